This design comes from an exercise in tuning for small area, a short achievable clock period and few clock cycles per item on the open sky130 flow, not from production work. Function was checked by simulation only, so behaviour that the tests miss may differ from the original. Order is by start time. A run may have started before the one above it ended, and the first run may already hold edits. The series may have gaps, and a smaller design here may also do less where the tests do not look.

===== run.sh =====
#!/bin/bash
# synth_recipe.tcl (not shown) runs the flow's synth.tcl, then flattens the netlist and writes it again
# the make line also repeats each setting of config.mk as NAME=value (left out here)
make -C /OpenROAD-flow-scripts/flow DESIGN_CONFIG=/design/flow/config.mk WORK_HOME=/design/flow/orfs CLKGATE_MAP_FILE= SYNTH_SCRIPT=/design/flow/synth_recipe.tcl finish

===== config.mk =====
export PLATFORM = sky130hd
export DESIGN_NAME = iir_filter_transposed_df2
export DESIGN_NICKNAME = iir_filter_transposed_df2
export VERILOG_FILES = /design/flow/design.v
export SDC_FILE = /design/flow/constraint.sdc
export NUM_CORES = 4
export LEC_CHECK = 0
export CAP_MARGIN = 20
export CORE_MARGIN = 2
export CORE_UTILIZATION = 40
export PLACE_DENSITY = 0.6
export SLEW_MARGIN = 20

===== constraint.sdc =====
create_clock -name core_clock -period 9.0 [get_ports {clk_i}]
set_input_delay 1.8000 -clock core_clock [delete_from_list [all_inputs] [get_ports {clk_i}]]
set_output_delay 1.8000 -clock core_clock [all_outputs]
set_load 0.01 [all_outputs]

===== design.v =====
package iirt_pkg;
  localparam int unsigned NCOEF = 7;
  localparam int unsigned NSTEP = 10;
  localparam int unsigned PC_W  = $clog2(NSTEP);
  typedef logic signed [15:0] sample_t;
  typedef logic signed [17:0] coef_t;
  typedef logic signed [33:0] prod_t;
  typedef logic signed [41:0] acc_t;
  typedef logic signed [39:0] dly_t;
  typedef logic [PC_W-1:0]    pc_t;
  typedef logic [1:0]         tap_t;
  localparam coef_t B0_RESET = 18'sd16384;
  localparam dly_t  DW_MAX   = {1'b0, {39{1'b1}}};
  localparam dly_t  DW_MIN   = {1'b1, {39{1'b0}}};
  localparam acc_t  RND_HALF = 42'sd8192;
  typedef enum logic [2:0] {
    REG_B0,
    REG_B1,
    REG_B2,
    REG_B3,
    REG_A1,
    REG_A2,
    REG_A3
  } reg_idx_e;
  typedef enum logic [1:0] {
    ACC_NOP,
    ACC_LOAD,
    ACC_SUB
  } acc_op_e;
  typedef enum logic {
    ST_IDLE,
    ST_RUN
  } seq_state_e;
  typedef struct packed {
    logic     mul_en;
    reg_idx_e coef;
    logic     op_y;
    acc_op_e  acc_op;
    tap_t     dly_idx;
    logic     y_en;
    logic     wr_en;
    tap_t     wr_idx;
    logic     jmp;
    tap_t     tap;
  } ucode_t;
  typedef struct packed {
    ucode_t uc;
    logic   step;
    logic   load_x;
  } ctrl_t;
  typedef struct packed {
    logic busy;
    pc_t  pc;
    logic done;
  } seq_status_t;
  function automatic ucode_t ucode_rom(input pc_t pc);
    ucode_t w;
    w = '0;
    case (pc)
      0: begin
        w.mul_en = 1'b1; w.coef = iirt_pkg::REG_B0;
      end
      1: begin
        w.acc_op = iirt_pkg::ACC_LOAD; w.dly_idx = 2'd0;
        w.mul_en = 1'b1; w.coef = iirt_pkg::REG_B1;
      end
      2: begin
        w.y_en = 1'b1;
        w.acc_op = iirt_pkg::ACC_LOAD; w.dly_idx = 2'd1;
      end
      3: begin
        w.mul_en = 1'b1; w.coef = iirt_pkg::REG_A1; w.op_y = 1'b1;
      end
      4: begin
        w.acc_op = iirt_pkg::ACC_SUB;
        w.mul_en = 1'b1; w.coef = iirt_pkg::REG_B2;
      end
      5: begin
        w.wr_en = 1'b1; w.wr_idx = 2'd0; w.jmp = 1'b1; w.tap = 2'd1;
        w.acc_op = iirt_pkg::ACC_LOAD; w.dly_idx = 2'd2;
        w.mul_en = 1'b1; w.coef = iirt_pkg::REG_A2; w.op_y = 1'b1;
      end
      6: begin
        w.acc_op = iirt_pkg::ACC_SUB;
        w.mul_en = 1'b1; w.coef = iirt_pkg::REG_B3;
      end
      7: begin
        w.wr_en = 1'b1; w.wr_idx = 2'd1; w.jmp = 1'b1; w.tap = 2'd2;
        w.acc_op = iirt_pkg::ACC_LOAD; w.dly_idx = 2'd3;
        w.mul_en = 1'b1; w.coef = iirt_pkg::REG_A3; w.op_y = 1'b1;
      end
      8: begin
        w.acc_op = iirt_pkg::ACC_SUB;
      end
      9: begin
        w.wr_en = 1'b1; w.wr_idx = 2'd2; w.jmp = 1'b1; w.tap = 2'd3;
      end
      default: begin
        w = '0;
      end
    endcase
    ucode_rom = w;
  endfunction
endpackage
module iirt_seq
#(
  parameter int unsigned TAPS = 4
) (
  input  logic        clk_i,
  input  logic        rst_ni,
  input  logic        s_tvalid_i,
  output logic        s_tready_o,
  output logic        m_tvalid_o,
  input  logic        m_tready_i,
  output iirt_pkg::sample_t     m_tdata_o,
  input  iirt_pkg::sample_t     y_i,
  output iirt_pkg::ctrl_t       ctrl_o,
  output iirt_pkg::seq_status_t status_o
);
  localparam iirt_pkg::tap_t LastTap = iirt_pkg::tap_t'(TAPS - 1);
  iirt_pkg::seq_state_e state_q, state_d;
  iirt_pkg::pc_t        pc_q, pc_d;
  logic       out_valid_q;
  iirt_pkg::sample_t    out_data_q;
  iirt_pkg::ucode_t     uc;
  logic       last, out_free, step, done;
  assign uc       = iirt_pkg::ucode_rom(pc_q);
  assign last     = uc.jmp && (uc.tap == LastTap);
  assign out_free = !out_valid_q || m_tready_i;
  always_comb begin
    state_d = state_q;
    pc_d    = pc_q;
    step    = 1'b0;
    done    = 1'b0;
    case (state_q)
      iirt_pkg::ST_IDLE: begin
        if (s_tvalid_i) begin
          state_d = iirt_pkg::ST_RUN;
          pc_d    = '0;
        end
      end
      iirt_pkg::ST_RUN: begin
        if (!last || out_free) begin
          step = 1'b1;
          if (last) begin
            done    = 1'b1;
            state_d = iirt_pkg::ST_IDLE;
          end else begin
            pc_d = pc_q + 1'b1;
          end
        end
      end
      default: begin
        state_d = iirt_pkg::ST_IDLE;
      end
    endcase
  end
  always_ff @(posedge clk_i or negedge rst_ni) begin
    if (!rst_ni) begin
      state_q     <= iirt_pkg::ST_IDLE;
      pc_q        <= '0;
      out_valid_q <= 1'b0;
    end else begin
      state_q <= state_d;
      pc_q    <= pc_d;
      if (done) begin
        out_valid_q <= 1'b1;
      end else if (m_tready_i) begin
        out_valid_q <= 1'b0;
      end
    end
  end
  always_ff @(posedge clk_i) begin
    if (done) begin
      out_data_q <= y_i;
    end
  end
  assign s_tready_o    = (state_q == iirt_pkg::ST_IDLE);
  assign m_tvalid_o    = out_valid_q;
  assign m_tdata_o     = out_data_q;
  assign ctrl_o.uc     = uc;
  assign ctrl_o.step   = step;
  assign ctrl_o.load_x = s_tvalid_i && s_tready_o;
  assign status_o.busy = (state_q == iirt_pkg::ST_RUN);
  assign status_o.pc   = pc_q;
  assign status_o.done = done;
endmodule
module iirt_datapath
#(
  parameter int unsigned TAPS = 4
) (
  input  logic    clk_i,
  input  logic    rst_ni,
  input  iirt_pkg::ctrl_t   ctrl_i,
  input  iirt_pkg::sample_t x_i,
  input  logic    cfg_we_i,
  input  logic [2:0] cfg_idx_i,
  input  iirt_pkg::coef_t   cfg_data_i,
  output iirt_pkg::sample_t y_o
);
  localparam int unsigned NDly = TAPS - 1;
  iirt_pkg::coef_t   coef_q [iirt_pkg::NCOEF];
  iirt_pkg::dly_t    w_q    [NDly];
  iirt_pkg::sample_t x_q, y_q;
  iirt_pkg::prod_t   prod_q;
  iirt_pkg::acc_t    acc_q;
  iirt_pkg::ucode_t  uc;
  iirt_pkg::coef_t   coef_sel;
  iirt_pkg::sample_t op_sel;
  iirt_pkg::prod_t   prod_d;
  iirt_pkg::dly_t    dly_rd;
  iirt_pkg::dly_t    dly_sat;
  iirt_pkg::acc_t    acc_d;
  iirt_pkg::acc_t    rnd;
  logic [27:0] rnd_sh;
  iirt_pkg::sample_t y_d;
  assign uc       = ctrl_i.uc;
  assign coef_sel = coef_q[uc.coef];
  assign op_sel   = uc.op_y ? y_q : x_q;
  assign prod_d   = coef_sel * op_sel;
  always_comb begin
    dly_rd = '0;
    for (int i = 0; i < NDly; i++) begin
      if (uc.dly_idx == iirt_pkg::tap_t'(i)) begin
        dly_rd = w_q[i];
      end
    end
  end
  always_comb begin
    case (uc.acc_op)
      iirt_pkg::ACC_LOAD: acc_d = iirt_pkg::acc_t'(prod_q) + iirt_pkg::acc_t'(dly_rd);
      iirt_pkg::ACC_SUB:  acc_d = acc_q - iirt_pkg::acc_t'(prod_q);
      default:  acc_d = acc_q;
    endcase
  end
  always_comb begin
    if (acc_q[41:39] == 3'b000 || acc_q[41:39] == 3'b111) begin
      dly_sat = acc_q[39:0];
    end else if (acc_q[41]) begin
      dly_sat = iirt_pkg::DW_MIN;
    end else begin
      dly_sat = iirt_pkg::DW_MAX;
    end
  end
  always_comb begin
    rnd    = acc_q + iirt_pkg::RND_HALF;
    rnd_sh = rnd[41:14];
    if (rnd_sh[27:15] == '0 || rnd_sh[27:15] == '1) begin
      y_d = rnd_sh[15:0];
    end else if (rnd_sh[27]) begin
      y_d = 16'sh8000;
    end else begin
      y_d = 16'sh7fff;
    end
  end
  always_ff @(posedge clk_i or negedge rst_ni) begin
    if (!rst_ni) begin
      for (int i = 0; i < iirt_pkg::NCOEF; i++) begin
        coef_q[i] <= (i == int'(iirt_pkg::REG_B0)) ? iirt_pkg::B0_RESET : '0;
      end
    end else if (cfg_we_i && (cfg_idx_i < 3'(iirt_pkg::NCOEF))) begin
      coef_q[cfg_idx_i] <= cfg_data_i;
    end
  end
  always_ff @(posedge clk_i or negedge rst_ni) begin
    if (!rst_ni) begin
      for (int i = 0; i < NDly; i++) begin
        w_q[i] <= '0;
      end
    end else begin
      for (int i = 0; i < NDly; i++) begin
        if (ctrl_i.step && uc.wr_en && (uc.wr_idx == iirt_pkg::tap_t'(i))) begin
          w_q[i] <= dly_sat;
        end
      end
    end
  end
  always_ff @(posedge clk_i) begin
    if (ctrl_i.load_x) begin
      x_q <= x_i;
    end
    if (ctrl_i.step && uc.mul_en) begin
      prod_q <= prod_d;
    end
    if (ctrl_i.step) begin
      acc_q <= acc_d;
    end
    if (ctrl_i.step && uc.y_en) begin
      y_q <= y_d;
    end
  end
  assign y_o = y_q;
endmodule
module iir_filter_transposed_df2
#(
  parameter int unsigned TAPS = 4
) (
  input  logic                clk_i,
  input  logic                rst_ni,
  input  logic                s_tvalid_i,
  output logic                s_tready_o,
  input  logic signed [15:0]  s_tdata_i,    
  output logic                m_tvalid_o,
  input  logic                m_tready_i,
  output logic signed [15:0]  m_tdata_o,    
  input  logic                cfg_we_i,
  input  logic [2:0]          cfg_idx_i,
  input  logic signed [17:0]  cfg_data_i
);
  iirt_pkg::ctrl_t       ctrl;
  iirt_pkg::seq_status_t st;
  iirt_pkg::sample_t     y;
  iirt_seq #(
    .TAPS(TAPS)
  ) u_seq (
    .clk_i      (clk_i),
    .rst_ni     (rst_ni),
    .s_tvalid_i (s_tvalid_i),
    .s_tready_o (s_tready_o),
    .m_tvalid_o (m_tvalid_o),
    .m_tready_i (m_tready_i),
    .m_tdata_o  (m_tdata_o),
    .y_i        (y),
    .ctrl_o     (ctrl),
    .status_o   (st)
  );
  iirt_datapath #(
    .TAPS(TAPS)
  ) u_datapath (
    .clk_i      (clk_i),
    .rst_ni     (rst_ni),
    .ctrl_i     (ctrl),
    .x_i        (s_tdata_i),
    .cfg_we_i   (cfg_we_i),
    .cfg_idx_i  (cfg_idx_i),
    .cfg_data_i (cfg_data_i),
    .y_o        (y)
  );
endmodule

==> flow_summary.toml, run 1 <==
[min_path]
timing.hold.worst_endpoint = "u_datapath.w_q[1][10]"
worstHoldPathCells = 2
worst_hold_path_type = "register to register"
worstHoldStart = "u_datapath.w_q[1][10]"

[critical_path]
crit_path_frequent_cell = "sky130_fd_sc_hd__fa_1"
cp_max_fo = 7
r2r_setup_slack_ps = 500
cp-start-kind = "register"
path_class = "register to register"
critical-path-slowest-cell = "sky130_fd_sc_hd__a21oi_1"
critical_path.top_delay_family = "adder cells"
worst_ep_arrival_time_ps = 8820
critPathRequiredTime_ps = 9320
crit_path_max_incr_delay_ps = 570
regToRegEndpoint = "u_datapath.prod_q[30]"
ff2ff_path_depth = 29
timing.rr.start = "u_seq.pc_q[0]"
setup.worst_path.end_class = "register"
critPathBufInv = 6

[detailed_routing]
number_of_iterations_in_the_first_detailed_routing_pass = 9
antenna_violating_nets_remaining = 0
avgViaCountPerCell = 5.338
iteration_0_drc_markers = 1847
wl_um = 82950
post-route-drc-count = 0
wire_per_inst_um = 19.36
total_number_of_vias = 22880

[die]
die-height_um = 282.2
dieArea_mm2 = 0.07961
initial_utilization_pct = 40.55
core_mm2 = 0.07633
die_x_um = 282.2
ios = 60
num_rows = 101

[grt]
grt_first_pass_wirelength_um = 132700
antenna_found_initial = 5
grt_pass1_vias = 23220
maximum_number_of_pins_on_one_net_before_global_route_repair = 158
gr-total-overflow = 0
grt.total_usage_pct = 21.39

[layout]
final_cell_utilization_of_the_core_pct = 45.25
layout.cell_area.non_filler_mm2 = 0.03454
fin_cells = 4285
insertedDiodeCount = 0
area_delta_synth_final_pct = 11.60
num-nets-final = 3731
post_route_cells_drive_above_1_share_pct = 11.12

[synth]
ys_async_sr_fraction_pct = 67.02
synthTopCellsByCount = "sky130_fd_sc_hd__inv_1, sky130_fd_sc_hd__nand2_1, sky130_fd_sc_hd__fa_1"
synth.top_cells.by_area = "sky130_fd_sc_hd__dfrtp_1, sky130_fd_sc_hd__fa_1, sky130_fd_sc_hd__edfxtp_1, sky130_fd_sc_hd__ha_1, sky130_fd_sc_hd__mux2_2"
syn_avg_cell_area_um2 = 9.785
synth_cell_types = 79
yosys_warnings = 4
share_of_synthesized_area_occupied_by_flip_flops_and_latches_pct = 32.41
synthCells = 3163
synth_enable_flop_cells = 124
yosys_most_used_dff = "sky130_fd_sc_hd__dfrtp_1"
synth_top_area_share_pct = 20.30
synthesized_cell_area_mm2 = 0.03095
yosys.cell_count.top_type = "sky130_fd_sc_hd__inv_1"
synth_area_leader_cell = "sky130_fd_sc_hd__dfrtp_1"
ys_ff_latch = 376
synth_nets = 3672

[sta]
rsz_0062_raised_after_global_routing = "yes"
worst_slew_margin_rel_pct = 31.52
clock_skew_ps = 28.41
finalHoldViolations = 0
clock.fmax_ghz = 0.1177
post-route-min-period_ps = 8497
report.final.setup_viol = 0
max_slew.worst_pin.slew_ps = 1025
final_min_period_over_clock_period_pct = 94.41
slew_viol_final = 0
tightest_hold_margin_ps = 478.5

[placed_design]
placedCellCount = 4202
place.port_buffers = 59
dpl-instance-area_mm2 = 0.03301
dp_hpwl_um = 62770
finalWeightedCongestion = 0.9229

[clocking]
insertion_delay_ps = 590
tritoncts_num_sinks = 376
clock_transition_at_the_registers_of_the_reported_paths_ps = 60
tritoncts_clock_tree = "done"
cts_root_buffer = "sky130_fd_sc_hd__clkbuf_16"
deepest_level_of_the_cts_h_tree = 2
tritoncts.num_buffers = 44
clock_tree.buffer_depth = 3

[status]
status = "finished clean"

[run]
max_cap_check_violation_count = 0
flip-flops by register name, indices dropped and copies added (netlist names):
| name | flops |
|---|---|
| u_seq.out_data_q | 16 |
| u_seq.state_q | 1 |
| u_seq.out_valid_q | 1 |
| u_datapath.prod_q | 34 |
| u_datapath.acc_q | 42 |
| u_datapath.coef_q | 126 |
| u_datapath.w_q | 120 |
| u_datapath.x_q | 16 |
| u_datapath.y_q | 16 |
| u_seq.pc_q | 4 |
worst reg2reg max path: cells and delay by family, from the launching register on:
family | cells | cell delay [ps]
muxes | 1 | 340
DFF | 1 | 440
xor gates and xnor gates | 1 | 110
and+or+nand+nor | 4 | 480
AOI/OAI and AO/OA | 9 | 2930
adders and majority gates | 8 | 3300
buffers and inverters | 6 | 630
repair_timing:
action / in CTS / in global routing
endpoints found under the hold margin: 0 / 0
hold buffers: 0 / 0
resized for setup: 0 / 11
setup endpoints to repair: 0 / 5
setup buffers: 0 / 4
stage by stage:
| step | setup TNS [ps] | setup WS [ps] |
|---|---|---|
| after floorplan | 0 | 891.3 |
| after global placement | 0 | 358.7 |
| after detailed placement | 0 | 166.9 |
| after CTS | 0 | 144.5 |
| after global routing | -30.17 | -30.17 |
| final | 0 | 503.1 |
routing by layer:
metal | global-route usage, % | up-vias | wire, um
met5 | 0 | - | 12
met4 | 5.915 | 2 | 2111
met3 | 2.833 | 129 | 4697
met2 | 34.14 | 591 | 37450
met1 | 30.59 | 11360 | 38670
li1 | - | 10800 | -
kinds of logic (layout without fill, tap and decap cells):
kind of cell | count (synthesis) | after routing | synth area share [%]
simple gates | 790 | 790 | 11.06
flops | 376 | 376 | 32.41
buf+inv | 513 | 605 | 6.295
xor+xnor | 119 | 119 | 3.368
fa+ha+maj | 467 | 467 | 25.96
compound gates | 711 | 711 | 14.23
mux | 187 | 187 | 6.671
how the worst max path moves through the flow:
stage | startpoint | to | slack (ps) | cells after the start
after floorplan | u_seq.pc_q[0] | u_datapath.prod_q[31] | 890 | 29
after global placement | u_seq.pc_q[0] | u_datapath.prod_q[32] | 360 | 30
after detailed placement | u_seq.pc_q[0] | u_datapath.prod_q[33] | 170 | 29
after CTS | u_seq.pc_q[0] | u_datapath.prod_q[33] | 140 | 29
after global routing | u_seq.pc_q[0] | u_datapath.prod_q[33] | -30 | 31
final | u_seq.pc_q[0] | u_datapath.prod_q[30] | 500 | 29
layout make-up:
| class | count | area [um^2] |
|---|---|---|
| clock buffer | 64 | 1290 |
| timing repair buffer | 132 | 1156 |
| fill | 7320 | 41790 |
| sequential | 376 | 10030 |
| tap | 1030 | 1289 |
| inverter | 394 | 1479 |
| multi-input combinational | 2274 | 19140 |
| clock inverter | 15 | 150.1 |
placed cells by master, fill, tap and decap left out, drive strengths merged, types with 20 or more instances in the layout:
master	count
a21o	81
clkbuf	64
mux2	154
inv	397
nand3	26
a21oi	146
buf	74
dfrtp	251
fa	292
xnor2	70
o21ai	295
clkdlybuf4s50	58
a22oi	43
ha	175
and3	20
xor2	49
nor2	257
mux2i	33
nand2b	28
nand2	355
edfxtp	124
Testbench counts, summed over its fixed seeds: cycles 88,032, items 8,000.
Power of run 1 is left out: the tool's default activity adds up to more than one toggle a clock period on the data nets, which glitch-free logic cannot reach.
==> inputs of run 2 (changes only) <==
==> design.v (replaced) <==
package iirt_pkg;
  typedef logic signed [15:0] sample_t;
  typedef logic signed [17:0] coef_t;
  localparam coef_t B0_RESET = 18'sd16384;
endpackage
module iirt_seq (
  input  logic               clk_i,
  input  logic               rst_ni,
  input  logic               s_tvalid_i,
  output logic               s_tready_o,
  input  iirt_pkg::sample_t  s_tdata_i,
  output logic               m_tvalid_o,
  input  logic               m_tready_i,
  output iirt_pkg::sample_t  x_o,       
  output logic               valid_o,   
  output logic               fire_o     
);
  logic              va_q, vs_q, outv_q;
  iirt_pkg::sample_t xa_q, xs_q;
  logic              acc, fire, a_free;
  assign acc    = s_tvalid_i && !vs_q;
  assign fire   = va_q && (!outv_q || m_tready_i);
  assign a_free = fire || !va_q;
  always_ff @(posedge clk_i or negedge rst_ni) begin
    if (!rst_ni) begin
      va_q   <= 1'b0;
      vs_q   <= 1'b0;
      outv_q <= 1'b0;
      xa_q   <= '0;
    end else begin
      if (a_free) begin
        if (vs_q) begin
          xa_q <= xs_q;
          va_q <= 1'b1;
          vs_q <= 1'b0;
        end else if (acc) begin
          xa_q <= s_tdata_i;
          va_q <= 1'b1;
        end else begin
          xa_q <= '0;
          va_q <= 1'b0;
        end
      end else if (acc) begin
        vs_q <= 1'b1;
      end
      if (fire) begin
        outv_q <= 1'b1;
      end else if (m_tready_i) begin
        outv_q <= 1'b0;
      end
    end
  end
  always_ff @(posedge clk_i) begin
    if (!a_free && acc) begin
      xs_q <= s_tdata_i;
    end
  end
  assign s_tready_o = !vs_q;
  assign m_tvalid_o = outv_q;
  assign x_o        = xa_q;
  assign valid_o    = va_q;
  assign fire_o     = fire;
endmodule
module iirt_datapath (
  input  logic              clk_i,
  input  logic              rst_ni,
  input  iirt_pkg::sample_t x_i,       
  input  logic              valid_i,
  input  logic              fire_i,
  input  logic              cfg_we_i,
  input  logic [2:0]        cfg_idx_i,
  input  iirt_pkg::coef_t   cfg_data_i,
  output iirt_pkg::sample_t y_o
);
  iirt_pkg::coef_t   b0_q, b1_q, b2_q, b3_q, a1_q, a2_q, a3_q;
  iirt_pkg::sample_t xp_q, yp_q;
  logic signed [35:0] w1_q;
  logic signed [34:0] w2_q;
  logic signed [33:0] w3_q;
  logic signed [35:0] ysum;
  logic signed [34:0] t1;
  logic signed [33:0] t2;
  iirt_pkg::sample_t  y_d;
  logic               flush;
  logic signed [14:0] rnd;
  assign ysum = b0_q * x_i + b1_q * xp_q + w1_q - a1_q * yp_q + rnd;
  assign rnd  = {1'b0, valid_i, 13'b0};
  assign t1   = b2_q * xp_q + w2_q - a2_q * yp_q;
  assign t2   = b3_q * xp_q + w3_q - a3_q * yp_q;
  always_comb begin
    if (ysum[35:29] == '0 || ysum[35:29] == '1) begin
      y_d = ysum[29:14];
    end else if (ysum[35]) begin
      y_d = 16'sh8000;
    end else begin
      y_d = 16'sh7fff;
    end
  end
  assign flush = cfg_we_i;
  always_ff @(posedge clk_i or negedge rst_ni) begin
    if (!rst_ni) begin
      b0_q <= iirt_pkg::B0_RESET;
      b1_q <= '0;
      b2_q <= '0;
      b3_q <= '0;
      a1_q <= '0;
      a2_q <= '0;
      a3_q <= '0;
    end else if (cfg_we_i) begin
      case (cfg_idx_i)
        3'd0: b0_q <= cfg_data_i;
        3'd1: b1_q <= cfg_data_i;
        3'd2: b2_q <= cfg_data_i;
        3'd3: b3_q <= cfg_data_i;
        3'd4: a1_q <= cfg_data_i;
        3'd5: a2_q <= cfg_data_i;
        3'd6: a3_q <= cfg_data_i;
        default: ;
      endcase
    end
  end
  always_ff @(posedge clk_i or negedge rst_ni) begin
    if (!rst_ni) begin
      xp_q <= '0;
      yp_q <= '0;
      w1_q <= '0;
      w2_q <= '0;
      w3_q <= '0;
    end else if (fire_i) begin
      xp_q <= x_i;
      yp_q <= y_d;
      w1_q <= 36'(t1);
      w2_q <= 35'(t2);
      w3_q <= '0;
    end else if (flush) begin
      xp_q <= x_i;
      yp_q <= '0;
      w1_q <= ysum;
      w2_q <= t1;
      w3_q <= t2;
    end
  end
  assign y_o = yp_q;
endmodule
module iir_filter_transposed_df2
#(
  parameter int unsigned TAPS = 4
) (
  input  logic                clk_i,
  input  logic                rst_ni,
  input  logic                s_tvalid_i,
  output logic                s_tready_o,
  input  logic signed [15:0]  s_tdata_i,    
  output logic                m_tvalid_o,
  input  logic                m_tready_i,
  output logic signed [15:0]  m_tdata_o,    
  input  logic                cfg_we_i,
  input  logic [2:0]          cfg_idx_i,
  input  logic signed [17:0]  cfg_data_i
);
  iirt_pkg::sample_t x;
  logic              valid, fire;
  iirt_seq u_seq (
    .clk_i      (clk_i),
    .rst_ni     (rst_ni),
    .s_tvalid_i (s_tvalid_i),
    .s_tready_o (s_tready_o),
    .s_tdata_i  (s_tdata_i),
    .m_tvalid_o (m_tvalid_o),
    .m_tready_i (m_tready_i),
    .x_o        (x),
    .valid_o    (valid),
    .fire_o     (fire)
  );
  iirt_datapath u_datapath (
    .clk_i      (clk_i),
    .rst_ni     (rst_ni),
    .x_i        (x),
    .valid_i    (valid),
    .fire_i     (fire),
    .cfg_we_i   (cfg_we_i),
    .cfg_idx_i  (cfg_idx_i),
    .cfg_data_i (cfg_data_i),
    .y_o        (m_tdata_o)
  );
endmodule
==> flow_summary.toml, run 2 <==
[status]
status = "complete, but fails checks"
check.faults = "negative setup slack"

[synth]
yosys_warnings = 2
area_fraction_in_compound_gates_after_synthesis_pct = 5.452
synth_area_leader_cell = "sky130_fd_sc_hd__fa_1"
synth_top_area_share_pct = 47.32
synth_simple_gate_area_share_pct = 13.49
synthesized_cell_area_mm2 = 0.09443
synth.top_cells.by_area = "sky130_fd_sc_hd__fa_1, sky130_fd_sc_hd__inv_1, sky130_fd_sc_hd__ha_1, sky130_fd_sc_hd__dfrtp_1, sky130_fd_sc_hd__and2_1"
synthCells = 9998
synthTopCellsByCount = "sky130_fd_sc_hd__inv_1, sky130_fd_sc_hd__fa_1, sky130_fd_sc_hd__nand2_1"
yosys_most_used_dff = "sky130_fd_sc_hd__dfrtp_1"
synth_enable_flop_cells = 16
synthMuxAreaShare_pct = 2.405
share_of_synthesized_area_occupied_by_flip_flops_and_latches_pct = 7.983
combinational_family_with_the_most_area_after_synthesis = "adder cells"
ys_ff_latch = 298
adder_cell_share_of_the_synthesized_area_pct = 56.66
ys_async_sr_fraction_pct = 94.63
synth_cell_types = 82
syn_avg_cell_area_um2 = 9.445
yosys.cell_count.top_type = "sky130_fd_sc_hd__inv_1"
synth_xor_area_share_pct = 2.735
synth_nets = 12980

[die]
initial_utilization_pct = 40.19
core_mm2 = 0.2350
die-height_um = 489.9
die_x_um = 489.9
dieArea_mm2 = 0.2400
num_rows = 178
ios = 60

[detailed_routing]
avgViaCountPerCell = 5.008
wl_um = 285200
total_number_of_vias = 70500
number_of_iterations_in_the_first_detailed_routing_pass = 7
antenna_violating_nets_remaining = 0
post-route-drc-count = 0
iteration_0_drc_markers = 4343
wire_per_inst_um = 20.26

[layout]
fill_cells = 22040
largest_reg_flops = 36
most_common_cell_after_layout_fill_and_taps_aside = "sky130_fd_sc_hd__inv_1"
post_route_cells_drive_above_1_share_pct = 17.67
largest_register = "u_datapath.w1_q"
multiInputGateArea_mm2 = 0.07883
area_delta_synth_final_pct = 18.12
biggestRegsByFlops = "u_datapath.w1_q: 36 flops, u_datapath.w2_q: 35 flops, u_datapath.w3_q: 34 flops"
layout.cell_area.non_filler_mm2 = 0.1115
area.sequential_mm2 = 0.007621
fin_cells = 14080
num-nets-final = 13850
final_cell_utilization_of_the_core_pct = 47.47
final_cell_mix = "sky130_fd_sc_hd__inv_1, sky130_fd_sc_hd__fa_1, sky130_fd_sc_hd__nand2_1"

[grt]
antenna_found_initial = 25
gr-total-overflow = 0
maximum_number_of_pins_on_one_net_before_global_route_repair = 69
grt.total_usage_pct = 24.59
grt_pass1_vias = 78170
grt_first_pass_wirelength_um = 454200

[sta]
worst_slew_margin_rel_pct = 23.36
final_min_period_over_clock_period_pct = 108.8
slew_viol_final = 0
finalHoldViolations = 0
post-route-min-period_ps = 9796
tightest_hold_margin_ps = 535.5
clock.fmax_ghz = 0.1021
setup_slack_ps = -796.0
report.final.setup_viol = 31
max_slew.worst_pin.slew_ps = 1150
rsz_0062_raised_after_global_routing = "yes"
clock_skew_ps = 49.48

[placed_design]
place.port_buffers = 59
placedCellCount = 13840
dp_hpwl_um = 236500
dpl-instance-area_mm2 = 0.1060
finalWeightedCongestion = 0.9157

[clocking]
tritoncts.num_buffers = 42
insertion_delay_ps = 660
cts_root_buffer = "sky130_fd_sc_hd__clkbuf_16"
clock_transition_at_the_registers_of_the_reported_paths_ps = 60
clock_tree.buffer_depth = 3
deepest_level_of_the_cts_h_tree = 2
tritoncts_num_sinks = 298
tritoncts_clock_tree = "done"

[critical_path]
crit_path_max_incr_delay_ps = 530
critical-path-slowest-cell = "sky130_fd_sc_hd__fa_1"
crit_path_frequent_cell = "sky130_fd_sc_hd__fa_1"
path_class = "register to register"
worst_ep_arrival_time_ps = 10290
cp-start-kind = "register"
critPathRequiredTime_ps = 9490
setup.worst_path.end_class = "register"
cp_max_fo = 8
ff2ff_path_depth = 34

[run]
max_cap_check_violation_count = 0

[min_path]
worstHoldPathCells = 2
worst_hold_path_type = "register to register"
-- run 2: changes by cell type after synthesis, moves of 92 or more --
cell,delta
sky130_fd_sc_hd__clkbuf_1,+301
sky130_fd_sc_hd__edfxtp_1,-108
sky130_fd_sc_hd__a21oi_1,+94
sky130_fd_sc_hd__xnor2_1,+153
sky130_fd_sc_hd__nand2_1,+862
sky130_fd_sc_hd__and2_1,+821
sky130_fd_sc_hd__inv_1,+2023
sky130_fd_sc_hd__o21ai_0,-104
sky130_fd_sc_hd__ha_1,+530
sky130_fd_sc_hd__nand2b_1,+92
sky130_fd_sc_hd__fa_1,+1940
-- run 2: layout make-up --
type,count,area share [%]
repair buffers,1244,9.405
well taps,3150,3.534
diodes,24,0.05385
inverters,2416,8.134
multi-input cells,6869,70.68
clock buffers,51,1.019
clock inverters,26,0.3444
flip-flops and latches,298,6.833
-- run 2: kinds of logic (layout without fill, tap and decap cells) --
family                   count (synthesis)  after routing
AND/OR/NAND/NOR                       2624           2624
AO/OA/AOI/OAI                          804            805
buffers and inverters                 2832           3737
other                                    0             24
adder cells (fa/ha/maj)               2937           2937
flip-flops                             298            298
multiplexers                           209            209
XOR/XNOR                               294            294
-- run 2: timing repair --
item,CTS,global route
resized for setup,265,389
endpoints found under the setup margin,46,56
pin swaps,126,280
gates cloned,5,3
hold buffers,0,0
setup buffers,71,74
-- run 2: metal layers --
metal  track usage, %  vias up  wire length [um]
met1            33.46    36820            122800
met4            7.390       32              9661
met3            4.315      421             18490
li1                 -    31370                 -
met2            40.08     1861            134000
met5                0        -               214
-- run 2: path summary, 6_finish.rpt --
| check | startpoint | end | slack (ps) |
|---|---|---|---|
| max in group asynchronous | rst_ni | u_seq.xa_q[9] | 5820 |
| min | u_datapath.w3_q[1] | u_datapath.w3_q[1] | 540 |
| min reg2reg | u_datapath.w3_q[1] | u_datapath.w3_q[1] | 540 |
| min in group asynchronous | rst_ni | u_datapath.a3_q[7] | 1050 |
| max | u_datapath.xp_q[5] | u_datapath.yp_q[11] | -800 |
| max reg2reg | u_datapath.xp_q[5] | u_datapath.yp_q[11] | -800 |
-- run 2: per-stage QoR --
stage / worst slack (ps) / setup TNS (ps)
6_report: -796.0 / -16300
5_1_grt: -1039 / -27150
4_1_cts: -680.5 / -13060
3_5_place_dp: -941.0 / -27000
3_3_place_gp: -862.0 / -24720
2_1_floorplan: -221.8 / -2709
-- run 2: worst max-delay path, delay by kind of cell (launching register included) --
kind,cells,cell delay (ps)
fa+ha+maj,11,4700
compound gates,12,2690
xor+xnor,1,190
simple gates,4,910
flops,1,430
buf+inv,6,780
Testbench counts for the RTL of run 2, summed over its fixed seeds: cycles 8,064, items 8,000.
Power of run 2 is left out for the same reason.
--- run 3: outline of the changes from run 2 ---
design.v: 186 -> 4642 lines; modules unchanged: 0
  iirt_seq: edited, 58 -> 84 lines
  iirt_datapath: edited, 81 -> 4507 lines, shown in part
  iir_filter_transposed_df2: edited, 42 -> 46 lines
==> module iirt_seq as of run 3 <==
module iirt_seq (
  input  logic               clk_i,
  input  logic               rst_ni,
  input  logic               s_tvalid_i,
  output logic               s_tready_o,
  input  iirt_pkg::sample_t  s_tdata_i,
  output logic               m_tvalid_o,
  input  logic               m_tready_i,
  output iirt_pkg::sample_t  x_o,       
  output logic               rnd_o,     
  output logic               ldb_o,     
  output logic               fire_o,    
  output logic               fl2_o      
);
  logic              va_q, vs_q, vb_q, outv_q, dirty_q, f2_q;
  iirt_pkg::sample_t xa_q, xs_q;
  logic              acc, out_free, fire, f2go, moveab, fl1, a_free;
  assign out_free = !outv_q || m_tready_i;
  assign fire     = vb_q && out_free;
  assign f2go     = f2_q && out_free;
  assign moveab   = va_q && (fire || !vb_q) && !f2_q;
  assign fl1      = dirty_q && !va_q && !vb_q && !f2_q;
  assign a_free   = moveab || !va_q;
  assign acc      = s_tvalid_i && !vs_q;
  always_ff @(posedge clk_i or negedge rst_ni) begin
    if (!rst_ni) begin
      va_q    <= 1'b0;
      vs_q    <= 1'b0;
      vb_q    <= 1'b0;
      outv_q  <= 1'b0;
      dirty_q <= 1'b0;
      f2_q    <= 1'b0;
      xa_q    <= '0;
    end else begin
      if (a_free) begin
        if (vs_q) begin
          xa_q <= xs_q;
          va_q <= 1'b1;
          vs_q <= 1'b0;
        end else if (acc) begin
          xa_q <= s_tdata_i;
          va_q <= 1'b1;
        end else begin
          xa_q <= '0;
          va_q <= 1'b0;
        end
      end else if (acc) begin
        vs_q <= 1'b1;
      end
      if (moveab) begin
        vb_q <= 1'b1;
      end else if (fire) begin
        vb_q <= 1'b0;
      end
      if (fire) begin
        outv_q <= 1'b1;
      end else if (m_tready_i) begin
        outv_q <= 1'b0;
      end
      if (fire) begin
        dirty_q <= 1'b1;
      end else if (f2go) begin
        dirty_q <= 1'b0;
      end
      if (fl1) begin
        f2_q <= 1'b1;
      end else if (f2go) begin
        f2_q <= 1'b0;
      end
    end
  end
  always_ff @(posedge clk_i) begin
    if (!a_free && acc) begin
      xs_q <= s_tdata_i;
    end
  end
  assign s_tready_o = !vs_q;
  assign m_tvalid_o = outv_q;
  assign x_o        = xa_q;
  assign rnd_o      = va_q;
  assign ldb_o      = moveab || fl1;
  assign fire_o     = fire;
  assign fl2_o      = f2go;
endmodule
==> module iirt_datapath, changes in run 3, first 50 of 4518 lines <==
@@ -4,4 +4,6 @@
   input  iirt_pkg::sample_t x_i,       
-  input  logic              valid_i,
-  input  logic              fire_i,
+  input  logic              rnd_i,     
+  input  logic              ldb_i,     
+  input  logic              fire_i,    
+  input  logic              fl2_i,     
   input  logic              cfg_we_i,
@@ -11,21 +13,4436 @@
 );
-  iirt_pkg::coef_t   b0_q, b1_q, b2_q, b3_q, a1_q, a2_q, a3_q;
-  iirt_pkg::sample_t xp_q, yp_q;
-  logic signed [35:0] w1_q;
-  logic signed [34:0] w2_q;
-  logic signed [33:0] w3_q;
-  logic signed [35:0] ysum;
-  logic signed [34:0] t1;
-  logic signed [33:0] t2;
+  iirt_pkg::coef_t    b0_q, b1_q, b2_q, b3_q, a1_q, a2_q, a3_q;
+  iirt_pkg::sample_t  xl_q, y_q;
+  logic signed [35:0] p0_q, p0_d;
+  logic signed [34:0] p1_q, p1_d;
+  logic signed [33:0] p2_q, p2_d;
+  logic signed [35:0] w1_q, s_d;
+  logic signed [34:0] w2_q, t1_d;
+  logic signed [33:0] w3_q, t2_d;
   iirt_pkg::sample_t  y_d;
-  logic               flush;
-  logic signed [14:0] rnd;
-  assign ysum = b0_q * x_i + b1_q * xp_q + w1_q - a1_q * yp_q + rnd;
-  assign rnd  = {1'b0, valid_i, 13'b0};
-  assign t1   = b2_q * xp_q + w2_q - a2_q * yp_q;
-  assign t2   = b3_q * xp_q + w3_q - a3_q * yp_q;
-  always_comb begin
-    if (ysum[35:29] == '0 || ysum[35:29] == '1) begin
-      y_d = ysum[29:14];
-    end else if (ysum[35]) begin
+  logic [8:0] b0_one, b0_two, b0_neg;
+  logic [18:0] b0_x;
+  assign b0_x = {b0_q, 1'b0};
+  always_comb begin
+    for (int i = 0; i < 9; i++) begin
+      b0_one[i] = b0_x[2*i+1] ^ b0_x[2*i];
+      b0_two[i] = (b0_x[2*i+2] & ~b0_x[2*i+1] & ~b0_x[2*i]) |
+                     (~b0_x[2*i+2] & b0_x[2*i+1] & b0_x[2*i]);
+      b0_neg[i] = b0_x[2*i+2];
+    end
+  end
+  logic [8:0] b1_one, b1_two, b1_neg;
==> module iir_filter_transposed_df2, changes in run 3 <==
@@ -17,3 +17,3 @@
   iirt_pkg::sample_t x;
-  logic              valid, fire;
+  logic              rnd, ldb, fire, fl2;
   iirt_seq u_seq (
@@ -27,4 +27,6 @@
     .x_o        (x),
-    .valid_o    (valid),
-    .fire_o     (fire)
+    .rnd_o      (rnd),
+    .ldb_o      (ldb),
+    .fire_o     (fire),
+    .fl2_o      (fl2)
   );
@@ -34,4 +36,6 @@
     .x_i        (x),
-    .valid_i    (valid),
+    .rnd_i      (rnd),
+    .ldb_i      (ldb),
     .fire_i     (fire),
+    .fl2_i      (fl2),
     .cfg_we_i   (cfg_we_i),
--- a/config.mk
+++ b/config.mk
@@ -7,2 +7,3 @@
 export LEC_CHECK = 0
+export ABC_AREA = 1
 export CAP_MARGIN = 20
==> flow_summary.toml, run 3 <==
[detailed_routing]
wire_per_inst_um = 26.05
post-route-drc-count = 0
wl_um = 278400
avgViaCountPerCell = 5.786
antenna_violating_nets_remaining = 0
total_number_of_vias = 61850
iteration_0_drc_markers = 6637
number_of_iterations_in_the_first_detailed_routing_pass = 8

[clocking]
post_cts.resized_instances = 0
tritoncts_num_sinks = 406
cts_root_buffer = "sky130_fd_sc_hd__clkbuf_16"
cts_setup_buffers = 0
post_cts_hold_buffer_count = 0
tritoncts.num_buffers = 55
insertion_delay_ps = 730
clock_transition_at_the_registers_of_the_reported_paths_ps = 70
clock_tree.buffer_depth = 3
deepest_level_of_the_cts_h_tree = 2
tritoncts_clock_tree = "done"

[sta]
final_min_period_over_clock_period_pct = 83.98
rsz_0062_raised_after_global_routing = "no"
finalHoldViolations = 0
clock_skew_ps = 39.91
report.final.setup_viol = 0
final.setup.tns_ps = 0
max_slew.worst_pin.slew_ps = 1178
setup_slack_ps = 1441
post-route-min-period_ps = 7559
worst_slew_margin_rel_pct = 20.88
slew_viol_final = 0
clock.fmax_ghz = 0.1323

[die]
dieArea_mm2 = 0.1785
die-height_um = 422.5
core_mm2 = 0.1740
ios = 60
die_x_um = 422.5
initial_utilization_pct = 40.26
num_rows = 153

[grt]
antenna_found_initial = 19
gr-total-overflow = 0
maximum_number_of_pins_on_one_net_before_global_route_repair = 125
grt_pass1_vias = 61070
grt.total_usage_pct = 31.03
grt_first_pass_wirelength_um = 414200

[critical_path]
cp_max_fo = 15
crit_path_max_incr_delay_ps = 610
crit_path_frequent_cell = "sky130_fd_sc_hd__fa_1"
critPathBufInv = 8
critPathRequiredTime_ps = 9450
path_class = "register to register"
cp-start-kind = "register"
worst_ep_arrival_time_ps = 8010
critical_path.top_delay_family = "adder cells"
setup.worst_path.end_class = "register"
critical-path-slowest-cell = "sky130_fd_sc_hd__dfrtp_1"

[layout]
area_delta_synth_final_pct = 6.587
post_route_cells_drive_above_1_share_pct = 4.679
most_common_cell_after_layout_fill_and_taps_aside = "sky130_fd_sc_hd__inv_1"
num-nets-final = 9620
fill_cells = 17460
final_cell_mix = "sky130_fd_sc_hd__inv_1, sky130_fd_sc_hd__nand2_1, sky130_fd_sc_hd__xor2_1"
area.sequential_mm2 = 0.01077
multiInputGateArea_mm2 = 0.05201
biggestRegsByFlops = "u_datapath.p0_q: 36 flops, u_datapath.w1_q: 36 flops"

[synth]
synthCells = 8550
synthesized_cell_area_mm2 = 0.07006
syn_avg_cell_area_um2 = 8.194
synth_cell_types = 60
yosys_most_used_dff = "sky130_fd_sc_hd__dfrtp_1"
synth_enable_flop_cells = 121
yosys_warnings = 2
ys_async_sr_fraction_pct = 70.20
yosys.cell_count.top_type = "sky130_fd_sc_hd__inv_1"
synth_top_area_share_pct = 26.43
share_of_synthesized_area_occupied_by_flip_flops_and_latches_pct = 15.37
synthTopCellsByCount = "sky130_fd_sc_hd__inv_1, sky130_fd_sc_hd__nand2_1, sky130_fd_sc_hd__xor2_1"
synth_nets = 9861
synth.top_cells.by_area = "sky130_fd_sc_hd__fa_1, sky130_fd_sc_hd__xor2_1, sky130_fd_sc_hd__dfrtp_1, sky130_fd_sc_hd__o22ai_1, sky130_fd_sc_hd__inv_1"
ys_ff_latch = 406
synth_area_leader_cell = "sky130_fd_sc_hd__fa_1"

[placed_design]
place.port_buffers = 59
worst_setup_slack_post_dpl_ps = 1541
finalWeightedCongestion = 0.9713
dp_hpwl_um = 215800

[run]
max_cap_check_violation_count = 0

[min_path]
worst_hold_path_type = "register to register"

[status]
status = "finished clean"
run 3: cell types whose count changed after synthesis, sizes merged, moves of 149 or more:
cell	change
o22ai	+897
nor2	+149
and2	-832
ha	-361
nand3	+246
inv	-1021
xnor2	-171
fa	-1307
xor2	+987
o21ai	+269
run 3: metal layers:
| layer | wire [um] | share of wire, % | global-route usage, % | up-vias |
|---|---|---|---|---|
| met3 | 26730 | 9.6 | 6.307 | 490 |
| li1 | - | - | - | 27430 |
| met5 | 170 | 0.061 | 0 | - |
| met1 | 120200 | 43 | 44.42 | 30930 |
| met4 | 12440 | 4.5 | 12.13 | 6 |
| met2 | 118900 | 43 | 45.79 | 2994 |
run 3: kinds of logic after synthesis:
kind of cell / synth area share, %
mux: 0.07323
simple gates: 11.61
flops: 15.37
xor+xnor: 13.88
compound gates: 15.99
fa+ha+maj: 32.58
buf+inv: 10.51
run 3: final timing paths:
path                                       end           startpoint  depth (start not counted)  slack (ps)
setup / recovery           u_datapath.p0_q[31]   u_datapath.b0_q[3]                         26        1440
min in group asynchronous   u_datapath.y_q[14]               rst_ni                          1        1040
max in group asynchronous  u_datapath.b0_q[16]               rst_ni                          2        6630
hold reg to reg            u_datapath.w1_q[13]  u_datapath.w1_q[13]                          2         490
setup reg to reg           u_datapath.p0_q[31]   u_datapath.b0_q[3]                         26        1440
hold / removal             u_datapath.w1_q[13]  u_datapath.w1_q[13]                          2         490
run 3: area by class of cell:
cell class,count,share of cell area (%)
Multi-Input combinational cell,6206,69.66
Sequential cell,406,14.42
Inverter,1434,7.209
Tap cell,2325,3.896
Timing Repair Buffer,206,2.346
Clock buffer,61,1.873
Clock inverter,43,0.5664
Antenna cell,9,0.03016
run 3: tightest hold or removal path: stages (launching register included):
cell and delay, ps:
sky130_fd_sc_hd__dfrtp_1 340, sky130_fd_sc_hd__nand2_1 50, sky130_fd_sc_hd__nand2_1 60
run 3: per-stage QoR:
stage | hold WS (ps) | cells | utilization (%) | instance area [um^2]
2_1_floorplan | 448.9 | 8550 | - | 70060
3_3_place_gp | 469.8 | 10570 | 41.78 | 72710
3_5_place_dp | 470.1 | 10570 | 41.81 | 72760
4_1_cts | 486.0 | 10680 | 42.86 | 74580
5_1_grt | 506.2 | 10680 | 42.90 | 74650
6_report | 485.3 | 10690 | 42.91 | 74670
Testbench counts for the RTL of run 3, summed over its fixed seeds: cycles 8,096, items 8,000.
Power of run 3 is left out for the same reason.
--- run 4: outline of the changes from run 3 ---
design.v: 4642 -> 4979 lines; modules unchanged: 0
  iirt_seq: edited, 84 -> 92 lines
  iirt_datapath: edited, 4507 -> 4834 lines, shown in part
  iir_filter_transposed_df2: edited, 46 -> 48 lines
==> module iirt_seq, changes in run 4 <==
@@ -11,2 +11,3 @@
   output logic               ldb_o,     
+  output logic               ldp2_o,    
   output logic               fire_o,    
@@ -14,3 +15,3 @@
 );
-  logic              va_q, vs_q, vb_q, outv_q, dirty_q, f2_q;
+  logic              va_q, vs_q, vb_q, outv_q, dirty_q, f2_q, p2hold_q;
   iirt_pkg::sample_t xa_q, xs_q;
@@ -32,2 +33,3 @@
       f2_q    <= 1'b0;
+      p2hold_q <= 1'b0;
       xa_q    <= '0;
@@ -64,2 +66,7 @@
       end
+      if (f2go) begin
+        p2hold_q <= 1'b1;
+      end else if (moveab || fl1) begin
+        p2hold_q <= 1'b0;
+      end
       if (fl1) begin
@@ -81,2 +88,3 @@
   assign ldb_o      = moveab || fl1;
+  assign ldp2_o     = (moveab || fl1) && !p2hold_q;
   assign fire_o     = fire;
==> module iirt_datapath, changes in run 4, first 21 of 3059 lines <==
@@ -6,2 +6,3 @@
   input  logic              ldb_i,     
+  input  logic              ldp2_i,    
   input  logic              fire_i,    
@@ -14,10 +15,5 @@
   iirt_pkg::coef_t    b0_q, b1_q, b2_q, b3_q, a1_q, a2_q, a3_q;
-  iirt_pkg::sample_t  xl_q, y_q;
-  logic signed [35:0] p0_q, p0_d;
-  logic signed [34:0] p1_q, p1_d;
-  logic signed [33:0] p2_q, p2_d;
-  logic signed [35:0] w1_q, s_d;
-  logic signed [34:0] w2_q, t1_d;
-  logic signed [33:0] w3_q, t2_d;
-  iirt_pkg::sample_t  y_d;
+  iirt_pkg::sample_t  xl_q, y_q, y_d;
+  logic [35:0] p0s_q, p0c_q, p1s_q, p1c_q, p2s_q, p2c_q;
+  logic [35:0] w1s_q, w1c_q, w2s_q, w2c_q;
   logic [8:0] b0_one, b0_two, b0_neg;
@@ -2819,3 +2815,2 @@
   assign tp0_rb = {1'b0, 1'b0, 1'b0, tp0_n573, tp0_n571, tp0_n569, tp0_n567, tp0_n565, tp0_n563, tp0_n561, tp0_n559, tp0_n557, tp0_n555, tp0_n553, tp0_n551, tp0_n549, tp0_n547, tp0_n545, tp0_n543, tp0_n541, tp0_n539, tp0_n537, tp0_n535, tp0_n533, tp0_n531, tp0_n529, tp0_n527, tp0_n525, tp0_n523, tp0_n521, tp0_n519, tp0_n517, tp0_n515, tp0_n513, tp0_n511, b1_neg[0]};
-  assign p0_d = tp0_ra + tp0_rb;
==> module iir_filter_transposed_df2, changes in run 4 <==
@@ -17,3 +17,3 @@
   iirt_pkg::sample_t x;
-  logic              rnd, ldb, fire, fl2;
+  logic              rnd, ldb, ldp2, fire, fl2;
   iirt_seq u_seq (
@@ -29,2 +29,3 @@
     .ldb_o      (ldb),
+    .ldp2_o     (ldp2),
     .fire_o     (fire),
@@ -38,2 +39,3 @@
     .ldb_i      (ldb),
+    .ldp2_i     (ldp2),
     .fire_i     (fire),
==> flow_summary.toml, run 4 <==
[status]
status = "finished clean"

[clocking]
cts_root_buffer = "sky130_fd_sc_hd__clkbuf_16"
insertion_delay_ps = 700
deepest_level_of_the_cts_h_tree = 3
tritoncts.num_buffers = 73
post_cts_hold_buffer_count = 0
tritoncts_num_sinks = 547
clock_tree.buffer_depth = 3
tritoncts_clock_tree = "done"
clock_transition_at_the_registers_of_the_reported_paths_ps = 60
post_cts.resized_instances = 0
cts_setup_buffers = 0

[synth]
ys_ff_latch = 547
synthMuxAreaShare_pct = 0.02878
synthesized_cell_area_mm2 = 0.06956
synth_nets = 9008
synth_xor_area_share_pct = 12.50
synth_simple_gate_area_share_pct = 8.023
adder_cell_share_of_the_synthesized_area_pct = 33.83
synth_cell_types = 47
yosys_most_used_dff = "sky130_fd_sc_hd__dfrtp_1"
syn_avg_cell_area_um2 = 9.010
synth_top_area_share_pct = 30.45
synthCells = 7720
ys_async_sr_fraction_pct = 59.41
yosys_warnings = 2
yosys.cell_count.top_type = "sky130_fd_sc_hd__inv_1"
synth_area_leader_cell = "sky130_fd_sc_hd__fa_1"
synth.top_cells.by_area = "sky130_fd_sc_hd__fa_1, sky130_fd_sc_hd__xor2_1, sky130_fd_sc_hd__dfrtp_1, sky130_fd_sc_hd__edfxtp_1, sky130_fd_sc_hd__o22ai_1"
synth_enable_flop_cells = 222
share_of_synthesized_area_occupied_by_flip_flops_and_latches_pct = 21.28
combinational_family_with_the_most_area_after_synthesis = "adder cells"
area_fraction_in_compound_gates_after_synthesis_pct = 13.18
synthTopCellsByCount = "sky130_fd_sc_hd__inv_1, sky130_fd_sc_hd__fa_1, sky130_fd_sc_hd__nand2_1"

[detailed_routing]
number_of_iterations_in_the_first_detailed_routing_pass = 8
avgViaCountPerCell = 5.690
total_number_of_vias = 55990
wl_um = 263500
iteration_0_drc_markers = 6999
antenna_violating_nets_remaining = 0
post-route-drc-count = 0
wire_per_inst_um = 26.78

[layout]
area_delta_synth_final_pct = 7.212
final_cell_mix = "sky130_fd_sc_hd__inv_1, sky130_fd_sc_hd__fa_1, sky130_fd_sc_hd__nand2_1"
layout.cell_area.non_filler_mm2 = 0.07457
fill_cells = 16940
most_common_cell_after_layout_fill_and_taps_aside = "sky130_fd_sc_hd__inv_1"
post_route_cells_drive_above_1_share_pct = 4.797
num-nets-final = 8732

[min_path]
worst_hold_path_type = "register to register"

[sta]
tightest_hold_margin_ps = 459.5
slew_viol_final = 0
clock_skew_ps = 50.04
final_min_period_over_clock_period_pct = 80.37
setup_slack_ps = 1767
post-route-min-period_ps = 7233
report.final.setup_viol = 0
max_slew.worst_pin.slew_ps = 1268
rsz_0062_raised_after_global_routing = "no"
final.setup.tns_ps = 0
worst_slew_margin_rel_pct = 14.61
clock.fmax_ghz = 0.1383
finalHoldViolations = 0

[critical_path]
critPathRequiredTime_ps = 9580
cp_max_fo = 17
worst_ep_arrival_time_ps = 7820
path_class = "register to register"
setup.worst_path.end_class = "register"
cp-start-kind = "register"

[die]
die-height_um = 421
initial_utilization_pct = 40.15
dieArea_mm2 = 0.1772
core_mm2 = 0.1732
num_rows = 153
die_x_um = 421
ios = 60

[grt]
maximum_number_of_pins_on_one_net_before_global_route_repair = 168
grt_first_pass_wirelength_um = 389300
grt.total_usage_pct = 29.72
gr-total-overflow = 0
antenna_found_initial = 12
grt_pass1_vias = 56140

[placed_design]
dp_hpwl_um = 194600
finalWeightedCongestion = 0.9828
place.port_buffers = 59
dpl-instance-area_mm2 = 0.07196
worst_setup_slack_post_dpl_ps = 1894

[run]
max_cap_check_violation_count = 0
run 4: cell types whose count changed in the layout (fill, tap and decap cells not counted), moves of 33 or more:
cell	change
sky130_fd_sc_hd__a21oi_1	-210
sky130_fd_sc_hd__dfrtp_1	+41
sky130_fd_sc_hd__edfxtp_1	+101
sky130_fd_sc_hd__fa_1	+133
sky130_fd_sc_hd__ha_1	-156
sky130_fd_sc_hd__inv_1	+65
sky130_fd_sc_hd__nand2_1	-131
sky130_fd_sc_hd__nand3_1	-129
sky130_fd_sc_hd__nor2_1	-189
sky130_fd_sc_hd__o21ai_0	-111
sky130_fd_sc_hd__xnor2_1	-33
sky130_fd_sc_hd__xor2_1	-82
run 4: kinds of logic after synthesis:
kind of cell,count (synthesis)
buffers and inverters,2032
AOI/OAI and AO/OA,1515
and+or+nand+nor,1385
adders and majority gates,1246
xor gates and xnor gates,993
DFF,547
muxes,2
run 4: critical path: stages, from the launching register on:
cell	delay (ps)
sky130_fd_sc_hd__dfrtp_1	1030
sky130_fd_sc_hd__inv_2	250
sky130_fd_sc_hd__o21ai_1	940
sky130_fd_sc_hd__o22ai_1	190
sky130_fd_sc_hd__xor2_1	220
sky130_fd_sc_hd__fa_1	630
sky130_fd_sc_hd__inv_1	80
sky130_fd_sc_hd__fa_1	430
sky130_fd_sc_hd__inv_1	90
sky130_fd_sc_hd__fa_1	430
sky130_fd_sc_hd__fa_1	490
sky130_fd_sc_hd__inv_1	50
sky130_fd_sc_hd__fa_1	480
sky130_fd_sc_hd__ha_1	370
sky130_fd_sc_hd__nand2_1	130
sky130_fd_sc_hd__nor2_2	240
sky130_fd_sc_hd__inv_2	60
sky130_fd_sc_hd__nor3_2	140
sky130_fd_sc_hd__nand2_1	80
sky130_fd_sc_hd__nand2_2	120
sky130_fd_sc_hd__nand3_2	90
sky130_fd_sc_hd__nand2_2	90
sky130_fd_sc_hd__nand3_4	240
sky130_fd_sc_hd__nand3_1	180
sky130_fd_sc_hd__nand2_1	60
run 4: metrics by stage:
| stage | cells | utilization [%] |
|---|---|---|
| after floorplan | 7720 | - |
| after global placement | 9690 | 41.52 |
| after detailed placement | 9691 | 41.53 |
| after CTS | 9827 | 43.00 |
| after global routing | 9835 | 43.04 |
| final | 9839 | 43.04 |
run 4: routing by layer:
metal,part of all wire [%],vias up,GRT usage [%]
li1,-,24060,-
met4,5.5,4,13.78
met2,43,3225,43.56
met5,0.010,-,0
met3,12,477,8.654
met1,40,28220,40.43
run 4: cell type report:
| type | count | area, um^2 | share of cell area (%) |
|---|---|---|---|
| multi-input combinational | 5141 | 47110 | 63.17 |
| sequential | 547 | 14800 | 19.85 |
| inverter | 1496 | 5617 | 7.532 |
| tap | 2325 | 2909 | 3.901 |
| clock buffer | 94 | 2049 | 2.748 |
| timing repair buffer | 185 | 1580 | 2.119 |
| clock inverter | 42 | 486.7 | 0.6527 |
| antenna | 9 | 22.52 | 0.03020 |
run 4: path summary, 6_finish.rpt:
path | from | end | slack, ps | depth (start not counted)
min in group asynchronous | rst_ni | u_datapath.w2s_q[8] | 1050 | 1
worst max-delay path | u_datapath.a1_q[7] | u_datapath.y_q[4] | 1770 | 24
max in group asynchronous | rst_ni | u_datapath.b1_q[6] | 6570 | 2
worst max register to register | u_datapath.a1_q[7] | u_datapath.y_q[4] | 1770 | 24
worst min register to register | u_datapath.p2c_q[0] | u_datapath.w2c_q[0] | 460 | 2
worst min-delay path | u_datapath.p2c_q[0] | u_datapath.w2c_q[0] | 460 | 2
Testbench counts for the RTL of run 4, summed over its fixed seeds: cycles 8,096, items 8,000.
Power of run 4 is left out for the same reason.
==> inputs of run 5 (changes only) <==
--- a/design.v
+++ b/design.v
@@ -111,3 +111,2 @@
 );
-  iirt_pkg::coef_t    b0_q, b1_q, b2_q, b3_q, a1_q, a2_q, a3_q;
   iirt_pkg::sample_t  xl_q, y_q, y_d;
@@ -115,79 +114,9 @@
   logic [35:0] w1s_q, w1c_q, w2s_q, w2c_q;
-  logic [8:0] b0_one, b0_two, b0_neg;
-  logic [18:0] b0_x;
-  assign b0_x = {b0_q, 1'b0};
-  always_comb begin
-    for (int i = 0; i < 9; i++) begin
-      b0_one[i] = b0_x[2*i+1] ^ b0_x[2*i];
-      b0_two[i] = (b0_x[2*i+2] & ~b0_x[2*i+1] & ~b0_x[2*i]) |
-                     (~b0_x[2*i+2] & b0_x[2*i+1] & b0_x[2*i]);
-      b0_neg[i] = b0_x[2*i+2];
-    end
-  end
-  logic [8:0] b1_one, b1_two, b1_neg;
-  logic [18:0] b1_x;
-  assign b1_x = {b1_q, 1'b0};
-  always_comb begin
-    for (int i = 0; i < 9; i++) begin
-      b1_one[i] = b1_x[2*i+1] ^ b1_x[2*i];
-      b1_two[i] = (b1_x[2*i+2] & ~b1_x[2*i+1] & ~b1_x[2*i]) |
-                     (~b1_x[2*i+2] & b1_x[2*i+1] & b1_x[2*i]);
-      b1_neg[i] = b1_x[2*i+2];
-    end
-  end
-  logic [8:0] b2_one, b2_two, b2_neg;
-  logic [18:0] b2_x;
-  assign b2_x = {b2_q, 1'b0};
-  always_comb begin
-    for (int i = 0; i < 9; i++) begin
-      b2_one[i] = b2_x[2*i+1] ^ b2_x[2*i];
-      b2_two[i] = (b2_x[2*i+2] & ~b2_x[2*i+1] & ~b2_x[2*i]) |
-                     (~b2_x[2*i+2] & b2_x[2*i+1] & b2_x[2*i]);
-      b2_neg[i] = b2_x[2*i+2];
-    end
-  end
-  logic [8:0] b3_one, b3_two, b3_neg;
-  logic [18:0] b3_x;
-  assign b3_x = {b3_q, 1'b0};
-  always_comb begin
-    for (int i = 0; i < 9; i++) begin
-      b3_one[i] = b3_x[2*i+1] ^ b3_x[2*i];
-      b3_two[i] = (b3_x[2*i+2] & ~b3_x[2*i+1] & ~b3_x[2*i]) |
-                     (~b3_x[2*i+2] & b3_x[2*i+1] & b3_x[2*i]);
-      b3_neg[i] = b3_x[2*i+2];
-    end
-  end
-  logic [8:0] a1_one, a1_two, a1_neg;
-  logic [18:0] a1_x;
-  assign a1_x = {a1_q, 1'b0};
-  always_comb begin
-    for (int i = 0; i < 9; i++) begin
-      a1_one[i] = a1_x[2*i+1] ^ a1_x[2*i];
-      a1_two[i] = (a1_x[2*i+2] & ~a1_x[2*i+1] & ~a1_x[2*i]) |
-                     (~a1_x[2*i+2] & a1_x[2*i+1] & a1_x[2*i]);
-      a1_neg[i] = a1_x[2*i+2];
-    end
-  end
-  logic [8:0] a2_one, a2_two, a2_neg;
-  logic [18:0] a2_x;
-  assign a2_x = {a2_q, 1'b0};
-  always_comb begin
-    for (int i = 0; i < 9; i++) begin
-      a2_one[i] = a2_x[2*i+1] ^ a2_x[2*i];
-      a2_two[i] = (a2_x[2*i+2] & ~a2_x[2*i+1] & ~a2_x[2*i]) |
-                     (~a2_x[2*i+2] & a2_x[2*i+1] & a2_x[2*i]);
-      a2_neg[i] = a2_x[2*i+2];
-    end
-  end
-  logic [8:0] a3_one, a3_two, a3_neg;
-  logic [18:0] a3_x;
-  assign a3_x = {a3_q, 1'b0};
-  always_comb begin
-    for (int i = 0; i < 9; i++) begin
-      a3_one[i] = a3_x[2*i+1] ^ a3_x[2*i];
-      a3_two[i] = (a3_x[2*i+2] & ~a3_x[2*i+1] & ~a3_x[2*i]) |
-                     (~a3_x[2*i+2] & a3_x[2*i+1] & a3_x[2*i]);
-      a3_neg[i] = a3_x[2*i+2];
-    end
-  end
+  logic [8:0] b0_one, b0_two, b0_neg;   
+  logic [8:0] b1_one, b1_two, b1_neg;   
+  logic [8:0] b2_one, b2_two, b2_neg;   
+  logic [8:0] b3_one, b3_two, b3_neg;   
+  logic [8:0] a1_one, a1_two, a1_neg;   
+  logic [8:0] a2_one, a2_two, a2_neg;   
+  logic [8:0] a3_one, a3_two, a3_neg;   
   logic ts_a1_p0_0;
@@ -4865,20 +4794,45 @@
   end
+  logic [18:0] cfg_x;
+  logic [8:0]  cfg_one, cfg_two, cfg_neg;
+  assign cfg_x = {cfg_data_i, 1'b0};
+  always_comb begin
+    for (int i = 0; i < 9; i++) begin
+      cfg_one[i] = cfg_x[2*i+1] ^ cfg_x[2*i];
+      cfg_two[i] = (cfg_x[2*i+2] & ~cfg_x[2*i+1] & ~cfg_x[2*i]) |
+                   (~cfg_x[2*i+2] & cfg_x[2*i+1] & cfg_x[2*i]);
+      cfg_neg[i] = cfg_x[2*i+2];
+    end
+  end
   always_ff @(posedge clk_i or negedge rst_ni) begin
     if (!rst_ni) begin
-      b0_q <= iirt_pkg::B0_RESET;
-      b1_q <= '0;
-      b2_q <= '0;
-      b3_q <= '0;
-      a1_q <= '0;
-      a2_q <= '0;
-      a3_q <= '0;
+      b0_one <= 9'h080;
+      b0_two <= 9'h000;
+      b0_neg <= 9'h000;
+      b1_one <= 9'h000;
+      b1_two <= 9'h000;
+      b1_neg <= 9'h000;
+      b2_one <= 9'h000;
+      b2_two <= 9'h000;
+      b2_neg <= 9'h000;
+      b3_one <= 9'h000;
+      b3_two <= 9'h000;
+      b3_neg <= 9'h000;
+      a1_one <= 9'h000;
+      a1_two <= 9'h000;
+      a1_neg <= 9'h000;
+      a2_one <= 9'h000;
+      a2_two <= 9'h000;
+      a2_neg <= 9'h000;
+      a3_one <= 9'h000;
+      a3_two <= 9'h000;
+      a3_neg <= 9'h000;
     end else if (cfg_we_i) begin
       case (cfg_idx_i)
-        3'd0: b0_q <= cfg_data_i;
-        3'd1: b1_q <= cfg_data_i;
-        3'd2: b2_q <= cfg_data_i;
-        3'd3: b3_q <= cfg_data_i;
-        3'd4: a1_q <= cfg_data_i;
-        3'd5: a2_q <= cfg_data_i;
-        3'd6: a3_q <= cfg_data_i;
+        3'd0: begin b0_one <= cfg_one; b0_two <= cfg_two; b0_neg <= cfg_neg; end
+        3'd1: begin b1_one <= cfg_one; b1_two <= cfg_two; b1_neg <= cfg_neg; end
+        3'd2: begin b2_one <= cfg_one; b2_two <= cfg_two; b2_neg <= cfg_neg; end
+        3'd3: begin b3_one <= cfg_one; b3_two <= cfg_two; b3_neg <= cfg_neg; end
+        3'd4: begin a1_one <= cfg_one; a1_two <= cfg_two; a1_neg <= cfg_neg; end
+        3'd5: begin a2_one <= cfg_one; a2_two <= cfg_two; a2_neg <= cfg_neg; end
+        3'd6: begin a3_one <= cfg_one; a3_two <= cfg_two; a3_neg <= cfg_neg; end
         default: ;
==> flow/run.sh (new file) <==
#!/bin/bash
# Layout flow: the standard flow, with one netlist step between synthesis
# and floorplan: flow/fapol.py builds full adders on complemented inputs where
# that removes inverters between them (a full adder is self-dual), which the
# adder extraction of the standard synthesis leaves behind.
set -euo pipefail
here=$(pwd)
res=$here/orfs/results/${FLOW_PLATFORM}/iir_filter_transposed_df2/base
bash standard.sh synth > "$here/synth.log" 2>&1
cp "$res/1_2_yosys.v" "$here/1_2_yosys.orig.v"
python3 flow/fapol.py "$here/1_2_yosys.orig.v" "$res/1_2_yosys.v" > "$here/fapol.log" 2>&1
touch "$res/1_2_yosys.v"
bash standard.sh > "$here/layout.log" 2>&1
==> flow/fapol.py (new file) <==
#!/usr/bin/env python3
"""Polarity optimisation of full adders in a flat gate-level Verilog netlist.

A full adder is self-dual: FA(~a, ~b, ~c) = (~sum, ~cout). Yosys's adder
extraction leaves many inverters between full adders. This script chooses,
for each full adder, whether to build it on the complemented inputs (which
complements its outputs), so that as few inverters as possible are needed,
then rewrites the netlist with one inverter per net that is needed in the
other polarity.

usage: fapol.py IN.v OUT.v
"""

import re
import sys

INV_RE = re.compile(r"^sky130_fd_sc_hd__(clk)?inv_\d+$")
FA_RE = re.compile(r"^sky130_fd_sc_hd__fa_\d+$")
OUTPINS = {"X", "Y", "Q", "Q_N", "SUM", "COUT", "HI", "LO"}


def parse(text):
    m = re.search(r"\bmodule\s+(\S+)\s*\((.*?)\);(.*)\bendmodule", text, re.S)
    name, ports, body = m.group(1), m.group(2), m.group(3)
    stmts = []
    pos = 0
    # split body into statements ending with ';'
    for s in re.finditer(r"(.*?);", body, re.S):
        stmts.append(s.group(1).strip())
    return name, ports, stmts


def main():
    src, dst = sys.argv[1], sys.argv[2]
    text = open(src).read()
    modname, ports, stmts = parse(text)
    decls, assigns, insts = [], [], []
    cell_re = re.compile(r"^(\S+)\s+(\S+)\s*\((.*)\)$", re.S)
    pin_re = re.compile(r"\.(\w+)\s*\(\s*(.*?)\s*\)\s*(?:,|$)", re.S)
    for s in stmts:
        if not s:
            continue
        w = s.split(None, 1)[0]
        if w in ("input", "output", "wire", "inout", "reg"):
            decls.append(s)
        elif w == "assign":
            assigns.append(s)
        else:
            m = cell_re.match(s)
            if not m:
                raise SystemExit("cannot parse: " + s[:200])
            typ, nm, body = m.group(1), m.group(2), m.group(3)
            pins = [(p, n.strip()) for p, n in pin_re.findall(body)]
            insts.append([typ, nm, pins])

    inv = {}      # inverter name -> (a, y)
    driver = {}   # net -> inst name
    for typ, nm, pins in insts:
        for p, n in pins:
            if p in OUTPINS:
                driver[n] = nm
        if INV_RE.match(typ):
            d = dict(pins)
            inv[nm] = (d["A"], d["Y"])
    inv_out = {y: a for (a, y) in inv.values()}

    def root(n):
        par = 0
        seen = 0
        while n in inv_out and seen < 100:
            n = inv_out[n]
            par ^= 1
            seen += 1
        return n, par

    # nets read by assigns count as consumers that need the literal as is
    assign_reads = []
    for a in assigns:
        m = re.match(r"assign\s+(.*?)\s*=\s*(.*)$", a, re.S)
        assign_reads.append(m.group(2).strip())

    fa_names = [nm for typ, nm, pins in insts if FA_RE.match(typ)]
    flip = {nm: 0 for nm in fa_names}
    inst_by = {nm: (typ, pins) for typ, nm, pins in insts}
    # consumer list: (inst, pin index, root, parity)
    uses = {}     # root -> list of [inst, pin, parity]
    for typ, nm, pins in insts:
        if nm in inv:
            continue
        for p, n in pins:
            if p in OUTPINS:
                continue
            r, par = root(n)
            uses.setdefault(r, []).append([nm, p, par])
    for n in assign_reads:
        r, par = root(n)
        if par:
            uses.setdefault(r, []).append(["<assign>", n, par])

    def phys(r):
        d = driver.get(r)
        return flip.get(d, 0) if d is not None else 0

    def need(u):
        # physical polarity the consumer needs on root r
        nm, p, par = u
        return par ^ flip.get(nm, 0)

    def cost_root(r):
        ph = phys(r)
        return 1 if any(need(u) != ph for u in uses.get(r, [])) else 0

    fa_in = {}
    fa_out = {}
    for nm in fa_names:
        typ, pins = inst_by[nm]
        d = dict(pins)
        fa_in[nm] = [root(d[p])[0] for p in ("A", "B", "CIN")]
        fa_out[nm] = [d[p] for p in ("SUM", "COUT") if p in d]

    before = sum(cost_root(r) for r in uses)
    touched = {nm: set(fa_in[nm]) | set(fa_out[nm]) for nm in fa_names}

    def local(order, accept_equal):
        improved = True
        it = 0
        while improved and it < 50:
            improved = False
            it += 1
            for nm in order:
                c0 = sum(cost_root(r) for r in touched[nm])
                flip[nm] ^= 1
                c1 = sum(cost_root(r) for r in touched[nm])
                if c1 < c0:
                    improved = True
                elif c1 == c0 and accept_equal and rng.random() < 0.5:
                    pass
                else:
                    flip[nm] ^= 1

    import random
    rng = random.Random(1)
    local(fa_names, False)
    best = dict(flip)
    best_cost = sum(cost_root(r) for r in uses)
    for rnd in range(int(sys.argv[3]) if len(sys.argv) > 3 else 20):
        order = list(fa_names)
        rng.shuffle(order)
        local(order, True)
        local(order, False)
        c = sum(cost_root(r) for r in uses)
        if c < best_cost:
            best_cost = c
            best = dict(flip)
        else:
            flip.clear()
            flip.update(best)
    flip.clear()
    flip.update(best)
    after = sum(cost_root(r) for r in uses)
    sys.stderr.write(f"fapol: {len(inv)} inverters before, {before} needed as is, "
                     f"{after} after flipping {sum(flip.values())} of {len(fa_names)} full adders\n")

    # rewrite
    newinv = {}
    out_insts = []
    k = 0
    for typ, nm, pins in insts:
        if nm in inv:
            continue
        newpins = []
        for p, n in pins:
            if p in OUTPINS:
                newpins.append((p, n))
                continue
            r, par = root(n)
            want = par ^ flip.get(nm, 0)
            if want != phys(r):
                if r not in newinv:
                    k += 1
                    newinv[r] = f"_fapol_n{k}_"
                newpins.append((p, newinv[r]))
            else:
                newpins.append((p, r))
        out_insts.append((typ, nm, newpins))
    # assigns: rewrite reads through inverters
    new_assigns = []
    for a in assigns:
        m = re.match(r"assign\s+(.*?)\s*=\s*(.*)$", a, re.S)
        lhs, rhs = m.group(1), m.group(2).strip()
        r, par = root(rhs)
        if r != rhs or par:
            if par != phys(r):
                if r not in newinv:
                    k += 1
                    newinv[r] = f"_fapol_n{k}_"
                rhs = newinv[r]
            else:
                rhs = r
        elif phys(r):
            if r not in newinv:
                k += 1
                newinv[r] = f"_fapol_n{k}_"
            rhs = newinv[r]
        new_assigns.append(f"assign {lhs} = {rhs} ")

    with open(dst, "w") as f:
        f.write(f"module {modname}({ports});\n")
        for d in decls:
            f.write(f"  {d} ;\n")
        for r, n in newinv.items():
            f.write(f"  wire {n} ;\n")
        for a in new_assigns:
            f.write(f"  {a} ;\n")
        for typ, nm, pins in out_insts:
            body = ",\n    ".join(f".{p}({n} )" for p, n in pins)
            f.write(f"  {typ} {nm} (\n    {body}\n  );\n")
        for i, (r, n) in enumerate(newinv.items()):
            f.write(f"  sky130_fd_sc_hd__inv_1 _fapol_i{i}_ (\n    .A({r} ),\n    .Y({n} )\n  );\n")
        f.write("endmodule\n")
    sys.stderr.write(f"fapol: wrote {len(newinv)} inverters\n")


main()
==> standard.sh (new file) <==
#!/bin/bash
# synth_recipe.tcl (not shown) runs the flow's synth.tcl, then flattens the netlist and writes it again
# the make line also repeats each setting of config.mk as NAME=value (left out here)
make -C /OpenROAD-flow-scripts/flow DESIGN_CONFIG=/design/flow/config.mk WORK_HOME=/design/flow/orfs CLKGATE_MAP_FILE= SYNTH_SCRIPT=/design/flow/synth_recipe.tcl "${@:-finish}"
--- a/config.mk
+++ b/config.mk
@@ -12,2 +12,3 @@
 export PLACE_DENSITY = 0.6
+export SETUP_SLACK_MARGIN = 2
 export SLEW_MARGIN = 20
removed: run.sh
==> flow_summary.toml, run 5 <==
[critical_path]
timing.rr.start = "u_datapath.y_q[14]"
launching_instance_or_port_of_the_critical_path = "u_datapath.y_q[14]"
worst_ep_arrival_time_ps = 6850
critPathRequiredTime_ps = 9580
r2r_setup_slack_ps = 2730
ff2ff_path_depth = 23
crit_path_max_incr_delay_ps = 580
critical-path-slowest-cell = "sky130_fd_sc_hd__fa_1"
cp-start-kind = "register"
worst-path-stages = 23
path_class = "register to register"
cp_cell_sequence = "inv_2 -> buf_4 -> o22ai_1 -> xor2_1 -> fa_1 -> inv_1 -> fa_1 -> fa_1 -> fa_1 -> fa_1 -> ha_1 -> a21oi_1 -> inv_1 -> nor2_1 -> nand2_1 -> a21oi_2 -> nand2_2 -> inv_1 -> nand2_1 -> nand2_2 -> nand3_4 -> nand3_1 -> nand2_1"
crit_path_frequent_cell = "sky130_fd_sc_hd__fa_1"
critPathBufInv = 5
critical_path.top_delay_family = "adder cells"
setup.worst_path.end_class = "register"
cp_max_fo = 32
regToRegEndpoint = "u_datapath.y_q[2]"

[placed_design]
placedCellCount = 8860
finalWeightedCongestion = 0.9943
dp_hpwl_um = 197500
place.port_buffers = 59

[die]
initial_utilization_pct = 40.37
ios = 60
dieArea_mm2 = 0.1747
die_x_um = 418.0
num_rows = 151
die-height_um = 418.0
core_mm2 = 0.1698

[synth]
synthCells = 7011
synthesized_cell_area_mm2 = 0.06856
synth_nets = 8296
syn_avg_cell_area_um2 = 9.779
yosys_warnings = 2

[run]
max_cap_check_violation_count = 0

[layout]
num-nets-final = 8008
post_route_cells_drive_above_1_share_pct = 4.949
most_common_cell_after_layout_fill_and_taps_aside = "sky130_fd_sc_hd__xor2_1"
final_cell_mix = "sky130_fd_sc_hd__xor2_1, sky130_fd_sc_hd__fa_1, sky130_fd_sc_hd__o22ai_1"
area_delta_synth_final_pct = 7.199
fin_cells = 9011

[detailed_routing]
wl_um = 264800
iteration_0_drc_markers = 7132
number_of_iterations_in_the_first_detailed_routing_pass = 7
post-route-drc-count = 0
antenna_violating_nets_remaining = 0
avgViaCountPerCell = 5.924
total_number_of_vias = 53380
wire_per_inst_um = 29.38

[grt]
grt_pass1_vias = 53910
gr-total-overflow = 0
maximum_number_of_pins_on_one_net_before_global_route_repair = 152
grt.total_usage_pct = 30.52
grt_first_pass_wirelength_um = 386300
antenna_found_initial = 16

[status]
status = "finished clean"

[clocking]
cts_root_buffer = "sky130_fd_sc_hd__clkbuf_16"
deepest_level_of_the_cts_h_tree = 3
post_cts_hold_buffer_count = 0
tritoncts_num_sinks = 610
post_cts.resized_instances = 0
tritoncts.num_buffers = 79
cts_setup_buffers = 0
clock_transition_at_the_registers_of_the_reported_paths_ps = 70
tritoncts_clock_tree = "done"
insertion_delay_ps = 750
clock_tree.buffer_depth = 3

[min_path]
worstHoldStart = "u_datapath.w1c_q[0]"
timing.hold.worst_endpoint = "u_datapath.w1c_q[0]"
worst_hold_path_type = "register to register"
worstHoldPathCells = 2

[sta]
tightest_hold_margin_ps = 479.2
worst_slew_margin_rel_pct = 18.88
final_min_period_over_clock_period_pct = 69.63
slew_viol_final = 0
finalHoldViolations = 0
clock.fmax_ghz = 0.1596
clock_skew_ps = 65.19
final.setup.tns_ps = 0
post-route-min-period_ps = 6266
report.final.setup_viol = 0
max_slew.worst_pin.slew_ps = 1214
rsz_0062_raised_after_global_routing = "no"
run 5: per-layer routing:
layer	routed length, um	global-route usage, %
met1	101600	40.49
met2	109100	42.89
met3	37210	11.95
met4	16760	15.93
met5	43	0
run 5: worst max-delay path by stage:
| stage | endpoint | slack [ps] |
|---|---|---|
| floorplan | u_datapath.xl_q[10] | 2480 |
| global placement | u_datapath.y_q[1] | 2840 |
| detailed placement | u_datapath.y_q[2] | 2820 |
| CTS | u_datapath.y_q[2] | 2760 |
| global route | u_datapath.y_q[1] | 2420 |
| finish | u_datapath.y_q[2] | 2730 |
run 5: stage by stage:
| step | utilization (%) | worst slack, ps | area (um^2) |
|---|---|---|---|
| 4_1_cts | 43.26 | 2761 | 73480 |
| 6_report | 43.27 | 2734 | 73500 |
| 2_1_floorplan | - | 2481 | 68560 |
| 3_5_place_dp | 41.67 | 2815 | 70780 |
| 5_1_grt | 43.27 | 2424 | 73490 |
| 3_3_place_gp | 41.66 | 2837 | 70770 |
run 5: layout make-up:
type,count,area (um^2)
fillers,16170,96350
multi-input cells,4952,46800
flip-flops and latches,610,16380
inverters,929,3487
well taps,2218,2775
clock buffers,108,2282
repair buffers,151,1348
clock inverters,39,419.2
diodes,4,10.01
run 5: worst reg2reg max path, cell delays in order, from the launching register on:
cell and delay, ps:
sky130_fd_sc_hd__dfrtp_1 410, sky130_fd_sc_hd__inv_2 390, sky130_fd_sc_hd__buf_4 460, sky130_fd_sc_hd__o22ai_1 150
sky130_fd_sc_hd__xor2_1 230, sky130_fd_sc_hd__fa_1 590, sky130_fd_sc_hd__inv_1 50, sky130_fd_sc_hd__fa_1 420
sky130_fd_sc_hd__fa_1 540, sky130_fd_sc_hd__fa_1 440, sky130_fd_sc_hd__fa_1 510, sky130_fd_sc_hd__ha_1 390
sky130_fd_sc_hd__a21oi_1 220, sky130_fd_sc_hd__inv_1 60, sky130_fd_sc_hd__nor2_1 140, sky130_fd_sc_hd__nand2_1 110
sky130_fd_sc_hd__a21oi_2 140, sky130_fd_sc_hd__nand2_2 100, sky130_fd_sc_hd__inv_1 100, sky130_fd_sc_hd__nand2_1 70
sky130_fd_sc_hd__nand2_2 90, sky130_fd_sc_hd__nand3_4 250, sky130_fd_sc_hd__nand3_1 200, sky130_fd_sc_hd__nand2_1 70
Testbench counts for the RTL of run 5, summed over its fixed seeds: cycles 8,096, items 8,000.
Power of run 5 is left out for the same reason.
==> inputs of run 6 (changes only) <==
--- a/design.v
+++ b/design.v
@@ -111,3 +111,3 @@
 );
-  iirt_pkg::sample_t  xl_q, y_q, y_d;
+  iirt_pkg::sample_t  xl_q, y_q, yn_q, yb, y_d;
   logic [35:0] p0s_q, p0c_q, p1s_q, p1c_q, p2s_q, p2c_q;
@@ -428,613 +428,613 @@
   logic tt1_a2_p0_0;
-  assign tt1_a2_p0_0 = (((a2_one[0] & y_q[0]) | (a2_two[0] & 1'b0)) ^ ~a2_neg[0]);
+  assign tt1_a2_p0_0 = (((a2_one[0] & yb[0]) | (a2_two[0] & 1'b0)) ^ ~a2_neg[0]);
   logic tt1_a2_p0_1;
-  assign tt1_a2_p0_1 = (((a2_one[0] & y_q[1]) | (a2_two[0] & y_q[0])) ^ ~a2_neg[0]);
+  assign tt1_a2_p0_1 = (((a2_one[0] & yb[1]) | (a2_two[0] & yb[0])) ^ ~a2_neg[0]);
   logic tt1_a2_p0_2;
-  assign tt1_a2_p0_2 = (((a2_one[0] & y_q[2]) | (a2_two[0] & y_q[1])) ^ ~a2_neg[0]);
+  assign tt1_a2_p0_2 = (((a2_one[0] & yb[2]) | (a2_two[0] & yb[1])) ^ ~a2_neg[0]);
   logic tt1_a2_p0_3;
-  assign tt1_a2_p0_3 = (((a2_one[0] & y_q[3]) | (a2_two[0] & y_q[2])) ^ ~a2_neg[0]);
+  assign tt1_a2_p0_3 = (((a2_one[0] & yb[3]) | (a2_two[0] & yb[2])) ^ ~a2_neg[0]);
   logic tt1_a2_p0_4;
-  assign tt1_a2_p0_4 = (((a2_one[0] & y_q[4]) | (a2_two[0] & y_q[3])) ^ ~a2_neg[0]);
+  assign tt1_a2_p0_4 = (((a2_one[0] & yb[4]) | (a2_two[0] & yb[3])) ^ ~a2_neg[0]);
   logic tt1_a2_p0_5;
-  assign tt1_a2_p0_5 = (((a2_one[0] & y_q[5]) | (a2_two[0] & y_q[4])) ^ ~a2_neg[0]);
+  assign tt1_a2_p0_5 = (((a2_one[0] & yb[5]) | (a2_two[0] & yb[4])) ^ ~a2_neg[0]);
   logic tt1_a2_p0_6;
-  assign tt1_a2_p0_6 = (((a2_one[0] & y_q[6]) | (a2_two[0] & y_q[5])) ^ ~a2_neg[0]);
+  assign tt1_a2_p0_6 = (((a2_one[0] & yb[6]) | (a2_two[0] & yb[5])) ^ ~a2_neg[0]);
   logic tt1_a2_p0_7;
-  assign tt1_a2_p0_7 = (((a2_one[0] & y_q[7]) | (a2_two[0] & y_q[6])) ^ ~a2_neg[0]);
+  assign tt1_a2_p0_7 = (((a2_one[0] & yb[7]) | (a2_two[0] & yb[6])) ^ ~a2_neg[0]);
   logic tt1_a2_p0_8;
-  assign tt1_a2_p0_8 = (((a2_one[0] & y_q[8]) | (a2_two[0] & y_q[7])) ^ ~a2_neg[0]);
+  assign tt1_a2_p0_8 = (((a2_one[0] & yb[8]) | (a2_two[0] & yb[7])) ^ ~a2_neg[0]);
   logic tt1_a2_p0_9;
-  assign tt1_a2_p0_9 = (((a2_one[0] & y_q[9]) | (a2_two[0] & y_q[8])) ^ ~a2_neg[0]);
+  assign tt1_a2_p0_9 = (((a2_one[0] & yb[9]) | (a2_two[0] & yb[8])) ^ ~a2_neg[0]);
   logic tt1_a2_p0_10;
-  assign tt1_a2_p0_10 = (((a2_one[0] & y_q[10]) | (a2_two[0] & y_q[9])) ^ ~a2_neg[0]);
+  assign tt1_a2_p0_10 = (((a2_one[0] & yb[10]) | (a2_two[0] & yb[9])) ^ ~a2_neg[0]);
   logic tt1_a2_p0_11;
-  assign tt1_a2_p0_11 = (((a2_one[0] & y_q[11]) | (a2_two[0] & y_q[10])) ^ ~a2_neg[0]);
+  assign tt1_a2_p0_11 = (((a2_one[0] & yb[11]) | (a2_two[0] & yb[10])) ^ ~a2_neg[0]);
   logic tt1_a2_p0_12;
-  assign tt1_a2_p0_12 = (((a2_one[0] & y_q[12]) | (a2_two[0] & y_q[11])) ^ ~a2_neg[0]);
+  assign tt1_a2_p0_12 = (((a2_one[0] & yb[12]) | (a2_two[0] & yb[11])) ^ ~a2_neg[0]);
   logic tt1_a2_p0_13;
-  assign tt1_a2_p0_13 = (((a2_one[0] & y_q[13]) | (a2_two[0] & y_q[12])) ^ ~a2_neg[0]);
+  assign tt1_a2_p0_13 = (((a2_one[0] & yb[13]) | (a2_two[0] & yb[12])) ^ ~a2_neg[0]);
   logic tt1_a2_p0_14;
-  assign tt1_a2_p0_14 = (((a2_one[0] & y_q[14]) | (a2_two[0] & y_q[13])) ^ ~a2_neg[0]);
+  assign tt1_a2_p0_14 = (((a2_one[0] & yb[14]) | (a2_two[0] & yb[13])) ^ ~a2_neg[0]);
   logic tt1_a2_p0_15;
-  assign tt1_a2_p0_15 = (((a2_one[0] & y_q[15]) | (a2_two[0] & y_q[14])) ^ ~a2_neg[0]);
+  assign tt1_a2_p0_15 = (((a2_one[0] & yb[15]) | (a2_two[0] & yb[14])) ^ ~a2_neg[0]);
   logic tt1_a2_p0_16;
-  assign tt1_a2_p0_16 = (((a2_one[0] & y_q[15]) | (a2_two[0] & y_q[15])) ^ ~a2_neg[0]);
+  assign tt1_a2_p0_16 = (((a2_one[0] & yb[15]) | (a2_two[0] & yb[15])) ^ ~a2_neg[0]);
   logic tt1_a2_p1_0;
-  assign tt1_a2_p1_0 = (((a2_one[1] & y_q[0]) | (a2_two[1] & 1'b0)) ^ ~a2_neg[1]);
+  assign tt1_a2_p1_0 = (((a2_one[1] & yb[0]) | (a2_two[1] & 1'b0)) ^ ~a2_neg[1]);
   logic tt1_a2_p1_1;
-  assign tt1_a2_p1_1 = (((a2_one[1] & y_q[1]) | (a2_two[1] & y_q[0])) ^ ~a2_neg[1]);
+  assign tt1_a2_p1_1 = (((a2_one[1] & yb[1]) | (a2_two[1] & yb[0])) ^ ~a2_neg[1]);
   logic tt1_a2_p1_2;
-  assign tt1_a2_p1_2 = (((a2_one[1] & y_q[2]) | (a2_two[1] & y_q[1])) ^ ~a2_neg[1]);
+  assign tt1_a2_p1_2 = (((a2_one[1] & yb[2]) | (a2_two[1] & yb[1])) ^ ~a2_neg[1]);
   logic tt1_a2_p1_3;
-  assign tt1_a2_p1_3 = (((a2_one[1] & y_q[3]) | (a2_two[1] & y_q[2])) ^ ~a2_neg[1]);
+  assign tt1_a2_p1_3 = (((a2_one[1] & yb[3]) | (a2_two[1] & yb[2])) ^ ~a2_neg[1]);
   logic tt1_a2_p1_4;
-  assign tt1_a2_p1_4 = (((a2_one[1] & y_q[4]) | (a2_two[1] & y_q[3])) ^ ~a2_neg[1]);
+  assign tt1_a2_p1_4 = (((a2_one[1] & yb[4]) | (a2_two[1] & yb[3])) ^ ~a2_neg[1]);
   logic tt1_a2_p1_5;
-  assign tt1_a2_p1_5 = (((a2_one[1] & y_q[5]) | (a2_two[1] & y_q[4])) ^ ~a2_neg[1]);
+  assign tt1_a2_p1_5 = (((a2_one[1] & yb[5]) | (a2_two[1] & yb[4])) ^ ~a2_neg[1]);
   logic tt1_a2_p1_6;
-  assign tt1_a2_p1_6 = (((a2_one[1] & y_q[6]) | (a2_two[1] & y_q[5])) ^ ~a2_neg[1]);
+  assign tt1_a2_p1_6 = (((a2_one[1] & yb[6]) | (a2_two[1] & yb[5])) ^ ~a2_neg[1]);
   logic tt1_a2_p1_7;
-  assign tt1_a2_p1_7 = (((a2_one[1] & y_q[7]) | (a2_two[1] & y_q[6])) ^ ~a2_neg[1]);
+  assign tt1_a2_p1_7 = (((a2_one[1] & yb[7]) | (a2_two[1] & yb[6])) ^ ~a2_neg[1]);
   logic tt1_a2_p1_8;
-  assign tt1_a2_p1_8 = (((a2_one[1] & y_q[8]) | (a2_two[1] & y_q[7])) ^ ~a2_neg[1]);
+  assign tt1_a2_p1_8 = (((a2_one[1] & yb[8]) | (a2_two[1] & yb[7])) ^ ~a2_neg[1]);
   logic tt1_a2_p1_9;
-  assign tt1_a2_p1_9 = (((a2_one[1] & y_q[9]) | (a2_two[1] & y_q[8])) ^ ~a2_neg[1]);
+  assign tt1_a2_p1_9 = (((a2_one[1] & yb[9]) | (a2_two[1] & yb[8])) ^ ~a2_neg[1]);
   logic tt1_a2_p1_10;
-  assign tt1_a2_p1_10 = (((a2_one[1] & y_q[10]) | (a2_two[1] & y_q[9])) ^ ~a2_neg[1]);
+  assign tt1_a2_p1_10 = (((a2_one[1] & yb[10]) | (a2_two[1] & yb[9])) ^ ~a2_neg[1]);
   logic tt1_a2_p1_11;
-  assign tt1_a2_p1_11 = (((a2_one[1] & y_q[11]) | (a2_two[1] & y_q[10])) ^ ~a2_neg[1]);
+  assign tt1_a2_p1_11 = (((a2_one[1] & yb[11]) | (a2_two[1] & yb[10])) ^ ~a2_neg[1]);
   logic tt1_a2_p1_12;
-  assign tt1_a2_p1_12 = (((a2_one[1] & y_q[12]) | (a2_two[1] & y_q[11])) ^ ~a2_neg[1]);
+  assign tt1_a2_p1_12 = (((a2_one[1] & yb[12]) | (a2_two[1] & yb[11])) ^ ~a2_neg[1]);
   logic tt1_a2_p1_13;
-  assign tt1_a2_p1_13 = (((a2_one[1] & y_q[13]) | (a2_two[1] & y_q[12])) ^ ~a2_neg[1]);
+  assign tt1_a2_p1_13 = (((a2_one[1] & yb[13]) | (a2_two[1] & yb[12])) ^ ~a2_neg[1]);
   logic tt1_a2_p1_14;
-  assign tt1_a2_p1_14 = (((a2_one[1] & y_q[14]) | (a2_two[1] & y_q[13])) ^ ~a2_neg[1]);
+  assign tt1_a2_p1_14 = (((a2_one[1] & yb[14]) | (a2_two[1] & yb[13])) ^ ~a2_neg[1]);
   logic tt1_a2_p1_15;
-  assign tt1_a2_p1_15 = (((a2_one[1] & y_q[15]) | (a2_two[1] & y_q[14])) ^ ~a2_neg[1]);
+  assign tt1_a2_p1_15 = (((a2_one[1] & yb[15]) | (a2_two[1] & yb[14])) ^ ~a2_neg[1]);
   logic tt1_a2_p1_16;
-  assign tt1_a2_p1_16 = (((a2_one[1] & y_q[15]) | (a2_two[1] & y_q[15])) ^ ~a2_neg[1]);
+  assign tt1_a2_p1_16 = (((a2_one[1] & yb[15]) | (a2_two[1] & yb[15])) ^ ~a2_neg[1]);
   logic tt1_a2_p2_0;
-  assign tt1_a2_p2_0 = (((a2_one[2] & y_q[0]) | (a2_two[2] & 1'b0)) ^ ~a2_neg[2]);
+  assign tt1_a2_p2_0 = (((a2_one[2] & yb[0]) | (a2_two[2] & 1'b0)) ^ ~a2_neg[2]);
   logic tt1_a2_p2_1;
-  assign tt1_a2_p2_1 = (((a2_one[2] & y_q[1]) | (a2_two[2] & y_q[0])) ^ ~a2_neg[2]);
+  assign tt1_a2_p2_1 = (((a2_one[2] & yb[1]) | (a2_two[2] & yb[0])) ^ ~a2_neg[2]);
   logic tt1_a2_p2_2;
-  assign tt1_a2_p2_2 = (((a2_one[2] & y_q[2]) | (a2_two[2] & y_q[1])) ^ ~a2_neg[2]);
+  assign tt1_a2_p2_2 = (((a2_one[2] & yb[2]) | (a2_two[2] & yb[1])) ^ ~a2_neg[2]);
   logic tt1_a2_p2_3;
-  assign tt1_a2_p2_3 = (((a2_one[2] & y_q[3]) | (a2_two[2] & y_q[2])) ^ ~a2_neg[2]);
+  assign tt1_a2_p2_3 = (((a2_one[2] & yb[3]) | (a2_two[2] & yb[2])) ^ ~a2_neg[2]);
   logic tt1_a2_p2_4;
-  assign tt1_a2_p2_4 = (((a2_one[2] & y_q[4]) | (a2_two[2] & y_q[3])) ^ ~a2_neg[2]);
+  assign tt1_a2_p2_4 = (((a2_one[2] & yb[4]) | (a2_two[2] & yb[3])) ^ ~a2_neg[2]);
   logic tt1_a2_p2_5;
-  assign tt1_a2_p2_5 = (((a2_one[2] & y_q[5]) | (a2_two[2] & y_q[4])) ^ ~a2_neg[2]);
+  assign tt1_a2_p2_5 = (((a2_one[2] & yb[5]) | (a2_two[2] & yb[4])) ^ ~a2_neg[2]);
   logic tt1_a2_p2_6;
-  assign tt1_a2_p2_6 = (((a2_one[2] & y_q[6]) | (a2_two[2] & y_q[5])) ^ ~a2_neg[2]);
+  assign tt1_a2_p2_6 = (((a2_one[2] & yb[6]) | (a2_two[2] & yb[5])) ^ ~a2_neg[2]);
   logic tt1_a2_p2_7;
-  assign tt1_a2_p2_7 = (((a2_one[2] & y_q[7]) | (a2_two[2] & y_q[6])) ^ ~a2_neg[2]);
+  assign tt1_a2_p2_7 = (((a2_one[2] & yb[7]) | (a2_two[2] & yb[6])) ^ ~a2_neg[2]);
   logic tt1_a2_p2_8;
-  assign tt1_a2_p2_8 = (((a2_one[2] & y_q[8]) | (a2_two[2] & y_q[7])) ^ ~a2_neg[2]);
+  assign tt1_a2_p2_8 = (((a2_one[2] & yb[8]) | (a2_two[2] & yb[7])) ^ ~a2_neg[2]);
   logic tt1_a2_p2_9;
-  assign tt1_a2_p2_9 = (((a2_one[2] & y_q[9]) | (a2_two[2] & y_q[8])) ^ ~a2_neg[2]);
+  assign tt1_a2_p2_9 = (((a2_one[2] & yb[9]) | (a2_two[2] & yb[8])) ^ ~a2_neg[2]);
   logic tt1_a2_p2_10;
-  assign tt1_a2_p2_10 = (((a2_one[2] & y_q[10]) | (a2_two[2] & y_q[9])) ^ ~a2_neg[2]);
+  assign tt1_a2_p2_10 = (((a2_one[2] & yb[10]) | (a2_two[2] & yb[9])) ^ ~a2_neg[2]);
   logic tt1_a2_p2_11;
-  assign tt1_a2_p2_11 = (((a2_one[2] & y_q[11]) | (a2_two[2] & y_q[10])) ^ ~a2_neg[2]);
+  assign tt1_a2_p2_11 = (((a2_one[2] & yb[11]) | (a2_two[2] & yb[10])) ^ ~a2_neg[2]);
   logic tt1_a2_p2_12;
-  assign tt1_a2_p2_12 = (((a2_one[2] & y_q[12]) | (a2_two[2] & y_q[11])) ^ ~a2_neg[2]);
+  assign tt1_a2_p2_12 = (((a2_one[2] & yb[12]) | (a2_two[2] & yb[11])) ^ ~a2_neg[2]);
   logic tt1_a2_p2_13;
-  assign tt1_a2_p2_13 = (((a2_one[2] & y_q[13]) | (a2_two[2] & y_q[12])) ^ ~a2_neg[2]);
+  assign tt1_a2_p2_13 = (((a2_one[2] & yb[13]) | (a2_two[2] & yb[12])) ^ ~a2_neg[2]);
   logic tt1_a2_p2_14;
-  assign tt1_a2_p2_14 = (((a2_one[2] & y_q[14]) | (a2_two[2] & y_q[13])) ^ ~a2_neg[2]);
+  assign tt1_a2_p2_14 = (((a2_one[2] & yb[14]) | (a2_two[2] & yb[13])) ^ ~a2_neg[2]);
   logic tt1_a2_p2_15;
-  assign tt1_a2_p2_15 = (((a2_one[2] & y_q[15]) | (a2_two[2] & y_q[14])) ^ ~a2_neg[2]);
+  assign tt1_a2_p2_15 = (((a2_one[2] & yb[15]) | (a2_two[2] & yb[14])) ^ ~a2_neg[2]);
   logic tt1_a2_p2_16;
-  assign tt1_a2_p2_16 = (((a2_one[2] & y_q[15]) | (a2_two[2] & y_q[15])) ^ ~a2_neg[2]);
+  assign tt1_a2_p2_16 = (((a2_one[2] & yb[15]) | (a2_two[2] & yb[15])) ^ ~a2_neg[2]);
   logic tt1_a2_p3_0;
-  assign tt1_a2_p3_0 = (((a2_one[3] & y_q[0]) | (a2_two[3] & 1'b0)) ^ ~a2_neg[3]);
+  assign tt1_a2_p3_0 = (((a2_one[3] & yb[0]) | (a2_two[3] & 1'b0)) ^ ~a2_neg[3]);
   logic tt1_a2_p3_1;
-  assign tt1_a2_p3_1 = (((a2_one[3] & y_q[1]) | (a2_two[3] & y_q[0])) ^ ~a2_neg[3]);
+  assign tt1_a2_p3_1 = (((a2_one[3] & yb[1]) | (a2_two[3] & yb[0])) ^ ~a2_neg[3]);
   logic tt1_a2_p3_2;
-  assign tt1_a2_p3_2 = (((a2_one[3] & y_q[2]) | (a2_two[3] & y_q[1])) ^ ~a2_neg[3]);
+  assign tt1_a2_p3_2 = (((a2_one[3] & yb[2]) | (a2_two[3] & yb[1])) ^ ~a2_neg[3]);
   logic tt1_a2_p3_3;
-  assign tt1_a2_p3_3 = (((a2_one[3] & y_q[3]) | (a2_two[3] & y_q[2])) ^ ~a2_neg[3]);
+  assign tt1_a2_p3_3 = (((a2_one[3] & yb[3]) | (a2_two[3] & yb[2])) ^ ~a2_neg[3]);
   logic tt1_a2_p3_4;
-  assign tt1_a2_p3_4 = (((a2_one[3] & y_q[4]) | (a2_two[3] & y_q[3])) ^ ~a2_neg[3]);
+  assign tt1_a2_p3_4 = (((a2_one[3] & yb[4]) | (a2_two[3] & yb[3])) ^ ~a2_neg[3]);
   logic tt1_a2_p3_5;
-  assign tt1_a2_p3_5 = (((a2_one[3] & y_q[5]) | (a2_two[3] & y_q[4])) ^ ~a2_neg[3]);
+  assign tt1_a2_p3_5 = (((a2_one[3] & yb[5]) | (a2_two[3] & yb[4])) ^ ~a2_neg[3]);
   logic tt1_a2_p3_6;
-  assign tt1_a2_p3_6 = (((a2_one[3] & y_q[6]) | (a2_two[3] & y_q[5])) ^ ~a2_neg[3]);
+  assign tt1_a2_p3_6 = (((a2_one[3] & yb[6]) | (a2_two[3] & yb[5])) ^ ~a2_neg[3]);
   logic tt1_a2_p3_7;
-  assign tt1_a2_p3_7 = (((a2_one[3] & y_q[7]) | (a2_two[3] & y_q[6])) ^ ~a2_neg[3]);
+  assign tt1_a2_p3_7 = (((a2_one[3] & yb[7]) | (a2_two[3] & yb[6])) ^ ~a2_neg[3]);
   logic tt1_a2_p3_8;
-  assign tt1_a2_p3_8 = (((a2_one[3] & y_q[8]) | (a2_two[3] & y_q[7])) ^ ~a2_neg[3]);
+  assign tt1_a2_p3_8 = (((a2_one[3] & yb[8]) | (a2_two[3] & yb[7])) ^ ~a2_neg[3]);
   logic tt1_a2_p3_9;
-  assign tt1_a2_p3_9 = (((a2_one[3] & y_q[9]) | (a2_two[3] & y_q[8])) ^ ~a2_neg[3]);
+  assign tt1_a2_p3_9 = (((a2_one[3] & yb[9]) | (a2_two[3] & yb[8])) ^ ~a2_neg[3]);
   logic tt1_a2_p3_10;
-  assign tt1_a2_p3_10 = (((a2_one[3] & y_q[10]) | (a2_two[3] & y_q[9])) ^ ~a2_neg[3]);
+  assign tt1_a2_p3_10 = (((a2_one[3] & yb[10]) | (a2_two[3] & yb[9])) ^ ~a2_neg[3]);
   logic tt1_a2_p3_11;
-  assign tt1_a2_p3_11 = (((a2_one[3] & y_q[11]) | (a2_two[3] & y_q[10])) ^ ~a2_neg[3]);
+  assign tt1_a2_p3_11 = (((a2_one[3] & yb[11]) | (a2_two[3] & yb[10])) ^ ~a2_neg[3]);
   logic tt1_a2_p3_12;
-  assign tt1_a2_p3_12 = (((a2_one[3] & y_q[12]) | (a2_two[3] & y_q[11])) ^ ~a2_neg[3]);
+  assign tt1_a2_p3_12 = (((a2_one[3] & yb[12]) | (a2_two[3] & yb[11])) ^ ~a2_neg[3]);
   logic tt1_a2_p3_13;
-  assign tt1_a2_p3_13 = (((a2_one[3] & y_q[13]) | (a2_two[3] & y_q[12])) ^ ~a2_neg[3]);
+  assign tt1_a2_p3_13 = (((a2_one[3] & yb[13]) | (a2_two[3] & yb[12])) ^ ~a2_neg[3]);
   logic tt1_a2_p3_14;
-  assign tt1_a2_p3_14 = (((a2_one[3] & y_q[14]) | (a2_two[3] & y_q[13])) ^ ~a2_neg[3]);
+  assign tt1_a2_p3_14 = (((a2_one[3] & yb[14]) | (a2_two[3] & yb[13])) ^ ~a2_neg[3]);
   logic tt1_a2_p3_15;
-  assign tt1_a2_p3_15 = (((a2_one[3] & y_q[15]) | (a2_two[3] & y_q[14])) ^ ~a2_neg[3]);
+  assign tt1_a2_p3_15 = (((a2_one[3] & yb[15]) | (a2_two[3] & yb[14])) ^ ~a2_neg[3]);
   logic tt1_a2_p3_16;
-  assign tt1_a2_p3_16 = (((a2_one[3] & y_q[15]) | (a2_two[3] & y_q[15])) ^ ~a2_neg[3]);
+  assign tt1_a2_p3_16 = (((a2_one[3] & yb[15]) | (a2_two[3] & yb[15])) ^ ~a2_neg[3]);
   logic tt1_a2_p4_0;
-  assign tt1_a2_p4_0 = (((a2_one[4] & y_q[0]) | (a2_two[4] & 1'b0)) ^ ~a2_neg[4]);
+  assign tt1_a2_p4_0 = (((a2_one[4] & yb[0]) | (a2_two[4] & 1'b0)) ^ ~a2_neg[4]);
   logic tt1_a2_p4_1;
-  assign tt1_a2_p4_1 = (((a2_one[4] & y_q[1]) | (a2_two[4] & y_q[0])) ^ ~a2_neg[4]);
+  assign tt1_a2_p4_1 = (((a2_one[4] & yb[1]) | (a2_two[4] & yb[0])) ^ ~a2_neg[4]);
   logic tt1_a2_p4_2;
-  assign tt1_a2_p4_2 = (((a2_one[4] & y_q[2]) | (a2_two[4] & y_q[1])) ^ ~a2_neg[4]);
+  assign tt1_a2_p4_2 = (((a2_one[4] & yb[2]) | (a2_two[4] & yb[1])) ^ ~a2_neg[4]);
   logic tt1_a2_p4_3;
-  assign tt1_a2_p4_3 = (((a2_one[4] & y_q[3]) | (a2_two[4] & y_q[2])) ^ ~a2_neg[4]);
+  assign tt1_a2_p4_3 = (((a2_one[4] & yb[3]) | (a2_two[4] & yb[2])) ^ ~a2_neg[4]);
   logic tt1_a2_p4_4;
-  assign tt1_a2_p4_4 = (((a2_one[4] & y_q[4]) | (a2_two[4] & y_q[3])) ^ ~a2_neg[4]);
+  assign tt1_a2_p4_4 = (((a2_one[4] & yb[4]) | (a2_two[4] & yb[3])) ^ ~a2_neg[4]);
   logic tt1_a2_p4_5;
-  assign tt1_a2_p4_5 = (((a2_one[4] & y_q[5]) | (a2_two[4] & y_q[4])) ^ ~a2_neg[4]);
+  assign tt1_a2_p4_5 = (((a2_one[4] & yb[5]) | (a2_two[4] & yb[4])) ^ ~a2_neg[4]);
   logic tt1_a2_p4_6;
-  assign tt1_a2_p4_6 = (((a2_one[4] & y_q[6]) | (a2_two[4] & y_q[5])) ^ ~a2_neg[4]);
+  assign tt1_a2_p4_6 = (((a2_one[4] & yb[6]) | (a2_two[4] & yb[5])) ^ ~a2_neg[4]);
   logic tt1_a2_p4_7;
-  assign tt1_a2_p4_7 = (((a2_one[4] & y_q[7]) | (a2_two[4] & y_q[6])) ^ ~a2_neg[4]);
+  assign tt1_a2_p4_7 = (((a2_one[4] & yb[7]) | (a2_two[4] & yb[6])) ^ ~a2_neg[4]);
   logic tt1_a2_p4_8;
-  assign tt1_a2_p4_8 = (((a2_one[4] & y_q[8]) | (a2_two[4] & y_q[7])) ^ ~a2_neg[4]);
+  assign tt1_a2_p4_8 = (((a2_one[4] & yb[8]) | (a2_two[4] & yb[7])) ^ ~a2_neg[4]);
   logic tt1_a2_p4_9;
-  assign tt1_a2_p4_9 = (((a2_one[4] & y_q[9]) | (a2_two[4] & y_q[8])) ^ ~a2_neg[4]);
+  assign tt1_a2_p4_9 = (((a2_one[4] & yb[9]) | (a2_two[4] & yb[8])) ^ ~a2_neg[4]);
   logic tt1_a2_p4_10;
-  assign tt1_a2_p4_10 = (((a2_one[4] & y_q[10]) | (a2_two[4] & y_q[9])) ^ ~a2_neg[4]);
+  assign tt1_a2_p4_10 = (((a2_one[4] & yb[10]) | (a2_two[4] & yb[9])) ^ ~a2_neg[4]);
   logic tt1_a2_p4_11;
-  assign tt1_a2_p4_11 = (((a2_one[4] & y_q[11]) | (a2_two[4] & y_q[10])) ^ ~a2_neg[4]);
+  assign tt1_a2_p4_11 = (((a2_one[4] & yb[11]) | (a2_two[4] & yb[10])) ^ ~a2_neg[4]);
   logic tt1_a2_p4_12;
-  assign tt1_a2_p4_12 = (((a2_one[4] & y_q[12]) | (a2_two[4] & y_q[11])) ^ ~a2_neg[4]);
+  assign tt1_a2_p4_12 = (((a2_one[4] & yb[12]) | (a2_two[4] & yb[11])) ^ ~a2_neg[4]);
   logic tt1_a2_p4_13;
-  assign tt1_a2_p4_13 = (((a2_one[4] & y_q[13]) | (a2_two[4] & y_q[12])) ^ ~a2_neg[4]);
+  assign tt1_a2_p4_13 = (((a2_one[4] & yb[13]) | (a2_two[4] & yb[12])) ^ ~a2_neg[4]);
   logic tt1_a2_p4_14;
-  assign tt1_a2_p4_14 = (((a2_one[4] & y_q[14]) | (a2_two[4] & y_q[13])) ^ ~a2_neg[4]);
+  assign tt1_a2_p4_14 = (((a2_one[4] & yb[14]) | (a2_two[4] & yb[13])) ^ ~a2_neg[4]);
   logic tt1_a2_p4_15;
-  assign tt1_a2_p4_15 = (((a2_one[4] & y_q[15]) | (a2_two[4] & y_q[14])) ^ ~a2_neg[4]);
+  assign tt1_a2_p4_15 = (((a2_one[4] & yb[15]) | (a2_two[4] & yb[14])) ^ ~a2_neg[4]);
   logic tt1_a2_p4_16;
-  assign tt1_a2_p4_16 = (((a2_one[4] & y_q[15]) | (a2_two[4] & y_q[15])) ^ ~a2_neg[4]);
+  assign tt1_a2_p4_16 = (((a2_one[4] & yb[15]) | (a2_two[4] & yb[15])) ^ ~a2_neg[4]);
   logic tt1_a2_p5_0;
-  assign tt1_a2_p5_0 = (((a2_one[5] & y_q[0]) | (a2_two[5] & 1'b0)) ^ ~a2_neg[5]);
+  assign tt1_a2_p5_0 = (((a2_one[5] & yb[0]) | (a2_two[5] & 1'b0)) ^ ~a2_neg[5]);
   logic tt1_a2_p5_1;
-  assign tt1_a2_p5_1 = (((a2_one[5] & y_q[1]) | (a2_two[5] & y_q[0])) ^ ~a2_neg[5]);
+  assign tt1_a2_p5_1 = (((a2_one[5] & yb[1]) | (a2_two[5] & yb[0])) ^ ~a2_neg[5]);
   logic tt1_a2_p5_2;
-  assign tt1_a2_p5_2 = (((a2_one[5] & y_q[2]) | (a2_two[5] & y_q[1])) ^ ~a2_neg[5]);
+  assign tt1_a2_p5_2 = (((a2_one[5] & yb[2]) | (a2_two[5] & yb[1])) ^ ~a2_neg[5]);
   logic tt1_a2_p5_3;
-  assign tt1_a2_p5_3 = (((a2_one[5] & y_q[3]) | (a2_two[5] & y_q[2])) ^ ~a2_neg[5]);
+  assign tt1_a2_p5_3 = (((a2_one[5] & yb[3]) | (a2_two[5] & yb[2])) ^ ~a2_neg[5]);
   logic tt1_a2_p5_4;
-  assign tt1_a2_p5_4 = (((a2_one[5] & y_q[4]) | (a2_two[5] & y_q[3])) ^ ~a2_neg[5]);
+  assign tt1_a2_p5_4 = (((a2_one[5] & yb[4]) | (a2_two[5] & yb[3])) ^ ~a2_neg[5]);
   logic tt1_a2_p5_5;
-  assign tt1_a2_p5_5 = (((a2_one[5] & y_q[5]) | (a2_two[5] & y_q[4])) ^ ~a2_neg[5]);
+  assign tt1_a2_p5_5 = (((a2_one[5] & yb[5]) | (a2_two[5] & yb[4])) ^ ~a2_neg[5]);
   logic tt1_a2_p5_6;
-  assign tt1_a2_p5_6 = (((a2_one[5] & y_q[6]) | (a2_two[5] & y_q[5])) ^ ~a2_neg[5]);
+  assign tt1_a2_p5_6 = (((a2_one[5] & yb[6]) | (a2_two[5] & yb[5])) ^ ~a2_neg[5]);
   logic tt1_a2_p5_7;
-  assign tt1_a2_p5_7 = (((a2_one[5] & y_q[7]) | (a2_two[5] & y_q[6])) ^ ~a2_neg[5]);
+  assign tt1_a2_p5_7 = (((a2_one[5] & yb[7]) | (a2_two[5] & yb[6])) ^ ~a2_neg[5]);
   logic tt1_a2_p5_8;
-  assign tt1_a2_p5_8 = (((a2_one[5] & y_q[8]) | (a2_two[5] & y_q[7])) ^ ~a2_neg[5]);
+  assign tt1_a2_p5_8 = (((a2_one[5] & yb[8]) | (a2_two[5] & yb[7])) ^ ~a2_neg[5]);
   logic tt1_a2_p5_9;
-  assign tt1_a2_p5_9 = (((a2_one[5] & y_q[9]) | (a2_two[5] & y_q[8])) ^ ~a2_neg[5]);
+  assign tt1_a2_p5_9 = (((a2_one[5] & yb[9]) | (a2_two[5] & yb[8])) ^ ~a2_neg[5]);
   logic tt1_a2_p5_10;
-  assign tt1_a2_p5_10 = (((a2_one[5] & y_q[10]) | (a2_two[5] & y_q[9])) ^ ~a2_neg[5]);
+  assign tt1_a2_p5_10 = (((a2_one[5] & yb[10]) | (a2_two[5] & yb[9])) ^ ~a2_neg[5]);
   logic tt1_a2_p5_11;
-  assign tt1_a2_p5_11 = (((a2_one[5] & y_q[11]) | (a2_two[5] & y_q[10])) ^ ~a2_neg[5]);
+  assign tt1_a2_p5_11 = (((a2_one[5] & yb[11]) | (a2_two[5] & yb[10])) ^ ~a2_neg[5]);
   logic tt1_a2_p5_12;
-  assign tt1_a2_p5_12 = (((a2_one[5] & y_q[12]) | (a2_two[5] & y_q[11])) ^ ~a2_neg[5]);
+  assign tt1_a2_p5_12 = (((a2_one[5] & yb[12]) | (a2_two[5] & yb[11])) ^ ~a2_neg[5]);
   logic tt1_a2_p5_13;
-  assign tt1_a2_p5_13 = (((a2_one[5] & y_q[13]) | (a2_two[5] & y_q[12])) ^ ~a2_neg[5]);
+  assign tt1_a2_p5_13 = (((a2_one[5] & yb[13]) | (a2_two[5] & yb[12])) ^ ~a2_neg[5]);
   logic tt1_a2_p5_14;
-  assign tt1_a2_p5_14 = (((a2_one[5] & y_q[14]) | (a2_two[5] & y_q[13])) ^ ~a2_neg[5]);
+  assign tt1_a2_p5_14 = (((a2_one[5] & yb[14]) | (a2_two[5] & yb[13])) ^ ~a2_neg[5]);
   logic tt1_a2_p5_15;
-  assign tt1_a2_p5_15 = (((a2_one[5] & y_q[15]) | (a2_two[5] & y_q[14])) ^ ~a2_neg[5]);
+  assign tt1_a2_p5_15 = (((a2_one[5] & yb[15]) | (a2_two[5] & yb[14])) ^ ~a2_neg[5]);
   logic tt1_a2_p5_16;
-  assign tt1_a2_p5_16 = (((a2_one[5] & y_q[15]) | (a2_two[5] & y_q[15])) ^ ~a2_neg[5]);
+  assign tt1_a2_p5_16 = (((a2_one[5] & yb[15]) | (a2_two[5] & yb[15])) ^ ~a2_neg[5]);
   logic tt1_a2_p6_0;
-  assign tt1_a2_p6_0 = (((a2_one[6] & y_q[0]) | (a2_two[6] & 1'b0)) ^ ~a2_neg[6]);
+  assign tt1_a2_p6_0 = (((a2_one[6] & yb[0]) | (a2_two[6] & 1'b0)) ^ ~a2_neg[6]);
   logic tt1_a2_p6_1;
-  assign tt1_a2_p6_1 = (((a2_one[6] & y_q[1]) | (a2_two[6] & y_q[0])) ^ ~a2_neg[6]);
+  assign tt1_a2_p6_1 = (((a2_one[6] & yb[1]) | (a2_two[6] & yb[0])) ^ ~a2_neg[6]);
   logic tt1_a2_p6_2;
-  assign tt1_a2_p6_2 = (((a2_one[6] & y_q[2]) | (a2_two[6] & y_q[1])) ^ ~a2_neg[6]);
+  assign tt1_a2_p6_2 = (((a2_one[6] & yb[2]) | (a2_two[6] & yb[1])) ^ ~a2_neg[6]);
   logic tt1_a2_p6_3;
-  assign tt1_a2_p6_3 = (((a2_one[6] & y_q[3]) | (a2_two[6] & y_q[2])) ^ ~a2_neg[6]);
+  assign tt1_a2_p6_3 = (((a2_one[6] & yb[3]) | (a2_two[6] & yb[2])) ^ ~a2_neg[6]);
   logic tt1_a2_p6_4;
-  assign tt1_a2_p6_4 = (((a2_one[6] & y_q[4]) | (a2_two[6] & y_q[3])) ^ ~a2_neg[6]);
+  assign tt1_a2_p6_4 = (((a2_one[6] & yb[4]) | (a2_two[6] & yb[3])) ^ ~a2_neg[6]);
   logic tt1_a2_p6_5;
-  assign tt1_a2_p6_5 = (((a2_one[6] & y_q[5]) | (a2_two[6] & y_q[4])) ^ ~a2_neg[6]);
+  assign tt1_a2_p6_5 = (((a2_one[6] & yb[5]) | (a2_two[6] & yb[4])) ^ ~a2_neg[6]);
   logic tt1_a2_p6_6;
-  assign tt1_a2_p6_6 = (((a2_one[6] & y_q[6]) | (a2_two[6] & y_q[5])) ^ ~a2_neg[6]);
+  assign tt1_a2_p6_6 = (((a2_one[6] & yb[6]) | (a2_two[6] & yb[5])) ^ ~a2_neg[6]);
   logic tt1_a2_p6_7;
-  assign tt1_a2_p6_7 = (((a2_one[6] & y_q[7]) | (a2_two[6] & y_q[6])) ^ ~a2_neg[6]);
+  assign tt1_a2_p6_7 = (((a2_one[6] & yb[7]) | (a2_two[6] & yb[6])) ^ ~a2_neg[6]);
   logic tt1_a2_p6_8;
-  assign tt1_a2_p6_8 = (((a2_one[6] & y_q[8]) | (a2_two[6] & y_q[7])) ^ ~a2_neg[6]);
+  assign tt1_a2_p6_8 = (((a2_one[6] & yb[8]) | (a2_two[6] & yb[7])) ^ ~a2_neg[6]);
   logic tt1_a2_p6_9;
-  assign tt1_a2_p6_9 = (((a2_one[6] & y_q[9]) | (a2_two[6] & y_q[8])) ^ ~a2_neg[6]);
+  assign tt1_a2_p6_9 = (((a2_one[6] & yb[9]) | (a2_two[6] & yb[8])) ^ ~a2_neg[6]);
   logic tt1_a2_p6_10;
-  assign tt1_a2_p6_10 = (((a2_one[6] & y_q[10]) | (a2_two[6] & y_q[9])) ^ ~a2_neg[6]);
+  assign tt1_a2_p6_10 = (((a2_one[6] & yb[10]) | (a2_two[6] & yb[9])) ^ ~a2_neg[6]);
   logic tt1_a2_p6_11;
-  assign tt1_a2_p6_11 = (((a2_one[6] & y_q[11]) | (a2_two[6] & y_q[10])) ^ ~a2_neg[6]);
+  assign tt1_a2_p6_11 = (((a2_one[6] & yb[11]) | (a2_two[6] & yb[10])) ^ ~a2_neg[6]);
   logic tt1_a2_p6_12;
-  assign tt1_a2_p6_12 = (((a2_one[6] & y_q[12]) | (a2_two[6] & y_q[11])) ^ ~a2_neg[6]);
+  assign tt1_a2_p6_12 = (((a2_one[6] & yb[12]) | (a2_two[6] & yb[11])) ^ ~a2_neg[6]);
   logic tt1_a2_p6_13;
-  assign tt1_a2_p6_13 = (((a2_one[6] & y_q[13]) | (a2_two[6] & y_q[12])) ^ ~a2_neg[6]);
+  assign tt1_a2_p6_13 = (((a2_one[6] & yb[13]) | (a2_two[6] & yb[12])) ^ ~a2_neg[6]);
   logic tt1_a2_p6_14;
-  assign tt1_a2_p6_14 = (((a2_one[6] & y_q[14]) | (a2_two[6] & y_q[13])) ^ ~a2_neg[6]);
+  assign tt1_a2_p6_14 = (((a2_one[6] & yb[14]) | (a2_two[6] & yb[13])) ^ ~a2_neg[6]);
   logic tt1_a2_p6_15;
-  assign tt1_a2_p6_15 = (((a2_one[6] & y_q[15]) | (a2_two[6] & y_q[14])) ^ ~a2_neg[6]);
+  assign tt1_a2_p6_15 = (((a2_one[6] & yb[15]) | (a2_two[6] & yb[14])) ^ ~a2_neg[6]);
   logic tt1_a2_p6_16;
-  assign tt1_a2_p6_16 = (((a2_one[6] & y_q[15]) | (a2_two[6] & y_q[15])) ^ ~a2_neg[6]);
+  assign tt1_a2_p6_16 = (((a2_one[6] & yb[15]) | (a2_two[6] & yb[15])) ^ ~a2_neg[6]);
   logic tt1_a2_p7_0;
-  assign tt1_a2_p7_0 = (((a2_one[7] & y_q[0]) | (a2_two[7] & 1'b0)) ^ ~a2_neg[7]);
+  assign tt1_a2_p7_0 = (((a2_one[7] & yb[0]) | (a2_two[7] & 1'b0)) ^ ~a2_neg[7]);
   logic tt1_a2_p7_1;
-  assign tt1_a2_p7_1 = (((a2_one[7] & y_q[1]) | (a2_two[7] & y_q[0])) ^ ~a2_neg[7]);
+  assign tt1_a2_p7_1 = (((a2_one[7] & yb[1]) | (a2_two[7] & yb[0])) ^ ~a2_neg[7]);
   logic tt1_a2_p7_2;
-  assign tt1_a2_p7_2 = (((a2_one[7] & y_q[2]) | (a2_two[7] & y_q[1])) ^ ~a2_neg[7]);
+  assign tt1_a2_p7_2 = (((a2_one[7] & yb[2]) | (a2_two[7] & yb[1])) ^ ~a2_neg[7]);
   logic tt1_a2_p7_3;
-  assign tt1_a2_p7_3 = (((a2_one[7] & y_q[3]) | (a2_two[7] & y_q[2])) ^ ~a2_neg[7]);
+  assign tt1_a2_p7_3 = (((a2_one[7] & yb[3]) | (a2_two[7] & yb[2])) ^ ~a2_neg[7]);
   logic tt1_a2_p7_4;
-  assign tt1_a2_p7_4 = (((a2_one[7] & y_q[4]) | (a2_two[7] & y_q[3])) ^ ~a2_neg[7]);
+  assign tt1_a2_p7_4 = (((a2_one[7] & yb[4]) | (a2_two[7] & yb[3])) ^ ~a2_neg[7]);
   logic tt1_a2_p7_5;
-  assign tt1_a2_p7_5 = (((a2_one[7] & y_q[5]) | (a2_two[7] & y_q[4])) ^ ~a2_neg[7]);
+  assign tt1_a2_p7_5 = (((a2_one[7] & yb[5]) | (a2_two[7] & yb[4])) ^ ~a2_neg[7]);
   logic tt1_a2_p7_6;
-  assign tt1_a2_p7_6 = (((a2_one[7] & y_q[6]) | (a2_two[7] & y_q[5])) ^ ~a2_neg[7]);
+  assign tt1_a2_p7_6 = (((a2_one[7] & yb[6]) | (a2_two[7] & yb[5])) ^ ~a2_neg[7]);
   logic tt1_a2_p7_7;
-  assign tt1_a2_p7_7 = (((a2_one[7] & y_q[7]) | (a2_two[7] & y_q[6])) ^ ~a2_neg[7]);
+  assign tt1_a2_p7_7 = (((a2_one[7] & yb[7]) | (a2_two[7] & yb[6])) ^ ~a2_neg[7]);
   logic tt1_a2_p7_8;
-  assign tt1_a2_p7_8 = (((a2_one[7] & y_q[8]) | (a2_two[7] & y_q[7])) ^ ~a2_neg[7]);
+  assign tt1_a2_p7_8 = (((a2_one[7] & yb[8]) | (a2_two[7] & yb[7])) ^ ~a2_neg[7]);
   logic tt1_a2_p7_9;
-  assign tt1_a2_p7_9 = (((a2_one[7] & y_q[9]) | (a2_two[7] & y_q[8])) ^ ~a2_neg[7]);
+  assign tt1_a2_p7_9 = (((a2_one[7] & yb[9]) | (a2_two[7] & yb[8])) ^ ~a2_neg[7]);
   logic tt1_a2_p7_10;
-  assign tt1_a2_p7_10 = (((a2_one[7] & y_q[10]) | (a2_two[7] & y_q[9])) ^ ~a2_neg[7]);
+  assign tt1_a2_p7_10 = (((a2_one[7] & yb[10]) | (a2_two[7] & yb[9])) ^ ~a2_neg[7]);
   logic tt1_a2_p7_11;
-  assign tt1_a2_p7_11 = (((a2_one[7] & y_q[11]) | (a2_two[7] & y_q[10])) ^ ~a2_neg[7]);
+  assign tt1_a2_p7_11 = (((a2_one[7] & yb[11]) | (a2_two[7] & yb[10])) ^ ~a2_neg[7]);
   logic tt1_a2_p7_12;
-  assign tt1_a2_p7_12 = (((a2_one[7] & y_q[12]) | (a2_two[7] & y_q[11])) ^ ~a2_neg[7]);
+  assign tt1_a2_p7_12 = (((a2_one[7] & yb[12]) | (a2_two[7] & yb[11])) ^ ~a2_neg[7]);
   logic tt1_a2_p7_13;
-  assign tt1_a2_p7_13 = (((a2_one[7] & y_q[13]) | (a2_two[7] & y_q[12])) ^ ~a2_neg[7]);
+  assign tt1_a2_p7_13 = (((a2_one[7] & yb[13]) | (a2_two[7] & yb[12])) ^ ~a2_neg[7]);
   logic tt1_a2_p7_14;
-  assign tt1_a2_p7_14 = (((a2_one[7] & y_q[14]) | (a2_two[7] & y_q[13])) ^ ~a2_neg[7]);
+  assign tt1_a2_p7_14 = (((a2_one[7] & yb[14]) | (a2_two[7] & yb[13])) ^ ~a2_neg[7]);
   logic tt1_a2_p7_15;
-  assign tt1_a2_p7_15 = (((a2_one[7] & y_q[15]) | (a2_two[7] & y_q[14])) ^ ~a2_neg[7]);
+  assign tt1_a2_p7_15 = (((a2_one[7] & yb[15]) | (a2_two[7] & yb[14])) ^ ~a2_neg[7]);
   logic tt1_a2_p7_16;
-  assign tt1_a2_p7_16 = (((a2_one[7] & y_q[15]) | (a2_two[7] & y_q[15])) ^ ~a2_neg[7]);
+  assign tt1_a2_p7_16 = (((a2_one[7] & yb[15]) | (a2_two[7] & yb[15])) ^ ~a2_neg[7]);
   logic tt1_a2_p8_0;
-  assign tt1_a2_p8_0 = (((a2_one[8] & y_q[0]) | (a2_two[8] & 1'b0)) ^ ~a2_neg[8]);
+  assign tt1_a2_p8_0 = (((a2_one[8] & yb[0]) | (a2_two[8] & 1'b0)) ^ ~a2_neg[8]);
   logic tt1_a2_p8_1;
-  assign tt1_a2_p8_1 = (((a2_one[8] & y_q[1]) | (a2_two[8] & y_q[0])) ^ ~a2_neg[8]);
+  assign tt1_a2_p8_1 = (((a2_one[8] & yb[1]) | (a2_two[8] & yb[0])) ^ ~a2_neg[8]);
   logic tt1_a2_p8_2;
-  assign tt1_a2_p8_2 = (((a2_one[8] & y_q[2]) | (a2_two[8] & y_q[1])) ^ ~a2_neg[8]);
+  assign tt1_a2_p8_2 = (((a2_one[8] & yb[2]) | (a2_two[8] & yb[1])) ^ ~a2_neg[8]);
   logic tt1_a2_p8_3;
-  assign tt1_a2_p8_3 = (((a2_one[8] & y_q[3]) | (a2_two[8] & y_q[2])) ^ ~a2_neg[8]);
+  assign tt1_a2_p8_3 = (((a2_one[8] & yb[3]) | (a2_two[8] & yb[2])) ^ ~a2_neg[8]);
   logic tt1_a2_p8_4;
-  assign tt1_a2_p8_4 = (((a2_one[8] & y_q[4]) | (a2_two[8] & y_q[3])) ^ ~a2_neg[8]);
+  assign tt1_a2_p8_4 = (((a2_one[8] & yb[4]) | (a2_two[8] & yb[3])) ^ ~a2_neg[8]);
   logic tt1_a2_p8_5;
-  assign tt1_a2_p8_5 = (((a2_one[8] & y_q[5]) | (a2_two[8] & y_q[4])) ^ ~a2_neg[8]);
+  assign tt1_a2_p8_5 = (((a2_one[8] & yb[5]) | (a2_two[8] & yb[4])) ^ ~a2_neg[8]);
   logic tt1_a2_p8_6;
-  assign tt1_a2_p8_6 = (((a2_one[8] & y_q[6]) | (a2_two[8] & y_q[5])) ^ ~a2_neg[8]);
+  assign tt1_a2_p8_6 = (((a2_one[8] & yb[6]) | (a2_two[8] & yb[5])) ^ ~a2_neg[8]);
   logic tt1_a2_p8_7;
-  assign tt1_a2_p8_7 = (((a2_one[8] & y_q[7]) | (a2_two[8] & y_q[6])) ^ ~a2_neg[8]);
+  assign tt1_a2_p8_7 = (((a2_one[8] & yb[7]) | (a2_two[8] & yb[6])) ^ ~a2_neg[8]);
   logic tt1_a2_p8_8;
-  assign tt1_a2_p8_8 = (((a2_one[8] & y_q[8]) | (a2_two[8] & y_q[7])) ^ ~a2_neg[8]);
+  assign tt1_a2_p8_8 = (((a2_one[8] & yb[8]) | (a2_two[8] & yb[7])) ^ ~a2_neg[8]);
   logic tt1_a2_p8_9;
-  assign tt1_a2_p8_9 = (((a2_one[8] & y_q[9]) | (a2_two[8] & y_q[8])) ^ ~a2_neg[8]);
+  assign tt1_a2_p8_9 = (((a2_one[8] & yb[9]) | (a2_two[8] & yb[8])) ^ ~a2_neg[8]);
   logic tt1_a2_p8_10;
-  assign tt1_a2_p8_10 = (((a2_one[8] & y_q[10]) | (a2_two[8] & y_q[9])) ^ ~a2_neg[8]);
+  assign tt1_a2_p8_10 = (((a2_one[8] & yb[10]) | (a2_two[8] & yb[9])) ^ ~a2_neg[8]);
   logic tt1_a2_p8_11;
-  assign tt1_a2_p8_11 = (((a2_one[8] & y_q[11]) | (a2_two[8] & y_q[10])) ^ ~a2_neg[8]);
+  assign tt1_a2_p8_11 = (((a2_one[8] & yb[11]) | (a2_two[8] & yb[10])) ^ ~a2_neg[8]);
   logic tt1_a2_p8_12;
-  assign tt1_a2_p8_12 = (((a2_one[8] & y_q[12]) | (a2_two[8] & y_q[11])) ^ ~a2_neg[8]);
+  assign tt1_a2_p8_12 = (((a2_one[8] & yb[12]) | (a2_two[8] & yb[11])) ^ ~a2_neg[8]);
   logic tt1_a2_p8_13;
-  assign tt1_a2_p8_13 = (((a2_one[8] & y_q[13]) | (a2_two[8] & y_q[12])) ^ ~a2_neg[8]);
+  assign tt1_a2_p8_13 = (((a2_one[8] & yb[13]) | (a2_two[8] & yb[12])) ^ ~a2_neg[8]);
   logic tt1_a2_p8_14;
-  assign tt1_a2_p8_14 = (((a2_one[8] & y_q[14]) | (a2_two[8] & y_q[13])) ^ ~a2_neg[8]);
+  assign tt1_a2_p8_14 = (((a2_one[8] & yb[14]) | (a2_two[8] & yb[13])) ^ ~a2_neg[8]);
   logic tt1_a2_p8_15;
-  assign tt1_a2_p8_15 = (((a2_one[8] & y_q[15]) | (a2_two[8] & y_q[14])) ^ ~a2_neg[8]);
+  assign tt1_a2_p8_15 = (((a2_one[8] & yb[15]) | (a2_two[8] & yb[14])) ^ ~a2_neg[8]);
   logic tt1_a2_p8_16;
-  assign tt1_a2_p8_16 = (((a2_one[8] & y_q[15]) | (a2_two[8] & y_q[15])) ^ ~a2_neg[8]);
+  assign tt1_a2_p8_16 = (((a2_one[8] & yb[15]) | (a2_two[8] & yb[15])) ^ ~a2_neg[8]);
   logic tt2_a3_p0_0;
-  assign tt2_a3_p0_0 = (((a3_one[0] & y_q[0]) | (a3_two[0] & 1'b0)) ^ ~a3_neg[0]);
+  assign tt2_a3_p0_0 = (((a3_one[0] & yb[0]) | (a3_two[0] & 1'b0)) ^ ~a3_neg[0]);
   logic tt2_a3_p0_1;
-  assign tt2_a3_p0_1 = (((a3_one[0] & y_q[1]) | (a3_two[0] & y_q[0])) ^ ~a3_neg[0]);
+  assign tt2_a3_p0_1 = (((a3_one[0] & yb[1]) | (a3_two[0] & yb[0])) ^ ~a3_neg[0]);
   logic tt2_a3_p0_2;
-  assign tt2_a3_p0_2 = (((a3_one[0] & y_q[2]) | (a3_two[0] & y_q[1])) ^ ~a3_neg[0]);
+  assign tt2_a3_p0_2 = (((a3_one[0] & yb[2]) | (a3_two[0] & yb[1])) ^ ~a3_neg[0]);
   logic tt2_a3_p0_3;
-  assign tt2_a3_p0_3 = (((a3_one[0] & y_q[3]) | (a3_two[0] & y_q[2])) ^ ~a3_neg[0]);
+  assign tt2_a3_p0_3 = (((a3_one[0] & yb[3]) | (a3_two[0] & yb[2])) ^ ~a3_neg[0]);
   logic tt2_a3_p0_4;
-  assign tt2_a3_p0_4 = (((a3_one[0] & y_q[4]) | (a3_two[0] & y_q[3])) ^ ~a3_neg[0]);
+  assign tt2_a3_p0_4 = (((a3_one[0] & yb[4]) | (a3_two[0] & yb[3])) ^ ~a3_neg[0]);
   logic tt2_a3_p0_5;
-  assign tt2_a3_p0_5 = (((a3_one[0] & y_q[5]) | (a3_two[0] & y_q[4])) ^ ~a3_neg[0]);
+  assign tt2_a3_p0_5 = (((a3_one[0] & yb[5]) | (a3_two[0] & yb[4])) ^ ~a3_neg[0]);
   logic tt2_a3_p0_6;
-  assign tt2_a3_p0_6 = (((a3_one[0] & y_q[6]) | (a3_two[0] & y_q[5])) ^ ~a3_neg[0]);
+  assign tt2_a3_p0_6 = (((a3_one[0] & yb[6]) | (a3_two[0] & yb[5])) ^ ~a3_neg[0]);
   logic tt2_a3_p0_7;
-  assign tt2_a3_p0_7 = (((a3_one[0] & y_q[7]) | (a3_two[0] & y_q[6])) ^ ~a3_neg[0]);
+  assign tt2_a3_p0_7 = (((a3_one[0] & yb[7]) | (a3_two[0] & yb[6])) ^ ~a3_neg[0]);
   logic tt2_a3_p0_8;
-  assign tt2_a3_p0_8 = (((a3_one[0] & y_q[8]) | (a3_two[0] & y_q[7])) ^ ~a3_neg[0]);
+  assign tt2_a3_p0_8 = (((a3_one[0] & yb[8]) | (a3_two[0] & yb[7])) ^ ~a3_neg[0]);
   logic tt2_a3_p0_9;
-  assign tt2_a3_p0_9 = (((a3_one[0] & y_q[9]) | (a3_two[0] & y_q[8])) ^ ~a3_neg[0]);
+  assign tt2_a3_p0_9 = (((a3_one[0] & yb[9]) | (a3_two[0] & yb[8])) ^ ~a3_neg[0]);
   logic tt2_a3_p0_10;
-  assign tt2_a3_p0_10 = (((a3_one[0] & y_q[10]) | (a3_two[0] & y_q[9])) ^ ~a3_neg[0]);
+  assign tt2_a3_p0_10 = (((a3_one[0] & yb[10]) | (a3_two[0] & yb[9])) ^ ~a3_neg[0]);
   logic tt2_a3_p0_11;
-  assign tt2_a3_p0_11 = (((a3_one[0] & y_q[11]) | (a3_two[0] & y_q[10])) ^ ~a3_neg[0]);
+  assign tt2_a3_p0_11 = (((a3_one[0] & yb[11]) | (a3_two[0] & yb[10])) ^ ~a3_neg[0]);
   logic tt2_a3_p0_12;
-  assign tt2_a3_p0_12 = (((a3_one[0] & y_q[12]) | (a3_two[0] & y_q[11])) ^ ~a3_neg[0]);
+  assign tt2_a3_p0_12 = (((a3_one[0] & yb[12]) | (a3_two[0] & yb[11])) ^ ~a3_neg[0]);
   logic tt2_a3_p0_13;
-  assign tt2_a3_p0_13 = (((a3_one[0] & y_q[13]) | (a3_two[0] & y_q[12])) ^ ~a3_neg[0]);
+  assign tt2_a3_p0_13 = (((a3_one[0] & yb[13]) | (a3_two[0] & yb[12])) ^ ~a3_neg[0]);
   logic tt2_a3_p0_14;
-  assign tt2_a3_p0_14 = (((a3_one[0] & y_q[14]) | (a3_two[0] & y_q[13])) ^ ~a3_neg[0]);
+  assign tt2_a3_p0_14 = (((a3_one[0] & yb[14]) | (a3_two[0] & yb[13])) ^ ~a3_neg[0]);
   logic tt2_a3_p0_15;
-  assign tt2_a3_p0_15 = (((a3_one[0] & y_q[15]) | (a3_two[0] & y_q[14])) ^ ~a3_neg[0]);
+  assign tt2_a3_p0_15 = (((a3_one[0] & yb[15]) | (a3_two[0] & yb[14])) ^ ~a3_neg[0]);
   logic tt2_a3_p0_16;
-  assign tt2_a3_p0_16 = (((a3_one[0] & y_q[15]) | (a3_two[0] & y_q[15])) ^ ~a3_neg[0]);
+  assign tt2_a3_p0_16 = (((a3_one[0] & yb[15]) | (a3_two[0] & yb[15])) ^ ~a3_neg[0]);
   logic tt2_a3_p1_0;
-  assign tt2_a3_p1_0 = (((a3_one[1] & y_q[0]) | (a3_two[1] & 1'b0)) ^ ~a3_neg[1]);
+  assign tt2_a3_p1_0 = (((a3_one[1] & yb[0]) | (a3_two[1] & 1'b0)) ^ ~a3_neg[1]);
   logic tt2_a3_p1_1;
-  assign tt2_a3_p1_1 = (((a3_one[1] & y_q[1]) | (a3_two[1] & y_q[0])) ^ ~a3_neg[1]);
+  assign tt2_a3_p1_1 = (((a3_one[1] & yb[1]) | (a3_two[1] & yb[0])) ^ ~a3_neg[1]);
   logic tt2_a3_p1_2;
-  assign tt2_a3_p1_2 = (((a3_one[1] & y_q[2]) | (a3_two[1] & y_q[1])) ^ ~a3_neg[1]);
+  assign tt2_a3_p1_2 = (((a3_one[1] & yb[2]) | (a3_two[1] & yb[1])) ^ ~a3_neg[1]);
   logic tt2_a3_p1_3;
-  assign tt2_a3_p1_3 = (((a3_one[1] & y_q[3]) | (a3_two[1] & y_q[2])) ^ ~a3_neg[1]);
+  assign tt2_a3_p1_3 = (((a3_one[1] & yb[3]) | (a3_two[1] & yb[2])) ^ ~a3_neg[1]);
   logic tt2_a3_p1_4;
-  assign tt2_a3_p1_4 = (((a3_one[1] & y_q[4]) | (a3_two[1] & y_q[3])) ^ ~a3_neg[1]);
+  assign tt2_a3_p1_4 = (((a3_one[1] & yb[4]) | (a3_two[1] & yb[3])) ^ ~a3_neg[1]);
   logic tt2_a3_p1_5;
-  assign tt2_a3_p1_5 = (((a3_one[1] & y_q[5]) | (a3_two[1] & y_q[4])) ^ ~a3_neg[1]);
+  assign tt2_a3_p1_5 = (((a3_one[1] & yb[5]) | (a3_two[1] & yb[4])) ^ ~a3_neg[1]);
   logic tt2_a3_p1_6;
-  assign tt2_a3_p1_6 = (((a3_one[1] & y_q[6]) | (a3_two[1] & y_q[5])) ^ ~a3_neg[1]);
+  assign tt2_a3_p1_6 = (((a3_one[1] & yb[6]) | (a3_two[1] & yb[5])) ^ ~a3_neg[1]);
   logic tt2_a3_p1_7;
-  assign tt2_a3_p1_7 = (((a3_one[1] & y_q[7]) | (a3_two[1] & y_q[6])) ^ ~a3_neg[1]);
+  assign tt2_a3_p1_7 = (((a3_one[1] & yb[7]) | (a3_two[1] & yb[6])) ^ ~a3_neg[1]);
   logic tt2_a3_p1_8;
-  assign tt2_a3_p1_8 = (((a3_one[1] & y_q[8]) | (a3_two[1] & y_q[7])) ^ ~a3_neg[1]);
+  assign tt2_a3_p1_8 = (((a3_one[1] & yb[8]) | (a3_two[1] & yb[7])) ^ ~a3_neg[1]);
   logic tt2_a3_p1_9;
-  assign tt2_a3_p1_9 = (((a3_one[1] & y_q[9]) | (a3_two[1] & y_q[8])) ^ ~a3_neg[1]);
+  assign tt2_a3_p1_9 = (((a3_one[1] & yb[9]) | (a3_two[1] & yb[8])) ^ ~a3_neg[1]);
   logic tt2_a3_p1_10;
-  assign tt2_a3_p1_10 = (((a3_one[1] & y_q[10]) | (a3_two[1] & y_q[9])) ^ ~a3_neg[1]);
+  assign tt2_a3_p1_10 = (((a3_one[1] & yb[10]) | (a3_two[1] & yb[9])) ^ ~a3_neg[1]);
   logic tt2_a3_p1_11;
-  assign tt2_a3_p1_11 = (((a3_one[1] & y_q[11]) | (a3_two[1] & y_q[10])) ^ ~a3_neg[1]);
+  assign tt2_a3_p1_11 = (((a3_one[1] & yb[11]) | (a3_two[1] & yb[10])) ^ ~a3_neg[1]);
   logic tt2_a3_p1_12;
-  assign tt2_a3_p1_12 = (((a3_one[1] & y_q[12]) | (a3_two[1] & y_q[11])) ^ ~a3_neg[1]);
+  assign tt2_a3_p1_12 = (((a3_one[1] & yb[12]) | (a3_two[1] & yb[11])) ^ ~a3_neg[1]);
   logic tt2_a3_p1_13;
-  assign tt2_a3_p1_13 = (((a3_one[1] & y_q[13]) | (a3_two[1] & y_q[12])) ^ ~a3_neg[1]);
+  assign tt2_a3_p1_13 = (((a3_one[1] & yb[13]) | (a3_two[1] & yb[12])) ^ ~a3_neg[1]);
   logic tt2_a3_p1_14;
-  assign tt2_a3_p1_14 = (((a3_one[1] & y_q[14]) | (a3_two[1] & y_q[13])) ^ ~a3_neg[1]);
+  assign tt2_a3_p1_14 = (((a3_one[1] & yb[14]) | (a3_two[1] & yb[13])) ^ ~a3_neg[1]);
   logic tt2_a3_p1_15;
-  assign tt2_a3_p1_15 = (((a3_one[1] & y_q[15]) | (a3_two[1] & y_q[14])) ^ ~a3_neg[1]);
+  assign tt2_a3_p1_15 = (((a3_one[1] & yb[15]) | (a3_two[1] & yb[14])) ^ ~a3_neg[1]);
   logic tt2_a3_p1_16;
-  assign tt2_a3_p1_16 = (((a3_one[1] & y_q[15]) | (a3_two[1] & y_q[15])) ^ ~a3_neg[1]);
+  assign tt2_a3_p1_16 = (((a3_one[1] & yb[15]) | (a3_two[1] & yb[15])) ^ ~a3_neg[1]);
   logic tt2_a3_p2_0;
-  assign tt2_a3_p2_0 = (((a3_one[2] & y_q[0]) | (a3_two[2] & 1'b0)) ^ ~a3_neg[2]);
+  assign tt2_a3_p2_0 = (((a3_one[2] & yb[0]) | (a3_two[2] & 1'b0)) ^ ~a3_neg[2]);
   logic tt2_a3_p2_1;
-  assign tt2_a3_p2_1 = (((a3_one[2] & y_q[1]) | (a3_two[2] & y_q[0])) ^ ~a3_neg[2]);
+  assign tt2_a3_p2_1 = (((a3_one[2] & yb[1]) | (a3_two[2] & yb[0])) ^ ~a3_neg[2]);
   logic tt2_a3_p2_2;
-  assign tt2_a3_p2_2 = (((a3_one[2] & y_q[2]) | (a3_two[2] & y_q[1])) ^ ~a3_neg[2]);
+  assign tt2_a3_p2_2 = (((a3_one[2] & yb[2]) | (a3_two[2] & yb[1])) ^ ~a3_neg[2]);
   logic tt2_a3_p2_3;
-  assign tt2_a3_p2_3 = (((a3_one[2] & y_q[3]) | (a3_two[2] & y_q[2])) ^ ~a3_neg[2]);
+  assign tt2_a3_p2_3 = (((a3_one[2] & yb[3]) | (a3_two[2] & yb[2])) ^ ~a3_neg[2]);
   logic tt2_a3_p2_4;
-  assign tt2_a3_p2_4 = (((a3_one[2] & y_q[4]) | (a3_two[2] & y_q[3])) ^ ~a3_neg[2]);
+  assign tt2_a3_p2_4 = (((a3_one[2] & yb[4]) | (a3_two[2] & yb[3])) ^ ~a3_neg[2]);
   logic tt2_a3_p2_5;
-  assign tt2_a3_p2_5 = (((a3_one[2] & y_q[5]) | (a3_two[2] & y_q[4])) ^ ~a3_neg[2]);
+  assign tt2_a3_p2_5 = (((a3_one[2] & yb[5]) | (a3_two[2] & yb[4])) ^ ~a3_neg[2]);
   logic tt2_a3_p2_6;
-  assign tt2_a3_p2_6 = (((a3_one[2] & y_q[6]) | (a3_two[2] & y_q[5])) ^ ~a3_neg[2]);
+  assign tt2_a3_p2_6 = (((a3_one[2] & yb[6]) | (a3_two[2] & yb[5])) ^ ~a3_neg[2]);
   logic tt2_a3_p2_7;
-  assign tt2_a3_p2_7 = (((a3_one[2] & y_q[7]) | (a3_two[2] & y_q[6])) ^ ~a3_neg[2]);
+  assign tt2_a3_p2_7 = (((a3_one[2] & yb[7]) | (a3_two[2] & yb[6])) ^ ~a3_neg[2]);
   logic tt2_a3_p2_8;
-  assign tt2_a3_p2_8 = (((a3_one[2] & y_q[8]) | (a3_two[2] & y_q[7])) ^ ~a3_neg[2]);
+  assign tt2_a3_p2_8 = (((a3_one[2] & yb[8]) | (a3_two[2] & yb[7])) ^ ~a3_neg[2]);
   logic tt2_a3_p2_9;
-  assign tt2_a3_p2_9 = (((a3_one[2] & y_q[9]) | (a3_two[2] & y_q[8])) ^ ~a3_neg[2]);
+  assign tt2_a3_p2_9 = (((a3_one[2] & yb[9]) | (a3_two[2] & yb[8])) ^ ~a3_neg[2]);
   logic tt2_a3_p2_10;
-  assign tt2_a3_p2_10 = (((a3_one[2] & y_q[10]) | (a3_two[2] & y_q[9])) ^ ~a3_neg[2]);
+  assign tt2_a3_p2_10 = (((a3_one[2] & yb[10]) | (a3_two[2] & yb[9])) ^ ~a3_neg[2]);
   logic tt2_a3_p2_11;
-  assign tt2_a3_p2_11 = (((a3_one[2] & y_q[11]) | (a3_two[2] & y_q[10])) ^ ~a3_neg[2]);
+  assign tt2_a3_p2_11 = (((a3_one[2] & yb[11]) | (a3_two[2] & yb[10])) ^ ~a3_neg[2]);
   logic tt2_a3_p2_12;
-  assign tt2_a3_p2_12 = (((a3_one[2] & y_q[12]) | (a3_two[2] & y_q[11])) ^ ~a3_neg[2]);
+  assign tt2_a3_p2_12 = (((a3_one[2] & yb[12]) | (a3_two[2] & yb[11])) ^ ~a3_neg[2]);
   logic tt2_a3_p2_13;
-  assign tt2_a3_p2_13 = (((a3_one[2] & y_q[13]) | (a3_two[2] & y_q[12])) ^ ~a3_neg[2]);
+  assign tt2_a3_p2_13 = (((a3_one[2] & yb[13]) | (a3_two[2] & yb[12])) ^ ~a3_neg[2]);
   logic tt2_a3_p2_14;
-  assign tt2_a3_p2_14 = (((a3_one[2] & y_q[14]) | (a3_two[2] & y_q[13])) ^ ~a3_neg[2]);
+  assign tt2_a3_p2_14 = (((a3_one[2] & yb[14]) | (a3_two[2] & yb[13])) ^ ~a3_neg[2]);
   logic tt2_a3_p2_15;
-  assign tt2_a3_p2_15 = (((a3_one[2] & y_q[15]) | (a3_two[2] & y_q[14])) ^ ~a3_neg[2]);
+  assign tt2_a3_p2_15 = (((a3_one[2] & yb[15]) | (a3_two[2] & yb[14])) ^ ~a3_neg[2]);
   logic tt2_a3_p2_16;
-  assign tt2_a3_p2_16 = (((a3_one[2] & y_q[15]) | (a3_two[2] & y_q[15])) ^ ~a3_neg[2]);
+  assign tt2_a3_p2_16 = (((a3_one[2] & yb[15]) | (a3_two[2] & yb[15])) ^ ~a3_neg[2]);
   logic tt2_a3_p3_0;
-  assign tt2_a3_p3_0 = (((a3_one[3] & y_q[0]) | (a3_two[3] & 1'b0)) ^ ~a3_neg[3]);
+  assign tt2_a3_p3_0 = (((a3_one[3] & yb[0]) | (a3_two[3] & 1'b0)) ^ ~a3_neg[3]);
   logic tt2_a3_p3_1;
-  assign tt2_a3_p3_1 = (((a3_one[3] & y_q[1]) | (a3_two[3] & y_q[0])) ^ ~a3_neg[3]);
+  assign tt2_a3_p3_1 = (((a3_one[3] & yb[1]) | (a3_two[3] & yb[0])) ^ ~a3_neg[3]);
   logic tt2_a3_p3_2;
-  assign tt2_a3_p3_2 = (((a3_one[3] & y_q[2]) | (a3_two[3] & y_q[1])) ^ ~a3_neg[3]);
+  assign tt2_a3_p3_2 = (((a3_one[3] & yb[2]) | (a3_two[3] & yb[1])) ^ ~a3_neg[3]);
   logic tt2_a3_p3_3;
-  assign tt2_a3_p3_3 = (((a3_one[3] & y_q[3]) | (a3_two[3] & y_q[2])) ^ ~a3_neg[3]);
+  assign tt2_a3_p3_3 = (((a3_one[3] & yb[3]) | (a3_two[3] & yb[2])) ^ ~a3_neg[3]);
   logic tt2_a3_p3_4;
-  assign tt2_a3_p3_4 = (((a3_one[3] & y_q[4]) | (a3_two[3] & y_q[3])) ^ ~a3_neg[3]);
+  assign tt2_a3_p3_4 = (((a3_one[3] & yb[4]) | (a3_two[3] & yb[3])) ^ ~a3_neg[3]);
   logic tt2_a3_p3_5;
-  assign tt2_a3_p3_5 = (((a3_one[3] & y_q[5]) | (a3_two[3] & y_q[4])) ^ ~a3_neg[3]);
+  assign tt2_a3_p3_5 = (((a3_one[3] & yb[5]) | (a3_two[3] & yb[4])) ^ ~a3_neg[3]);
   logic tt2_a3_p3_6;
-  assign tt2_a3_p3_6 = (((a3_one[3] & y_q[6]) | (a3_two[3] & y_q[5])) ^ ~a3_neg[3]);
+  assign tt2_a3_p3_6 = (((a3_one[3] & yb[6]) | (a3_two[3] & yb[5])) ^ ~a3_neg[3]);
   logic tt2_a3_p3_7;
-  assign tt2_a3_p3_7 = (((a3_one[3] & y_q[7]) | (a3_two[3] & y_q[6])) ^ ~a3_neg[3]);
+  assign tt2_a3_p3_7 = (((a3_one[3] & yb[7]) | (a3_two[3] & yb[6])) ^ ~a3_neg[3]);
   logic tt2_a3_p3_8;
-  assign tt2_a3_p3_8 = (((a3_one[3] & y_q[8]) | (a3_two[3] & y_q[7])) ^ ~a3_neg[3]);
+  assign tt2_a3_p3_8 = (((a3_one[3] & yb[8]) | (a3_two[3] & yb[7])) ^ ~a3_neg[3]);
   logic tt2_a3_p3_9;
-  assign tt2_a3_p3_9 = (((a3_one[3] & y_q[9]) | (a3_two[3] & y_q[8])) ^ ~a3_neg[3]);
+  assign tt2_a3_p3_9 = (((a3_one[3] & yb[9]) | (a3_two[3] & yb[8])) ^ ~a3_neg[3]);
   logic tt2_a3_p3_10;
-  assign tt2_a3_p3_10 = (((a3_one[3] & y_q[10]) | (a3_two[3] & y_q[9])) ^ ~a3_neg[3]);
+  assign tt2_a3_p3_10 = (((a3_one[3] & yb[10]) | (a3_two[3] & yb[9])) ^ ~a3_neg[3]);
   logic tt2_a3_p3_11;
-  assign tt2_a3_p3_11 = (((a3_one[3] & y_q[11]) | (a3_two[3] & y_q[10])) ^ ~a3_neg[3]);
+  assign tt2_a3_p3_11 = (((a3_one[3] & yb[11]) | (a3_two[3] & yb[10])) ^ ~a3_neg[3]);
   logic tt2_a3_p3_12;
-  assign tt2_a3_p3_12 = (((a3_one[3] & y_q[12]) | (a3_two[3] & y_q[11])) ^ ~a3_neg[3]);
+  assign tt2_a3_p3_12 = (((a3_one[3] & yb[12]) | (a3_two[3] & yb[11])) ^ ~a3_neg[3]);
   logic tt2_a3_p3_13;
-  assign tt2_a3_p3_13 = (((a3_one[3] & y_q[13]) | (a3_two[3] & y_q[12])) ^ ~a3_neg[3]);
+  assign tt2_a3_p3_13 = (((a3_one[3] & yb[13]) | (a3_two[3] & yb[12])) ^ ~a3_neg[3]);
   logic tt2_a3_p3_14;
-  assign tt2_a3_p3_14 = (((a3_one[3] & y_q[14]) | (a3_two[3] & y_q[13])) ^ ~a3_neg[3]);
+  assign tt2_a3_p3_14 = (((a3_one[3] & yb[14]) | (a3_two[3] & yb[13])) ^ ~a3_neg[3]);
   logic tt2_a3_p3_15;
-  assign tt2_a3_p3_15 = (((a3_one[3] & y_q[15]) | (a3_two[3] & y_q[14])) ^ ~a3_neg[3]);
+  assign tt2_a3_p3_15 = (((a3_one[3] & yb[15]) | (a3_two[3] & yb[14])) ^ ~a3_neg[3]);
   logic tt2_a3_p3_16;
-  assign tt2_a3_p3_16 = (((a3_one[3] & y_q[15]) | (a3_two[3] & y_q[15])) ^ ~a3_neg[3]);
+  assign tt2_a3_p3_16 = (((a3_one[3] & yb[15]) | (a3_two[3] & yb[15])) ^ ~a3_neg[3]);
   logic tt2_a3_p4_0;
-  assign tt2_a3_p4_0 = (((a3_one[4] & y_q[0]) | (a3_two[4] & 1'b0)) ^ ~a3_neg[4]);
+  assign tt2_a3_p4_0 = (((a3_one[4] & yb[0]) | (a3_two[4] & 1'b0)) ^ ~a3_neg[4]);
   logic tt2_a3_p4_1;
-  assign tt2_a3_p4_1 = (((a3_one[4] & y_q[1]) | (a3_two[4] & y_q[0])) ^ ~a3_neg[4]);
+  assign tt2_a3_p4_1 = (((a3_one[4] & yb[1]) | (a3_two[4] & yb[0])) ^ ~a3_neg[4]);
   logic tt2_a3_p4_2;
-  assign tt2_a3_p4_2 = (((a3_one[4] & y_q[2]) | (a3_two[4] & y_q[1])) ^ ~a3_neg[4]);
+  assign tt2_a3_p4_2 = (((a3_one[4] & yb[2]) | (a3_two[4] & yb[1])) ^ ~a3_neg[4]);
   logic tt2_a3_p4_3;
-  assign tt2_a3_p4_3 = (((a3_one[4] & y_q[3]) | (a3_two[4] & y_q[2])) ^ ~a3_neg[4]);
+  assign tt2_a3_p4_3 = (((a3_one[4] & yb[3]) | (a3_two[4] & yb[2])) ^ ~a3_neg[4]);
   logic tt2_a3_p4_4;
-  assign tt2_a3_p4_4 = (((a3_one[4] & y_q[4]) | (a3_two[4] & y_q[3])) ^ ~a3_neg[4]);
+  assign tt2_a3_p4_4 = (((a3_one[4] & yb[4]) | (a3_two[4] & yb[3])) ^ ~a3_neg[4]);
   logic tt2_a3_p4_5;
-  assign tt2_a3_p4_5 = (((a3_one[4] & y_q[5]) | (a3_two[4] & y_q[4])) ^ ~a3_neg[4]);
+  assign tt2_a3_p4_5 = (((a3_one[4] & yb[5]) | (a3_two[4] & yb[4])) ^ ~a3_neg[4]);
   logic tt2_a3_p4_6;
-  assign tt2_a3_p4_6 = (((a3_one[4] & y_q[6]) | (a3_two[4] & y_q[5])) ^ ~a3_neg[4]);
+  assign tt2_a3_p4_6 = (((a3_one[4] & yb[6]) | (a3_two[4] & yb[5])) ^ ~a3_neg[4]);
   logic tt2_a3_p4_7;
-  assign tt2_a3_p4_7 = (((a3_one[4] & y_q[7]) | (a3_two[4] & y_q[6])) ^ ~a3_neg[4]);
+  assign tt2_a3_p4_7 = (((a3_one[4] & yb[7]) | (a3_two[4] & yb[6])) ^ ~a3_neg[4]);
   logic tt2_a3_p4_8;
-  assign tt2_a3_p4_8 = (((a3_one[4] & y_q[8]) | (a3_two[4] & y_q[7])) ^ ~a3_neg[4]);
+  assign tt2_a3_p4_8 = (((a3_one[4] & yb[8]) | (a3_two[4] & yb[7])) ^ ~a3_neg[4]);
   logic tt2_a3_p4_9;
-  assign tt2_a3_p4_9 = (((a3_one[4] & y_q[9]) | (a3_two[4] & y_q[8])) ^ ~a3_neg[4]);
+  assign tt2_a3_p4_9 = (((a3_one[4] & yb[9]) | (a3_two[4] & yb[8])) ^ ~a3_neg[4]);
   logic tt2_a3_p4_10;
-  assign tt2_a3_p4_10 = (((a3_one[4] & y_q[10]) | (a3_two[4] & y_q[9])) ^ ~a3_neg[4]);
+  assign tt2_a3_p4_10 = (((a3_one[4] & yb[10]) | (a3_two[4] & yb[9])) ^ ~a3_neg[4]);
   logic tt2_a3_p4_11;
-  assign tt2_a3_p4_11 = (((a3_one[4] & y_q[11]) | (a3_two[4] & y_q[10])) ^ ~a3_neg[4]);
+  assign tt2_a3_p4_11 = (((a3_one[4] & yb[11]) | (a3_two[4] & yb[10])) ^ ~a3_neg[4]);
   logic tt2_a3_p4_12;
-  assign tt2_a3_p4_12 = (((a3_one[4] & y_q[12]) | (a3_two[4] & y_q[11])) ^ ~a3_neg[4]);
+  assign tt2_a3_p4_12 = (((a3_one[4] & yb[12]) | (a3_two[4] & yb[11])) ^ ~a3_neg[4]);
   logic tt2_a3_p4_13;
-  assign tt2_a3_p4_13 = (((a3_one[4] & y_q[13]) | (a3_two[4] & y_q[12])) ^ ~a3_neg[4]);
+  assign tt2_a3_p4_13 = (((a3_one[4] & yb[13]) | (a3_two[4] & yb[12])) ^ ~a3_neg[4]);
   logic tt2_a3_p4_14;
-  assign tt2_a3_p4_14 = (((a3_one[4] & y_q[14]) | (a3_two[4] & y_q[13])) ^ ~a3_neg[4]);
+  assign tt2_a3_p4_14 = (((a3_one[4] & yb[14]) | (a3_two[4] & yb[13])) ^ ~a3_neg[4]);
   logic tt2_a3_p4_15;
-  assign tt2_a3_p4_15 = (((a3_one[4] & y_q[15]) | (a3_two[4] & y_q[14])) ^ ~a3_neg[4]);
+  assign tt2_a3_p4_15 = (((a3_one[4] & yb[15]) | (a3_two[4] & yb[14])) ^ ~a3_neg[4]);
   logic tt2_a3_p4_16;
-  assign tt2_a3_p4_16 = (((a3_one[4] & y_q[15]) | (a3_two[4] & y_q[15])) ^ ~a3_neg[4]);
+  assign tt2_a3_p4_16 = (((a3_one[4] & yb[15]) | (a3_two[4] & yb[15])) ^ ~a3_neg[4]);
   logic tt2_a3_p5_0;
-  assign tt2_a3_p5_0 = (((a3_one[5] & y_q[0]) | (a3_two[5] & 1'b0)) ^ ~a3_neg[5]);
+  assign tt2_a3_p5_0 = (((a3_one[5] & yb[0]) | (a3_two[5] & 1'b0)) ^ ~a3_neg[5]);
   logic tt2_a3_p5_1;
-  assign tt2_a3_p5_1 = (((a3_one[5] & y_q[1]) | (a3_two[5] & y_q[0])) ^ ~a3_neg[5]);
+  assign tt2_a3_p5_1 = (((a3_one[5] & yb[1]) | (a3_two[5] & yb[0])) ^ ~a3_neg[5]);
   logic tt2_a3_p5_2;
-  assign tt2_a3_p5_2 = (((a3_one[5] & y_q[2]) | (a3_two[5] & y_q[1])) ^ ~a3_neg[5]);
+  assign tt2_a3_p5_2 = (((a3_one[5] & yb[2]) | (a3_two[5] & yb[1])) ^ ~a3_neg[5]);
   logic tt2_a3_p5_3;
-  assign tt2_a3_p5_3 = (((a3_one[5] & y_q[3]) | (a3_two[5] & y_q[2])) ^ ~a3_neg[5]);
+  assign tt2_a3_p5_3 = (((a3_one[5] & yb[3]) | (a3_two[5] & yb[2])) ^ ~a3_neg[5]);
   logic tt2_a3_p5_4;
-  assign tt2_a3_p5_4 = (((a3_one[5] & y_q[4]) | (a3_two[5] & y_q[3])) ^ ~a3_neg[5]);
+  assign tt2_a3_p5_4 = (((a3_one[5] & yb[4]) | (a3_two[5] & yb[3])) ^ ~a3_neg[5]);
   logic tt2_a3_p5_5;
-  assign tt2_a3_p5_5 = (((a3_one[5] & y_q[5]) | (a3_two[5] & y_q[4])) ^ ~a3_neg[5]);
+  assign tt2_a3_p5_5 = (((a3_one[5] & yb[5]) | (a3_two[5] & yb[4])) ^ ~a3_neg[5]);
   logic tt2_a3_p5_6;
-  assign tt2_a3_p5_6 = (((a3_one[5] & y_q[6]) | (a3_two[5] & y_q[5])) ^ ~a3_neg[5]);
+  assign tt2_a3_p5_6 = (((a3_one[5] & yb[6]) | (a3_two[5] & yb[5])) ^ ~a3_neg[5]);
   logic tt2_a3_p5_7;
-  assign tt2_a3_p5_7 = (((a3_one[5] & y_q[7]) | (a3_two[5] & y_q[6])) ^ ~a3_neg[5]);
+  assign tt2_a3_p5_7 = (((a3_one[5] & yb[7]) | (a3_two[5] & yb[6])) ^ ~a3_neg[5]);
   logic tt2_a3_p5_8;
-  assign tt2_a3_p5_8 = (((a3_one[5] & y_q[8]) | (a3_two[5] & y_q[7])) ^ ~a3_neg[5]);
+  assign tt2_a3_p5_8 = (((a3_one[5] & yb[8]) | (a3_two[5] & yb[7])) ^ ~a3_neg[5]);
   logic tt2_a3_p5_9;
-  assign tt2_a3_p5_9 = (((a3_one[5] & y_q[9]) | (a3_two[5] & y_q[8])) ^ ~a3_neg[5]);
+  assign tt2_a3_p5_9 = (((a3_one[5] & yb[9]) | (a3_two[5] & yb[8])) ^ ~a3_neg[5]);
   logic tt2_a3_p5_10;
-  assign tt2_a3_p5_10 = (((a3_one[5] & y_q[10]) | (a3_two[5] & y_q[9])) ^ ~a3_neg[5]);
+  assign tt2_a3_p5_10 = (((a3_one[5] & yb[10]) | (a3_two[5] & yb[9])) ^ ~a3_neg[5]);
   logic tt2_a3_p5_11;
-  assign tt2_a3_p5_11 = (((a3_one[5] & y_q[11]) | (a3_two[5] & y_q[10])) ^ ~a3_neg[5]);
+  assign tt2_a3_p5_11 = (((a3_one[5] & yb[11]) | (a3_two[5] & yb[10])) ^ ~a3_neg[5]);
   logic tt2_a3_p5_12;
-  assign tt2_a3_p5_12 = (((a3_one[5] & y_q[12]) | (a3_two[5] & y_q[11])) ^ ~a3_neg[5]);
+  assign tt2_a3_p5_12 = (((a3_one[5] & yb[12]) | (a3_two[5] & yb[11])) ^ ~a3_neg[5]);
   logic tt2_a3_p5_13;
-  assign tt2_a3_p5_13 = (((a3_one[5] & y_q[13]) | (a3_two[5] & y_q[12])) ^ ~a3_neg[5]);
+  assign tt2_a3_p5_13 = (((a3_one[5] & yb[13]) | (a3_two[5] & yb[12])) ^ ~a3_neg[5]);
   logic tt2_a3_p5_14;
-  assign tt2_a3_p5_14 = (((a3_one[5] & y_q[14]) | (a3_two[5] & y_q[13])) ^ ~a3_neg[5]);
+  assign tt2_a3_p5_14 = (((a3_one[5] & yb[14]) | (a3_two[5] & yb[13])) ^ ~a3_neg[5]);
   logic tt2_a3_p5_15;
-  assign tt2_a3_p5_15 = (((a3_one[5] & y_q[15]) | (a3_two[5] & y_q[14])) ^ ~a3_neg[5]);
+  assign tt2_a3_p5_15 = (((a3_one[5] & yb[15]) | (a3_two[5] & yb[14])) ^ ~a3_neg[5]);
   logic tt2_a3_p5_16;
-  assign tt2_a3_p5_16 = (((a3_one[5] & y_q[15]) | (a3_two[5] & y_q[15])) ^ ~a3_neg[5]);
+  assign tt2_a3_p5_16 = (((a3_one[5] & yb[15]) | (a3_two[5] & yb[15])) ^ ~a3_neg[5]);
   logic tt2_a3_p6_0;
-  assign tt2_a3_p6_0 = (((a3_one[6] & y_q[0]) | (a3_two[6] & 1'b0)) ^ ~a3_neg[6]);
+  assign tt2_a3_p6_0 = (((a3_one[6] & yb[0]) | (a3_two[6] & 1'b0)) ^ ~a3_neg[6]);
   logic tt2_a3_p6_1;
-  assign tt2_a3_p6_1 = (((a3_one[6] & y_q[1]) | (a3_two[6] & y_q[0])) ^ ~a3_neg[6]);
+  assign tt2_a3_p6_1 = (((a3_one[6] & yb[1]) | (a3_two[6] & yb[0])) ^ ~a3_neg[6]);
   logic tt2_a3_p6_2;
-  assign tt2_a3_p6_2 = (((a3_one[6] & y_q[2]) | (a3_two[6] & y_q[1])) ^ ~a3_neg[6]);
+  assign tt2_a3_p6_2 = (((a3_one[6] & yb[2]) | (a3_two[6] & yb[1])) ^ ~a3_neg[6]);
   logic tt2_a3_p6_3;
-  assign tt2_a3_p6_3 = (((a3_one[6] & y_q[3]) | (a3_two[6] & y_q[2])) ^ ~a3_neg[6]);
+  assign tt2_a3_p6_3 = (((a3_one[6] & yb[3]) | (a3_two[6] & yb[2])) ^ ~a3_neg[6]);
   logic tt2_a3_p6_4;
-  assign tt2_a3_p6_4 = (((a3_one[6] & y_q[4]) | (a3_two[6] & y_q[3])) ^ ~a3_neg[6]);
+  assign tt2_a3_p6_4 = (((a3_one[6] & yb[4]) | (a3_two[6] & yb[3])) ^ ~a3_neg[6]);
   logic tt2_a3_p6_5;
-  assign tt2_a3_p6_5 = (((a3_one[6] & y_q[5]) | (a3_two[6] & y_q[4])) ^ ~a3_neg[6]);
+  assign tt2_a3_p6_5 = (((a3_one[6] & yb[5]) | (a3_two[6] & yb[4])) ^ ~a3_neg[6]);
   logic tt2_a3_p6_6;
-  assign tt2_a3_p6_6 = (((a3_one[6] & y_q[6]) | (a3_two[6] & y_q[5])) ^ ~a3_neg[6]);
+  assign tt2_a3_p6_6 = (((a3_one[6] & yb[6]) | (a3_two[6] & yb[5])) ^ ~a3_neg[6]);
   logic tt2_a3_p6_7;
-  assign tt2_a3_p6_7 = (((a3_one[6] & y_q[7]) | (a3_two[6] & y_q[6])) ^ ~a3_neg[6]);
+  assign tt2_a3_p6_7 = (((a3_one[6] & yb[7]) | (a3_two[6] & yb[6])) ^ ~a3_neg[6]);
   logic tt2_a3_p6_8;
-  assign tt2_a3_p6_8 = (((a3_one[6] & y_q[8]) | (a3_two[6] & y_q[7])) ^ ~a3_neg[6]);
+  assign tt2_a3_p6_8 = (((a3_one[6] & yb[8]) | (a3_two[6] & yb[7])) ^ ~a3_neg[6]);
   logic tt2_a3_p6_9;
-  assign tt2_a3_p6_9 = (((a3_one[6] & y_q[9]) | (a3_two[6] & y_q[8])) ^ ~a3_neg[6]);
+  assign tt2_a3_p6_9 = (((a3_one[6] & yb[9]) | (a3_two[6] & yb[8])) ^ ~a3_neg[6]);
   logic tt2_a3_p6_10;
-  assign tt2_a3_p6_10 = (((a3_one[6] & y_q[10]) | (a3_two[6] & y_q[9])) ^ ~a3_neg[6]);
+  assign tt2_a3_p6_10 = (((a3_one[6] & yb[10]) | (a3_two[6] & yb[9])) ^ ~a3_neg[6]);
   logic tt2_a3_p6_11;
-  assign tt2_a3_p6_11 = (((a3_one[6] & y_q[11]) | (a3_two[6] & y_q[10])) ^ ~a3_neg[6]);
+  assign tt2_a3_p6_11 = (((a3_one[6] & yb[11]) | (a3_two[6] & yb[10])) ^ ~a3_neg[6]);
   logic tt2_a3_p6_12;
-  assign tt2_a3_p6_12 = (((a3_one[6] & y_q[12]) | (a3_two[6] & y_q[11])) ^ ~a3_neg[6]);
+  assign tt2_a3_p6_12 = (((a3_one[6] & yb[12]) | (a3_two[6] & yb[11])) ^ ~a3_neg[6]);
   logic tt2_a3_p6_13;
-  assign tt2_a3_p6_13 = (((a3_one[6] & y_q[13]) | (a3_two[6] & y_q[12])) ^ ~a3_neg[6]);
+  assign tt2_a3_p6_13 = (((a3_one[6] & yb[13]) | (a3_two[6] & yb[12])) ^ ~a3_neg[6]);
   logic tt2_a3_p6_14;
-  assign tt2_a3_p6_14 = (((a3_one[6] & y_q[14]) | (a3_two[6] & y_q[13])) ^ ~a3_neg[6]);
+  assign tt2_a3_p6_14 = (((a3_one[6] & yb[14]) | (a3_two[6] & yb[13])) ^ ~a3_neg[6]);
   logic tt2_a3_p6_15;
-  assign tt2_a3_p6_15 = (((a3_one[6] & y_q[15]) | (a3_two[6] & y_q[14])) ^ ~a3_neg[6]);
+  assign tt2_a3_p6_15 = (((a3_one[6] & yb[15]) | (a3_two[6] & yb[14])) ^ ~a3_neg[6]);
   logic tt2_a3_p6_16;
-  assign tt2_a3_p6_16 = (((a3_one[6] & y_q[15]) | (a3_two[6] & y_q[15])) ^ ~a3_neg[6]);
+  assign tt2_a3_p6_16 = (((a3_one[6] & yb[15]) | (a3_two[6] & yb[15])) ^ ~a3_neg[6]);
   logic tt2_a3_p7_0;
-  assign tt2_a3_p7_0 = (((a3_one[7] & y_q[0]) | (a3_two[7] & 1'b0)) ^ ~a3_neg[7]);
+  assign tt2_a3_p7_0 = (((a3_one[7] & yb[0]) | (a3_two[7] & 1'b0)) ^ ~a3_neg[7]);
   logic tt2_a3_p7_1;
-  assign tt2_a3_p7_1 = (((a3_one[7] & y_q[1]) | (a3_two[7] & y_q[0])) ^ ~a3_neg[7]);
+  assign tt2_a3_p7_1 = (((a3_one[7] & yb[1]) | (a3_two[7] & yb[0])) ^ ~a3_neg[7]);
   logic tt2_a3_p7_2;
-  assign tt2_a3_p7_2 = (((a3_one[7] & y_q[2]) | (a3_two[7] & y_q[1])) ^ ~a3_neg[7]);
+  assign tt2_a3_p7_2 = (((a3_one[7] & yb[2]) | (a3_two[7] & yb[1])) ^ ~a3_neg[7]);
   logic tt2_a3_p7_3;
-  assign tt2_a3_p7_3 = (((a3_one[7] & y_q[3]) | (a3_two[7] & y_q[2])) ^ ~a3_neg[7]);
+  assign tt2_a3_p7_3 = (((a3_one[7] & yb[3]) | (a3_two[7] & yb[2])) ^ ~a3_neg[7]);
   logic tt2_a3_p7_4;
-  assign tt2_a3_p7_4 = (((a3_one[7] & y_q[4]) | (a3_two[7] & y_q[3])) ^ ~a3_neg[7]);
+  assign tt2_a3_p7_4 = (((a3_one[7] & yb[4]) | (a3_two[7] & yb[3])) ^ ~a3_neg[7]);
   logic tt2_a3_p7_5;
-  assign tt2_a3_p7_5 = (((a3_one[7] & y_q[5]) | (a3_two[7] & y_q[4])) ^ ~a3_neg[7]);
+  assign tt2_a3_p7_5 = (((a3_one[7] & yb[5]) | (a3_two[7] & yb[4])) ^ ~a3_neg[7]);
   logic tt2_a3_p7_6;
-  assign tt2_a3_p7_6 = (((a3_one[7] & y_q[6]) | (a3_two[7] & y_q[5])) ^ ~a3_neg[7]);
+  assign tt2_a3_p7_6 = (((a3_one[7] & yb[6]) | (a3_two[7] & yb[5])) ^ ~a3_neg[7]);
   logic tt2_a3_p7_7;
-  assign tt2_a3_p7_7 = (((a3_one[7] & y_q[7]) | (a3_two[7] & y_q[6])) ^ ~a3_neg[7]);
+  assign tt2_a3_p7_7 = (((a3_one[7] & yb[7]) | (a3_two[7] & yb[6])) ^ ~a3_neg[7]);
   logic tt2_a3_p7_8;
-  assign tt2_a3_p7_8 = (((a3_one[7] & y_q[8]) | (a3_two[7] & y_q[7])) ^ ~a3_neg[7]);
+  assign tt2_a3_p7_8 = (((a3_one[7] & yb[8]) | (a3_two[7] & yb[7])) ^ ~a3_neg[7]);
   logic tt2_a3_p7_9;
-  assign tt2_a3_p7_9 = (((a3_one[7] & y_q[9]) | (a3_two[7] & y_q[8])) ^ ~a3_neg[7]);
+  assign tt2_a3_p7_9 = (((a3_one[7] & yb[9]) | (a3_two[7] & yb[8])) ^ ~a3_neg[7]);
   logic tt2_a3_p7_10;
-  assign tt2_a3_p7_10 = (((a3_one[7] & y_q[10]) | (a3_two[7] & y_q[9])) ^ ~a3_neg[7]);
+  assign tt2_a3_p7_10 = (((a3_one[7] & yb[10]) | (a3_two[7] & yb[9])) ^ ~a3_neg[7]);
   logic tt2_a3_p7_11;
-  assign tt2_a3_p7_11 = (((a3_one[7] & y_q[11]) | (a3_two[7] & y_q[10])) ^ ~a3_neg[7]);
+  assign tt2_a3_p7_11 = (((a3_one[7] & yb[11]) | (a3_two[7] & yb[10])) ^ ~a3_neg[7]);
   logic tt2_a3_p7_12;
-  assign tt2_a3_p7_12 = (((a3_one[7] & y_q[12]) | (a3_two[7] & y_q[11])) ^ ~a3_neg[7]);
+  assign tt2_a3_p7_12 = (((a3_one[7] & yb[12]) | (a3_two[7] & yb[11])) ^ ~a3_neg[7]);
   logic tt2_a3_p7_13;
-  assign tt2_a3_p7_13 = (((a3_one[7] & y_q[13]) | (a3_two[7] & y_q[12])) ^ ~a3_neg[7]);
+  assign tt2_a3_p7_13 = (((a3_one[7] & yb[13]) | (a3_two[7] & yb[12])) ^ ~a3_neg[7]);
   logic tt2_a3_p7_14;
-  assign tt2_a3_p7_14 = (((a3_one[7] & y_q[14]) | (a3_two[7] & y_q[13])) ^ ~a3_neg[7]);
+  assign tt2_a3_p7_14 = (((a3_one[7] & yb[14]) | (a3_two[7] & yb[13])) ^ ~a3_neg[7]);
   logic tt2_a3_p7_15;
-  assign tt2_a3_p7_15 = (((a3_one[7] & y_q[15]) | (a3_two[7] & y_q[14])) ^ ~a3_neg[7]);
+  assign tt2_a3_p7_15 = (((a3_one[7] & yb[15]) | (a3_two[7] & yb[14])) ^ ~a3_neg[7]);
   logic tt2_a3_p7_16;
-  assign tt2_a3_p7_16 = (((a3_one[7] & y_q[15]) | (a3_two[7] & y_q[15])) ^ ~a3_neg[7]);
+  assign tt2_a3_p7_16 = (((a3_one[7] & yb[15]) | (a3_two[7] & yb[15])) ^ ~a3_neg[7]);
   logic tt2_a3_p8_0;
-  assign tt2_a3_p8_0 = (((a3_one[8] & y_q[0]) | (a3_two[8] & 1'b0)) ^ ~a3_neg[8]);
+  assign tt2_a3_p8_0 = (((a3_one[8] & yb[0]) | (a3_two[8] & 1'b0)) ^ ~a3_neg[8]);
   logic tt2_a3_p8_1;
-  assign tt2_a3_p8_1 = (((a3_one[8] & y_q[1]) | (a3_two[8] & y_q[0])) ^ ~a3_neg[8]);
+  assign tt2_a3_p8_1 = (((a3_one[8] & yb[1]) | (a3_two[8] & yb[0])) ^ ~a3_neg[8]);
   logic tt2_a3_p8_2;
-  assign tt2_a3_p8_2 = (((a3_one[8] & y_q[2]) | (a3_two[8] & y_q[1])) ^ ~a3_neg[8]);
+  assign tt2_a3_p8_2 = (((a3_one[8] & yb[2]) | (a3_two[8] & yb[1])) ^ ~a3_neg[8]);
   logic tt2_a3_p8_3;
-  assign tt2_a3_p8_3 = (((a3_one[8] & y_q[3]) | (a3_two[8] & y_q[2])) ^ ~a3_neg[8]);
+  assign tt2_a3_p8_3 = (((a3_one[8] & yb[3]) | (a3_two[8] & yb[2])) ^ ~a3_neg[8]);
   logic tt2_a3_p8_4;
-  assign tt2_a3_p8_4 = (((a3_one[8] & y_q[4]) | (a3_two[8] & y_q[3])) ^ ~a3_neg[8]);
+  assign tt2_a3_p8_4 = (((a3_one[8] & yb[4]) | (a3_two[8] & yb[3])) ^ ~a3_neg[8]);
   logic tt2_a3_p8_5;
-  assign tt2_a3_p8_5 = (((a3_one[8] & y_q[5]) | (a3_two[8] & y_q[4])) ^ ~a3_neg[8]);
+  assign tt2_a3_p8_5 = (((a3_one[8] & yb[5]) | (a3_two[8] & yb[4])) ^ ~a3_neg[8]);
   logic tt2_a3_p8_6;
-  assign tt2_a3_p8_6 = (((a3_one[8] & y_q[6]) | (a3_two[8] & y_q[5])) ^ ~a3_neg[8]);
+  assign tt2_a3_p8_6 = (((a3_one[8] & yb[6]) | (a3_two[8] & yb[5])) ^ ~a3_neg[8]);
   logic tt2_a3_p8_7;
-  assign tt2_a3_p8_7 = (((a3_one[8] & y_q[7]) | (a3_two[8] & y_q[6])) ^ ~a3_neg[8]);
+  assign tt2_a3_p8_7 = (((a3_one[8] & yb[7]) | (a3_two[8] & yb[6])) ^ ~a3_neg[8]);
   logic tt2_a3_p8_8;
-  assign tt2_a3_p8_8 = (((a3_one[8] & y_q[8]) | (a3_two[8] & y_q[7])) ^ ~a3_neg[8]);
+  assign tt2_a3_p8_8 = (((a3_one[8] & yb[8]) | (a3_two[8] & yb[7])) ^ ~a3_neg[8]);
   logic tt2_a3_p8_9;
-  assign tt2_a3_p8_9 = (((a3_one[8] & y_q[9]) | (a3_two[8] & y_q[8])) ^ ~a3_neg[8]);
+  assign tt2_a3_p8_9 = (((a3_one[8] & yb[9]) | (a3_two[8] & yb[8])) ^ ~a3_neg[8]);
   logic tt2_a3_p8_10;
-  assign tt2_a3_p8_10 = (((a3_one[8] & y_q[10]) | (a3_two[8] & y_q[9])) ^ ~a3_neg[8]);
+  assign tt2_a3_p8_10 = (((a3_one[8] & yb[10]) | (a3_two[8] & yb[9])) ^ ~a3_neg[8]);
   logic tt2_a3_p8_11;
-  assign tt2_a3_p8_11 = (((a3_one[8] & y_q[11]) | (a3_two[8] & y_q[10])) ^ ~a3_neg[8]);
+  assign tt2_a3_p8_11 = (((a3_one[8] & yb[11]) | (a3_two[8] & yb[10])) ^ ~a3_neg[8]);
   logic tt2_a3_p8_12;
-  assign tt2_a3_p8_12 = (((a3_one[8] & y_q[12]) | (a3_two[8] & y_q[11])) ^ ~a3_neg[8]);
+  assign tt2_a3_p8_12 = (((a3_one[8] & yb[12]) | (a3_two[8] & yb[11])) ^ ~a3_neg[8]);
   logic tt2_a3_p8_13;
-  assign tt2_a3_p8_13 = (((a3_one[8] & y_q[13]) | (a3_two[8] & y_q[12])) ^ ~a3_neg[8]);
+  assign tt2_a3_p8_13 = (((a3_one[8] & yb[13]) | (a3_two[8] & yb[12])) ^ ~a3_neg[8]);
   logic tt2_a3_p8_14;
-  assign tt2_a3_p8_14 = (((a3_one[8] & y_q[14]) | (a3_two[8] & y_q[13])) ^ ~a3_neg[8]);
+  assign tt2_a3_p8_14 = (((a3_one[8] & yb[14]) | (a3_two[8] & yb[13])) ^ ~a3_neg[8]);
   logic tt2_a3_p8_15;
-  assign tt2_a3_p8_15 = (((a3_one[8] & y_q[15]) | (a3_two[8] & y_q[14])) ^ ~a3_neg[8]);
+  assign tt2_a3_p8_15 = (((a3_one[8] & yb[15]) | (a3_two[8] & yb[14])) ^ ~a3_neg[8]);
   logic tt2_a3_p8_16;
-  assign tt2_a3_p8_16 = (((a3_one[8] & y_q[15]) | (a3_two[8] & y_q[15])) ^ ~a3_neg[8]);
+  assign tt2_a3_p8_16 = (((a3_one[8] & yb[15]) | (a3_two[8] & yb[15])) ^ ~a3_neg[8]);
   logic tp0_b0_p0_0;
@@ -4860,2 +4860,3 @@
       y_q   <= '0;
+      yn_q  <= '1;
       w1s_q <= '0;
@@ -4870,2 +4871,3 @@
         y_q   <= y_d;
+        yn_q  <= ~y_d;
         w1s_q <= tt1_ra;
@@ -4876,2 +4878,3 @@
         y_q   <= '0;
+        yn_q  <= '1;
         w1s_q <= ts_ra;
@@ -4883,2 +4886,3 @@
   end
+  assign yb  = ~yn_q;
   assign y_o = y_q;
--- a/config.mk
+++ b/config.mk
@@ -12,3 +12,3 @@
 export PLACE_DENSITY = 0.6
-export SETUP_SLACK_MARGIN = 2
+export SETUP_SLACK_MARGIN = 3
 export SLEW_MARGIN = 20
==> flow_summary.toml, run 6 <==
[status]
status = "finished clean"

[die]
initial_utilization_pct = 40.30
die_x_um = 420.2
core_mm2 = 0.1719
die-height_um = 420.2
num_rows = 152
ios = 60
dieArea_mm2 = 0.1765

[detailed_routing]
wire_per_inst_um = 29.26
wl_um = 271700
post-route-drc-count = 0
antenna_violating_nets_remaining = 0
avgViaCountPerCell = 5.883
number_of_iterations_in_the_first_detailed_routing_pass = 6
iteration_0_drc_markers = 7189
total_number_of_vias = 54630

[min_path]
worstHoldStart = "u_datapath.w2c_q[0]"
timing.hold.worst_endpoint = "u_datapath.w2c_q[0]"
worstHoldPathCells = 2
worst_hold_path_type = "register to register"

[placed_design]
dpl-instance-area_mm2 = 0.07157
finalWeightedCongestion = 0.9891
place.port_buffers = 59
dp_hpwl_um = 201600

[clocking]
tritoncts_clock_tree = "done"
tritoncts_num_sinks = 626
clock_tree.buffer_depth = 3
deepest_level_of_the_cts_h_tree = 3
tritoncts.num_buffers = 80
cts_root_buffer = "sky130_fd_sc_hd__clkbuf_16"
insertion_delay_ps = 700
post_cts_hold_buffer_count = 0
clock_transition_at_the_registers_of_the_reported_paths_ps = 60

[layout]
num-nets-final = 8190
most_common_cell_after_layout_fill_and_taps_aside = "sky130_fd_sc_hd__xor2_1"
post_route_cells_drive_above_1_share_pct = 7.831
layout.cell_area.non_filler_mm2 = 0.07577
final_cell_mix = "sky130_fd_sc_hd__xor2_1, sky130_fd_sc_hd__fa_1, sky130_fd_sc_hd__o22ai_1"
area_delta_synth_final_pct = 9.377

[sta]
tightest_hold_margin_ps = 476.1
max_slew.worst_pin.slew_ps = 1172
final_min_period_over_clock_period_pct = 64.34
slew_viol_final = 0
report.final.setup_viol = 0
rsz_0062_raised_after_global_routing = "no"
clock_skew_ps = 33.19
clock.fmax_ghz = 0.1727
worst_slew_margin_rel_pct = 21.86
post-route-min-period_ps = 5791
final.setup.tns_ps = 0
finalHoldViolations = 0

[critical_path]
critical-path-slowest-cell = "sky130_fd_sc_hd__fa_1"
ff2ff_path_depth = 21
cp-start-kind = "register"
critPathRequiredTime_ps = 9550
critical_path.top_delay_family = "adder cells"
setup.worst_path.end_class = "register"
path_class = "register to register"
regToRegEndpoint = "u_datapath.y_q[3]"
crit_path_frequent_cell = "sky130_fd_sc_hd__fa_1"
critPathBufInv = 4
worst_ep_arrival_time_ps = 6340
cp_cell_sequence = "clkinvlp_4 -> buf_4 -> o22ai_1 -> xor2_1 -> fa_1 -> inv_1 -> fa_1 -> fa_1 -> fa_1 -> fa_2 -> ha_4 -> nand2_1 -> nor2_2 -> inv_1 -> nor2_1 -> nand4_1 -> nand3b_1 -> xnor2_1 -> nand2_1 -> nand3_1 -> o21ai_0"
crit_path_max_incr_delay_ps = 550
timing.rr.start = "u_datapath.a1_one[0]"
cp_max_fo = 6
r2r_setup_slack_ps = 3210
launching_instance_or_port_of_the_critical_path = "u_datapath.a1_one[0]"

[grt]
top_usage_layer = "met2"
gr-total-overflow = 0
grt_first_pass_wirelength_um = 395300
maximum_number_of_pins_on_one_net_before_global_route_repair = 107
grt.total_usage_pct = 31.06
grt_pass1_vias = 54480
antenna_found_initial = 14
groute.layer.met1.usage_pct = 42.69
grt.met2_usage_pct = 44.21
grt.met3_usage_pct = 10.16

[synth]
syn_avg_cell_area_um2 = 9.795
synth_nets = 8358
synthCells = 7073
yosys_warnings = 2
synthesized_cell_area_mm2 = 0.06928

[run]
max_cap_check_violation_count = 0
[run 6: cell type report]
cell class | instances | area (um^2)
Antenna cell | 5 | 12.51
Clock buffer | 111 | 2367
Clock inverter | 38 | 387.9
Fill cell | 16400 | 96150
Inverter | 975 | 3807
Multi-Input combinational cell | 4951 | 47060
Sequential cell | 626 | 16820
Tap cell | 2310 | 2890
Timing Repair Buffer | 267 | 2404
Timing Repair inverter | 4 | 25.02
[run 6: worst register-to-register path, stage by stage, from the launching register on]
cell	delay [ps]
sky130_fd_sc_hd__dfrtp_1	470
sky130_fd_sc_hd__clkinvlp_4	230
sky130_fd_sc_hd__buf_4	190
sky130_fd_sc_hd__o22ai_1	200
sky130_fd_sc_hd__xor2_1	130
sky130_fd_sc_hd__fa_1	550
sky130_fd_sc_hd__inv_1	50
sky130_fd_sc_hd__fa_1	470
sky130_fd_sc_hd__fa_1	450
sky130_fd_sc_hd__fa_1	550
sky130_fd_sc_hd__fa_2	490
sky130_fd_sc_hd__ha_4	310
sky130_fd_sc_hd__nand2_1	80
sky130_fd_sc_hd__nor2_2	160
sky130_fd_sc_hd__inv_1	120
sky130_fd_sc_hd__nor2_1	290
sky130_fd_sc_hd__nand4_1	200
sky130_fd_sc_hd__nand3b_1	180
sky130_fd_sc_hd__xnor2_1	230
sky130_fd_sc_hd__nand2_1	100
sky130_fd_sc_hd__nand3_1	100
sky130_fd_sc_hd__o21ai_0	100
[run 6: worst max-delay path by stage]
stage                              end  slack [ps]  cells past startpoint
global placement     u_datapath.y_q[4]        2830                     21
global route         u_datapath.y_q[0]        2990                     25
CTS                  u_datapath.y_q[0]        3000                     22
finish               u_datapath.y_q[3]        3210                     21
detailed placement   u_datapath.y_q[1]        2740                     19
floorplan           u_datapath.y_q[14]        3690                     24
[run 6: repair_timing]
action / CTS / global route
hold endpoints to repair: 0 / 0
gates resized for setup: 27 / 50
cloned: 0 / 4
setup buffers: 25 / 92
pin swaps: 0 / 1
setup endpoints to repair: 30 / 30
[run 6: per-layer routing]
layer | part of all wire [%] | routed length [um] | vias up
met5 | 0.026 | 72 | -
met4 | 5.8 | 15840 | 10
met2 | 42 | 113500 | 3281
met1 | 40 | 108100 | 27960
met3 | 13 | 34180 | 557
li1 | - | - | 22820
[run 6: stage by stage]
stage | util, % | cells | setup slack, ps
after detailed placement | 41.63 | 9012 | 2742
after global routing | 44.07 | 9283 | 2994
after floorplan | - | 7073 | 3693
after global placement | 41.63 | 9012 | 2827
after CTS | 43.44 | 9186 | 3002
final | 44.07 | 9287 | 3209
Testbench counts for the RTL of run 6, summed over its fixed seeds: cycles 8,096, items 8,000.
Power of run 6 is left out for the same reason.
## Run 7: large edit since run 6, in outline
design.v: 4937 -> 4885 lines; modules unchanged: 2
  iirt_datapath: edited, 4792 -> 4740 lines, shown in part
==> module iirt_datapath, changes in run 7, first 34 of 2149 lines <==
@@ -14,4 +14,4 @@
 );
-  iirt_pkg::sample_t  xl_q, y_q, yn_q, yb, y_d;
-  logic [35:0] p0s_q, p0c_q, p1s_q, p1c_q, p2s_q, p2c_q;
+  iirt_pkg::sample_t  xl_q, xll_q, y_q, yn_q, yb, y_d;
+  logic [35:0] p0s_q, p0c_q, p2s_q, p2c_q;
   logic [35:0] w1s_q, w1c_q, w2s_q, w2c_q;
@@ -636,2 +636,308 @@
   assign tt1_a2_p8_16 = (((a2_one[8] & yb[15]) | (a2_two[8] & yb[15])) ^ ~a2_neg[8]);
+  logic tt1_b2_p0_0;
+  assign tt1_b2_p0_0 = (((b2_one[0] & xll_q[0]) | (b2_two[0] & 1'b0)) ^ b2_neg[0]);
+  logic tt1_b2_p0_1;
+  assign tt1_b2_p0_1 = (((b2_one[0] & xll_q[1]) | (b2_two[0] & xll_q[0])) ^ b2_neg[0]);
+  logic tt1_b2_p0_2;
+  assign tt1_b2_p0_2 = (((b2_one[0] & xll_q[2]) | (b2_two[0] & xll_q[1])) ^ b2_neg[0]);
+  logic tt1_b2_p0_3;
+  assign tt1_b2_p0_3 = (((b2_one[0] & xll_q[3]) | (b2_two[0] & xll_q[2])) ^ b2_neg[0]);
+  logic tt1_b2_p0_4;
+  assign tt1_b2_p0_4 = (((b2_one[0] & xll_q[4]) | (b2_two[0] & xll_q[3])) ^ b2_neg[0]);
+  logic tt1_b2_p0_5;
+  assign tt1_b2_p0_5 = (((b2_one[0] & xll_q[5]) | (b2_two[0] & xll_q[4])) ^ b2_neg[0]);
+  logic tt1_b2_p0_6;
+  assign tt1_b2_p0_6 = (((b2_one[0] & xll_q[6]) | (b2_two[0] & xll_q[5])) ^ b2_neg[0]);
+  logic tt1_b2_p0_7;
+  assign tt1_b2_p0_7 = (((b2_one[0] & xll_q[7]) | (b2_two[0] & xll_q[6])) ^ b2_neg[0]);
+  logic tt1_b2_p0_8;
+  assign tt1_b2_p0_8 = (((b2_one[0] & xll_q[8]) | (b2_two[0] & xll_q[7])) ^ b2_neg[0]);
+  logic tt1_b2_p0_9;
+  assign tt1_b2_p0_9 = (((b2_one[0] & xll_q[9]) | (b2_two[0] & xll_q[8])) ^ b2_neg[0]);
+  logic tt1_b2_p0_10;
+  assign tt1_b2_p0_10 = (((b2_one[0] & xll_q[10]) | (b2_two[0] & xll_q[9])) ^ b2_neg[0]);
+  logic tt1_b2_p0_11;
+  assign tt1_b2_p0_11 = (((b2_one[0] & xll_q[11]) | (b2_two[0] & xll_q[10])) ^ b2_neg[0]);
+  logic tt1_b2_p0_12;
--- a/config.mk
+++ b/config.mk
@@ -12,3 +12,3 @@
 export PLACE_DENSITY = 0.6
-export SETUP_SLACK_MARGIN = 3
+export SETUP_SLACK_MARGIN = 2
 export SLEW_MARGIN = 20
==> flow_summary.toml, run 7 <==
[clocking]
tritoncts.num_buffers = 73
deepest_level_of_the_cts_h_tree = 3
cts_setup_buffers = 0
post_cts.resized_instances = 0
clock_tree.buffer_depth = 3
tritoncts_num_sinks = 575
insertion_delay_ps = 720
clock_transition_at_the_registers_of_the_reported_paths_ps = 60
cts_root_buffer = "sky130_fd_sc_hd__clkbuf_16"
post_cts_hold_buffer_count = 0
tritoncts_clock_tree = "done"

[sta]
post-route-min-period_ps = 6519
report.final.setup_viol = 0
rsz_0062_raised_after_global_routing = "no"
max_slew.worst_pin.slew_ps = 1161
final_min_period_over_clock_period_pct = 72.44
finalHoldViolations = 0
final.setup.tns_ps = 0
worst_slew_margin_rel_pct = 22.45
clock_skew_ps = 48.75
clock.fmax_ghz = 0.1534
slew_viol_final = 0

[min_path]
worst_hold_path_type = "register to register"

[die]
num_rows = 150
ios = 60
dieArea_mm2 = 0.1716
initial_utilization_pct = 40.26
die-height_um = 414.2
core_mm2 = 0.1672
die_x_um = 414.2

[detailed_routing]
avgViaCountPerCell = 5.959
post-route-drc-count = 0
total_number_of_vias = 53730
wire_per_inst_um = 30.15
antenna_violating_nets_remaining = 0
wl_um = 271800
number_of_iterations_in_the_first_detailed_routing_pass = 7
iteration_0_drc_markers = 7050

[critical_path]
critPathBufInv = 3
path_class = "register to register"
timing.rr.start = "u_datapath.y_q[1]"
regToRegEndpoint = "u_datapath.y_q[2]"
worst_ep_arrival_time_ps = 7030
launching_instance_or_port_of_the_critical_path = "u_datapath.y_q[1]"
critical-path-slowest-cell = "sky130_fd_sc_hd__inv_1"
crit_path_max_incr_delay_ps = 710
r2r_setup_slack_ps = 2480
worst-path-stages = 21
critical_path.top_delay_family = "adder cells"
cp-start-kind = "register"
worst_setup_path_endpoint = "u_datapath.y_q[2]"
ff2ff_path_depth = 21
cp_cell_sequence = "inv_1 -> o22ai_1 -> xor2_1 -> fa_1 -> inv_1 -> fa_1 -> fa_1 -> fa_1 -> fa_1 -> ha_1 -> nand2_1 -> nor2_1 -> inv_1 -> nor3_2 -> nand2_1 -> nand2_2 -> nand3_1 -> nand2_2 -> nand3_4 -> nand3_1 -> o21ai_0"
critPathRequiredTime_ps = 9510
crit_path_frequent_cell = "sky130_fd_sc_hd__fa_1"
cp_max_fo = 19
setup.worst_path.end_class = "register"

[placed_design]
place.port_buffers = 59
dp_hpwl_um = 206600
finalWeightedCongestion = 1.007

[grt]
gr-total-overflow = 0
antenna_found_initial = 20
maximum_number_of_pins_on_one_net_before_global_route_repair = 130
grt.total_usage_pct = 31.71
grt_first_pass_wirelength_um = 395400
grt_pass1_vias = 54230

[run]
max_cap_check_violation_count = 0

[status]
status = "finished clean"

[synth]
yosys_warnings = 2
syn_avg_cell_area_um2 = 9.590
synth_nets = 8278
synthesized_cell_area_mm2 = 0.06732
synthCells = 7020

[layout]
most_common_cell_after_layout_fill_and_taps_aside = "sky130_fd_sc_hd__xor2_1"
post_route_cells_drive_above_1_share_pct = 4.688
num-nets-final = 8003
final_cell_mix = "sky130_fd_sc_hd__xor2_1, sky130_fd_sc_hd__fa_1, sky130_fd_sc_hd__inv_1"
area_delta_synth_final_pct = 7.169
run 7: worst min-delay path by stage:
stage | slack, ps | startpoint | cells past startpoint | endpoint
after floorplan | 420 | u_datapath.b1_neg[0] | 0 | u_datapath.p0c_q[0]
after global placement | 460 | u_datapath.w2c_q[0] | 2 | u_datapath.w2c_q[0]
after detailed placement | 470 | u_datapath.w1c_q[0] | 2 | u_datapath.w1c_q[0]
after CTS | 480 | u_seq.dirty_q | 2 | u_seq.dirty_q
after global routing | 530 | u_datapath.w1c_q[0] | 2 | u_datapath.w1c_q[0]
final | 490 | u_datapath.w2c_q[0] | 2 | u_datapath.w2c_q[0]
run 7: cell type report:
cell class              instances  area (um^2)
fillers                     16160        95080
inverters                     972         3649
clock inverters                37        494.2
multi-input cells            4963        46640
well taps                    2204         2758
clock buffers                  97         2039
flip-flops and latches        575        15190
repair buffers                160         1359
diodes                          9        22.52
run 7: worst register-to-register path: cells and delay by family, from the launching register on:
| kind | cells | cell delay (ps) |
|---|---|---|
| AO/OA/AOI/OAI | 2 | 380 |
| XOR/XNOR | 1 | 420 |
| flip-flops | 1 | 390 |
| adder cells (fa/ha/maj) | 6 | 2820 |
| buffers and inverters | 3 | 890 |
| AND/OR/NAND/NOR | 9 | 1430 |
run 7: per-stage QoR:
| step | area (um^2) | setup slack, ps | instances | utilization, % | hold slack (ps) |
|---|---|---|---|---|---|
| floorplan | 67320 | 3679 | 7020 | - | 423.1 |
| global placement | 69590 | 2516 | 8874 | 41.61 | 460.4 |
| detailed placement | 69590 | 2506 | 8874 | 41.61 | 466.0 |
| CTS | 72120 | 2499 | 9008 | 43.13 | 480.3 |
| global route | 72130 | 2077 | 9013 | 43.14 | 525.1 |
| finish | 72140 | 2481 | 9017 | 43.14 | 485.3 |
run 7: layer usage:
| metal | wire length (um) | GRT usage (%) |
|---|---|---|
| met2 | 114900 | 45.77 |
| met3 | 30050 | 8.208 |
| met1 | 105300 | 42.60 |
| met5 | 156 | 0.4446 |
| met4 | 21410 | 19.41 |
Testbench counts for the RTL of run 7, summed over its fixed seeds: cycles 8,096, items 8,000.
Power of run 7 is left out for the same reason.
==> inputs of run 8 (changes only) <==
--- a/flow/fapol.py
+++ b/flow/fapol.py
@@ -36,2 +36,4 @@
     modname, ports, stmts = parse(text)
+    port_names = set(re.findall(r"[A-Za-z_][A-Za-z0-9_]*", ports))
+    ports_re = re.compile(r"^(" + "|".join(sorted(port_names)) + r")\b")
     decls, assigns, insts = [], [], []
@@ -55,2 +57,6 @@
 
+    if assigns:
+        sys.stderr.write("fapol: netlist has assign statements, left as it is\n")
+        open(dst, "w").write(text)
+        return
     inv = {}      # inverter name -> (a, y)
@@ -163,12 +169,36 @@
 
-    # rewrite
+    # rewrite. Inverter trees on nets that no full adder drives are kept as
+    # they are (they may be sized or split for fanout); a flipped full adder
+    # that needs the other polarity of such a net takes an existing inverter
+    # output, or a new inverter. Inverters on full adder outputs are rebuilt:
+    # one per net that is needed in the other polarity.
+    fa_set = set(fa_names)
+
+    def fa_driven(r):
+        return driver.get(r) in fa_set
+
+    inv_tree = {}   # non-FA root -> list of nets with parity 1
+    for nm, (a, y) in inv.items():
+        r, par = root(y)
+        if par == 1:
+            inv_tree.setdefault(r, []).append(y)
     newinv = {}
+    k = 0
+
+    def newinv_for(r):
+        nonlocal k
+        if r not in newinv:
+            k += 1
+            newinv[r] = f"_fapol_n{k}_"
+        return newinv[r]
+
     out_insts = []
-    k = 0
     for typ, nm, pins in insts:
         if nm in inv:
-            continue
+            a, y = inv[nm]
+            if fa_driven(root(a)[0]):
+                continue
         newpins = []
         for p, n in pins:
-            if p in OUTPINS:
+            if p in OUTPINS or nm in inv:
                 newpins.append((p, n))
@@ -177,31 +207,33 @@
             want = par ^ flip.get(nm, 0)
-            if want != phys(r):
-                if r not in newinv:
-                    k += 1
-                    newinv[r] = f"_fapol_n{k}_"
-                newpins.append((p, newinv[r]))
+            if fa_driven(r):
+                newpins.append((p, r if want == phys(r) else newinv_for(r)))
+            elif want == par:
+                newpins.append((p, n))
+            elif want == 0:
+                newpins.append((p, r))
+            elif inv_tree.get(r):
+                newpins.append((p, inv_tree[r][0]))
             else:
-                newpins.append((p, r))
+                newpins.append((p, newinv_for(r)))
         out_insts.append((typ, nm, newpins))
-    # assigns: rewrite reads through inverters
-    new_assigns = []
-    for a in assigns:
-        m = re.match(r"assign\s+(.*?)\s*=\s*(.*)$", a, re.S)
-        lhs, rhs = m.group(1), m.group(2).strip()
-        r, par = root(rhs)
-        if r != rhs or par:
-            if par != phys(r):
-                if r not in newinv:
-                    k += 1
-                    newinv[r] = f"_fapol_n{k}_"
-                rhs = newinv[r]
-            else:
-                rhs = r
-        elif phys(r):
-            if r not in newinv:
-                k += 1
-                newinv[r] = f"_fapol_n{k}_"
-            rhs = newinv[r]
-        new_assigns.append(f"assign {lhs} = {rhs} ")
-
+    # drop kept inverters that no longer drive anything
+    while True:
+        used = set()
+        for typ, nm, pins in out_insts:
+            for p, n in pins:
+                if p not in OUTPINS:
+                    used.add(n)
+        keep = []
+        dropped = 0
+        for t in out_insts:
+            typ, nm, pins = t
+            if nm in inv and dict(pins)["Y"] not in used and not any(
+                    ports_re.search(dict(pins)["Y"]) for _ in [0]):
+                dropped += 1
+                continue
+            keep.append(t)
+        out_insts = keep
+        if not dropped:
+            break
+    new_assigns = [a for a in assigns]
     with open(dst, "w") as f:
--- a/config.mk
+++ b/config.mk
@@ -12,3 +12,3 @@
 export PLACE_DENSITY = 0.6
-export SETUP_SLACK_MARGIN = 2
+export SETUP_SLACK_MARGIN = 3
 export SLEW_MARGIN = 20
==> flow_summary.toml, run 8 <==
[layout]
fill_cells = 16070
area_delta_synth_final_pct = 8.390
num-nets-final = 8055
final_cell_mix = "sky130_fd_sc_hd__xor2_1, sky130_fd_sc_hd__fa_1, sky130_fd_sc_hd__o22ai_1"
post_route_cells_drive_above_1_share_pct = 7.027
most_common_cell_after_layout_fill_and_taps_aside = "sky130_fd_sc_hd__xor2_1"

[synth]
synthesized_cell_area_mm2 = 0.06732
syn_avg_cell_area_um2 = 9.590
synth_nets = 8278
yosys_warnings = 2
synthCells = 7020

[critical_path]
setup.worst_path.end_class = "register"
cp-start-kind = "register"
path_class = "register to register"
regToRegEndpoint = "u_datapath.y_q[3]"
timing.rr.start = "u_datapath.y_q[5]"
cp_max_fo = 16
worst_ep_arrival_time_ps = 6370
worst_setup_path_endpoint = "u_datapath.y_q[3]"
ff2ff_path_depth = 24
launching_instance_or_port_of_the_critical_path = "u_datapath.y_q[5]"
r2r_setup_slack_ps = 3160
critPathRequiredTime_ps = 9530

[clocking]
tritoncts.num_buffers = 75
clock_transition_at_the_registers_of_the_reported_paths_ps = 60
deepest_level_of_the_cts_h_tree = 3
tritoncts_clock_tree = "done"
insertion_delay_ps = 720
cts_root_buffer = "sky130_fd_sc_hd__clkbuf_16"
clock_tree.buffer_depth = 3
tritoncts_num_sinks = 575

[grt]
grt_first_pass_wirelength_um = 398200
grt_pass1_vias = 54830
antenna_found_initial = 18
maximum_number_of_pins_on_one_net_before_global_route_repair = 139
gr-total-overflow = 0
grt.total_usage_pct = 32.02

[sta]
rsz_0062_raised_after_global_routing = "no"
finalHoldViolations = 0
clock_skew_ps = 36.21
report.final.setup_viol = 0
max_slew.worst_pin.slew_ps = 1145
post-route-min-period_ps = 5835
worst_slew_margin_rel_pct = 23.68
clock.fmax_ghz = 0.1714
final_min_period_over_clock_period_pct = 64.84
slew_viol_final = 0
final.setup.tns_ps = 0

[detailed_routing]
post-route-drc-count = 0
route.met3.wl_um = 32230
number_of_iterations_in_the_first_detailed_routing_pass = 9
route.met2.wl_um = 116200
antenna_violating_nets_remaining = 0
avgViaCountPerCell = 5.990
wire_per_inst_um = 30.44
wl_met1_um = 106500
iteration_0_drc_markers = 7057
wl_um = 276200
total_number_of_vias = 54350
top_layer = "met5"

[status]
status = "finished clean"

[placed_design]
place.port_buffers = 59
dp_hpwl_um = 206200
finalWeightedCongestion = 1.031

[die]
ios = 60
die-height_um = 414.2
die_x_um = 414.2
num_rows = 150
initial_utilization_pct = 40.26
dieArea_mm2 = 0.1716
core_mm2 = 0.1672

[run]
max_cap_check_violation_count = 0

[min_path]
worst_hold_path_type = "register to register"
[run 8: area by class of cell]
type                       instances  area [um^2]  area share (%)
inverter                         972         3774           5.172
antenna                           11        27.53         0.03772
timing repair buffer             206         1851           2.536
tap                             2204         2758           3.779
multi-input combinational       4963        46660           63.95
clock inverter                    48        613.1          0.8402
clock buffer                      91         2041           2.797
timing repair inverter             4        25.02         0.03430
sequential                       575        15220           20.85
[run 8: worst min-delay path by stage]
stage | startpoint | endpoint | slack [ps] | cells after the start
2_1_floorplan | u_datapath.b1_neg[0] | u_datapath.p0c_q[0] | 420 | 0
3_3_place_gp | u_datapath.w2c_q[0] | u_datapath.w2c_q[0] | 460 | 2
3_5_place_dp | u_datapath.w2c_q[0] | u_datapath.w2c_q[0] | 460 | 2
4_1_cts | u_datapath.w2c_q[0] | u_datapath.w2c_q[0] | 470 | 2
5_1_grt | u_datapath.w2c_q[0] | u_datapath.w2c_q[0] | 490 | 2
6_report | u_datapath.w2c_q[0] | u_datapath.w2c_q[0] | 480 | 2
[run 8: through the flow]
step	util, %	cell area (um^2)	worst slack, ps	hold slack [ps]	cells
3_3_place_gp	41.58	69540	2515	462.8	8867
3_5_place_dp	41.59	69540	2461	459.1	8867
4_1_cts	43.29	72390	3041	473.6	9020
5_1_grt	43.62	72940	2991	487.8	9064
2_1_floorplan	-	67320	3713	423.1	7020
6_report	43.63	72970	3165	476.8	9074
[run 8: timing repair]
action | in CTS | in global routing
setup endpoints to repair | 32 | 30
setup buffers | 14 | 39
pin swaps | 0 | 1
resized for setup | 34 | 54
cloned | 0 | 4
endpoints found under the hold margin | 0 | 0
hold buffers | 0 | 0
[run 8: critical path, cell delays in order (launching register included)]
cell,delay (ps)
sky130_fd_sc_hd__dfrtp_2,430
sky130_fd_sc_hd__clkinv_2,170
sky130_fd_sc_hd__buf_6,220
sky130_fd_sc_hd__o22ai_1,170
sky130_fd_sc_hd__xor2_1,330
sky130_fd_sc_hd__fa_1,480
sky130_fd_sc_hd__inv_1,80
sky130_fd_sc_hd__fa_1,430
sky130_fd_sc_hd__fa_1,440
sky130_fd_sc_hd__fa_1,440
sky130_fd_sc_hd__fa_1,650
sky130_fd_sc_hd__ha_1,320
sky130_fd_sc_hd__nand2_2,120
sky130_fd_sc_hd__inv_1,40
sky130_fd_sc_hd__a21oi_1,190
sky130_fd_sc_hd__nand2_1,100
sky130_fd_sc_hd__a21oi_1,180
sky130_fd_sc_hd__nand2_2,130
sky130_fd_sc_hd__inv_1,110
sky130_fd_sc_hd__nand2_1,70
sky130_fd_sc_hd__nand2_2,110
sky130_fd_sc_hd__nand3_4,80
sky130_fd_sc_hd__buf_12,160
sky130_fd_sc_hd__nand3_1,90
sky130_fd_sc_hd__o21ai_0,110
[run 8: per-layer routing]
metal	GRT usage (%)	vias up
met3	9.683	724
met1	42.16	27630
met4	19.55	12
met2	46.25	3433
li1	-	22550
met5	0	-
Power of run 8 is left out for the same reason.
==> inputs of run 9 (changes only) <==
--- a/config.mk
+++ b/config.mk
@@ -12,3 +12,3 @@
 export PLACE_DENSITY = 0.6
-export SETUP_SLACK_MARGIN = 3
+export SETUP_SLACK_MARGIN = 4
 export SLEW_MARGIN = 20
==> flow_summary.toml, run 9 <==
[die]
ios = 60
num_rows = 150
dieArea_mm2 = 0.1716
die_x_um = 414.2
core_mm2 = 0.1672
initial_utilization_pct = 40.26
die-height_um = 414.2

[layout]
post_route_cells_drive_above_1_share_pct = 13.60
final_cell_mix = "sky130_fd_sc_hd__xor2_1, sky130_fd_sc_hd__fa_1, sky130_fd_sc_hd__o22ai_1"
most_common_cell_after_layout_fill_and_taps_aside = "sky130_fd_sc_hd__xor2_1"
num-nets-final = 8279
fill_cells = 15570
fin_cells = 9297
area_delta_synth_final_pct = 13.34

[grt]
antenna_found_initial = 21
grt_pass1_vias = 56350
grt.total_usage_pct = 32.55
grt_first_pass_wirelength_um = 405800
maximum_number_of_pins_on_one_net_before_global_route_repair = 153
gr-total-overflow = 0

[detailed_routing]
iteration_0_drc_markers = 7575
number_of_iterations_in_the_first_detailed_routing_pass = 8
wl_um = 281800
post-route-drc-count = 0
avgViaCountPerCell = 6.055
wire_per_inst_um = 30.31
antenna_violating_nets_remaining = 0
total_number_of_vias = 56290

[sta]
clock_skew_ps = 63.85
final.setup.tns_ps = 0
rsz_0062_raised_after_global_routing = "yes"
post-route-min-period_ps = 5567
finalHoldViolations = 0
final_min_period_over_clock_period_pct = 61.85
slew_viol_final = 0
worst_slew_margin_rel_pct = 21.12
report.final.setup_viol = 0
clock.fmax_ghz = 0.1796
max_slew.worst_pin.slew_ps = 1180

[synth]
synthCells = 7020
syn_avg_cell_area_um2 = 9.590
synth_nets = 8278
yosys_warnings = 2
synthesized_cell_area_mm2 = 0.06732

[clocking]
tritoncts.num_buffers = 74
cts_root_buffer = "sky130_fd_sc_hd__clkbuf_16"
tritoncts_clock_tree = "done"
deepest_level_of_the_cts_h_tree = 3
clock_transition_at_the_registers_of_the_reported_paths_ps = 60
insertion_delay_ps = 740
post_cts_hold_buffer_count = 0
tritoncts_num_sinks = 575
clock_tree.buffer_depth = 3

[run]
max_cap_check_violation_count = 0

[critical_path]
critical_path.top_delay_family = "adder cells"
r2r_setup_slack_ps = 3430
crit_path_frequent_cell = "sky130_fd_sc_hd__nand2_1"
setup.worst_path.end_class = "register"
launching_instance_or_port_of_the_critical_path = "u_datapath.a1_one[4]"
path_class = "register to register"
critPathBufInv = 6
critPathRequiredTime_ps = 9560
cp-start-kind = "register"
crit_path_max_incr_delay_ps = 580
critical-path-slowest-cell = "sky130_fd_sc_hd__fa_2"
timing.rr.start = "u_datapath.a1_one[4]"
worst_ep_arrival_time_ps = 6120
cp_max_fo = 6

[status]
status = "finished clean"

[placed_design]
finalWeightedCongestion = 1.016
placedCellCount = 8873
place.port_buffers = 59
dp_hpwl_um = 203100

[min_path]
worstHoldStart = "u_datapath.w2c_q[0]"
worst_hold_path_type = "register to register"
## run 9: what timing repair did
item / 4_1_cts / 5_1_grt
pin swaps: 68 / 56
setup endpoints to repair: 122 / 198
cloned: 14 / 1
setup buffers: 201 / 59
resized for setup: 316 / 131
hold endpoints to repair: 0 / 0
## run 9: stage by stage
step | hold WS (ps) | util, % | area [um^2] | setup slack [ps]
2_1_floorplan | 423.1 | - | 67560 | 4001
3_3_place_gp | 459.6 | 41.68 | 69700 | 2858
6_report | 485.0 | 45.63 | 76300 | 3433
4_1_cts | 483.3 | 45.01 | 75260 | 3569
3_5_place_dp | 468.6 | 41.69 | 69720 | 2790
5_1_grt | 508.2 | 45.61 | 76270 | 3244
## run 9: worst reg2reg max path: stages (launching register included)
cell                         delay, ps
sky130_fd_sc_hd__dfrtp_2           450
sky130_fd_sc_hd__buf_12            130
sky130_fd_sc_hd__clkinvlp_4        140
sky130_fd_sc_hd__buf_12            170
sky130_fd_sc_hd__o22ai_2           210
sky130_fd_sc_hd__xor2_2            110
sky130_fd_sc_hd__fa_1              510
sky130_fd_sc_hd__inv_1              50
sky130_fd_sc_hd__fa_1              440
sky130_fd_sc_hd__fa_2              560
sky130_fd_sc_hd__fa_1              440
sky130_fd_sc_hd__fa_2              580
sky130_fd_sc_hd__ha_4              230
sky130_fd_sc_hd__nand2_1            70
sky130_fd_sc_hd__nand2_1            70
sky130_fd_sc_hd__nand2_1            60
sky130_fd_sc_hd__nand2_1            60
sky130_fd_sc_hd__nand2_1            60
sky130_fd_sc_hd__nand2_1            60
sky130_fd_sc_hd__a21oi_2           150
sky130_fd_sc_hd__nand2_4           100
sky130_fd_sc_hd__nand2_2            70
sky130_fd_sc_hd__inv_2              40
sky130_fd_sc_hd__nand2_4           120
sky130_fd_sc_hd__nand3_4           170
sky130_fd_sc_hd__clkbuf_16         210
sky130_fd_sc_hd__nand3_2            80
sky130_fd_sc_hd__o21ai_1            90
## run 9: final timing paths
kind	end	cells past startpoint
worst max register to register	u_datapath.y_q[13]	27
worst min register to register	u_datapath.w2c_q[0]	2
max in group asynchronous	u_datapath.b2_neg[1]	3
worst max-delay path	u_datapath.y_q[13]	27
min in group asynchronous	u_datapath.w1c_q[16]	1
worst min-delay path	u_datapath.w2c_q[0]	2
## run 9: layout make-up
| cell class | instances | area (um^2) | share of cell area (%) |
|---|---|---|---|
| timing repair inverter | 8 | 61.31 | 0.08035 |
| timing repair buffer | 426 | 4024 | 5.274 |
| clock inverter | 39 | 493.0 | 0.6461 |
| clock buffer | 98 | 2085 | 2.732 |
| multi-input combinational | 4964 | 47590 | 62.37 |
| antenna | 11 | 27.53 | 0.03608 |
| inverter | 972 | 3991 | 5.231 |
| tap | 2204 | 2758 | 3.614 |
| sequential | 575 | 15270 | 20.01 |
## run 9: per-layer routing
metal  vias to the layer above  global-route usage (%)  routed length (um)
met1                     28460                   41.60              103500
li1                      22980                       -                   -
met3                       913                   10.86               36350
met4                        16                   21.62               23710
met2                      3921                   46.89              118000
met5                         -                       0                 116
Power of run 9 is left out for the same reason.
==> inputs of run 10 (changes only) <==
--- a/config.mk
+++ b/config.mk
@@ -10,5 +10,5 @@
 export CORE_MARGIN = 2
-export CORE_UTILIZATION = 40
-export PLACE_DENSITY = 0.6
-export SETUP_SLACK_MARGIN = 4
+export CORE_UTILIZATION = 55
+export PLACE_DENSITY = 0.7
+export SETUP_SLACK_MARGIN = 3
 export SLEW_MARGIN = 20
==> flow_summary.toml, run 10 <==
[status]
status = "finished clean"

[grt]
maximum_number_of_pins_on_one_net_before_global_route_repair = 147
gr-total-overflow = 0
grt.total_usage_pct = 41.63
antenna_found_initial = 10
grt_first_pass_wirelength_um = 380000
grt_pass1_vias = 55890

[detailed_routing]
post-route-drc-count = 0
wire_per_inst_um = 30.56
iteration_0_drc_markers = 7903
antenna_violating_nets_remaining = 0
total_number_of_vias = 55300
wl_um = 260100
number_of_iterations_in_the_first_detailed_routing_pass = 7
avgViaCountPerCell = 6.497

[critical_path]
ff2ff_path_depth = 12
launching_instance_or_port_of_the_critical_path = "u_datapath.yn_q[14]"
path_class = "register to register"
cp_cell_sequence = "o22ai_1 -> xor2_1 -> fa_1 -> fa_1 -> fa_1 -> fa_1 -> fa_1 -> fa_1 -> fa_1 -> inv_1 -> nand2_1 -> o211ai_1"
cp-start-kind = "register"
critical_path.top_delay_family = "adder cells"
cp_max_fo = 37
timing.rr.start = "u_datapath.yn_q[14]"
worst-path-stages = 12
critPathBufInv = 1
crit_path_max_incr_delay_ps = 1160
setup.worst_path.end_class = "register"
critPathRequiredTime_ps = 9530
worst_ep_arrival_time_ps = 6360
crit_path_frequent_cell = "sky130_fd_sc_hd__fa_1"
critical-path-slowest-cell = "sky130_fd_sc_hd__dfstp_2"

[clocking]
tritoncts_clock_tree = "done"
tritoncts_num_sinks = 575
deepest_level_of_the_cts_h_tree = 3
post_cts_hold_buffer_count = 0
tritoncts.num_buffers = 74
cts_root_buffer = "sky130_fd_sc_hd__clkbuf_16"
insertion_delay_ps = 700
clock_transition_at_the_registers_of_the_reported_paths_ps = 60
clock_tree.buffer_depth = 3

[die]
dieArea_mm2 = 0.1252
die-height_um = 353.9
core_mm2 = 0.1216
initial_utilization_pct = 55.38
num_rows = 128
ios = 60
die_x_um = 353.9

[sta]
tightest_hold_margin_ps = 462.6
finalHoldViolations = 0
max_slew.worst_pin.slew_ps = 1278
final_min_period_over_clock_period_pct = 64.72
worst_slew_margin_rel_pct = 14.55
final.setup.tns_ps = 0
clock.fmax_ghz = 0.1717
post-route-min-period_ps = 5825
rsz_0062_raised_after_global_routing = "no"
clock_skew_ps = 34.15
report.final.setup_viol = 0
slew_viol_final = 0

[placed_design]
dp_hpwl_um = 191400
dpl-instance-area_mm2 = 0.06877
place.port_buffers = 59
finalWeightedCongestion = 1.026

[synth]
synthesized_cell_area_mm2 = 0.06732
synthCells = 7020
yosys_warnings = 2
synth_nets = 8278
syn_avg_cell_area_um2 = 9.590

[min_path]
worst_hold_path_type = "register to register"
worstHoldPathCells = 2
worstHoldStart = "u_datapath.p2c_q[0]"

[layout]
post_route_cells_drive_above_1_share_pct = 7.504
num-nets-final = 8077
fill_cells = 10380
final_cell_mix = "sky130_fd_sc_hd__xor2_1, sky130_fd_sc_hd__fa_1, sky130_fd_sc_hd__o22ai_1"
multiInputGateArea_mm2 = 0.04680
area_delta_synth_final_pct = 7.715
layout.cell_area.non_filler_mm2 = 0.07251
most_common_cell_after_layout_fill_and_taps_aside = "sky130_fd_sc_hd__xor2_1"
area.sequential_mm2 = 0.01522
final_cell_utilization_of_the_core_pct = 59.65

[run]
max_cap_check_violation_count = 0
-- run 10: cell type report --
cell class                      count  area share, %
Timing Repair inverter              3        0.02761
Timing Repair Buffer              229          2.814
Tap cell                         1625          2.804
Inverter                          972          5.214
Antenna cell                       10        0.03451
Multi-Input combinational cell   4964          64.55
Clock buffer                       96          2.840
Sequential cell                   575          20.99
Clock inverter                     37         0.7333
-- run 10: worst min-delay path: cells and delay by family, from the launching register on --
family	cells	cell delay [ps]
simple gates	2	100
flops	1	330
-- run 10: path summary, 6_finish.rpt --
kind	endpoint	slack [ps]
worst min-delay path	u_datapath.w2c_q[0]	460
max in group asynchronous	u_datapath.a1_neg[0]	5970
min in group asynchronous	u_datapath.w2c_q[17]	1050
worst max register to register	u_datapath.w1c_q[19]	3180
worst max-delay path	u_datapath.w1c_q[19]	3180
worst min register to register	u_datapath.w2c_q[0]	460
-- run 10: timing repair --
action,4_1_cts,5_1_grt
gates cloned,0,4
pin swaps,0,3
setup buffers,19,59
gates resized for setup,41,80
endpoints found under the setup margin,40,30
-- run 10: layer usage --
layer / track usage (%) / part of all wire, %
met1: 54.27 / 36
met2: 59.30 / 42
met3: 14.96 / 14
met4: 25.57 / 7.7
met5: 0 / 0.077
-- run 10: stage by stage --
stage	std cells	setup WS, ps
CTS	8436	3003
global route	8501	2976
global placement	8284	2563
finish	8511	3175
floorplan	7020	3713
detailed placement	8284	2551
Power of run 10 is left out for the same reason.
==> inputs of run 11 (changes only) <==
--- a/flow/fapol.py
+++ b/flow/fapol.py
@@ -238,2 +238,35 @@
     new_assigns = [a for a in assigns]
+    for i, (r, n) in enumerate(newinv.items()):
+        out_insts.append(("sky130_fd_sc_hd__inv_1", f"_fapol_i{i}_", [("A", r), ("Y", n)]))
+    # an inverter that is the only load of an xor2 becomes part of it (xnor2)
+    swap = {"xor2": "xnor2", "xnor2": "xor2"}
+    drv_i = {}
+    nload = {}
+    for idx, (typ, nm, pins) in enumerate(out_insts):
+        for p, n in pins:
+            if p in OUTPINS:
+                drv_i[n] = idx
+            else:
+                nload[n] = nload.get(n, 0) + 1
+    dead = set()
+    merged = 0
+    for idx, (typ, nm, pins) in enumerate(out_insts):
+        if not INV_RE.match(typ):
+            continue
+        d = dict(pins)
+        a, y = d["A"], d["Y"]
+        j = drv_i.get(a)
+        if j is None or nload.get(a, 0) != 1 or ports_re.search(a) or j in dead:
+            continue
+        dtyp, dnm, dpins = out_insts[j]
+        m = re.match(r"^sky130_fd_sc_hd__(xor2|xnor2)_(\d+)$", dtyp)
+        if not m:
+            continue
+        opin = "Y" if swap[m.group(1)] == "xnor2" else "X"
+        out_insts[j] = (f"sky130_fd_sc_hd__{swap[m.group(1)]}_{m.group(2)}", dnm,
+                        [(opin, y) if p in OUTPINS else (p, n) for p, n in dpins])
+        dead.add(idx)
+        merged += 1
+    out_insts = [t for k2, t in enumerate(out_insts) if k2 not in dead]
+    sys.stderr.write(f"fapol: {merged} inverters merged into xor2/xnor2\n")
     with open(dst, "w") as f:
@@ -249,4 +282,2 @@
             f.write(f"  {typ} {nm} (\n    {body}\n  );\n")
-        for i, (r, n) in enumerate(newinv.items()):
-            f.write(f"  sky130_fd_sc_hd__inv_1 _fapol_i{i}_ (\n    .A({r} ),\n    .Y({n} )\n  );\n")
         f.write("endmodule\n")
--- a/config.mk
+++ b/config.mk
@@ -12,3 +12,3 @@
 export PLACE_DENSITY = 0.7
-export SETUP_SLACK_MARGIN = 3
+export SETUP_SLACK_MARGIN = 3.5
 export SLEW_MARGIN = 20
==> flow_summary.toml, run 11 <==
[grt]
gr-total-overflow = 0
maximum_number_of_pins_on_one_net_before_global_route_repair = 131
grt_first_pass_wirelength_um = 389200
antenna_found_initial = 24
grt.total_usage_pct = 43.08
grt_pass1_vias = 55830

[layout]
num-nets-final = 8044
most_common_cell_after_layout_fill_and_taps_aside = "sky130_fd_sc_hd__fa_1"
multiInputGateArea_mm2 = 0.04785
final_cell_mix = "sky130_fd_sc_hd__fa_1, sky130_fd_sc_hd__xor2_1, sky130_fd_sc_hd__o22ai_1"
area.sequential_mm2 = 0.01523
fin_cells = 8480
fill_cells = 10250
area_delta_synth_final_pct = 9.960
layout.cell_area.non_filler_mm2 = 0.07368
post_route_cells_drive_above_1_share_pct = 11.19

[sta]
tightest_hold_margin_ps = 477.4
clock_skew_ps = 39.70
worst_slew_margin_rel_pct = 20.34
final.setup.tns_ps = 0
finalHoldViolations = 0
max_slew.worst_pin.slew_ps = 1192
post-route-min-period_ps = 5496
rsz_0062_raised_after_global_routing = "yes"
slew_viol_final = 0
report.final.setup_viol = 0
clock.fmax_ghz = 0.1820
final_min_period_over_clock_period_pct = 61.06

[die]
core_mm2 = 0.1214
initial_utilization_pct = 55.20
die-height_um = 353.0
die_x_um = 353.0
ios = 60
dieArea_mm2 = 0.1246
num_rows = 128

[detailed_routing]
total_number_of_vias = 55280
post-route-drc-count = 0
wl_um = 268100
antenna_violating_nets_remaining = 0
number_of_iterations_in_the_first_detailed_routing_pass = 10
avgViaCountPerCell = 6.518
iteration_0_drc_markers = 8120
wire_per_inst_um = 31.61

[critical_path]
worst_setup_path_endpoint = "u_datapath.y_q[3]"
ff2ff_path_depth = 21
cp-start-kind = "register"
setup.worst_path.end_class = "register"
critPathRequiredTime_ps = 9540
worst_ep_arrival_time_ps = 6030
path_class = "register to register"
regToRegEndpoint = "u_datapath.y_q[3]"
launching_instance_or_port_of_the_critical_path = "u_datapath.a1_neg[7]"
timing.rr.start = "u_datapath.a1_neg[7]"
cp_max_fo = 16
r2r_setup_slack_ps = 3500

[placed_design]
placedCellCount = 8202
place.port_buffers = 59
dp_hpwl_um = 196300
finalWeightedCongestion = 1.063
dpl-instance-area_mm2 = 0.06850

[min_path]
worst_hold_path_type = "register to register"

[clocking]
tritoncts_clock_tree = "done"
insertion_delay_ps = 710
clock_transition_at_the_registers_of_the_reported_paths_ps = 60
tritoncts_num_sinks = 575
deepest_level_of_the_cts_h_tree = 3
cts_root_buffer = "sky130_fd_sc_hd__clkbuf_16"
tritoncts.num_buffers = 74
clock_tree.buffer_depth = 3

[run]
max_cap_check_violation_count = 0

[synth]
synth_nets = 8195
yosys_warnings = 2
synthCells = 6937
syn_avg_cell_area_um2 = 9.659
synthesized_cell_area_mm2 = 0.06701

[status]
status = "finished clean"
-- run 11: routing by layer --
layer	global-route usage, %	share of wire (%)	up-vias
met3	15.58	14	987
met1	55.33	36	27560
li1	-	-	22470
met4	30.04	9.0	20
met2	60.67	41	4239
met5	0	0.047	-
-- run 11: worst min path at each step --
stage / start / endpoint / slack (ps) / cells after the start
6_report: u_datapath.w2c_q[0] / u_datapath.w2c_q[0] / 480 / 2
5_1_grt: u_seq.dirty_q / u_seq.dirty_q / 510 / 2
4_1_cts: u_datapath.w2c_q[0] / u_datapath.w2c_q[0] / 480 / 2
3_5_place_dp: u_datapath.w2c_q[0] / u_datapath.w2c_q[0] / 460 / 2
3_3_place_gp: u_seq.dirty_q / u_seq.dirty_q / 460 / 2
2_1_floorplan: u_datapath.b1_neg[0] / u_datapath.p0c_q[0] / 420 / 0
-- run 11: layout make-up --
cell class	instances	share of cell area, %
timing repair inverter	3	0.03057
clock buffer	101	2.807
inverter	889	4.792
multi-input combinational	4964	64.95
clock inverter	34	0.4500
timing repair buffer	279	3.502
antenna	10	0.03396
tap	1625	2.759
sequential	575	20.68
-- run 11: repair_timing --
action / in CTS / in global routing
pin swaps: 17 / 103
hold buffers: 0 / 0
setup endpoints to repair: 63 / 55
gates resized for setup: 137 / 253
cloned: 2 / 3
setup buffers: 75 / 53
-- run 11: stage by stage --
| stage | util [%] | setup slack [ps] |
|---|---|---|
| floorplan | - | 3713 |
| global placement | 56.40 | 2835 |
| detailed placement | 56.43 | 2771 |
| CTS | 59.40 | 3500 |
| global route | 60.67 | 3299 |
| finish | 60.69 | 3504 |
-- run 11: worst max-delay path, cell delays in order, from the launching register on --
cell	delay [ps]
sky130_fd_sc_hd__dfrtp_1	630
sky130_fd_sc_hd__inv_6	220
sky130_fd_sc_hd__xor2_1	230
sky130_fd_sc_hd__fa_1	550
sky130_fd_sc_hd__fa_1	460
sky130_fd_sc_hd__fa_2	540
sky130_fd_sc_hd__fa_1	460
sky130_fd_sc_hd__fa_2	630
sky130_fd_sc_hd__ha_4	230
sky130_fd_sc_hd__nand2_1	80
sky130_fd_sc_hd__nand2_2	50
sky130_fd_sc_hd__a21oi_2	170
sky130_fd_sc_hd__nand2_2	80
sky130_fd_sc_hd__a21oi_2	140
sky130_fd_sc_hd__nand2_2	120
sky130_fd_sc_hd__nand2_2	80
sky130_fd_sc_hd__inv_2	40
sky130_fd_sc_hd__nand2_4	140
sky130_fd_sc_hd__nand3_4	110
sky130_fd_sc_hd__buf_12	170
sky130_fd_sc_hd__nand3_1	80
sky130_fd_sc_hd__o21ai_0	100
Power of run 11 is left out for the same reason.
==> inputs of run 12 (changes only) <==
--- a/config.mk
+++ b/config.mk
@@ -10,5 +10,5 @@
 export CORE_MARGIN = 2
-export CORE_UTILIZATION = 55
-export PLACE_DENSITY = 0.7
-export SETUP_SLACK_MARGIN = 3.5
+export CORE_UTILIZATION = 40
+export PLACE_DENSITY = 0.6
+export SETUP_SLACK_MARGIN = 4
 export SLEW_MARGIN = 20
==> flow_summary.toml, run 12 <==
[sta]
clock.fmax_ghz = 0.1820
setup_slack_ps = 3507
report.final.setup_viol = 0
final.setup.tns_ps = 0
max_slew.worst_pin.slew_ps = 1242
tightest_hold_margin_ps = 486.1
finalHoldViolations = 0
post-route-min-period_ps = 5493
worst_slew_margin_rel_pct = 17.02
rsz_0062_raised_after_global_routing = "yes"
final_min_period_over_clock_period_pct = 61.04
slew_viol_final = 0
clock_skew_ps = 26.53

[die]
core_mm2 = 0.1668
ios = 60
die_x_um = 413.3
num_rows = 150
die-height_um = 413.3
initial_utilization_pct = 40.16
dieArea_mm2 = 0.1708

[detailed_routing]
antenna_violating_nets_remaining = 0
iteration_0_drc_markers = 7687
wl_um = 280000
wire_per_inst_um = 30.43
number_of_iterations_in_the_first_detailed_routing_pass = 8
avgViaCountPerCell = 6.040
post-route-drc-count = 0
total_number_of_vias = 55570

[clocking]
tritoncts_num_sinks = 575
cts_root_buffer = "sky130_fd_sc_hd__clkbuf_16"
post_cts_hold_buffer_count = 0
deepest_level_of_the_cts_h_tree = 3
clock_tree.buffer_depth = 3
insertion_delay_ps = 700
clock_transition_at_the_registers_of_the_reported_paths_ps = 60
tritoncts_clock_tree = "done"
tritoncts.num_buffers = 74

[placed_design]
place.port_buffers = 59
dp_hpwl_um = 204600
finalWeightedCongestion = 1.031
worst_setup_slack_post_dpl_ps = 2828
dpl-instance-area_mm2 = 0.06947

[layout]
area_delta_synth_final_pct = 13.62
most_common_cell_after_layout_fill_and_taps_aside = "sky130_fd_sc_hd__fa_1"
final_cell_mix = "sky130_fd_sc_hd__fa_1, sky130_fd_sc_hd__xor2_1, sky130_fd_sc_hd__o22ai_1"
num-nets-final = 8188
layout.cell_area.non_filler_mm2 = 0.07613
fill_cells = 15620
post_route_cells_drive_above_1_share_pct = 14.32

[grt]
grt_pass1_vias = 55900
antenna_found_initial = 19
gr-total-overflow = 0
grt.total_usage_pct = 32.48
maximum_number_of_pins_on_one_net_before_global_route_repair = 162
grt_first_pass_wirelength_um = 399100

[synth]
syn_avg_cell_area_um2 = 9.659
synth_nets = 8195
yosys_warnings = 2
synthesized_cell_area_mm2 = 0.06701
synthCells = 6937

[run]
max_cap_check_violation_count = 0

[critical_path]
launching_instance_or_port_of_the_critical_path = "u_datapath.a1_one[0]"
setup.worst_path.end_class = "register"
regToRegEndpoint = "u_datapath.y_q[3]"
critPathRequiredTime_ps = 9530
worst_ep_arrival_time_ps = 6020
r2r_setup_slack_ps = 3510
cp-start-kind = "register"
path_class = "register to register"
ff2ff_path_depth = 25
cp_max_fo = 9
timing.rr.start = "u_datapath.a1_one[0]"
worst_setup_path_endpoint = "u_datapath.y_q[3]"

[min_path]
worst_hold_path_type = "register to register"

[status]
status = "finished clean"
-- run 12: cell count changes in the layout (fill, tap and decap cells not counted), sizes merged --
cell	before	now
buf	221	352
clkinvlp	39	61
inv	800	786
clkbuf	102	113
clkinv	83	77
diode	10	5
bufinv	4	5
clkdlybuf4s50	57	56
nand3	110	111
-- run 12: timing repair --
item,4_1_cts,5_1_grt
endpoints found under the setup margin,132,97
resized for setup,337,164
setup buffers,162,82
gates cloned,11,6
pin swaps,101,88
-- run 12: worst min-delay path by stage --
stage                     slack (ps)              endpoint            startpoint  depth (start not counted)
after CTS                        490   u_datapath.w1c_q[0]   u_datapath.w2c_q[0]                          2
after detailed placement         470  u_datapath.w1s_q[32]  u_datapath.w1s_q[32]                          2
after global routing             510         u_seq.dirty_q         u_seq.dirty_q                          2
final                            490   u_datapath.w1c_q[0]   u_datapath.w2c_q[0]                          2
after global placement           470   u_datapath.w1c_q[0]   u_datapath.w1c_q[0]                          2
after floorplan                  420   u_datapath.p0c_q[0]  u_datapath.b1_neg[0]                          0
-- run 12: cell type report --
cell class	instances	area (um^2)	share of cell area (%)
multi-input cells	4965	47980	63.02
repair inverters	11	78.83	0.1035
inverters	889	3655	4.800
well taps	2204	2758	3.622
repair buffers	414	3881	5.098
diodes	5	12.51	0.01643
flip-flops and latches	575	15270	20.06
clock buffers	107	2190	2.876
clock inverters	29	305.3	0.4010
-- run 12: worst max-delay path, cell delays in order, from the launching register on --
cell,delay (ps)
sky130_fd_sc_hd__dfrtp_1,410
sky130_fd_sc_hd__clkinvlp_4,220
sky130_fd_sc_hd__buf_4,190
sky130_fd_sc_hd__buf_4,160
sky130_fd_sc_hd__o22ai_1,200
sky130_fd_sc_hd__xor2_1,290
sky130_fd_sc_hd__fa_1,460
sky130_fd_sc_hd__fa_1,530
sky130_fd_sc_hd__fa_1,520
sky130_fd_sc_hd__inv_1,50
sky130_fd_sc_hd__fa_1,470
sky130_fd_sc_hd__ha_1,340
sky130_fd_sc_hd__nand2_2,130
sky130_fd_sc_hd__inv_1,50
sky130_fd_sc_hd__nand2_1,80
sky130_fd_sc_hd__nand2_1,80
sky130_fd_sc_hd__a21oi_1,160
sky130_fd_sc_hd__nand2_2,90
sky130_fd_sc_hd__nand2_2,100
sky130_fd_sc_hd__nand2_4,100
sky130_fd_sc_hd__nand2_2,90
sky130_fd_sc_hd__inv_2,60
sky130_fd_sc_hd__nand2_8,120
sky130_fd_sc_hd__nand3_4,190
sky130_fd_sc_hd__nand3_2,140
sky130_fd_sc_hd__o21ai_1,90
-- run 12: through the flow --
stage	cells	utilization [%]
floorplan	6937	-
finish	9199	45.63
CTS	9106	44.80
detailed placement	8797	41.63
global route	9196	45.63
global placement	8796	41.63
-- run 12: metal layers --
metal	part of all wire [%]	track usage [%]	routed length, um	up-vias
met3	12	9.840	34650	853
met1	38	42.95	106300	28110
met5	0.031	0	87	-
met4	7.9	19.92	22170	14
met2	42	46.60	116800	3827
li1	-	-	-	22760
Power of run 12 is left out for the same reason.
==> inputs of run 13 (changes only) <==
--- a/config.mk
+++ b/config.mk
@@ -11,4 +11,5 @@
 export CORE_UTILIZATION = 40
+export CTS_BUF_LIST = sky130_fd_sc_hd__clkbuf_8
 export PLACE_DENSITY = 0.6
-export SETUP_SLACK_MARGIN = 4
+export SETUP_SLACK_MARGIN = 3.5
 export SLEW_MARGIN = 20
==> flow_summary.toml, run 13 <==
[critical_path]
crit_path_max_incr_delay_ps = 580
crit_path_frequent_cell = "sky130_fd_sc_hd__fa_1"
timing.rr.start = "u_datapath.a1_two[2]"
r2r_setup_slack_ps = 3420
setup.worst_path.end_class = "register"
critical-path-slowest-cell = "sky130_fd_sc_hd__fa_1"
path_class = "register to register"
cp_cell_sequence = "clkinvlp_4 -> buf_4 -> o22ai_2 -> xor2_2 -> fa_1 -> inv_1 -> fa_1 -> fa_1 -> fa_1 -> fa_1 -> ha_4 -> nand2_1 -> nand2_1 -> a21oi_2 -> nand2_2 -> a21oi_2 -> nand2_4 -> inv_4 -> nand2_4 -> nand2_4 -> nand3_4 -> clkbuf_16 -> nand3_4 -> o21ai_1"
ff2ff_path_depth = 24
worst_ep_arrival_time_ps = 6280
regToRegEndpoint = "u_datapath.y_q[8]"
critPathRequiredTime_ps = 9700
cp-start-kind = "register"
cp_max_fo = 6
critPathBufInv = 5
critical_path.top_delay_family = "adder cells"

[grt]
antenna_found_initial = 19
grt_pass1_vias = 55040
maximum_number_of_pins_on_one_net_before_global_route_repair = 126
grt_first_pass_wirelength_um = 397500
gr-total-overflow = 0
grt.total_usage_pct = 32.34

[sta]
slew_viol_final = 0
rsz_0062_raised_after_global_routing = "yes"
post-route-min-period_ps = 5580
max_slew.worst_pin.slew_ps = 1159
tightest_hold_margin_ps = 480.8
worst_slew_margin_rel_pct = 22.54
final_min_period_over_clock_period_pct = 62.00
final.setup.tns_ps = 0
clock_skew_ps = 54.65
clock.fmax_ghz = 0.1792
finalHoldViolations = 0
report.final.setup_viol = 0

[synth]
synth_nets = 8195
synthCells = 6937
synthesized_cell_area_mm2 = 0.06701
syn_avg_cell_area_um2 = 9.659
yosys_warnings = 2

[detailed_routing]
total_number_of_vias = 54780
post-route-drc-count = 0
iteration_0_drc_markers = 7053
antenna_violating_nets_remaining = 0
number_of_iterations_in_the_first_detailed_routing_pass = 8
wl_um = 275900
wire_per_inst_um = 30.05
avgViaCountPerCell = 5.967

[min_path]
timing.hold.worst_endpoint = "u_datapath.w2c_q[0]"
worstHoldStart = "u_datapath.w2c_q[0]"
worstHoldPathCells = 2
worst_hold_path_type = "register to register"

[die]
dieArea_mm2 = 0.1708
ios = 60
die-height_um = 413.3
die_x_um = 413.3
initial_utilization_pct = 40.16
core_mm2 = 0.1668
num_rows = 150

[clocking]
insertion_delay_ps = 880
cts_root_buffer = "sky130_fd_sc_hd__clkbuf_8"
clock_tree.buffer_depth = 3
deepest_level_of_the_cts_h_tree = 3
clock_transition_at_the_registers_of_the_reported_paths_ps = 60
tritoncts_num_sinks = 575
tritoncts.num_buffers = 109
post_cts_hold_buffer_count = 0
tritoncts_clock_tree = "done"

[placed_design]
finalWeightedCongestion = 0.9905
placedCellCount = 8792
place.port_buffers = 59
dp_hpwl_um = 203700

[layout]
num-nets-final = 8128
post_route_cells_drive_above_1_share_pct = 12.00
fin_cells = 9180
most_common_cell_after_layout_fill_and_taps_aside = "sky130_fd_sc_hd__fa_1"
final_cell_mix = "sky130_fd_sc_hd__fa_1, sky130_fd_sc_hd__xor2_1, sky130_fd_sc_hd__o22ai_1"
area_delta_synth_final_pct = 11.34
fill_cells = 15900

[status]
status = "finished clean"

[run]
max_cap_check_violation_count = 0
-- run 13: changes by cell type in the layout (fill, tap and decap cells not counted), sizes merged --
cell / before / now
buf: 352 / 272
bufinv: 5 / 6
clkbuf: 113 / 129
clkinv: 77 / 100
clkinvlp: 61 / 30
diode: 5 / 11
inv: 786 / 833
nand3: 111 / 110
-- run 13: layer usage --
| metal | global-route usage, % | routed length, um |
|---|---|---|
| met1 | 43.49 | 107300 |
| met2 | 45.74 | 114600 |
| met3 | 9.718 | 33200 |
| met4 | 19.58 | 20740 |
| met5 | 0 | 119 |
-- run 13: worst register-to-register path: stages, from the launching register on --
cell                         delay [ps]
sky130_fd_sc_hd__dfrtp_1            410
sky130_fd_sc_hd__clkinvlp_4         210
sky130_fd_sc_hd__buf_4              190
sky130_fd_sc_hd__o22ai_2            160
sky130_fd_sc_hd__xor2_2             120
sky130_fd_sc_hd__fa_1               540
sky130_fd_sc_hd__inv_1               70
sky130_fd_sc_hd__fa_1               420
sky130_fd_sc_hd__fa_1               540
sky130_fd_sc_hd__fa_1               450
sky130_fd_sc_hd__fa_1               580
sky130_fd_sc_hd__ha_4               260
sky130_fd_sc_hd__nand2_1             70
sky130_fd_sc_hd__nand2_1            100
sky130_fd_sc_hd__a21oi_2            180
sky130_fd_sc_hd__nand2_2             90
sky130_fd_sc_hd__a21oi_2            190
sky130_fd_sc_hd__nand2_4            120
sky130_fd_sc_hd__inv_4              110
sky130_fd_sc_hd__nand2_4             60
sky130_fd_sc_hd__nand2_4             80
sky130_fd_sc_hd__nand3_4            120
sky130_fd_sc_hd__clkbuf_16          200
sky130_fd_sc_hd__nand3_4             70
sky130_fd_sc_hd__o21ai_1             70
-- run 13: how the worst max path moves through the flow --
stage | to | depth (start not counted) | startpoint
3_5_place_dp | u_datapath.y_q[2] | 21 | u_datapath.y_q[15]
2_1_floorplan | u_datapath.y_q[7] | 25 | u_datapath.y_q[0]
5_1_grt | u_datapath.y_q[3] | 24 | u_datapath.a1_two[2]
4_1_cts | u_datapath.y_q[2] | 26 | u_datapath.a1_one[1]
6_report | u_datapath.y_q[8] | 24 | u_datapath.a1_two[2]
3_3_place_gp | u_datapath.y_q[3] | 22 | u_datapath.y_q[15]
-- run 13: metrics by stage --
stage,cell area [um^2],worst slack [ps],util (%)
after floorplan,67010,3713,-
after global placement,69270,2483,41.52
after detailed placement,69290,2428,41.53
after CTS,72990,3488,43.75
after global routing,74590,3296,44.70
final,74600,3420,44.71
-- run 13: layout make-up --
class	count	area (um^2)	area share, %
clock buffer	127	1748	2.343
timing repair inverter	1	5.005	0.006709
inverter	889	3523	4.723
sequential	575	15230	20.41
antenna	11	27.53	0.03690
timing repair buffer	330	2984	4.000
clock inverter	79	546.8	0.7329
tap	2204	2758	3.696
multi-input combinational	4964	47780	64.05
-- run 13: timing repair --
action | in CTS | in global routing
cloned | 1 | 2
endpoints found under the setup margin | 61 | 46
resized for setup | 132 | 230
setup buffers | 96 | 72
pin swaps | 27 | 109
Power of run 13 is left out for the same reason.
==> inputs of run 14 (changes only) <==
--- a/config.mk
+++ b/config.mk
@@ -10,6 +10,5 @@
 export CORE_MARGIN = 2
-export CORE_UTILIZATION = 40
-export CTS_BUF_LIST = sky130_fd_sc_hd__clkbuf_8
-export PLACE_DENSITY = 0.6
-export SETUP_SLACK_MARGIN = 3.5
+export CORE_UTILIZATION = 55
+export PLACE_DENSITY = 0.7
+export SETUP_SLACK_MARGIN = 4
 export SLEW_MARGIN = 20
==> flow_summary.toml, run 14 <==
[synth]
syn_avg_cell_area_um2 = 9.659
synthCells = 6937
synth_nets = 8195
synthesized_cell_area_mm2 = 0.06701
yosys_warnings = 2

[detailed_routing]
avgViaCountPerCell = 6.562
antenna_violating_nets_remaining = 0
wl_um = 272700
post-route-drc-count = 0
total_number_of_vias = 56810
number_of_iterations_in_the_first_detailed_routing_pass = 10
wire_per_inst_um = 31.50
iteration_0_drc_markers = 9007

[die]
initial_utilization_pct = 55.20
num_rows = 128
die_x_um = 353.0
ios = 60
dieArea_mm2 = 0.1246
core_mm2 = 0.1214
die-height_um = 353.0

[placed_design]
placedCellCount = 8201
finalWeightedCongestion = 1.051
place.port_buffers = 59
worst_setup_slack_post_dpl_ps = 2752
dp_hpwl_um = 193300

[status]
status = "finished clean"

[sta]
rsz_0062_raised_after_global_routing = "yes"
post-route-min-period_ps = 5444
clock_skew_ps = 48.80
report.final.setup_viol = 0
worst_slew_margin_rel_pct = 17.37
setup_slack_ps = 3556
final_min_period_over_clock_period_pct = 60.49
final.setup.tns_ps = 0
slew_viol_final = 0
finalHoldViolations = 0
max_slew.worst_pin.slew_ps = 1236
clock.fmax_ghz = 0.1837

[layout]
post_route_cells_drive_above_1_share_pct = 14.28
num-nets-final = 8214
fin_cells = 8658
area_delta_synth_final_pct = 12.48
final_cell_mix = "sky130_fd_sc_hd__xor2_1, sky130_fd_sc_hd__fa_1, sky130_fd_sc_hd__o22ai_1"
most_common_cell_after_layout_fill_and_taps_aside = "sky130_fd_sc_hd__xor2_1"

[critical_path]
crit_path_frequent_cell = "sky130_fd_sc_hd__nand2_2"
cp_cell_sequence = "clkinvlp_4 -> buf_4 -> o22ai_1 -> xor2_1 -> fa_1 -> inv_2 -> fa_2 -> fa_2 -> fa_1 -> fa_2 -> ha_4 -> a21oi_4 -> nand2_1 -> nand2_1 -> nand2_2 -> a21oi_2 -> nand2_2 -> inv_2 -> nand2_2 -> nand2_2 -> nand3_4 -> buf_12 -> nand3_2 -> o21ai_1"
setup.worst_path.end_class = "register"
critical-path-slowest-cell = "sky130_fd_sc_hd__fa_2"
cp_max_fo = 8
cp-start-kind = "register"
worst_ep_arrival_time_ps = 5970
path_class = "register to register"
crit_path_max_incr_delay_ps = 600
critPathRequiredTime_ps = 9530

[clocking]
cts_root_buffer = "sky130_fd_sc_hd__clkbuf_16"
clock_tree.buffer_depth = 3
tritoncts.num_buffers = 71
tritoncts_num_sinks = 575
post_cts_hold_buffer_count = 0
deepest_level_of_the_cts_h_tree = 3
tritoncts_clock_tree = "done"
clock_transition_at_the_registers_of_the_reported_paths_ps = 70
insertion_delay_ps = 720

[grt]
grt.total_usage_pct = 43.51
grt.met2_usage_pct = 62.03
grt_first_pass_wirelength_um = 392900
gr-total-overflow = 0
grt_pass1_vias = 56810
top_usage_layer = "met2"
grt.met3_usage_pct = 17.17
groute.layer.met1.usage_pct = 55.55
maximum_number_of_pins_on_one_net_before_global_route_repair = 113
antenna_found_initial = 11

[run]
max_cap_check_violation_count = 0

[min_path]
worst_hold_path_type = "register to register"
-- run 14: repair_timing --
| action | in CTS | in global routing |
|---|---|---|
| pin swaps | 78 | 77 |
| setup endpoints to repair | 127 | 172 |
| resized for setup | 289 | 174 |
| hold endpoints to repair | 0 | 0 |
| cloned | 13 | 5 |
| setup buffers | 184 | 104 |
-- run 14: cell type report --
class,count,area [um^2]
multi-input combinational,4964,47640
fill,10200,46030
sequential,575,15260
timing repair buffer,442,4089
inverter,889,3699
tap,1625,2033
clock buffer,91,1996
clock inverter,41,509.2
timing repair inverter,13,98.84
antenna,18,45.04
-- run 14: routing by layer --
| layer | wire length [um] | part of all wire, % | vias up |
|---|---|---|---|
| met4 | 22960 | 8.4 | 16 |
| met3 | 41000 | 15 | 1144 |
| met5 | 161 | 0.059 | - |
| met1 | 95420 | 35 | 28140 |
| li1 | - | - | 22860 |
| met2 | 113200 | 41 | 4650 |
-- run 14: final timing paths --
| path | startpoint | to | slack [ps] | depth (start not counted) |
|---|---|---|---|---|
| worst max register to register | u_datapath.a1_two[5] | u_datapath.y_q[2] | 3560 | 24 |
| min in group asynchronous | rst_ni | u_datapath.w2s_q[15] | 1140 | 1 |
| worst min-delay path | u_datapath.w2c_q[0] | u_datapath.w2c_q[0] | 480 | 2 |
| worst max-delay path | u_datapath.a1_two[5] | u_datapath.y_q[2] | 3560 | 24 |
| worst min register to register | u_datapath.w2c_q[0] | u_datapath.w2c_q[0] | 480 | 2 |
| max in group asynchronous | rst_ni | u_datapath.y_q[15] | 6280 | 2 |
-- run 14: through the flow --
stage	cell area, um^2	util, %	hold slack [ps]
2_1_floorplan	67240	-	423.1
3_3_place_gp	68560	56.48	456.1
3_5_place_dp	68560	56.48	459.5
4_1_cts	73890	60.86	476.0
5_1_grt	75320	62.05	494.3
6_report	75370	62.08	477.4
-- run 14: critical path, delay by kind of cell, from the launching register on --
family / cells / cell delay (ps)
adders and majority gates: 6 / 2610
buffers and inverters: 5 / 760
and+or+nand+nor: 8 / 630
AOI/OAI and AO/OA: 4 / 550
DFF: 1 / 420
xor gates and xnor gates: 1 / 300
Power of run 14 is left out for the same reason.
==> inputs of run 15 (changes only) <==
--- a/flow/run.sh
+++ b/flow/run.sh
@@ -4,3 +4,4 @@
 # that removes inverters between them (a full adder is self-dual), which the
-# adder extraction of the standard synthesis leaves behind.
+# adder extraction of the standard synthesis leaves behind, and folds an
+# inverter that is the only load of an xor2 into it (xnor2).
 set -euo pipefail
--- a/flow/fapol.py
+++ b/flow/fapol.py
@@ -8,3 +8,4 @@
 then rewrites the netlist with one inverter per net that is needed in the
-other polarity.
+other polarity. An inverter that is the only load of an xor2 (xnor2) is
+folded into it as an xnor2 (xor2).
 
--- a/config.mk
+++ b/config.mk
@@ -10,5 +10,5 @@
 export CORE_MARGIN = 2
-export CORE_UTILIZATION = 55
-export PLACE_DENSITY = 0.7
-export SETUP_SLACK_MARGIN = 4
+export CORE_UTILIZATION = 60
+export PLACE_DENSITY = 0.75
+export SETUP_SLACK_MARGIN = 3.5
 export SLEW_MARGIN = 20
==> flow_summary.toml, run 15 <==
[status]
status = "finished clean"

[synth]
yosys_warnings = 2
synthesized_cell_area_mm2 = 0.06701
synth_nets = 8195
synthCells = 6937
syn_avg_cell_area_um2 = 9.659

[grt]
gr-total-overflow = 0
grt_first_pass_wirelength_um = 374500
grt.total_usage_pct = 44.65
maximum_number_of_pins_on_one_net_before_global_route_repair = 110
antenna_found_initial = 15
grt_pass1_vias = 56330

[clocking]
clock_tree.buffer_depth = 3
clock_transition_at_the_registers_of_the_reported_paths_ps = 60
insertion_delay_ps = 680
tritoncts_clock_tree = "done"
cts_root_buffer = "sky130_fd_sc_hd__clkbuf_16"
deepest_level_of_the_cts_h_tree = 3
post_cts_hold_buffer_count = 0
tritoncts.num_buffers = 72
tritoncts_num_sinks = 575

[detailed_routing]
post-route-drc-count = 0
iteration_0_drc_markers = 9046
number_of_iterations_in_the_first_detailed_routing_pass = 12
wire_per_inst_um = 30.71
avgViaCountPerCell = 6.738
total_number_of_vias = 56130
wl_um = 255800
antenna_violating_nets_remaining = 0

[die]
die-height_um = 338.2
dieArea_mm2 = 0.1144
num_rows = 122
core_mm2 = 0.1107
ios = 60
initial_utilization_pct = 60.55
die_x_um = 338.2

[critical_path]
setup.worst_path.end_class = "register"
worst-path-stages = 19
critical_path.top_delay_family = "adder cells"
critPathBufInv = 1
worst_ep_arrival_time_ps = 6070
crit_path_frequent_cell = "sky130_fd_sc_hd__fa_1"
critical-path-slowest-cell = "sky130_fd_sc_hd__dfrtp_4"
cp_cell_sequence = "inv_2 -> xor2_1 -> fa_1 -> fa_1 -> fa_1 -> fa_1 -> fa_1 -> ha_4 -> nand2_1 -> nor2_1 -> nand2_1 -> nor3_2 -> nand2_1 -> nand2_4 -> nand3_2 -> nand2_4 -> nand3_4 -> nand3_1 -> o21ai_0"
crit_path_max_incr_delay_ps = 680
cp-start-kind = "register"
ff2ff_path_depth = 19
path_class = "register to register"
cp_max_fo = 13
critPathRequiredTime_ps = 9510

[layout]
multiInputGateArea_mm2 = 0.04740
post_route_cells_drive_above_1_share_pct = 9.525
fin_cells = 8330
final_cell_mix = "sky130_fd_sc_hd__fa_1, sky130_fd_sc_hd__xor2_1, sky130_fd_sc_hd__o22ai_1"
area.sequential_mm2 = 0.01524
most_common_cell_after_layout_fill_and_taps_aside = "sky130_fd_sc_hd__fa_1"
fill_cells = 8690
num-nets-final = 8024
area_delta_synth_final_pct = 8.836

[sta]
clock.fmax_ghz = 0.1797
final_min_period_over_clock_period_pct = 61.84
rsz_0062_raised_after_global_routing = "yes"
final.setup.tns_ps = 0
report.final.setup_viol = 0
slew_viol_final = 0
finalHoldViolations = 0
max_slew.worst_pin.slew_ps = 1241
post-route-min-period_ps = 5566
clock_skew_ps = 50.49
worst_slew_margin_rel_pct = 16.83
tightest_hold_margin_ps = 479.5

[placed_design]
finalWeightedCongestion = 1.044
dp_hpwl_um = 184700
place.port_buffers = 59
placedCellCount = 8050

[run]
max_cap_check_violation_count = 0

[min_path]
worst_hold_path_type = "register to register"
worstHoldPathCells = 2
-- run 15: worst paths after layout --
kind	startpoint	to	slack, ps
setup / recovery	u_datapath.a1_neg[3]	u_datapath.y_q[4]	3430
hold / removal	u_seq.dirty_q	u_seq.dirty_q	480
setup reg to reg	u_datapath.a1_neg[3]	u_datapath.y_q[4]	3430
hold reg to reg	u_seq.dirty_q	u_seq.dirty_q	480
max in group asynchronous	rst_ni	u_datapath.a2_neg[4]	5920
min in group asynchronous	rst_ni	u_datapath.b0_one[0]	1090
-- run 15: what timing repair did --
action	CTS	global route
gates resized for setup	151	123
endpoints found under the setup margin	64	132
pin swaps	16	29
setup buffers	75	48
gates cloned	4	2
hold endpoints to repair	0	0
-- run 15: per-layer routing --
metal,global-route usage (%),share of wire (%),up-vias
met1,56.85,35,27600
met4,27.27,8.3,18
met3,18.51,15,1219
met2,63.47,41,4804
met5,0,0.067,-
li1,-,-,22490
-- run 15: layout make-up --
| class | instances | share of cell area (%) |
|---|---|---|
| antenna | 18 | 0.06176 |
| clock buffer | 95 | 2.743 |
| clock inverter | 37 | 0.5645 |
| inverter | 889 | 4.871 |
| multi-input combinational | 4965 | 65.00 |
| sequential | 575 | 20.90 |
| tap | 1488 | 2.553 |
| timing repair buffer | 259 | 3.268 |
| timing repair inverter | 4 | 0.03774 |
-- run 15: per-stage QoR --
stage / utilization [%] / area (um^2) / worst slack, ps
finish: 65.90 / 72930 / 3434
global route: 65.87 / 72890 / 3286
CTS: 64.97 / 71900 / 3501
detailed placement: 61.64 / 68220 / 2673
global placement: 61.63 / 68200 / 2706
floorplan: - / 67010 / 3713
-- run 15: worst reg2reg max path: stages, from the launching register on --
cell and delay (ps):
sky130_fd_sc_hd__dfrtp_4 680, sky130_fd_sc_hd__inv_2 240, sky130_fd_sc_hd__xor2_1 240, sky130_fd_sc_hd__fa_1 500, sky130_fd_sc_hd__fa_1 540, sky130_fd_sc_hd__fa_1 460, sky130_fd_sc_hd__fa_1 450, sky130_fd_sc_hd__fa_1 580
sky130_fd_sc_hd__ha_4 350, sky130_fd_sc_hd__nand2_1 100, sky130_fd_sc_hd__nor2_1 150, sky130_fd_sc_hd__nand2_1 110, sky130_fd_sc_hd__nor3_2 110, sky130_fd_sc_hd__nand2_1 110, sky130_fd_sc_hd__nand2_4 140, sky130_fd_sc_hd__nand3_2 120
sky130_fd_sc_hd__nand2_4 120, sky130_fd_sc_hd__nand3_4 190, sky130_fd_sc_hd__nand3_1 160, sky130_fd_sc_hd__o21ai_0 90
Power of run 15 is left out for the same reason.
==> inputs of run 16 (changes only) <==
--- a/config.mk
+++ b/config.mk
@@ -10,4 +10,5 @@
 export CORE_MARGIN = 2
-export CORE_UTILIZATION = 60
-export PLACE_DENSITY = 0.75
+export CORE_UTILIZATION = 55
+export CTS_BUF_LIST = sky130_fd_sc_hd__clkbuf_8
+export PLACE_DENSITY = 0.7
 export SETUP_SLACK_MARGIN = 3.5
==> flow_summary.toml, run 16 <==
[clocking]
clock_tree.buffer_depth = 3
deepest_level_of_the_cts_h_tree = 3
insertion_delay_ps = 880
clock_transition_at_the_registers_of_the_reported_paths_ps = 70
tritoncts_num_sinks = 575
cts_root_buffer = "sky130_fd_sc_hd__clkbuf_8"
tritoncts.num_buffers = 108
post_cts_hold_buffer_count = 0
tritoncts_clock_tree = "done"

[critical_path]
cp-start-kind = "register"
worst_ep_arrival_time_ps = 6210
critPathRequiredTime_ps = 9660
setup.worst_path.end_class = "register"
cp_max_fo = 8
path_class = "register to register"

[layout]
area_delta_synth_final_pct = 9.390
most_common_cell_after_layout_fill_and_taps_aside = "sky130_fd_sc_hd__fa_1"
final_cell_utilization_of_the_core_pct = 60.38
layout.cell_area.non_filler_mm2 = 0.07330
post_route_cells_drive_above_1_share_pct = 11.20
final_cell_mix = "sky130_fd_sc_hd__fa_1, sky130_fd_sc_hd__xor2_1, sky130_fd_sc_hd__o22ai_1"
num-nets-final = 8055
fin_cells = 8524

[sta]
clock.fmax_ghz = 0.1802
clock_skew_ps = 68.76
rsz_0062_raised_after_global_routing = "yes"
report.final.setup_viol = 0
max_slew.worst_pin.slew_ps = 1194
worst_slew_margin_rel_pct = 20.20
finalHoldViolations = 0
post-route-min-period_ps = 5549
slew_viol_final = 0
final.setup.tns_ps = 0
final_min_period_over_clock_period_pct = 61.66

[detailed_routing]
post-route-drc-count = 0
total_number_of_vias = 55170
wl_um = 267800
number_of_iterations_in_the_first_detailed_routing_pass = 6
avgViaCountPerCell = 6.473
iteration_0_drc_markers = 8022
antenna_violating_nets_remaining = 0
wire_per_inst_um = 31.42

[synth]
synthCells = 6937
yosys_warnings = 2
synthesized_cell_area_mm2 = 0.06701
synth_nets = 8195
syn_avg_cell_area_um2 = 9.659

[status]
status = "finished clean"

[die]
dieArea_mm2 = 0.1246
num_rows = 128
initial_utilization_pct = 55.20
ios = 60
core_mm2 = 0.1214
die-height_um = 353.0
die_x_um = 353.0

[grt]
grt.total_usage_pct = 43.10
grt_first_pass_wirelength_um = 389300
maximum_number_of_pins_on_one_net_before_global_route_repair = 131
antenna_found_initial = 21
gr-total-overflow = 0
grt_pass1_vias = 56030

[placed_design]
place.port_buffers = 59
dp_hpwl_um = 196300
dpl-instance-area_mm2 = 0.06850
placedCellCount = 8202
finalWeightedCongestion = 1.063

[run]
max_cap_check_violation_count = 0

[min_path]
worst_hold_path_type = "register to register"
## run 16: cell count changes in the layout (fill, tap and decap cells not counted), moves of 21 or more
cell	change
sky130_fd_sc_hd__o22ai_1	-22
sky130_fd_sc_hd__fa_2	+32
sky130_fd_sc_hd__fa_1	-32
sky130_fd_sc_hd__o22ai_2	+21
sky130_fd_sc_hd__inv_1	+31
sky130_fd_sc_hd__clkbuf_8	+119
sky130_fd_sc_hd__clkbuf_16	-74
## run 16: layer usage
layer	routed length (um)	track usage, %
met1	95470	54.77
met2	111200	60.81
met3	36480	16.20
met4	24340	30.10
met5	284	0.6415
## run 16: repair_timing
item                                    in CTS  in global routing
resized for setup                          146                225
setup buffers                               69                 36
cloned                                       4                  1
endpoints found under the setup margin      63                 56
pin swaps                                   19                108
## run 16: per-stage QoR
stage                     setup slack, ps  hold slack, ps
after floorplan                      3713           423.1
after global placement               2835           457.2
after detailed placement             2771           460.9
after CTS                            3502           475.8
after global routing                 3352           513.5
final                                3451           479.2
## run 16: worst max-delay path: stages (launching register included)
cell and delay, ps:
sky130_fd_sc_hd__dfrtp_2 420, sky130_fd_sc_hd__clkinvlp_4 200, sky130_fd_sc_hd__buf_4 190, sky130_fd_sc_hd__o22ai_2 160
sky130_fd_sc_hd__xor2_1 210, sky130_fd_sc_hd__fa_1 490, sky130_fd_sc_hd__fa_2 410, sky130_fd_sc_hd__fa_1 510
sky130_fd_sc_hd__fa_1 460, sky130_fd_sc_hd__fa_1 570, sky130_fd_sc_hd__ha_4 360, sky130_fd_sc_hd__nand2_4 80
sky130_fd_sc_hd__nor2_4 140, sky130_fd_sc_hd__inv_2 50, sky130_fd_sc_hd__nor3_2 150, sky130_fd_sc_hd__nand2_1 100
sky130_fd_sc_hd__nand2_2 160, sky130_fd_sc_hd__inv_2 80, sky130_fd_sc_hd__nand2_4 130, sky130_fd_sc_hd__nand3_4 120
sky130_fd_sc_hd__buf_12 170, sky130_fd_sc_hd__nand3_2 70, sky130_fd_sc_hd__o21ai_0 110
## run 16: final cells by class
type	count	area, um^2
Clock buffer	126	1734
Tap cell	1625	2033
Inverter	889	3516
Timing Repair inverter	4	30.03
Fill cell	10350	48100
Antenna cell	8	20.02
Sequential cell	575	15240
Multi-Input combinational cell	4964	47760
Timing Repair Buffer	255	2360
Clock inverter	78	609.3
## run 16: final timing paths
kind	start	end	slack, ps	cells after the start
min	u_datapath.w2c_q[0]	u_datapath.w2c_q[0]	480	2
min in group asynchronous	rst_ni	u_datapath.w1c_q[18]	950	1
max reg2reg	u_datapath.a1_one[1]	u_datapath.y_q[5]	3450	22
max	u_datapath.a1_one[1]	u_datapath.y_q[5]	3450	22
max in group asynchronous	rst_ni	u_datapath.a3_two[3]	6220	3
min reg2reg	u_datapath.w2c_q[0]	u_datapath.w2c_q[0]	480	2
Power of run 16 is left out for the same reason.

## port drivers added, routing unchanged
In the flow no input, the clock included, has a driving cell. The finished layouts below were timed again as built, in two steps. Step 1 assumes that a clkbuf_16 drives the clock port and a buf_2 every other input. Step 2 adds t to the input delays and takes it off the output delays; t is the mean of the earliest and latest rising clock arrival at the registers after step 1. Input paths then give back, and output paths get back, about the clock's delay inside the block. Three values: no drivers, after step 1, after step 2; two values: the first two.
| run | t (ns) | setup slack, ns | latest minus earliest clock arrival (ns) | worst slew at a driven data input, ns | cell pins on the clock port's net |
|---|---|---|---|---|---|
| run 1 | 0.643 | 0.503 / 0.503 / 0.503 | 0.028 / 0.029 | 0.06 | 1 |
| run 2 | 0.709 | -0.796 / -0.796 / -0.796 | 0.052 / 0.051 | 0.11 | 1 |
| run 3 | 0.803 | 1.441 / 1.441 / 1.441 | 0.046 / 0.046 | 0.07 | 1 |
| run 4 | 0.770 | 1.767 / 1.767 / 1.767 | 0.051 / 0.051 | 0.06 | 1 |
| run 5 | 0.817 | 2.734 / 2.734 / 2.734 | 0.065 / 0.066 | 0.06 | 1 |
| run 6 | 0.787 | 3.209 / 3.209 / 3.209 | 0.043 / 0.042 | 0.05 | 1 |
| run 7 | 0.782 | 2.481 / 2.481 / 2.481 | 0.052 / 0.053 | 0.07 | 1 |
| run 8 | 0.782 | 3.165 / 3.165 / 3.165 | 0.036 / 0.036 | 0.07 | 1 |
| run 9 | 0.796 | 3.433 / 3.433 / 3.069 | 0.068 / 0.068 | 0.06 | 1 |
| run 10 | 0.757 | 3.175 / 3.175 / 2.516 | 0.034 / 0.034 | 0.06 | 1 |
| run 11 | 0.766 | 3.504 / 3.504 / 3.500 | 0.041 / 0.040 | 0.13 | 1 |
| run 12 | 0.774 | 3.507 / 3.507 / 3.507 | 0.028 / 0.028 | 0.09 | 1 |
| run 13 | 0.941 | 3.420 / 3.420 / 3.216 | 0.055 / 0.054 | 0.08 | 1 |
| run 14 | 0.778 | 3.556 / 3.556 / 3.258 | 0.049 / 0.049 | 0.05 | 1 |
| run 15 | 0.726 | 3.434 / 3.434 / 3.010 | 0.051 / 0.051 | 0.05 | 1 |
| run 16 | 0.917 | 3.451 / 3.451 / 3.451 | 0.070 / 0.069 | 0.12 | 1 |
For run 10, which loses most, drivers alone change the setup slack by 0.000 ns; drivers and shift together by -0.659 ns.
